Source: an optimization exercise on an open RTL-to-GDS flow (aim: small area, a short achievable clock period and few clock cycles). Production flows keep margins and buffers that such runs may drop.
RTL that was checked went through simulation tests only; none was proved equivalent to the original.
The runs stand in the order in which they began. Some may have run side by side, so a run need not build on the results above it, and the first need not be the original design.
Some runs may be left out. An edit can pass the tests and still lose a function that they never use.
No functional check of the RTL was part of runs 3, 4, 6 and 11.

==> flow/design.v <==
package elg_pkg;
	localparam int W = 31;
	localparam int CNT_W = $clog2(W + 1);
	localparam logic [1:0] CFG_PRIME = 2'd0;
	localparam logic [1:0] CFG_GEN   = 2'd1;
	localparam logic [1:0] CFG_PUB   = 2'd2;
	localparam logic [1:0] SEL_PUB = 2'd0;   
	localparam logic [1:0] SEL_SIG = 2'd1;   
	localparam logic [1:0] SEL_GEN = 2'd2;   
	localparam logic [1:0] MK_REDUCE = 2'd0;   
	localparam logic [1:0] MK_RES    = 2'd1;   
	localparam logic [1:0] MK_SQR    = 2'd2;   
	localparam logic [1:0] MK_LEFT   = 2'd3;   
	typedef struct packed {
		logic [W-1:0] sig_r;
		logic [W-1:0] sig_s;
		logic [W-1:0] message;
	} in_t;
	typedef struct packed {
		logic         verified;
		logic [W-1:0] left_side;
		logic [W-1:0] right_side;
	} out_t;
	typedef struct packed {
		logic       capture;
		logic       exp_init;
		logic [1:0] sel;
		logic       mul_start;
		logic [1:0] kind;
		logic       shift_exp;
		logic       save_hold;
		logic       save_right;
	} cmd_t;
	typedef struct packed {
		logic p_zero;
		logic mul_done;
		logic exp_zero;
		logic exp_lsb;
	} sts_t;
endpackage
module elg_datapath (
	input  logic                 clk,
	input  logic                 arst_n,
	input  logic [elg_pkg::W-1:0] prime,
	input  logic [elg_pkg::W-1:0] gen,
	input  logic [elg_pkg::W-1:0] pub,
	input  elg_pkg::in_t         item,
	input  elg_pkg::cmd_t        cmd,
	output elg_pkg::sts_t        sts,
	output elg_pkg::out_t        result
);
	localparam int W = elg_pkg::W;
	logic [W-1:0] r_q, s_q, m_q;
	logic         zero_q;
	logic [W-1:0] exp_q, base_q, res_q, hold_q, right_q;
	logic [W-1:0] acc_q, ma_q, mb_q;
	logic [elg_pkg::CNT_W-1:0] mcnt_q;
	logic         mrun_q;
	logic [1:0]   kind_q;
	logic [W:0]   dbl, sum;
	logic [W-1:0] dr, nr;
	logic [W-1:0] raw_base, exp_src, op_a, op_b;
	logic         last;
	always_comb begin
		case (cmd.sel)
			elg_pkg::SEL_PUB: begin raw_base = pub; exp_src = r_q; end
			elg_pkg::SEL_SIG: begin raw_base = r_q; exp_src = s_q; end
			default:          begin raw_base = gen; exp_src = m_q; end
		endcase
	end
	always_comb begin
		case (cmd.kind)
			elg_pkg::MK_REDUCE: begin op_a = W'(1); op_b = raw_base; end
			elg_pkg::MK_RES:    begin op_a = res_q; op_b = base_q;   end
			elg_pkg::MK_SQR:    begin op_a = base_q; op_b = base_q;  end
			default:            begin op_a = hold_q; op_b = res_q;   end
		endcase
	end
	always_comb begin
		dbl = {acc_q, 1'b0};
		dr  = (dbl >= {1'b0, prime}) ? W'(dbl - {1'b0, prime}) : W'(dbl);
		sum = {1'b0, dr} + (mb_q[W-1] ? {1'b0, ma_q} : '0);
		nr  = (sum >= {1'b0, prime}) ? W'(sum - {1'b0, prime}) : W'(sum);
	end
	assign last = mrun_q && (mcnt_q == elg_pkg::CNT_W'(1));
	always_ff @(posedge clk or negedge arst_n) begin
		if (!arst_n) begin
			mrun_q <= 1'b0;
			mcnt_q <= '0;
		end else if (cmd.mul_start) begin
			mrun_q <= 1'b1;
			mcnt_q <= elg_pkg::CNT_W'(W);
		end else if (mrun_q) begin
			mcnt_q <= mcnt_q - 1'b1;
			if (last) mrun_q <= 1'b0;
		end
	end
	always_ff @(posedge clk) begin
		if (cmd.mul_start) begin
			acc_q  <= '0;
			ma_q   <= op_a;
			mb_q   <= op_b;
			kind_q <= cmd.kind;
		end else if (mrun_q) begin
			acc_q <= nr;
			mb_q  <= {mb_q[W-2:0], 1'b0};
		end
	end
	always_ff @(posedge clk) begin
		if (cmd.capture) begin
			r_q    <= item.sig_r;
			s_q    <= item.sig_s;
			m_q    <= item.message;
			zero_q <= (prime == '0);
		end
		if (cmd.exp_init) begin
			exp_q <= exp_src;
			res_q <= W'(1);
		end
		if (cmd.shift_exp) exp_q <= {1'b0, exp_q[W-1:1]};
		if (cmd.save_hold) hold_q <= res_q;
		if (cmd.save_right) right_q <= res_q;
		if (last) begin
			case (kind_q)
				elg_pkg::MK_RES:  res_q <= nr;
				elg_pkg::MK_LEFT: hold_q <= nr;
				default:          base_q <= nr;
			endcase
		end
	end
	assign sts.p_zero   = (prime == '0);
	assign sts.mul_done = last;
	assign sts.exp_zero = (exp_q == '0);
	assign sts.exp_lsb  = exp_q[0];
	assign result.left_side  = zero_q ? '0 : hold_q;
	assign result.right_side = zero_q ? '0 : right_q;
	assign result.verified   = zero_q ? 1'b0 : (hold_q == right_q);
endmodule
module elg_ctrl (
	input  logic          clk,
	input  logic          arst_n,
	input  logic          start,
	input  elg_pkg::sts_t sts,
	output elg_pkg::cmd_t cmd,
	output logic          busy,
	output logic          done
);
	localparam logic [3:0] ST_IDLE  = 4'd0;
	localparam logic [3:0] ST_INIT  = 4'd1;
	localparam logic [3:0] ST_WRED  = 4'd2;
	localparam logic [3:0] ST_CHK   = 4'd3;
	localparam logic [3:0] ST_WRES  = 4'd4;
	localparam logic [3:0] ST_SQ    = 4'd5;
	localparam logic [3:0] ST_WSQ   = 4'd6;
	localparam logic [3:0] ST_FIN   = 4'd7;
	localparam logic [3:0] ST_WLEFT = 4'd8;
	localparam logic [3:0] ST_DONE  = 4'd9;
	logic [3:0] state_q, state_d;
	logic [1:0] k_q, k_d;
	always_comb begin
		state_d = state_q;
		k_d     = k_q;
		cmd     = '0;
		cmd.sel = k_q;
		unique case (state_q)
			ST_IDLE: begin
				if (start) begin
					cmd.capture = 1'b1;
					k_d = elg_pkg::SEL_PUB;
					state_d = sts.p_zero ? ST_DONE : ST_INIT;
				end
			end
			ST_INIT: begin
				cmd.exp_init  = 1'b1;
				cmd.mul_start = 1'b1;
				cmd.kind      = elg_pkg::MK_REDUCE;
				state_d = ST_WRED;
			end
			ST_WRED: if (sts.mul_done) state_d = ST_CHK;
			ST_CHK: begin
				if (sts.exp_zero) begin
					state_d = ST_FIN;
				end else if (sts.exp_lsb) begin
					cmd.mul_start = 1'b1;
					cmd.kind = elg_pkg::MK_RES;
					state_d = ST_WRES;
				end else begin
					state_d = ST_SQ;
				end
			end
			ST_WRES: if (sts.mul_done) state_d = ST_SQ;
			ST_SQ: begin
				cmd.mul_start = 1'b1;
				cmd.kind = elg_pkg::MK_SQR;
				state_d = ST_WSQ;
			end
			ST_WSQ: begin
				if (sts.mul_done) begin
					cmd.shift_exp = 1'b1;
					state_d = ST_CHK;
				end
			end
			ST_FIN: begin
				unique case (k_q)
					elg_pkg::SEL_PUB: begin
						cmd.save_hold = 1'b1;
						k_d = elg_pkg::SEL_SIG;
						state_d = ST_INIT;
					end
					elg_pkg::SEL_SIG: begin
						cmd.mul_start = 1'b1;
						cmd.kind = elg_pkg::MK_LEFT;
						state_d = ST_WLEFT;
					end
					default: begin
						cmd.save_right = 1'b1;
						state_d = ST_DONE;
					end
				endcase
			end
			ST_WLEFT: begin
				if (sts.mul_done) begin
					k_d = elg_pkg::SEL_GEN;
					state_d = ST_INIT;
				end
			end
			ST_DONE: state_d = ST_IDLE;
			default: state_d = ST_IDLE;
		endcase
	end
	always_ff @(posedge clk or negedge arst_n) begin
		if (!arst_n) begin
			state_q <= ST_IDLE;
			k_q     <= elg_pkg::SEL_PUB;
		end else begin
			state_q <= state_d;
			k_q     <= k_d;
		end
	end
	assign busy = (state_q != ST_IDLE);
	assign done = (state_q == ST_DONE);
endmodule
module elgamal_signature_verify_unit (
	input  logic                  clk,
	input  logic                  arst_n,
	input  logic                  cfg_valid,
	output logic                  cfg_ready,
	input  logic [1:0]            cfg_index,
	input  logic [elg_pkg::W-1:0] cfg_data,
	input  logic                  start,
	output logic                  busy,
	input  logic [3*elg_pkg::W-1:0] item,
	output logic                  done,
	output logic [2*elg_pkg::W:0] result
);
	localparam int W = elg_pkg::W;
	logic [W-1:0]  prime_q, gen_q, pub_q;
	elg_pkg::cmd_t cmd;
	elg_pkg::sts_t sts;
	elg_pkg::in_t  item_s;
	elg_pkg::out_t result_s;
	assign item_s = elg_pkg::in_t'(item);
	assign result = result_s;
	assign cfg_ready = 1'b1;
	always_ff @(posedge clk or negedge arst_n) begin
		if (!arst_n) begin
			prime_q <= W'(23);
			gen_q   <= W'(5);
			pub_q   <= W'(1);
		end else if (cfg_valid) begin
			unique case (cfg_index)
				elg_pkg::CFG_PRIME: prime_q <= cfg_data;
				elg_pkg::CFG_GEN:   gen_q   <= cfg_data;
				elg_pkg::CFG_PUB:   pub_q   <= cfg_data;
				default: ;
			endcase
		end
	end
	elg_ctrl u_ctrl (
		.clk    (clk),
		.arst_n (arst_n),
		.start  (start),
		.sts    (sts),
		.cmd    (cmd),
		.busy   (busy),
		.done   (done)
	);
	elg_datapath u_dp (
		.clk    (clk),
		.arst_n (arst_n),
		.prime  (prime_q),
		.gen    (gen_q),
		.pub    (pub_q),
		.item   (item_s),
		.cmd    (cmd),
		.sts    (sts),
		.result (result_s)
	);
endmodule
==> flow/run.sh <==
#!/bin/bash
# synth_recipe.tcl (not shown) runs the flow's synth.tcl, then flattens the netlist and writes it again
# the make line also repeats each setting of config.mk as NAME=value (left out here)
make -C /OpenROAD-flow-scripts/flow DESIGN_CONFIG=/design/flow/config.mk WORK_HOME=/design/flow/orfs CLKGATE_MAP_FILE= SYNTH_SCRIPT=/design/flow/synth_recipe.tcl finish
==> flow/config.mk <==
export PLATFORM = sky130hd
export DESIGN_NAME = elgamal_signature_verify_unit
export DESIGN_NICKNAME = elgamal_signature_verify_unit
export VERILOG_FILES = /design/flow/design.v
export SDC_FILE = /design/flow/constraint.sdc
export NUM_CORES = 4
export LEC_CHECK = 0
export CAP_MARGIN = 20
export CORE_MARGIN = 2
export CORE_UTILIZATION = 40
export SLEW_MARGIN = 20
==> flow/constraint.sdc <==
create_clock -name core_clock -period 9.0 [get_ports {clk}]
set_input_delay 1.8000 -clock core_clock [delete_from_list [all_inputs] [get_ports {clk}]]
set_output_delay 1.8000 -clock core_clock [all_outputs]
set_load 0.01 [all_outputs]
==> results of run 1 <==
## final cells by class
cell class / instances / share of cell area, %
clock inverters: 25 / 0.965
well taps: 790 / 3.40
diodes: 1 / 0.00862
clock buffers: 69 / 4.66
multi-input cells: 1822 / 40.9
inverters: 93 / 1.20
flip-flops and latches: 449 / 41.4
repair buffers: 218 / 7.39
## cells in the final DEF, fill, tap and decap left out, drive strengths merged, types with 9 or more instances in the layout
master           n
xnor2           47
o21bai           9
nand2          272
nor4            28
o211ai          11
nor2b           71
clkbuf          69
ha              99
nand4           19
xor2            63
nor3            18
nor2           136
nand2b          16
inv             94
a31oi           13
nand3           51
mux2i           81
mux2            93
o21ai          316
dfrtp           98
and2            45
a21oi          195
dfxtp           94
clkinv          16
a211oi          14
a21o            43
edfxtp         250
buf             25
a22oi           66
and3            13
o21a            15
clkdlybuf4s50  193
## per-layer routing
metal | vias up | GRT usage (%) | part of all wire, %
met2 | 735 | 42.4 | 46
met1 | 9685 | 35.9 | 44
met4 | 8 | 5.46 | 1.7
met3 | 101 | 5.60 | 7.7
li1 | 9341 | - | -
met5 | - | 0 | 0.062
## state kept, by name, indices dropped and copies added, names as in the netlist, 31 cells and up
name          cells
gen_q            31
prime_q          31
pub_q            31
u_dp.acc_q       31
u_dp.base_q      31
u_dp.exp_q       31
u_dp.hold_q      31
u_dp.m_q         31
u_dp.ma_q        31
u_dp.mb_q        31
u_dp.r_q         31
u_dp.res_q       31
u_dp.right_q     31
u_dp.s_q         31
## logic make-up (layout without fill, tap and decap cells)
kind of cell	after synthesis	count (layout)	synth area share [%]
AOI/OAI and AO/OA	740	740	17.7
xor gates and xnor gates	110	110	3.89
adders and majority gates	102	102	5.24
buffers and inverters	235	405	3.82
DFF	449	449	48.6
muxes	174	174	7.50
other	1	2	0.0151
and+or+nand+nor	695	695	13.3
## Yosys cell counts, drive strengths merged, types with 4 or more instances
master   number
a31oi        13
o21a         15
a21o         43
nor2b        71
a22oi        66
mux2         93
xor2         63
buf          31
and2         45
ha           99
nor2        136
o21bai        9
nor3b         5
dfrtp        98
nand4        19
dfxtp        94
a31o          4
nand2       272
o21ai       316
a211oi       14
clkbuf      111
nand2b       16
dfstp         7
inv          93
edfxtp      250
a41oi         5
nor3         18
nor4         28
o21ba         4
a2111oi       7
xnor2        47
o31ai         5
nand3        51
and3         13
o22ai         5
o211ai       11
mux2i        81
or2           4
nand3b        5
a21oi       195
## worst max-delay path, delay by kind of cell (launching register included)
kind / cells / cell delay, ns
compound gates: 17 / 4.25
mux: 1 / 0.36
flops: 1 / 0.55
buf+inv: 4 / 0.67
fa+ha+maj: 3 / 1.25
simple gates: 5 / 0.95
## stage by stage
| step | setup slack [ns] | cell area [um2] | util [%] | cells |
|---|---|---|---|---|
| floorplan | 1.96 | 24800 | - | 2506 |
| global placement | 0.652 | 27400 | 44.5 | 3372 |
| detailed placement | 0.359 | 27400 | 44.5 | 3372 |
| CTS | 0.338 | 29000 | 47.2 | 3466 |
| global route | 0.0509 | 29000 | 47.2 | 3466 |
| finish | 0.703 | 29000 | 47.2 | 3467 |
## final timing paths
| path | from | slack [ns] | cells after the start | end |
|---|---|---|---|---|
| setup / recovery | prime_q[0]$_DFFE_PN1P_ | 0.70 | 30 | u_dp.hold_q[10]$_DFF_P_ |
| min in group asynchronous | arst_n | 1.13 | 1 | u_ctrl.state_q[0]$_DFFE_PN0P_ |
| max in group asynchronous | arst_n | 6.47 | 2 | prime_q[6]$_DFFE_PN0P_ |
| setup reg to reg | prime_q[0]$_DFFE_PN1P_ | 0.70 | 30 | u_dp.hold_q[10]$_DFF_P_ |
| hold / removal | u_dp.mb_q[18]$_DFFE_PP_ | 0.47 | 2 | u_dp.mb_q[19]$_DFFE_PP_ |
| hold reg to reg | u_dp.mb_q[18]$_DFFE_PP_ | 0.47 | 2 | u_dp.mb_q[19]$_DFFE_PP_ |
==> results_dict.tcl, run 1 <==
set metrics [dict create \
    status "no timing/DRC/antenna violations" \
    die_area_um2 63900 \
    drc 0 \
    grt_usage_pct 26.1 \
    slew_headroom_pct 23.8 \
    cts.htree.levels 2 \
    drv_slew 0 \
    period_needed_ns 8.30 \
    grt_pass1_vias 19300 \
    arrival_ns 8.71 \
    gp_congestion 0.944 \
    finalHoldViolCount 0 \
    critPathLaunchType "flop" \
    cp_slowest_stage_delay_ns 0.55 \
    die_y_um 253 \
    cts_tree "built" \
    hold_path_class "reg2reg" \
    critPathSlowestCell "dfstp_2" \
    max-cap-violations 0 \
    row_count 91 \
    cts_made_buffers 50 \
    fin_hold_ws_ns 0.474 \
    root_buffer "clkbuf_16" \
    ff_latch_area_um2 12000 \
    yosys-top-cells-area "edfxtp_1 30%, dfrtp_1 9.9%, dfxtp_1 7.6%" \
    drtPass1Iterations 6 \
    synthCells 2506 \
    die_w_um 253 \
    insertion_delay_ns 0.63 \
    cts_sinks 449 \
    fin_setup_tns_ns 0 \
    initial_core_util_pct 40.3 \
    setup-violations-final 0 \
    grt_pass1_wl_mm 124 \
    overflow 0 \
    crit_fanout 38 \
    drive_gt1_share_pct 9.01 \
    dp_hpwl_mm 63.0 \
    yosys_warnings 3 \
    synth_top_cell_by_area "edfxtp_1" \
    tightest_slew_ns 1.13 \
    antenna_found_initial 7 \
    dominantRegCellSynth "edfxtp_1" \
    ys_seq_area_share_pct 48.6 \
    synth_top_area_share_pct 30.3 \
    hold_buffers 0 \
    worstSetupEndpointType "flop" \
    core-area_um2 61500 \
    routed_wl_mm 84.5 \
    drtAntennaViolNets 0 \
    rsz0062_at_grt "no" \
    via_per_inst 5.73 \
    ys_async_sr_fraction_pct 23.4 \
    synthToLayoutAreaGrowth_pct 17.2 \
    path_class "reg2reg" \
    required_ns 9.41 \
    ioPinCount 196 \
    multiInputGateArea_um2 11900 \
    yosys.cell_types.count 77 \
    cts_resized 0 \
    postCtsSetupBuffers 0 \
    synth-edff-count 250 \
    max_freq_mhz 121 \
    grt_max_degree 89 \
    syn_area_um2 24800 \
    numPortBuffers 194 \
    syn-num-nets 2738 \
    synth.avg_cell_area_um2 9.88 \
    vias 19900 \
    cts_buffer_depth 3 \
    nets 2866 \
    drtIter0Drc 1618 \
    cts.clk_slew.worst_paths_ns 0.06 \
    period_share_pct 92.2 \
    wl_per_cell_um 24.4 \
    skew_ns 0.0649 \
    synth-seq-cells 449 \
    cpMostUsedCell "o21ai_0" \
    n_fill_cell 5816 \
]
Testbench counts, summed over its fixed seeds: cycles 1,290,841.
Power of run 1 is not shown: the default activity estimate is doubtful for this run.
==> inputs of run 2 (changes only) <==
==> flow/design.v (replaced) <==
package elg_pkg;
	localparam int W = 31;
endpackage
module elgamal_signature_verify_unit (
	input  logic                  clk,
	input  logic                  arst_n,
	input  logic                  cfg_valid,
	output logic                  cfg_ready,
	input  logic [1:0]            cfg_index,
	input  logic [elg_pkg::W-1:0] cfg_data,
	input  logic                  start,
	output logic                  busy,
	input  logic [3*elg_pkg::W-1:0] item,
	output logic                  done,
	output logic [2*elg_pkg::W:0] result
);
	localparam int W    = elg_pkg::W;
	localparam int K    = 2;                      
	localparam int NCYC = (W + 2 + K - 1) / K;    
	localparam int NIT  = NCYC * K;               
	localparam int VW   = W + 1;                  
	localparam int SW   = W + 2;                  
	localparam int XW   = W + 3;                  
	localparam int AXW  = K * (NCYC + 1);         
	localparam int PTOP = W - 1;                  
	localparam int JTOP = PTOP / K;
	localparam int KTOP = PTOP % K;
	localparam int DBL_HI = 2 * NIT - (W - 1);    
	localparam int DBL_LO = 2 * NIT;              
	typedef enum logic [3:0] {
		ST_IDLE, ST_ZERO, ST_R2I, ST_DBL, ST_RUN, ST_PRUN, ST_MEND, ST_SCAN,
		ST_FRED, ST_COPY, ST_CMP, ST_DONE
	} state_t;
	typedef enum logic [2:0] {
		OP_CG, OP_CR, OP_CY, OP_SQ, OP_MUL, OP_FIN, OP_YR
	} op_t;
	localparam logic [1:0] A_ACC = 2'd0, A_G = 2'd1, A_Y = 2'd2, A_R = 2'd3;
	localparam logic [2:0] B_ACC = 3'd0, B_T1 = 3'd1, B_T2 = 3'd2, B_T3 = 3'd3, B_ONE = 3'd4;
	localparam logic [1:0] D_ACC = 2'd0, D_T1 = 2'd1, D_T2 = 2'd2, D_T3 = 2'd3;
	logic [W-1:0]  p_q, g_q, y_q;
	logic [W-1:0]  r_q, s_q, m_q;
	logic [VW-1:0] acc_q, t1_q, t2_q, t3_q;
	logic [SW-1:0] sv_q, cv_q;
	logic [K-1:0]  abits_q;
	logic          ver_q, busy_q, done_q;
	state_t        state_q, state_d;
	op_t           op_q, op_d;
	logic [1:0]    asel_q, asel_d;
	logic [2:0]    bsel_q, bsel_d;
	logic [1:0]    dest_q, dest_d;
	logic [4:0]    jcnt_q, jcnt_d;
	logic [1:0]    kcnt_q, kcnt_d;
	logic [1:0]    ph_q, ph_d;
	logic [6:0]    dcnt_q, dcnt_d;
	logic [4:0]    bcnt_q, bcnt_d;
	logic          one_q, one_d;
	logic          left_q, left_d;
	logic mont;
	assign mont = p_q[0];
	assign cfg_ready = 1'b1;
	assign busy = busy_q;
	assign done = done_q;
	assign result = {ver_q, acc_q[W-1:0], m_q};
	always_ff @(posedge clk or negedge arst_n) begin
		if (!arst_n) begin
			p_q <= W'(23);
			g_q <= W'(5);
			y_q <= W'(1);
		end else if (cfg_valid) begin
			unique case (cfg_index)
				2'd0: p_q <= cfg_data;
				2'd1: g_q <= cfg_data;
				2'd2: y_q <= cfg_data;
				default: ;
			endcase
		end
	end
	logic [VW-1:0] bmux;
	logic [2:0]    bsel_eff;
	always_comb begin
		unique case (bsel_eff)
			B_ACC:   bmux = acc_q;
			B_T1:    bmux = t1_q;
			B_T2:    bmux = t2_q;
			B_T3:    bmux = t3_q;
			default: bmux = VW'(1);
		endcase
	end
	logic [1:0]    asel_eff;
	logic [4:0]    aidx;
	logic [AXW-1:0] asrc;
	logic [K-1:0]  amux;
	always_comb begin
		unique case (asel_eff)
			A_ACC:   asrc = AXW'(acc_q);
			A_G:     asrc = AXW'(g_q);
			A_Y:     asrc = AXW'(y_q);
			default: asrc = AXW'(r_q);
		endcase
		amux = '0;
		for (int j = 0; j <= NCYC; j++)
			if (aidx == 5'(j)) amux = asrc[K*j +: K];
	end
	logic [1:0] ebits;
	logic       enz;
	logic [2:0] tsel;
	always_comb begin
		ebits = left_q ? {r_q[W-1], s_q[W-1]} : {1'b0, m_q[W-1]};
		enz = |ebits;
		if (!left_q) tsel = B_T1;
		else unique case (ebits)
			2'b10:   tsel = B_T2;
			2'b01:   tsel = B_T3;
			default: tsel = B_T1;
		endcase
	end
	logic elast;
	assign elast = (bcnt_q == 5'd1);
	logic [SW-1:0] sv_n, cv_n;
	logic [SW:0]   s_t, c_t, x, y, s1, c1, s2, c2;
	logic          q;
	always_comb begin
		s_t = {1'b0, sv_q};
		c_t = {1'b0, cv_q};
		for (int i = 0; i < K; i++) begin
			x  = abits_q[i] ? (SW+1)'(bmux) : '0;
			s1 = s_t ^ c_t ^ x;
			c1 = ((s_t & c_t) | (s_t & x) | (c_t & x)) << 1;
			q  = s1[0];
			y  = q ? (SW+1)'(p_q) : '0;
			s2 = s1 ^ c1 ^ y;
			c2 = ((s1 & c1) | (s1 & y) | (c1 & y)) << 1;
			s_t = s2 >> 1;
			c_t = c2 >> 1;
		end
		sv_n = s_t[SW-1:0];
		cv_n = c_t[SW-1:0];
	end
	typedef enum logic [2:0] {
		XS_SV, XS_SV2, XS_ACC2, XS_FIN, XS_B, XS_INIT, XS_ZERO
	} xs_t;
	xs_t  xs;
	logic ys_cv, ys_b, ys_sub;
	logic [XW-1:0] ax, ay;
	logic [XW:0]   asum;
	logic [XW-1:0] ares;
	logic          abit;
	always_comb begin
		unique case (xs)
			XS_SV:   ax = XW'(sv_q);
			XS_SV2:  ax = XW'({sv_q, 1'b0});
			XS_ACC2: ax = XW'({acc_q, 1'b0});
			XS_FIN:  ax = one_q ? XW'(1) : XW'(acc_q);
			XS_B:    ax = XW'(bmux);
			XS_INIT: ax = (mont && p_q[W-1]) ? (XW'(1) << (W-1)) : XW'(1);
			default: ax = '0;
		endcase
		ay = '0;
		if (ys_cv) ay = XW'(cv_q);
		if (ys_b && abit) ay = XW'(bmux);
		if (ys_sub) ay = {{(XW-W){1'b1}}, ~p_q};
		asum = {1'b0, ax} + {1'b0, ay} + {{XW{1'b0}}, ys_sub};
		ares = (ys_sub && !asum[XW]) ? ax : asum[XW-1:0];
	end
	assign abit = abits_q[kcnt_q];
	logic          launch, chain;
	op_t           l_op;
	logic [1:0]    l_asel, l_dest;
	logic [2:0]    l_bsel;
	logic acc_we, t1_we, t2_we, t3_we, m_we, sv_we, rs_sh, m_sh, take;
	logic [W-1:0] m_in;
	always_comb begin
		state_d = state_q;
		op_d    = op_q;
		asel_d  = asel_q;
		bsel_d  = bsel_q;
		dest_d  = dest_q;
		jcnt_d  = jcnt_q;
		kcnt_d  = kcnt_q;
		ph_d    = ph_q;
		dcnt_d  = dcnt_q;
		bcnt_d  = bcnt_q;
		one_d   = one_q;
		left_d  = left_q;
		xs = XS_ZERO; ys_cv = 1'b0; ys_b = 1'b0; ys_sub = 1'b0;
		bsel_eff = bsel_q;
		asel_eff = asel_q;
		aidx = jcnt_q + 5'd1;
		launch = 1'b0; chain = 1'b0;
		l_op = OP_SQ; l_asel = A_ACC; l_bsel = B_ACC; l_dest = D_ACC;
		acc_we = 1'b0; t1_we = 1'b0; t2_we = 1'b0; t3_we = 1'b0;
		m_we = 1'b0; m_in = ares[W-1:0];
		sv_we = 1'b0; rs_sh = 1'b0; m_sh = 1'b0; take = 1'b0;
		unique case (state_q)
			ST_IDLE: begin
				if (start) begin
					take = 1'b1;
					state_d = (p_q == '0) ? ST_ZERO : ST_R2I;
				end
			end
			ST_ZERO: begin
				xs = XS_ZERO;
				acc_we = 1'b1;
				m_we = 1'b1;
				state_d = ST_CMP;
			end
			ST_R2I: begin
				xs = XS_INIT;
				acc_we = 1'b1;
				dcnt_d = p_q[W-1] ? 7'(DBL_HI) : 7'(DBL_LO);
				left_d = 1'b0;
				if (mont) state_d = ST_DBL;
				else begin
					launch = 1'b1; l_op = OP_CG; l_asel = A_G; l_bsel = B_ACC; l_dest = D_T1;
				end
			end
			ST_DBL: begin
				xs = XS_ACC2; ys_sub = 1'b1;
				acc_we = 1'b1;
				dcnt_d = dcnt_q - 7'd1;
				if (dcnt_q == 7'd1) begin
					launch = 1'b1; l_op = OP_CG; l_asel = A_G; l_bsel = B_ACC; l_dest = D_T1;
				end
			end
			ST_RUN: begin
				sv_we = 1'b1;
				jcnt_d = jcnt_q + 5'd1;
				if (jcnt_q == 5'(NCYC - 1)) state_d = ST_MEND;
			end
			ST_PRUN: begin
				sv_we = 1'b1;
				ph_d = ph_q + 2'd1;
				unique case (ph_q)
					2'd0: begin xs = XS_SV2; ys_b = 1'b1; end
					2'd1: begin xs = XS_SV; ys_sub = 1'b1; end
					default: begin
						xs = XS_SV; ys_sub = 1'b1;
						ph_d = 2'd0;
						if (kcnt_q == 2'd0) begin
							kcnt_d = 2'(K - 1);
							jcnt_d = jcnt_q - 5'd1;
						end else begin
							kcnt_d = kcnt_q - 2'd1;
						end
						aidx = jcnt_d;
						if (jcnt_q == 5'd0 && kcnt_q == 2'd0) state_d = ST_MEND;
					end
				endcase
			end
			ST_MEND: begin
				xs = XS_SV; ys_cv = 1'b1;
				unique case (dest_q)
					D_ACC: acc_we = 1'b1;
					D_T1:  t1_we = 1'b1;
					D_T2:  t2_we = 1'b1;
					default: t3_we = 1'b1;
				endcase
				unique case (op_q)
					OP_CG: begin
						launch = 1'b1; l_op = OP_CR; l_asel = A_R; l_bsel = B_ACC; l_dest = D_T3;
					end
					OP_CR: begin
						launch = 1'b1; l_op = OP_CY; l_asel = A_Y; l_bsel = B_ACC; l_dest = D_T2;
					end
					OP_CY: begin
						state_d = ST_SCAN; bcnt_d = 5'(W); one_d = 1'b1; left_d = 1'b0;
					end
					OP_YR: begin
						state_d = ST_SCAN; bcnt_d = 5'(W); one_d = 1'b1; left_d = 1'b1;
					end
					OP_FIN: state_d = ST_FRED;
					OP_SQ: begin
						launch = 1'b1; chain = 1'b1;
						if (enz) begin
							l_op = OP_MUL; l_bsel = tsel;
						end else if (elast) begin
							l_op = OP_FIN; l_bsel = B_ONE;
						end else begin
							l_op = OP_SQ; l_bsel = B_ACC;
							rs_sh = left_q; m_sh = !left_q; bcnt_d = bcnt_q - 5'd1;
						end
					end
					default: begin  
						launch = 1'b1; chain = 1'b1;
						if (elast) begin
							l_op = OP_FIN; l_bsel = B_ONE;
						end else begin
							l_op = OP_SQ; l_bsel = B_ACC;
							rs_sh = left_q; m_sh = !left_q; bcnt_d = bcnt_q - 5'd1;
						end
					end
				endcase
			end
			ST_SCAN: begin
				bsel_eff = tsel;
				if (!enz) begin
					if (elast) state_d = ST_FRED;
					else begin
						rs_sh = left_q; m_sh = !left_q; bcnt_d = bcnt_q - 5'd1;
					end
				end else begin
					xs = XS_B;
					acc_we = 1'b1;
					one_d = 1'b0;
					launch = 1'b1; chain = 1'b1;
					if (elast) begin
						l_op = OP_FIN; l_bsel = B_ONE;
					end else begin
						l_op = OP_SQ; l_bsel = B_ACC;
						rs_sh = left_q; m_sh = !left_q; bcnt_d = bcnt_q - 5'd1;
					end
				end
			end
			ST_FRED: begin
				xs = XS_FIN; ys_sub = 1'b1;
				if (!left_q) begin
					m_we = 1'b1;
					if (one_q) m_in = W'(1);
					state_d = ST_COPY;
				end else begin
					acc_we = 1'b1;
					state_d = ST_CMP;
				end
			end
			ST_COPY: begin
				bsel_eff = B_T2;
				xs = XS_B;
				acc_we = 1'b1;
				launch = 1'b1; chain = 1'b1;
				l_op = OP_YR; l_asel = A_ACC; l_bsel = B_T3; l_dest = D_T1;
			end
			ST_CMP: state_d = ST_DONE;
			ST_DONE: state_d = ST_IDLE;
			default: state_d = ST_IDLE;
		endcase
		if (launch) begin
			op_d = l_op; asel_d = l_asel; bsel_d = l_bsel; dest_d = l_dest;
			asel_eff = l_asel;
			ph_d = 2'd0;
			if (mont) begin
				state_d = ST_RUN;
				jcnt_d = 5'd0;
				aidx = 5'd0;
			end else begin
				state_d = ST_PRUN;
				jcnt_d = 5'(JTOP);
				kcnt_d = 2'(KTOP);
				aidx = 5'(JTOP);
			end
		end
	end
	logic [K-1:0] abits_d;
	always_comb begin
		abits_d = amux;
		if (launch && chain && acc_we)
			abits_d = mont ? ares[K-1:0] : ares[K*JTOP +: K];
	end
	always_ff @(posedge clk or negedge arst_n) begin
		if (!arst_n) begin
			state_q <= ST_IDLE;
			busy_q  <= 1'b0;
			done_q  <= 1'b0;
		end else begin
			state_q <= state_d;
			busy_q  <= (state_d != ST_IDLE);
			done_q  <= (state_d == ST_DONE);
		end
	end
	always_ff @(posedge clk) begin
		op_q   <= op_d;
		asel_q <= asel_d;
		bsel_q <= bsel_d;
		dest_q <= dest_d;
		jcnt_q <= jcnt_d;
		kcnt_q <= kcnt_d;
		ph_q   <= ph_d;
		dcnt_q <= dcnt_d;
		bcnt_q <= bcnt_d;
		one_q  <= one_d;
		left_q <= left_d;
		if (state_q == ST_RUN || (state_q == ST_PRUN && ph_q == 2'd2) || launch) abits_q <= abits_d;
	end
	always_ff @(posedge clk) begin
		if (take) begin
			r_q <= item[3*W-1:2*W];
			s_q <= item[2*W-1:W];
		end else if (rs_sh) begin
			r_q <= {r_q[W-2:0], 1'b0};
			s_q <= {s_q[W-2:0], 1'b0};
		end
		if (take) m_q <= item[W-1:0];
		else if (m_we) m_q <= m_in;
		else if (m_sh) m_q <= {m_q[W-2:0], 1'b0};
		if (acc_we) acc_q <= ares[VW-1:0];
		if (t1_we) t1_q <= ares[VW-1:0];
		if (t2_we) t2_q <= ares[VW-1:0];
		if (t3_we) t3_q <= ares[VW-1:0];
		if (launch) begin
			sv_q <= '0;
			cv_q <= '0;
		end else if (state_q == ST_RUN) begin
			sv_q <= sv_n;
			cv_q <= cv_n;
		end else if (sv_we) begin
			sv_q <= ares[SW-1:0];
		end
		if (state_q == ST_CMP) ver_q <= (acc_q[W-1:0] == m_q) && (p_q != '0);
	end
endmodule
==> results_dict.tcl, run 2 <==
set metrics [dict create \
    status "no timing/DRC/antenna violations" \
    ys_seq_area_share_pct 42.5 \
    die_area_um2 69500 \
    synth_commonest_cells "537 x nand2_1, 251 x edfxtp_1, 172 x inv_1" \
    initial_core_util_pct 40.3 \
    routed_wl_mm 99.9 \
    yosysMostFrequentCell "nand2_1" \
    cts.htree.levels 2 \
    drc 0 \
    finalHoldViolCount 0 \
    period_needed_ns 7.30 \
    hold_buffers 0 \
    yosys-top-cells-area "edfxtp_1 28%, fa_1 9.4%, dfrtp_1 8.5%" \
    synth.avg_cell_area_um2 9.88 \
    overflow 0 \
    final_common_cell "nand2_1" \
    drive_gt1_share_pct 10.7 \
    drv_slew 0 \
    cts.clk_slew.worst_paths_ns 0.07 \
    period_share_pct 81.2 \
    synth_top_area_share_pct 28.0 \
    cts_buffer_depth 3 \
    cts_tree "built" \
    nets 3127 \
    via_per_inst 6.10 \
    wl_per_cell_um 26.7 \
    core-area_um2 66900 \
    root_buffer "clkbuf_16" \
    drtPass1Iterations 8 \
    stdcell_area_um2 31300 \
    row_count 95 \
    synthCells 2729 \
    grt_pass1_wl_mm 148 \
    ioPinCount 196 \
    dp_hpwl_mm 68.5 \
    dpl_cell_area_um2 29500 \
    arrival_ns 7.62 \
    crit_fanout 26 \
    cts_sinks 422 \
    max_freq_mhz 137 \
    syn-num-nets 3033 \
    fin_util_pct 46.7 \
    tightest_slew_ns 1.19 \
    syn_area_um2 27000 \
    max-cap-violations 0 \
    gp_congestion 0.993 \
    insertion_delay_ns 0.62 \
    grt_max_degree 88 \
    worstSetupEndpointType "flop" \
    dominantRegCellSynth "edfxtp_1" \
    vias 22800 \
    synth_top_cell_by_area "edfxtp_1" \
    hold_path_class "reg2reg" \
    yosys_warnings 1 \
    cts_made_buffers 48 \
    critPathLaunchType "flop" \
    cts_resized 0 \
    numPortBuffers 194 \
    drtAntennaViolNets 0 \
    setup-violations-final 0 \
    drtIter0Drc 2890 \
    reg_top3 "cv_q (33), sv_q (33)" \
    slew_headroom_pct 20.9 \
    grt_pass1_vias 22500 \
    rsz0062_at_grt "no" \
    path_class "reg2reg" \
    ys_async_sr_fraction_pct 23.5 \
    yosys.cell_types.count 107 \
    fin_setup_tns_ns 0 \
    grt_usage_pct 28.4 \
    die_w_um 264 \
    die_y_um 264 \
    synth-edff-count 251 \
    antenna_found_initial 1 \
    synthToLayoutAreaGrowth_pct 16.0 \
    synth-seq-cells 422 \
    postCtsSetupBuffers 0 \
    required_ns 9.31 \
    final_cell_mix "537 x nand2_1, 251 x edfxtp_1, 193 x clkdlybuf4s50_1" \
    skew_ns 0.0260 \
]
-- run 2: cell count changes after synthesis, moves of 52 or more --
cell      previous run  this run
nand2_1            272       537
o21ai_0            290        95
fa_1                 3       127
inv_1               90       172
a21oi_1            189       116
mux2i_1             81        13
a222oi_1             0        63
ha_1                99        47
-- run 2: final timing paths --
path | from | to | slack, ns | depth (start not counted)
worst max-delay path | state_q[2]$_DFF_PN0_ | m_q[16]$_DFFE_PP_ | 1.70 | 23
worst min-delay path | cv_q[32]$_SDFFE_PP0P_ | cv_q[32]$_SDFFE_PP0P_ | 0.48 | 2
worst max register to register | state_q[2]$_DFF_PN0_ | m_q[16]$_DFFE_PP_ | 1.70 | 23
worst min register to register | cv_q[32]$_SDFFE_PP0P_ | cv_q[32]$_SDFFE_PP0P_ | 0.48 | 2
max in group asynchronous | arst_n | busy_q$_DFF_PN0_ | 6.62 | 2
min in group asynchronous | arst_n | y_q[21]$_DFFE_PN0P_ | 1.17 | 1
-- run 2: per-stage QoR --
| stage | setup slack [ns] | cells | hold slack [ns] |
|---|---|---|---|
| floorplan | 2.52 | 2729 | 0.450 |
| global placement | 2.04 | 3646 | 0.464 |
| detailed placement | 1.80 | 3646 | 0.467 |
| CTS | 1.80 | 3735 | 0.475 |
| global route | 1.16 | 3735 | 0.499 |
| finish | 1.70 | 3736 | 0.479 |
-- run 2: worst max-delay path, stage by stage (launching register included) --
cell,delay [ns]
dfrtp_1,0.81
and4b_1,0.56
inv_4,0.11
a21oi_2,0.18
o21a_1,0.23
nor3_4,0.06
buf_4,0.22
a222oi_1,0.29
nand2_1,0.18
a221oi_1,0.40
fa_1,0.27
inv_1,0.07
fa_1,0.47
a21o_1,0.20
nand4_1,0.09
nand3_1,0.15
o211a_1,0.35
o21a_1,0.22
nor2_1,0.27
o211a_1,0.70
nor2_2,0.26
buf_4,0.30
o21ai_0,0.40
o21ai_0,0.18
-- run 2: cells by family (layout without fill, tap and decap cells) --
logic type,count (synthesis),after routing,share of synthesized area (%)
AND/OR/NAND/NOR,983,983,17.2
AO/OA/AOI/OAI,588,588,15.5
other,1,2,0.0139
flip-flops,422,422,42.5
multiplexers,114,114,4.72
buffers and inverters,376,509,6.18
XOR/XNOR,71,71,2.31
adder cells (fa/ha/maj),174,174,11.6
-- run 2: final cells by class --
cell class                 count  area (um2)
fill                        6206       35600
multi-input combinational   1931       14000
sequential                   422       11500
timing repair buffer         244        2330
clock buffer                  64        1380
tap                          873        1090
inverter                     176         668
clock inverter                25         359
antenna                        1        2.50
-- run 2: layer usage --
layer / vias to the layer above / share of wire [%] / track usage [%]
li1: 9899 / - / -
met1: 11400 / 40 / 38.0
met2: 1233 / 45 / 43.9
met3: 272 / 8.7 / 4.68
met4: 2 / 6.2 / 15.6
met5: - / 0.0070 / 0
Testbench counts for the RTL of run 2, summed over its fixed seeds: cycles 534,250.
Power of run 2 is not shown: the default activity estimate is doubtful for this run.
==> inputs of run 3 (changes only) <==
==> flow/design.v (replaced) <==
package elg_pkg;
	localparam int W = 31;
endpackage
module elgamal_signature_verify_unit (
	input  logic                  clk,
	input  logic                  arst_n,
	input  logic                  cfg_valid,
	output logic                  cfg_ready,
	input  logic [1:0]            cfg_index,
	input  logic [elg_pkg::W-1:0] cfg_data,
	input  logic                  start,
	output logic                  busy,
	input  logic [3*elg_pkg::W-1:0] item,
	output logic                  done,
	output logic [2*elg_pkg::W:0] result
);
	localparam int W    = elg_pkg::W;
	localparam int K    = 3;                      
	localparam int NCYC = (W + 2 + K - 1) / K;    
	localparam int NIT  = NCYC * K;               
	localparam int VW   = W + 1;                  
	localparam int SW   = W + 2;                  
	localparam int XW   = W + 3;                  
	localparam int AXW  = K * (NCYC + 1);         
	localparam int PTOP = W - 1;                  
	localparam int JTOP = PTOP / K;
	localparam int KTOP = PTOP % K;
	localparam int DBL_HI = 2 * NIT - (W - 1);    
	localparam int DBL_LO = 2 * NIT;              
	localparam int I_IDLE = 0;    
	localparam int I_ZERO = 1;    
	localparam int I_R2I  = 2;    
	localparam int I_DBL  = 3;    
	localparam int I_RUN  = 4;    
	localparam int I_PA   = 5;    
	localparam int I_PB   = 6;    
	localparam int I_PC   = 7;    
	localparam int I_MEND = 8;    
	localparam int I_SCAN = 9;    
	localparam int I_FRED = 10;   
	localparam int I_COPY = 11;   
	localparam int I_CMP  = 12;   
	localparam int I_DONE = 13;   
	localparam int I_LYR  = 14;   
	localparam int NST    = 15;
	localparam int O_CG = 0, O_CR = 1, O_CY = 2, O_SQ = 3, O_MUL = 4, O_FIN = 5, O_YR = 6;
	localparam int NOP = 7;
	localparam logic [1:0] A_ACC = 2'd0, A_G = 2'd1, A_Y = 2'd2, A_R = 2'd3;
	localparam int B_ACC = 0, B_T1 = 1, B_T2 = 2, B_T3 = 3, B_ONE = 4;
	localparam int NB = 5;
	localparam int D_ACC = 0, D_T1 = 1, D_T2 = 2, D_T3 = 3;
	logic [W-1:0]  p_q, g_q, y_q;
	logic [W-1:0]  r_q, s_q, m_q;
	logic [VW-1:0] acc_q, t1_q, t2_q, t3_q;
	logic [SW-1:0] sv_q, cv_q;
	logic [VW-1:0] breg_q;        
	logic          first_q;       
	logic [K-1:0]  abits_q;
	logic          ver_q, busy_q, done_q;
	logic [NST-1:0] st_q, st_d;
	logic [NOP-1:0] op_q, op_d;
	logic [1:0]     asel_q, asel_d;
	logic [NB-1:0]  bs_q, bs_d;
	logic [3:0]     dest_q, dest_d;
	logic [4:0]     jcnt_q, jcnt_d;
	logic [1:0]     kcnt_q, kcnt_d;
	logic [6:0]     dcnt_q, dcnt_d;
	logic [4:0]     bcnt_q, bcnt_d;
	logic           one_q, one_d;
	logic           left_q, left_d;
	logic mont;
	assign mont = p_q[0];
	assign cfg_ready = 1'b1;
	assign busy = busy_q;
	assign done = done_q;
	assign result = {ver_q, acc_q[W-1:0], m_q};
	always_ff @(posedge clk or negedge arst_n) begin
		if (!arst_n) begin
			p_q <= W'(23);
			g_q <= W'(5);
			y_q <= W'(1);
		end else if (cfg_valid) begin
			unique case (cfg_index)
				2'd0: p_q <= cfg_data;
				2'd1: g_q <= cfg_data;
				2'd2: y_q <= cfg_data;
				default: ;
			endcase
		end
	end
	logic [VW-1:0] bmux;
	assign bmux = ({VW{bs_q[B_ACC]}} & acc_q) | ({VW{bs_q[B_T1]}} & t1_q) |
		({VW{bs_q[B_T2]}} & t2_q) | ({VW{bs_q[B_T3]}} & t3_q);
	logic [1:0]     asel_eff;
	logic [4:0]     aidx;
	logic [AXW-1:0] asrc;
	logic [K-1:0]   amux;
	always_comb begin
		unique case (asel_eff)
			A_ACC:   asrc = AXW'(acc_q);
			A_G:     asrc = AXW'(g_q);
			A_Y:     asrc = AXW'(y_q);
			default: asrc = AXW'(r_q);
		endcase
		amux = '0;
		for (int j = 0; j <= NCYC; j++)
			if (aidx == 5'(j)) amux = asrc[K*j +: K];
	end
	function automatic logic [NB-1:0] tsel(input logic left, input logic [1:0] bits);
		tsel = '0;
		if (!left || bits == 2'b11) tsel[B_T1] = 1'b1;
		else if (bits == 2'b10) tsel[B_T2] = 1'b1;
		else tsel[B_T3] = 1'b1;
	endfunction
	logic [1:0] ebits, ebits_nx;
	logic       enz, elast;
	assign ebits    = left_q ? {r_q[W-1], s_q[W-1]} : {1'b0, m_q[W-1]};
	assign ebits_nx = left_q ? {r_q[W-2], s_q[W-2]} : {1'b0, m_q[W-2]};
	assign enz   = |ebits;
	assign elast = (bcnt_q == 5'd1);
	logic [SW-1:0] sv_n, cv_n;
	logic [SW:0]   s_t, c_t, xv, yv, s1, c1, s2, c2;
	logic          q;
	always_comb begin
		s_t = first_q ? '0 : {1'b0, sv_q};
		c_t = first_q ? '0 : {1'b0, cv_q};
		for (int i = 0; i < K; i++) begin
			xv = abits_q[i] ? (SW+1)'(breg_q) : '0;
			s1 = s_t ^ c_t ^ xv;
			c1 = ((s_t & c_t) | (s_t & xv) | (c_t & xv)) << 1;
			q  = s1[0];
			yv = q ? (SW+1)'(p_q) : '0;
			s2 = s1 ^ c1 ^ yv;
			c2 = ((s1 & c1) | (s1 & yv) | (c1 & yv)) << 1;
			s_t = s2 >> 1;
			c_t = c2 >> 1;
		end
		sv_n = s_t[SW-1:0];
		cv_n = c_t[SW-1:0];
	end
	logic          sub_q, abit;    
	logic [XW-1:0] ax, ay;
	logic [XW:0]   asum;
	logic [XW-1:0] ares;
	logic [XW-1:0] init_v;
	assign init_v = (mont && p_q[W-1]) ? (XW'(1) << (W-1)) : XW'(1);
	always_comb begin
		ax = ({XW{st_q[I_MEND] | st_q[I_PB] | st_q[I_PC]}} & XW'(sv_q)) |
			({XW{st_q[I_PA] & !first_q}} & XW'({sv_q, 1'b0})) |
			({XW{st_q[I_DBL]}} & XW'({acc_q, 1'b0})) |
			({XW{st_q[I_FRED] & !one_q}} & XW'(acc_q)) |
			XW'(st_q[I_FRED] & one_q) |
			({XW{st_q[I_SCAN] | st_q[I_COPY]}} & XW'(bmux)) |
			({XW{st_q[I_R2I]}} & init_v);
		ay = ({XW{st_q[I_MEND] & mont}} & XW'(cv_q)) |
			({XW{st_q[I_PA] & abit}} & XW'(breg_q)) |
			({XW{sub_q}} & {{(XW-W){1'b1}}, ~p_q});
		asum = (XW+1)'(({1'b0, ax, 1'b1} + {1'b0, ay, sub_q}) >> 1);
		ares = (sub_q && !asum[XW]) ? ax : asum[XW-1:0];
	end
	logic          launch, chain;
	logic [NOP-1:0] l_op;
	logic [1:0]    l_asel;
	logic [NB-1:0] l_bs;
	logic [3:0]    l_dest;
	logic          acc_we, t1_we, t2_we, t3_we, m_we, m_one, rs_sh, m_sh, take;
	logic          adv;       
	always_comb begin
		st_d   = '0;
		op_d   = op_q;
		asel_d = asel_q;
		bs_d   = bs_q;
		dest_d = dest_q;
		jcnt_d = jcnt_q;
		kcnt_d = kcnt_q;
		dcnt_d = dcnt_q;
		bcnt_d = bcnt_q;
		one_d  = one_q;
		left_d = left_q;
		asel_eff = asel_q;
		aidx = jcnt_q + 5'd1;
		launch = 1'b0; chain = 1'b0;
		l_op = '0; l_op[O_SQ] = 1'b1;
		l_asel = A_ACC;
		l_bs = '0; l_bs[B_ACC] = 1'b1;
		l_dest = '0; l_dest[D_ACC] = 1'b1;
		acc_we = 1'b0; t1_we = 1'b0; t2_we = 1'b0; t3_we = 1'b0;
		m_we = 1'b0; m_one = 1'b0;
		take = 1'b0; adv = 1'b0;
		if (st_q[I_IDLE]) begin
			if (start) begin
				take = 1'b1;
				if (p_q == '0) st_d[I_ZERO] = 1'b1;
				else st_d[I_R2I] = 1'b1;
			end else st_d[I_IDLE] = 1'b1;
		end
		if (st_q[I_ZERO]) begin
			acc_we = 1'b1;
			m_we = 1'b1;
			st_d[I_CMP] = 1'b1;
		end
		if (st_q[I_R2I]) begin
			acc_we = 1'b1;
			dcnt_d = p_q[W-1] ? 7'(DBL_HI) : 7'(DBL_LO);
			left_d = 1'b0;
			if (mont) st_d[I_DBL] = 1'b1;
			else begin
				launch = 1'b1;
				l_op = '0; l_op[O_CG] = 1'b1; l_asel = A_G;
				l_dest = '0; l_dest[D_T1] = 1'b1;
			end
		end
		if (st_q[I_DBL]) begin
			acc_we = 1'b1;
			dcnt_d = dcnt_q - 7'd1;
			if (dcnt_q == 7'd1) begin
				launch = 1'b1;
				l_op = '0; l_op[O_CG] = 1'b1; l_asel = A_G;
				l_dest = '0; l_dest[D_T1] = 1'b1;
			end else st_d[I_DBL] = 1'b1;
		end
		if (st_q[I_RUN]) begin
			jcnt_d = jcnt_q + 5'd1;
			if (jcnt_q == 5'(NCYC - 1)) st_d[I_MEND] = 1'b1;
			else st_d[I_RUN] = 1'b1;
		end
		if (st_q[I_RUN] | st_q[I_PC]) begin
			if (op_q[O_SQ]) bs_d = tsel(left_q, ebits);
			else begin bs_d = '0; bs_d[B_ACC] = 1'b1; end
		end
		if (st_q[I_PA]) st_d[I_PB] = 1'b1;
		if (st_q[I_PB]) st_d[I_PC] = 1'b1;
		if (st_q[I_PC]) begin
			if (kcnt_q == 2'd0) begin
				kcnt_d = 2'(K - 1);
				jcnt_d = jcnt_q - 5'd1;
			end else begin
				kcnt_d = kcnt_q - 2'd1;
			end
			aidx = jcnt_d;
			if (jcnt_q == 5'd0 && kcnt_q == 2'd0) st_d[I_MEND] = 1'b1;
			else st_d[I_PA] = 1'b1;
		end
		if (st_q[I_MEND]) begin
			acc_we = dest_q[D_ACC];
			t1_we  = dest_q[D_T1];
			t2_we  = dest_q[D_T2];
			t3_we  = dest_q[D_T3];
			if (op_q[O_CG]) begin
				launch = 1'b1;
				l_op = '0; l_op[O_CR] = 1'b1; l_asel = A_R;
				l_dest = '0; l_dest[D_T3] = 1'b1;
			end
			if (op_q[O_CR]) begin
				launch = 1'b1;
				l_op = '0; l_op[O_CY] = 1'b1; l_asel = A_Y;
				l_dest = '0; l_dest[D_T2] = 1'b1;
			end
			if (op_q[O_CY]) begin
				st_d[I_SCAN] = 1'b1; bcnt_d = 5'(W); one_d = 1'b1; left_d = 1'b0;
				bs_d = tsel(1'b0, {1'b0, m_q[W-1]});
			end
			if (op_q[O_YR]) begin
				st_d[I_SCAN] = 1'b1; bcnt_d = 5'(W); one_d = 1'b1; left_d = 1'b1;
				bs_d = tsel(1'b1, {r_q[W-1], s_q[W-1]});
			end
			if (op_q[O_FIN]) st_d[I_FRED] = 1'b1;
			if (op_q[O_SQ] | op_q[O_MUL]) begin
				launch = 1'b1; chain = 1'b1;
				if (op_q[O_SQ] && enz) begin
					l_op = '0; l_op[O_MUL] = 1'b1;
					l_bs = tsel(left_q, ebits);
				end else if (elast) begin
					l_op = '0; l_op[O_FIN] = 1'b1;
					l_bs = '0; l_bs[B_ONE] = 1'b1;
				end else begin
					adv = 1'b1;
				end
			end
		end
		if (st_q[I_SCAN]) begin
			if (!enz) begin
				if (elast) st_d[I_FRED] = 1'b1;
				else begin
					adv = 1'b1;
					st_d[I_SCAN] = 1'b1;
					bs_d = tsel(left_q, ebits_nx);
				end
			end else begin
				acc_we = 1'b1;
				one_d = 1'b0;
				launch = 1'b1; chain = 1'b1;
				if (elast) begin
					l_op = '0; l_op[O_FIN] = 1'b1;
					l_bs = '0; l_bs[B_ONE] = 1'b1;
				end else begin
					adv = 1'b1;
				end
			end
		end
		if (st_q[I_FRED]) begin
			if (!left_q) begin
				m_we = 1'b1;
				m_one = one_q;
				st_d[I_COPY] = 1'b1;
				bs_d = '0; bs_d[B_T2] = 1'b1;
			end else begin
				acc_we = 1'b1;
				st_d[I_CMP] = 1'b1;
			end
		end
		if (st_q[I_COPY]) begin
			acc_we = 1'b1;
			st_d[I_LYR] = 1'b1;
			bs_d = '0; bs_d[B_T3] = 1'b1;
		end
		if (st_q[I_LYR]) begin
			launch = 1'b1;
			l_op = '0; l_op[O_YR] = 1'b1;
			l_bs = '0; l_bs[B_T3] = 1'b1;
			l_dest = '0; l_dest[D_T1] = 1'b1;
		end
		if (st_q[I_CMP]) st_d[I_DONE] = 1'b1;
		if (st_q[I_DONE]) st_d[I_IDLE] = 1'b1;
		if (adv) bcnt_d = bcnt_q - 5'd1;
		if (launch) begin
			op_d = l_op; asel_d = l_asel; dest_d = l_dest;
			asel_eff = l_asel;
			if (mont) begin
				st_d[I_RUN] = 1'b1;
				jcnt_d = 5'd0;
				aidx = 5'd0;
			end else begin
				st_d[I_PA] = 1'b1;
				jcnt_d = 5'(JTOP);
				kcnt_d = 2'(KTOP);
				aidx = 5'(JTOP);
			end
		end
	end
	assign rs_sh = adv & left_q;
	assign m_sh  = adv & !left_q;
	logic          b_from_sum;
	logic [VW-1:0] breg_d;
	assign b_from_sum = l_bs[B_ACC] & acc_we;
	always_comb begin
		if (l_bs[B_ONE]) breg_d = VW'(1);
		else if (b_from_sum) breg_d = ares[VW-1:0];
		else breg_d = bmux;
	end
	logic [K-1:0] abits_d;
	always_comb begin
		abits_d = amux;
		if (launch && chain)
			abits_d = mont ? ares[K-1:0] : ares[K*JTOP +: K];
	end
	always_ff @(posedge clk or negedge arst_n) begin
		if (!arst_n) begin
			st_q   <= NST'(1) << I_IDLE;
			busy_q <= 1'b0;
			done_q <= 1'b0;
		end else begin
			st_q   <= st_d;
			sub_q  <= st_d[I_DBL] | st_d[I_FRED] | st_d[I_PB] | st_d[I_PC];
			busy_q <= !st_d[I_IDLE];
			done_q <= st_d[I_DONE];
		end
	end
	always_ff @(posedge clk) begin
		op_q   <= op_d;
		asel_q <= asel_d;
		bs_q   <= bs_d;
		dest_q <= dest_d;
		jcnt_q <= jcnt_d;
		kcnt_q <= kcnt_d;
		dcnt_q <= dcnt_d;
		bcnt_q <= bcnt_d;
		one_q  <= one_d;
		left_q <= left_d;
		if (st_q[I_RUN] | st_q[I_PC] | launch) abits_q <= abits_d;
		if (launch) breg_q <= breg_d;
		if (st_q[I_PC] | launch) abit <= abits_d[kcnt_d];
		first_q <= launch;
	end
	always_ff @(posedge clk) begin
		if (take) begin
			r_q <= item[3*W-1:2*W];
			s_q <= item[2*W-1:W];
		end else if (rs_sh) begin
			r_q <= {r_q[W-2:0], 1'b0};
			s_q <= {s_q[W-2:0], 1'b0};
		end
		if (take) m_q <= item[W-1:0];
		else if (m_we) m_q <= m_one ? W'(1) : ares[W-1:0];
		else if (m_sh) m_q <= {m_q[W-2:0], 1'b0};
		if (acc_we) acc_q <= ares[VW-1:0];
		if (t1_we) t1_q <= ares[VW-1:0];
		if (t2_we) t2_q <= ares[VW-1:0];
		if (t3_we) t3_q <= ares[VW-1:0];
		sv_q <= (st_q[I_PA] | st_q[I_PB] | st_q[I_PC]) ? ares[SW-1:0] : sv_n;
		cv_q <= cv_n;
		if (st_q[I_CMP]) ver_q <= (acc_q[W-1:0] == m_q) && (p_q != '0);
	end
endmodule
--- a/flow/config.mk
+++ b/flow/config.mk
@@ -9,3 +9,4 @@
 export CORE_MARGIN = 2
 export CORE_UTILIZATION = 40
+export SETUP_SLACK_MARGIN = 5
 export SLEW_MARGIN = 20
==> results_dict.tcl, run 3 <==
set metrics [dict create \
    numPortBuffers 194 \
    period_share_pct 55.0 \
    hold_path_class "reg2reg" \
    worstPathCellList "buf_12 -> and2_4 -> fa_2 -> buf_12 -> nand2_4 -> fa_1 -> fa_2 -> nand2b_4 -> fa_1 -> fa_2 -> buf_12 -> buf_16 -> nor2b_4 -> fa_2 -> mux2_4" \
    rsz0062_at_grt "yes" \
    cts_buffer_depth 3 \
    r2r_end "sv_q[29]$_DFF_P_" \
    synth_top_area_share_pct 28.2 \
    max_freq_mhz 202 \
    critPathTopFamily "adder cells" \
    finalHoldViolCount 0 \
    synth_commonest_cells "470 x nand2_1, 282 x edfxtp_1, 195 x inv_1" \
    slew_headroom_pct 19.7 \
    skew_ns 0.0234 \
    hold_buffers 0 \
    synthCells 2922 \
    gp_congestion 0.992 \
    critPathBufInv 4 \
    arrival_ns 5.46 \
    dp_hpwl_mm 79.7 \
    yosysMostFrequentCell "nand2_1" \
    critPathSlowestCell "fa_1" \
    cts_sinks 473 \
    die_w_um 278 \
    initial_core_util_pct 40.4 \
    crit_fanout 8 \
    die_y_um 278 \
    syn_area_um2 30100 \
    path_class "reg2reg" \
    root_buffer "clkbuf_16" \
    required_ns 9.51 \
    synth.avg_cell_area_um2 10.3 \
    core-area_um2 74400 \
    cts.htree.levels 2 \
    r2r_start "abits_q[0]$_DFFE_PP_" \
    final_cell_mix "464 x nand2_1, 282 x edfxtp_1, 209 x buf_4" \
    fin_setup_tns_ns 0 \
    vias 25800 \
    min_path_cells 0 \
    drtIter0Drc 3960 \
    cp_slowest_stage_delay_ns 0.58 \
    yosys-top-cells-area "edfxtp_1 28%, fa_1 13%, dfrtp_1 8.4%" \
    synth_top_cell_by_area "edfxtp_1" \
    reg2regPathDepth 15 \
    setup-violations-final 0 \
    drv_slew 0 \
    reg_top3 "cv_q (33), sv_q (33)" \
    drtPass1Iterations 8 \
    cts_made_buffers 52 \
    multiInputGateArea_um2 17700 \
    row_count 100 \
    fin_hold_ws_ns 0.421 \
    regToRegSetupSlack_ns 4.05 \
    wl_per_cell_um 28.0 \
    ioPinCount 196 \
    fin_util_pct 53.4 \
    yosys.cell_types.count 102 \
    synth-seq-cells 473 \
    final_common_cell "nand2_1" \
    critPathLaunchType "flop" \
    synthToLayoutAreaGrowth_pct 32.1 \
    syn-num-nets 3294 \
    die_area_um2 77400 \
    cpMostUsedCell "fa_2" \
    overflow 0 \
    worstSetupEndpointType "flop" \
    drc 0 \
    max-cap-violations 0 \
    synth-edff-count 282 \
    ys_async_sr_fraction_pct 23.0 \
    nets 3684 \
    cts.clk_slew.worst_paths_ns 0.07 \
    n_fill_cell 6270 \
    drtAntennaViolNets 0 \
    period_needed_ns 4.95 \
    grt_max_degree 97 \
    dominantRegCellSynth "edfxtp_1" \
    grt_usage_pct 30.1 \
    routed_wl_mm 121 \
    cts_tree "built" \
    drive_gt1_share_pct 26.5 \
    insertion_delay_ns 0.63 \
    via_per_inst 5.97 \
    grt_pass1_wl_mm 172 \
    ff_latch_area_um2 12900 \
    holdPathEnd "st_q[13]$_DFF_PN0_" \
    tightest_slew_ns 1.21 \
    antenna_found_initial 2 \
    ys_seq_area_share_pct 42.7 \
    status "no timing/DRC/antenna violations" \
    grt_pass1_vias 24900 \
    yosys_warnings 1 \
    worst_hold_startpoint "st_q[12]$_DFF_PN0_" \
]
==> run 3: what timing repair did <==
action,CTS,global route
setup buffers,183,82
setup endpoints to repair,269,259
gates cloned,16,2
pin swaps,133,135
gates resized for setup,384,152
==> run 3: worst register-to-register path, stage by stage, from the launching register on <==
cell      delay, ns
edfxtp_1       0.44
buf_12         0.16
and2_4         0.13
fa_2           0.56
buf_12         0.12
nand2_4        0.04
fa_1           0.58
fa_2           0.45
nand2b_4       0.16
fa_1           0.56
fa_2           0.51
buf_12         0.17
buf_16         0.16
nor2b_4        0.11
fa_2           0.43
mux2_4         0.27
==> run 3: cell type report <==
type	count	share of cell area, %
inverter	198	1.98
sequential	473	32.4
multi-input combinational	2066	44.5
antenna	2	0.0126
tap	969	3.05
timing repair inverter	1	0.0189
clock buffer	67	3.54
timing repair buffer	520	13.3
clock inverter	31	1.23
==> run 3: worst max path at each step <==
| stage | start | end | slack [ns] | cells past startpoint |
|---|---|---|---|---|
| floorplan | first_q$_DFF_P_ | sv_q[29]$_DFF_P_ | 4.23 | 16 |
| global placement | abits_q[0]$_DFFE_PP_ | sv_q[14]$_DFF_P_ | 2.75 | 15 |
| detailed placement | abits_q[0]$_DFFE_PP_ | sv_q[14]$_DFF_P_ | 2.67 | 15 |
| CTS | abits_q[0]$_DFFE_PP_ | sv_q[29]$_DFF_P_ | 4.15 | 15 |
| global route | abits_q[0]$_DFFE_PP_ | sv_q[8]$_DFF_P_ | 3.96 | 17 |
| finish | abits_q[0]$_DFFE_PP_ | sv_q[29]$_DFF_P_ | 4.05 | 15 |
==> run 3: layer usage <==
metal / share of wire [%] / GRT usage (%) / vias up
met4: 5.8 / 13.7 / 0
li1: - / - / 10900
met1: 41 / 43.2 / 12900
met5: 0 / 0 / -
met3: 10 / 4.97 / 301
met2: 43 / 44.7 / 1633
==> run 3: per-stage QoR <==
step	area (um2)	setup slack, ns	cells
after floorplan	30200	4.23	2922
after global placement	32800	2.75	3943
after detailed placement	32800	2.67	3943
after CTS	38300	4.15	4240
after global routing	39700	3.96	4325
final	39700	4.05	4327
==> run 3: logic make-up (layout without fill, tap and decap cells) <==
| family | after synthesis | after routing | share of synthesized area [%] |
|---|---|---|---|
| AOI/OAI and AO/OA | 511 | 512 | 12.2 |
| other | 1 | 3 | 0.0125 |
| adders and majority gates | 242 | 242 | 14.8 |
| and+or+nand+nor | 1084 | 1088 | 17.1 |
| DFF | 473 | 473 | 42.7 |
| buffers and inverters | 388 | 817 | 5.54 |
| xor gates and xnor gates | 74 | 74 | 2.16 |
| muxes | 149 | 149 | 5.46 |
Power of run 3 is not shown: the default activity estimate is doubtful for this run.
==> inputs of run 4 (changes only) <==
--- a/flow/config.mk
+++ b/flow/config.mk
@@ -9,4 +9,3 @@
 export CORE_MARGIN = 2
 export CORE_UTILIZATION = 40
-export SETUP_SLACK_MARGIN = 5
 export SLEW_MARGIN = 20
==> results_dict.tcl, run 4 <==
set metrics [dict create \
    status "no timing/DRC/antenna violations" \
    yosys-top-cells-area "edfxtp_1 28%, fa_1 13%, dfrtp_1 8.4%" \
    syn-num-nets 3294 \
    ys_seq_area_share_pct 42.7 \
    fin_util_pct 46.4 \
    die_w_um 278 \
    vias 23800 \
    r2r_start "first_q$_DFF_P_" \
    fin_setup_tns_ns 0 \
    dpl_cell_area_um2 32700 \
    period_needed_ns 6.20 \
    hold_buffers 0 \
    die_area_um2 77400 \
    cts_buffer_depth 3 \
    max_freq_mhz 161 \
    gp_congestion 0.976 \
    synth.avg_cell_area_um2 10.3 \
    holdPathEnd "st_q[13]$_DFF_PN0_" \
    numPortBuffers 194 \
    dp_hpwl_mm 80.5 \
    arrival_ns 6.56 \
    slew_headroom_pct 28.3 \
    final_cell_mix "468 x nand2_1, 282 x edfxtp_1, 195 x inv_1" \
    synth-edff-count 282 \
    syn_area_um2 30100 \
    r2r_end "m_q[22]$_DFFE_PP_" \
    ioPinCount 196 \
    postCtsSetupBuffers 0 \
    synthToLayoutAreaGrowth_pct 15.0 \
    via_per_inst 5.89 \
    cts_made_buffers 52 \
    max-cap-violations 0 \
    cts_resized 0 \
    critPathLaunchType "flop" \
    yosys.cell_types.count 102 \
    row_count 100 \
    setup-violations-final 0 \
    drv_slew 0 \
    drc 0 \
    antenna_found_initial 5 \
    rsz0062_at_grt "no" \
    root_buffer "clkbuf_16" \
    drive_gt1_share_pct 9.99 \
    cts_tree "built" \
    min_path_cells 0 \
    cts.clk_slew.worst_paths_ns 0.06 \
    drtAntennaViolNets 0 \
    grt_pass1_wl_mm 162 \
    synth-seq-cells 473 \
    overflow 0 \
    tightest_slew_ns 1.07 \
    regToRegSetupSlack_ns 2.80 \
    initial_core_util_pct 40.4 \
    core-area_um2 74400 \
    stdcell_area_um2 34600 \
    reg_top3 "cv_q (33), sv_q (33)" \
    ys_async_sr_fraction_pct 23.0 \
    path_class "reg2reg" \
    skew_ns 0.0181 \
    drtIter0Drc 3366 \
    period_share_pct 68.9 \
    crit_fanout 35 \
    die_y_um 278 \
    reg2regPathDepth 19 \
    dominantRegCellSynth "edfxtp_1" \
    yosys_warnings 1 \
    place_ws_ns 2.55 \
    grt_pass1_vias 23800 \
    required_ns 9.36 \
    setup_slack_ns 2.80 \
    finalHoldViolCount 0 \
    grt_usage_pct 28.5 \
    insertion_delay_ns 0.62 \
    cts_sinks 473 \
    worst_hold_startpoint "st_q[12]$_DFF_PN0_" \
    yosysMostFrequentCell "nand2_1" \
    nets 3403 \
    grt_max_degree 97 \
    routed_wl_mm 111 \
    cts.htree.levels 2 \
    worstSetupEndpointType "flop" \
    synthCells 2922 \
    synth_top_cell_by_area "edfxtp_1" \
    synth_commonest_cells "470 x nand2_1, 282 x edfxtp_1, 195 x inv_1" \
    hold_path_class "reg2reg" \
    drtPass1Iterations 9 \
    wl_per_cell_um 27.4 \
    synth_top_area_share_pct 28.2 \
    final_common_cell "nand2_1" \
]
[run 4: layer usage]
layer  part of all wire [%]  vias up  track usage [%]
met5                  0.013        -                0
met1                     42    12000             39.8
met4                    4.6        2             12.0
met2                     43     1295             42.3
li1                       -    10400                -
met3                     11      190             6.66
[run 4: cell type report]
class,count,area [um2]
fillers,6897,39900
repair buffers,245,2340
flip-flops and latches,473,12800
inverters,198,751
clock inverters,27,337
diodes,5,12.5
well taps,969,1210
clock buffers,70,1470
multi-input cells,2061,15600
[run 4: worst max-delay path by stage]
stage                               start           endpoint  slack [ns]
after floorplan           first_q$_DFF_P_   sv_q[29]$_DFF_P_        3.52
after global placement    first_q$_DFF_P_   sv_q[23]$_DFF_P_        2.77
after detailed placement  first_q$_DFF_P_   sv_q[24]$_DFF_P_        2.55
after CTS                 first_q$_DFF_P_   sv_q[24]$_DFF_P_        2.52
after global routing      first_q$_DFF_P_  m_q[21]$_DFFE_PP_        2.45
final                     first_q$_DFF_P_  m_q[22]$_DFFE_PP_        2.80
[run 4: critical path, stage by stage (launching register included)]
cell      delay, ns
dfxtp_2        0.73
buf_4          0.47
nor2b_2        0.07
buf_4          0.27
a222oi_1       0.34
nand2_1        0.09
a21oi_1        0.16
inv_1          0.10
ha_1           0.38
o21ai_0        0.14
o21ai_1        0.30
a221oi_1       0.18
o32ai_2        0.44
nand4_2        0.24
a21bo_2        0.25
nand2_1        0.51
buf_4          0.39
mux2_2         0.46
a221oi_1       0.30
nor2_1         0.07
[run 4: cell families (layout without fill, tap and decap cells)]
logic type | Yosys count | count (layout) | share of synthesized area, %
other | 1 | 6 | 0.0125
muxes | 149 | 149 | 5.46
xor gates and xnor gates | 74 | 74 | 2.16
adders and majority gates | 242 | 242 | 14.8
AOI/OAI and AO/OA | 511 | 511 | 12.2
and+or+nand+nor | 1084 | 1084 | 17.1
DFF | 473 | 473 | 42.7
buffers and inverters | 388 | 540 | 5.54
[run 4: through the flow]
step | hold slack (ns) | std cells
final | 0.429 | 4048
after global routing | 0.435 | 4043
after global placement | 0.384 | 3945
after detailed placement | 0.400 | 3945
after CTS | 0.434 | 4042
after floorplan | 0.362 | 2922
Power of run 4 is not shown: the default activity estimate is doubtful for this run.
==> inputs of run 5 (changes only) <==
--- a/flow/design.v
+++ b/flow/design.v
@@ -42,6 +42,5 @@
 	localparam int I_CMP  = 12;   
 	localparam int I_DONE = 13;   
-	localparam int I_LYR  = 14;   
-	localparam int NST    = 15;
+	localparam int NST    = 14;
 	localparam int O_CG = 0, O_CR = 1, O_CY = 2, O_SQ = 3, O_MUL = 4, O_FIN = 5, O_YR = 6;
 	localparam int NOP = 7;
@@ -54,6 +53,4 @@
 	logic [VW-1:0] acc_q, t1_q, t2_q, t3_q;
 	logic [SW-1:0] sv_q, cv_q;
-	logic [VW-1:0] breg_q;        
-	logic          first_q;       
 	logic [K-1:0]  abits_q;
 	logic          ver_q, busy_q, done_q;
@@ -91,5 +88,5 @@
 	logic [VW-1:0] bmux;
 	assign bmux = ({VW{bs_q[B_ACC]}} & acc_q) | ({VW{bs_q[B_T1]}} & t1_q) |
-		({VW{bs_q[B_T2]}} & t2_q) | ({VW{bs_q[B_T3]}} & t3_q);
+		({VW{bs_q[B_T2]}} & t2_q) | ({VW{bs_q[B_T3]}} & t3_q) | VW'(bs_q[B_ONE]);
 	logic [1:0]     asel_eff;
 	logic [4:0]     aidx;
@@ -123,8 +120,8 @@
 	logic          q;
 	always_comb begin
-		s_t = first_q ? '0 : {1'b0, sv_q};
-		c_t = first_q ? '0 : {1'b0, cv_q};
+		s_t = {1'b0, sv_q};
+		c_t = {1'b0, cv_q};
 		for (int i = 0; i < K; i++) begin
-			xv = abits_q[i] ? (SW+1)'(breg_q) : '0;
+			xv = abits_q[i] ? (SW+1)'(bmux) : '0;
 			s1 = s_t ^ c_t ^ xv;
 			c1 = ((s_t & c_t) | (s_t & xv) | (c_t & xv)) << 1;
@@ -139,13 +136,14 @@
 		cv_n = c_t[SW-1:0];
 	end
-	logic          sub_q, abit;    
+	logic          sub_q, abit;
 	logic [XW-1:0] ax, ay;
 	logic [XW:0]   asum;
 	logic [XW-1:0] ares;
 	logic [XW-1:0] init_v;
+	assign abit   = abits_q[kcnt_q];
 	assign init_v = (mont && p_q[W-1]) ? (XW'(1) << (W-1)) : XW'(1);
 	always_comb begin
 		ax = ({XW{st_q[I_MEND] | st_q[I_PB] | st_q[I_PC]}} & XW'(sv_q)) |
-			({XW{st_q[I_PA] & !first_q}} & XW'({sv_q, 1'b0})) |
+			({XW{st_q[I_PA]}} & XW'({sv_q, 1'b0})) |
 			({XW{st_q[I_DBL]}} & XW'({acc_q, 1'b0})) |
 			({XW{st_q[I_FRED] & !one_q}} & XW'(acc_q)) |
@@ -154,5 +152,5 @@
 			({XW{st_q[I_R2I]}} & init_v);
 		ay = ({XW{st_q[I_MEND] & mont}} & XW'(cv_q)) |
-			({XW{st_q[I_PA] & abit}} & XW'(breg_q)) |
+			({XW{st_q[I_PA] & abit}} & XW'(bmux)) |
 			({XW{sub_q}} & {{(XW-W){1'b1}}, ~p_q});
 		asum = (XW+1)'(({1'b0, ax, 1'b1} + {1'b0, ay, sub_q}) >> 1);
@@ -225,8 +223,4 @@
 			else st_d[I_RUN] = 1'b1;
 		end
-		if (st_q[I_RUN] | st_q[I_PC]) begin
-			if (op_q[O_SQ]) bs_d = tsel(left_q, ebits);
-			else begin bs_d = '0; bs_d[B_ACC] = 1'b1; end
-		end
 		if (st_q[I_PA]) st_d[I_PB] = 1'b1;
 		if (st_q[I_PB]) st_d[I_PC] = 1'b1;
@@ -312,9 +306,5 @@
 		if (st_q[I_COPY]) begin
 			acc_we = 1'b1;
-			st_d[I_LYR] = 1'b1;
-			bs_d = '0; bs_d[B_T3] = 1'b1;
-		end
-		if (st_q[I_LYR]) begin
-			launch = 1'b1;
+			launch = 1'b1; chain = 1'b1;
 			l_op = '0; l_op[O_YR] = 1'b1;
 			l_bs = '0; l_bs[B_T3] = 1'b1;
@@ -325,5 +315,5 @@
 		if (adv) bcnt_d = bcnt_q - 5'd1;
 		if (launch) begin
-			op_d = l_op; asel_d = l_asel; dest_d = l_dest;
+			op_d = l_op; asel_d = l_asel; bs_d = l_bs; dest_d = l_dest;
 			asel_eff = l_asel;
 			if (mont) begin
@@ -341,12 +331,4 @@
 	assign rs_sh = adv & left_q;
 	assign m_sh  = adv & !left_q;
-	logic          b_from_sum;
-	logic [VW-1:0] breg_d;
-	assign b_from_sum = l_bs[B_ACC] & acc_we;
-	always_comb begin
-		if (l_bs[B_ONE]) breg_d = VW'(1);
-		else if (b_from_sum) breg_d = ares[VW-1:0];
-		else breg_d = bmux;
-	end
 	logic [K-1:0] abits_d;
 	always_comb begin
@@ -379,7 +361,4 @@
 		left_q <= left_d;
 		if (st_q[I_RUN] | st_q[I_PC] | launch) abits_q <= abits_d;
-		if (launch) breg_q <= breg_d;
-		if (st_q[I_PC] | launch) abit <= abits_d[kcnt_d];
-		first_q <= launch;
 	end
 	always_ff @(posedge clk) begin
@@ -398,6 +377,11 @@
 		if (t2_we) t2_q <= ares[VW-1:0];
 		if (t3_we) t3_q <= ares[VW-1:0];
-		sv_q <= (st_q[I_PA] | st_q[I_PB] | st_q[I_PC]) ? ares[SW-1:0] : sv_n;
-		cv_q <= cv_n;
+		if (launch) begin
+			sv_q <= '0;
+			cv_q <= '0;
+		end else begin
+			sv_q <= (st_q[I_PA] | st_q[I_PB] | st_q[I_PC]) ? ares[SW-1:0] : sv_n;
+			cv_q <= cv_n;
+		end
 		if (st_q[I_CMP]) ver_q <= (acc_q[W-1:0] == m_q) && (p_q != '0);
 	end
--- a/flow/config.mk
+++ b/flow/config.mk
@@ -9,3 +9,4 @@
 export CORE_MARGIN = 2
 export CORE_UTILIZATION = 40
+export SETUP_SLACK_MARGIN = 5
 export SLEW_MARGIN = 20
==> results_dict.tcl, run 5 <==
set metrics [dict create \
    path_class "reg2reg" \
    synth_top_area_share_pct 26.6 \
    die_area_um2 72500 \
    period_share_pct 58.2 \
    critPathLaunchType "flop" \
    hold_buffers 0 \
    critPathSlowestCell "fa_2" \
    overflow 0 \
    yosysMostFrequentCell "nand2_1" \
    die_w_um 269 \
    final_cell_mix "482 x nand2_1, 249 x edfxtp_1, 193 x clkdlybuf4s50_1" \
    ioPinCount 196 \
    drc 0 \
    vias 22500 \
    crit_path_start "bs_q[1]$_DFF_P_" \
    cp-endpoint "sv_q[16]$_SDFF_PN0_" \
    final_common_cell "nand2_1" \
    worstPathCellList "buf_12 -> a222oi_1 -> nand2_2 -> and2_4 -> fa_2 -> nand2_2 -> fa_1 -> fa_1 -> nand2b_4 -> fa_1 -> fa_2 -> buf_12 -> buf_12 -> buf_12 -> nor2b_4 -> fa_1 -> nor2_1 -> a211oi_1" \
    dp_hpwl_mm 67.4 \
    syn_area_um2 28100 \
    synthCells 2728 \
    dp_cells 3719 \
    ys_seq_area_share_pct 42.1 \
    r2r_end "sv_q[16]$_SDFF_PN0_" \
    synth_top_cell_by_area "edfxtp_1" \
    syn-num-nets 3100 \
    grt_pass1_wl_mm 146 \
    drv_slew 0 \
    yosys.cell_types.count 88 \
    skew_ns 0.0291 \
    numPortBuffers 194 \
    row_count 97 \
    synth-edff-count 249 \
    finalHoldViolCount 0 \
    drive_gt1_share_pct 19.9 \
    insertion_delay_ns 0.61 \
    initial_core_util_pct 40.3 \
    synth-seq-cells 439 \
    arrival_ns 5.76 \
    fin_setup_tns_ns 0 \
    max-cap-violations 0 \
    drtAntennaViolNets 0 \
    max_freq_mhz 191 \
    yosys-top-cells-area "edfxtp_1 27%, fa_1 13%, dfrtp_1 8.9%" \
    cts_buffer_depth 3 \
    yosys_warnings 1 \
    cts.clk_slew.worst_paths_ns 0.06 \
    via_per_inst 5.70 \
    tightest_slew_ns 1.04 \
    synthToLayoutAreaGrowth_pct 24.9 \
    grt_usage_pct 26.5 \
    antenna_found_initial 3 \
    diodes 0 \
    grt_pass1_vias 22800 \
    required_ns 9.52 \
    regToRegSetupSlack_ns 3.76 \
    fin_cells 3955 \
    drtPass1Iterations 8 \
    wl_per_cell_um 24.7 \
    status "no timing/DRC/antenna violations" \
    routed_wl_mm 97.5 \
    core-area_um2 69800 \
    setup-violations-final 0 \
    gp_congestion 0.922 \
    rsz0062_at_grt "yes" \
    grt_max_degree 63 \
    crit_fanout 6 \
    cts_made_buffers 51 \
    cp_slowest_stage_delay_ns 0.59 \
    nets 3347 \
    synth_commonest_cells "504 x nand2_1, 249 x edfxtp_1, 206 x inv_1" \
    reg_top3 "cv_q (33), sv_q (33)" \
    dominantRegCellSynth "edfxtp_1" \
    slew_headroom_pct 30.0 \
    cts.htree.levels 2 \
    drtIter0Drc 2412 \
    root_buffer "clkbuf_16" \
    synth.avg_cell_area_um2 10.3 \
    die_y_um 269 \
    r2r_start "bs_q[1]$_DFF_P_" \
    hold_path_class "reg2reg" \
    period_needed_ns 5.24 \
    reg2regPathDepth 18 \
    cts_sinks 439 \
    worstSetupEndpointType "flop" \
    cts_tree "built" \
    ys_async_sr_fraction_pct 24.6 \
]
-- run 5: cell count changes in the layout (fill, tap and decap cells not counted), sizes merged, moves of 17 or more --
cell and delta:
a22oi -20, nor3 -31, and2 +36, o21ai -17, a21oi -17, a221oi -25, edfxtp -33, a221o +31
nand3 +20, nand2 +34, buf +124, nor2b -27, nor2 -105
-- run 5: layout make-up --
type	instances	area, um2
Fill cell	6256	34700
Multi-Input combinational cell	1903	15800
Sequential cell	439	11900
Timing Repair Buffer	372	3920
Clock buffer	61	1360
Tap cell	940	1180
Inverter	208	792
Clock inverter	32	283
-- run 5: how the worst min path moves through the flow --
stage	start	endpoint	slack, ns	cells after the start
2_1_floorplan	st_q[12]$_DFF_PN0_	done_q$_DFF_PN0_	0.36	0
3_3_place_gp	st_q[12]$_DFF_PN0_	done_q$_DFF_PN0_	0.46	0
3_5_place_dp	st_q[12]$_DFF_PN0_	done_q$_DFF_PN0_	0.46	0
4_1_cts	st_q[12]$_DFF_PN0_	done_q$_DFF_PN0_	0.48	0
5_1_grt	st_q[6]$_DFF_PN0_	st_q[7]$_DFF_PN0_	0.49	0
6_report	st_q[12]$_DFF_PN0_	done_q$_DFF_PN0_	0.46	0
-- run 5: through the flow --
| stage | cell area (um2) | setup WS (ns) | util (%) | hold slack [ns] |
|---|---|---|---|---|
| 3_5_place_dp | 31100 | 2.57 | 44.6 | 0.458 |
| 2_1_floorplan | 28700 | 3.92 | - | 0.362 |
| 3_3_place_gp | 31100 | 2.65 | 44.6 | 0.464 |
| 6_report | 35100 | 3.76 | 50.3 | 0.457 |
| 4_1_cts | 34600 | 3.76 | 49.5 | 0.481 |
| 5_1_grt | 35100 | 3.63 | 50.3 | 0.491 |
-- run 5: layer usage --
layer | global-route usage [%] | part of all wire [%] | vias to the layer above
li1 | - | - | 9941
met1 | 37.4 | 44 | 11300
met2 | 40.6 | 45 | 1091
met3 | 5.99 | 9.1 | 163
met4 | 7.70 | 2.8 | 2
met5 | 0 | 0.0092 | -
-- run 5: logic make-up (layout without fill, tap and decap cells) --
group	after synthesis	after routing	synth area share [%]
AOI/OAI and AO/OA	449	449	11.7
xor gates and xnor gates	71	71	2.21
adders and majority gates	242	242	15.8
buffers and inverters	390	673	5.92
DFF	439	439	42.1
muxes	132	132	5.24
other	1	1	0.0133
and+or+nand+nor	1004	1008	17.0
-- run 5: what timing repair did --
action,in CTS,in global routing
setup endpoints to repair,228,228
pin swaps,57,47
gates resized for setup,178,71
setup buffers,99,30
cloned,11,0
-- run 5: critical path, delay by kind of cell (launching register included) --
kind,cells,cell delay [ns]
DFF,1,0.36
buffers and inverters,4,0.52
adders and majority gates,6,3.10
and+or+nand+nor,6,0.69
AOI/OAI and AO/OA,2,0.46
Testbench counts for the RTL of run 5, summed over its fixed seeds: cycles 360,292.
Power of run 5 is not shown: the default activity estimate is doubtful for this run.
==> inputs of run 6 (changes only) <==
==> flow/design.v: back to that of run 3 <==
--- a/flow/config.mk
+++ b/flow/config.mk
@@ -8,5 +8,6 @@
 export CAP_MARGIN = 20
 export CORE_MARGIN = 2
-export CORE_UTILIZATION = 40
+export CORE_UTILIZATION = 60
 export SETUP_SLACK_MARGIN = 5
 export SLEW_MARGIN = 20
+export TNS_END_PERCENT = 5
==> results_dict.tcl, run 6 <==
set metrics [dict create \
    status "no timing/DRC/antenna violations" \
    fin_util_pct 70.7 \
    skew_ns 0.0303 \
    synth_commonest_cells "470 x nand2_1, 282 x edfxtp_1, 195 x inv_1" \
    ys_async_sr_fraction_pct 23.0 \
    ioPinCount 196 \
    row_count 82 \
    ys_seq_area_share_pct 42.7 \
    final_cell_mix "466 x nand2_1, 282 x edfxtp_1, 193 x inv_1, 193 x clkdlybuf4s50_1, 185 x fa_1" \
    tightest_slew_ns 0.992 \
    dp_cells 3643 \
    crit_path_start "abits_q[0]$_DFFE_PP_" \
    cts.clk_slew.worst_paths_ns 0.06 \
    max-cap-violations 0 \
    core-area_um2 49800 \
    grt_usage_pct 40.6 \
    period_share_pct 53.5 \
    finalHoldViolCount 0 \
    die_area_um2 51900 \
    numPortBuffers 194 \
    root_buffer "clkbuf_16" \
    cts_tree "built" \
    overflow 0 \
    synthXorXnorAreaFrac_pct 2.16 \
    synth_top_cell_by_area "edfxtp_1" \
    hold_path_class "reg2reg" \
    yosys.area_share.simple_pct 17.1 \
    grt_pass1_wl_mm 156 \
    antenna_found_initial 4 \
    synthCells 2922 \
    drtIter0Drc 3514 \
    drive_gt1_share_pct 13.6 \
    synthToLayoutAreaGrowth_pct 17.1 \
    grt_max_degree 97 \
    die_y_um 228 \
    path_class "reg2reg" \
    synth-compound-area-share_pct 12.2 \
    rsz0062_at_grt "yes" \
    grt_pass1_vias 23800 \
    synth_mux_area_share_pct 5.46 \
    synth.avg_cell_area_um2 10.3 \
    synth-edff-count 282 \
    n_fill_cell 3722 \
    place_ws_ns 2.60 \
    cts_sinks 473 \
    cts_buffer_depth 3 \
    period_needed_ns 4.81 \
    cp-endpoint "sv_q[18]$_DFF_P_" \
    syn_area_um2 30100 \
    slew_headroom_pct 33.8 \
    crit_fanout 8 \
    yosys.area_share.adder_pct 14.8 \
    final_common_cell "nand2_1" \
    setup_slack_ns 4.19 \
    reg_top3 "cv_q (33), sv_q (33)" \
    critPathLaunchType "flop" \
    synth_top_area_share_pct 28.2 \
    wl_per_cell_um 27.9 \
    vias 24600 \
    drtAntennaViolNets 0 \
    via_per_inst 6.48 \
    die_w_um 228 \
    worstSetupEndpointType "flop" \
    gp_congestion 0.981 \
    max_freq_mhz 208 \
    drtPass1Iterations 8 \
    synth_comb_area_leader "simple AND/OR/NAND/NOR gates" \
    cts_made_buffers 50 \
    fin_cells 3794 \
    drv_slew 0 \
    regToRegSetupSlack_ns 4.19 \
    required_ns 9.46 \
    yosys_warnings 1 \
    syn-num-nets 3294 \
    dominantRegCellSynth "edfxtp_1" \
    r2r_end "sv_q[18]$_DFF_P_" \
    r2r_start "abits_q[0]$_DFFE_PP_" \
    nets 3448 \
    reg2regPathDepth 15 \
    insertion_delay_ns 0.63 \
    drc 0 \
    fin_setup_tns_ns 0 \
    yosys-top-cells-area "edfxtp_1 28%, fa_1 13%, dfrtp_1 8.4%" \
    setup-violations-final 0 \
    cts.htree.levels 2 \
    routed_wl_mm 106 \
    dp_hpwl_mm 74.3 \
    yosysMostFrequentCell "nand2_1" \
    initial_core_util_pct 60.4 \
    synth-seq-cells 473 \
    yosys.cell_types.count 102 \
    arrival_ns 5.28 \
]
## run 6: how the worst min path moves through the flow
stage | startpoint | to | cells past startpoint
2_1_floorplan | st_q[12]$_DFF_PN0_ | st_q[13]$_DFF_PN0_ | 0
3_3_place_gp | st_q[12]$_DFF_PN0_ | st_q[13]$_DFF_PN0_ | 0
3_5_place_dp | st_q[12]$_DFF_PN0_ | st_q[13]$_DFF_PN0_ | 0
4_1_cts | st_q[12]$_DFF_PN0_ | st_q[13]$_DFF_PN0_ | 0
5_1_grt | st_q[12]$_DFF_PN0_ | st_q[13]$_DFF_PN0_ | 0
6_report | st_q[12]$_DFF_PN0_ | st_q[13]$_DFF_PN0_ | 0
## run 6: logic make-up after synthesis
group                    count (synthesis)
multiplexers                           149
flip-flops                             473
XOR/XNOR                                74
AO/OA/AOI/OAI                          511
other                                    1
buffers and inverters                  388
AND/OR/NAND/NOR                       1084
adder cells (fa/ha/maj)                242
## run 6: through the flow
stage,hold WS (ns),cell area (um2)
global route,0.418,35200
finish,0.421,35200
detailed placement,0.402,32300
floorplan,0.362,30100
global placement,0.410,32300
CTS,0.419,34700
## run 6: critical path, cell delays in order, from the launching register on
cell and delay (ns):
edfxtp_1 0.43, buf_12 0.16, and2_4 0.13, fa_2 0.56, buf_12 0.12, nand2_4 0.04, fa_1 0.52, fa_2 0.46
nand2b_4 0.16, fa_1 0.47, fa_2 0.66, buf_12 0.16, nor2b_2 0.05, fa_1 0.50, nor2_2 0.17, a21oi_1 0.06
## run 6: layout make-up
class / instances / area [um2] / area share, %
diodes: 4 / 10.0 / 0.0284
clock buffers: 67 / 1400 / 3.96
repair buffers: 291 / 2960 / 8.41
clock inverters: 27 / 324 / 0.920
well taps: 672 / 841 / 2.39
inverters: 198 / 751 / 2.13
flip-flops and latches: 473 / 12900 / 36.5
multi-input cells: 2062 / 16100 / 45.6
## run 6: per-layer routing
metal | share of wire, % | GRT usage, %
met5 | 0.012 | 0
met4 | 5.4 | 18.9
met3 | 14 | 11.8
met2 | 41 | 56.8
met1 | 39 | 58.5
## run 6: timing repair
item | 4_1_cts | 5_1_grt
cloned | 6 | 1
hold buffers | 0 | 0
endpoints found under the setup margin | 260 | 260
setup buffers | 23 | 23
pin swaps | 15 | 17
gates resized for setup | 59 | 73
Power of run 6 is not shown: the default activity estimate is doubtful for this run.
==> inputs of run 7 (changes only) <==
--- a/flow/design.v
+++ b/flow/design.v
@@ -55,5 +55,5 @@
 	logic [SW-1:0] sv_q, cv_q;
 	logic [VW-1:0] breg_q;        
-	logic          first_q;       
+	logic          e_q;           
 	logic [K-1:0]  abits_q;
 	logic          ver_q, busy_q, done_q;
@@ -119,23 +119,47 @@
 	assign enz   = |ebits;
 	assign elast = (bcnt_q == 5'd1);
+	localparam int TW = SW + K;
 	logic [SW-1:0] sv_n, cv_n;
-	logic [SW:0]   s_t, c_t, xv, yv, s1, c1, s2, c2;
-	logic          q;
+	logic          e_n;
+	logic [TW-1:0] pp0, pp1, pp2, mm0, mm1, mm2;
+	logic [TW-1:0] x1, y1, x2, y2, x3, y3, x4, y4, x5, y5, xf, yf;
+	logic [2:0]    qq, qu;
+	logic          qb0, qh1, qg1, qh2, qg2, qhh, qc1, qc2;
+	function automatic logic [2*TW-1:0] csa(input logic [TW-1:0] a, b, c);
+		logic [TW-1:0] s, cy;
+		s  = a ^ b ^ c;
+		cy = ((a & b) | (a & c) | (b & c)) << 1;
+		csa = {s, cy};
+	endfunction
 	always_comb begin
-		s_t = first_q ? '0 : {1'b0, sv_q};
-		c_t = first_q ? '0 : {1'b0, cv_q};
-		for (int i = 0; i < K; i++) begin
-			xv = abits_q[i] ? (SW+1)'(breg_q) : '0;
-			s1 = s_t ^ c_t ^ xv;
-			c1 = ((s_t & c_t) | (s_t & xv) | (c_t & xv)) << 1;
-			q  = s1[0];
-			yv = q ? (SW+1)'(p_q) : '0;
-			s2 = s1 ^ c1 ^ yv;
-			c2 = ((s1 & c1) | (s1 & yv) | (c1 & yv)) << 1;
-			s_t = s2 >> 1;
-			c_t = c2 >> 1;
-		end
-		sv_n = s_t[SW-1:0];
-		cv_n = c_t[SW-1:0];
+		pp0 = abits_q[0] ? TW'(breg_q) : '0;
+		pp1 = (abits_q[1] ? TW'({breg_q, 1'b0}) : '0) | TW'(e_q);
+		pp2 = abits_q[2] ? TW'({breg_q, 2'b0}) : '0;
+		qb0 = abits_q[0] & breg_q[0];
+		qh1 = sv_q[0] ^ cv_q[0];
+		qg1 = sv_q[0] & cv_q[0];
+		qh2 = e_q ^ qb0;
+		qg2 = e_q & qb0;
+		qhh = qh1 | qh2;
+		qq[0] = qh1 ^ qh2;
+		qc1 = qhh ^ qg1 ^ qg2;
+		qc2 = (qhh & qg1) | (qhh & qg2) | (qg1 & qg2);
+		qu = 3'(sv_q[1]) + 3'(cv_q[1]) + 3'(abits_q[0] & breg_q[1]) + 3'(abits_q[1] & breg_q[0]) +
+			3'(qq[0] & p_q[1]) + 3'(qc1);
+		qq[1] = qu[0];
+		qq[2] = sv_q[2] ^ cv_q[2] ^ (abits_q[0] & breg_q[2]) ^ (abits_q[1] & breg_q[1]) ^
+			(abits_q[2] & breg_q[0]) ^ (qq[0] & p_q[2]) ^ (qq[1] & !p_q[1]) ^ qu[1] ^ qc2;
+		mm0 = qq[0] ? TW'(p_q) : '0;
+		mm1 = qq[1] ? TW'({p_q, 1'b0}) : '0;
+		mm2 = qq[2] ? TW'({p_q, 2'b0}) : '0;
+		{x1, y1} = csa(TW'(sv_q), TW'(cv_q), pp0);
+		{x2, y2} = csa(x1, y1, pp1);
+		{x3, y3} = csa(x2, y2, pp2);
+		{x4, y4} = csa(x3, y3, mm0);
+		{x5, y5} = csa(x4, y4, mm1);
+		{xf, yf} = csa(x5, y5, mm2);
+		e_n  = |(xf[2:0] | yf[2:0]);
+		sv_n = xf[K +: SW];
+		cv_n = yf[K +: SW];
 	end
 	logic          sub_q, abit;    
@@ -147,5 +171,5 @@
 	always_comb begin
 		ax = ({XW{st_q[I_MEND] | st_q[I_PB] | st_q[I_PC]}} & XW'(sv_q)) |
-			({XW{st_q[I_PA] & !first_q}} & XW'({sv_q, 1'b0})) |
+			({XW{st_q[I_PA]}} & XW'({sv_q, 1'b0})) |
 			({XW{st_q[I_DBL]}} & XW'({acc_q, 1'b0})) |
 			({XW{st_q[I_FRED] & !one_q}} & XW'(acc_q)) |
@@ -156,5 +180,5 @@
 			({XW{st_q[I_PA] & abit}} & XW'(breg_q)) |
 			({XW{sub_q}} & {{(XW-W){1'b1}}, ~p_q});
-		asum = (XW+1)'(({1'b0, ax, 1'b1} + {1'b0, ay, sub_q}) >> 1);
+		asum = (XW+1)'(({1'b0, ax, 1'b1} + {1'b0, ay, sub_q | (st_q[I_MEND] & mont & e_q)}) >> 1);
 		ares = (sub_q && !asum[XW]) ? ax : asum[XW-1:0];
 	end
@@ -381,5 +405,4 @@
 		if (launch) breg_q <= breg_d;
 		if (st_q[I_PC] | launch) abit <= abits_d[kcnt_d];
-		first_q <= launch;
 	end
 	always_ff @(posedge clk) begin
@@ -398,6 +421,13 @@
 		if (t2_we) t2_q <= ares[VW-1:0];
 		if (t3_we) t3_q <= ares[VW-1:0];
-		sv_q <= (st_q[I_PA] | st_q[I_PB] | st_q[I_PC]) ? ares[SW-1:0] : sv_n;
-		cv_q <= cv_n;
+		if (launch) begin
+			sv_q <= '0;
+			cv_q <= '0;
+			e_q  <= 1'b0;
+		end else begin
+			sv_q <= (st_q[I_PA] | st_q[I_PB] | st_q[I_PC]) ? ares[SW-1:0] : sv_n;
+			cv_q <= cv_n;
+			e_q  <= e_n;
+		end
 		if (st_q[I_CMP]) ver_q <= (acc_q[W-1:0] == m_q) && (p_q != '0);
 	end
==> results_dict.tcl, run 7 <==
set metrics [dict create \
    die_area_um2 51400 \
    hold_path_class "reg2reg" \
    synthCells 2904 \
    cts_sinks 473 \
    fin_setup_tns_ns 0 \
    via_per_inst 6.52 \
    worstPathCellList "nor2b_4 -> buf_12 -> a222oi_1 -> nand3_2 -> ha_4 -> a2111o_1 -> a211o_1 -> o21ai_4 -> nand4_4 -> and4_4 -> or2_4 -> clkbuf_16 -> o21ai_4 -> inv_2 -> a221oi_2 -> nor2_1" \
    reg_top3 "cv_q (33), sv_q (33)" \
    dp_cells 3620 \
    worstSetupEndpointType "flop" \
    critPathSlowestCell "a222oi_1" \
    path_class "reg2reg" \
    arrival_ns 4.80 \
    overflow 0 \
    vias 25100 \
    synthToLayoutAreaGrowth_pct 22.7 \
    period_share_pct 49.5 \
    cp_slowest_stage_delay_ns 0.45 \
    yosys-top-cells-area "edfxtp_1 28%, fa_1 13%, dfrtp_1 8.5%" \
    drive_gt1_share_pct 18.7 \
    cts_buffer_depth 3 \
    numPortBuffers 194 \
    ioPinCount 196 \
    final_cell_mix "502 x nand2_1, 282 x edfxtp_1, 193 x clkdlybuf4s50_1" \
    drtIter0Drc 3627 \
    routed_wl_mm 106 \
    final_common_cell "nand2_1" \
    cts.clk_slew.worst_paths_ns 0.06 \
    synth-seq-cells 473 \
    drv_slew 0 \
    ys_seq_area_share_pct 43.1 \
    cpMostUsedCell "o21ai_4" \
    setup-violations-final 0 \
    cts.htree.levels 2 \
    skew_ns 0.0294 \
    drtAntennaViolNets 0 \
    status "no timing/DRC/antenna violations" \
    initial_core_util_pct 60.8 \
    rsz0062_at_grt "yes" \
    cts_made_buffers 52 \
    insertion_delay_ns 0.62 \
    fin_cells 3848 \
    root_buffer "clkbuf_16" \
    synth_top_cell_by_area "edfxtp_1" \
    synth_commonest_cells "513 x nand2_1, 282 x edfxtp_1, 192 x nor2_1" \
    dp_hpwl_mm 71.1 \
    synth_top_area_share_pct 28.4 \
    core-area_um2 49000 \
    yosys_warnings 1 \
    dpl_cell_area_um2 32100 \
    grt_usage_pct 40.2 \
    nets 3520 \
    gp_congestion 0.952 \
    critPathLaunchType "flop" \
    stdcell_area_um2 36500 \
    hold_buffers 0 \
    grt_pass1_wl_mm 150 \
    dominantRegCellSynth "edfxtp_1" \
    slew_headroom_pct 19.1 \
    finalHoldViolCount 0 \
    die_w_um 227 \
    yosysMostFrequentCell "nand2_1" \
    drc 0 \
    syn_area_um2 29800 \
    crit_fanout 8 \
    die_y_um 227 \
    antenna_found_initial 1 \
    synth.avg_cell_area_um2 10.3 \
    max-cap-violations 0 \
    required_ns 9.35 \
    ys_async_sr_fraction_pct 23.0 \
    max_freq_mhz 225 \
    cts_tree "built" \
    synth-edff-count 282 \
    syn-num-nets 3286 \
    critPathBufInv 3 \
    period_needed_ns 4.45 \
    grt_pass1_vias 23900 \
    tightest_slew_ns 1.21 \
    grt_max_degree 98 \
    wl_per_cell_um 27.6 \
    yosys.cell_types.count 90 \
    row_count 81 \
    n_fill_cell 3366 \
    critPathTopFamily "compound AO/OA/AOI/OAI gates" \
    drtPass1Iterations 7 \
]
-- run 7: cell count changes after synthesis, sizes merged, moves of 7 or more --
cell | previous run | this run
nor2b | 98 | 8
and2 | 80 | 155
nand2 | 470 | 513
nand2b | 46 | 8
a21oi | 95 | 77
nand3 | 49 | 66
nor3 | 60 | 47
mux2 | 111 | 100
mux2i | 37 | 27
nor2 | 183 | 193
ha | 53 | 62
a211oi | 33 | 40
-- run 7: logic make-up after synthesis --
kind of cell    share of synthesized area (%)
compound gates                           12.2
xor+xnor                                 2.32
fa+ha+maj                                15.4
buf+inv                                  5.45
flops                                    43.1
mux                                      4.93
other cells                            0.0126
simple gates                             16.5
-- run 7: metal layers --
metal / GRT usage [%] / up-vias / share of wire [%]
met3: 10.1 / 306 / 14
met2: 56.6 / 1824 / 42
li1: - / 10600 / -
met1: 57.2 / 12400 / 38
met5: 0 / - / 0
met4: 21.7 / 0 / 6.1
-- run 7: final cells by class --
cell class | instances | area (um2) | area share (%)
antenna | 2 | 5.00 | 0.0137
clock buffer | 65 | 1430 | 3.92
tap | 664 | 831 | 2.27
sequential | 473 | 12900 | 35.2
timing repair buffer | 368 | 3720 | 10.2
clock inverter | 33 | 378 | 1.03
inverter | 195 | 737 | 2.02
multi-input combinational | 2048 | 16600 | 45.4
-- run 7: repair_timing --
item / CTS / global route
endpoints found under the hold margin: 0 / 0
setup endpoints to repair: 260 / 255
cloned: 8 / 8
setup buffers: 63 / 49
pin swaps: 55 / 56
resized for setup: 137 / 154
-- run 7: per-stage QoR --
| step | setup WS, ns | util (%) | hold WS (ns) |
|---|---|---|---|
| floorplan | 4.63 | - | 0.352 |
| global placement | 3.56 | 65.6 | 0.405 |
| detailed placement | 3.46 | 65.7 | 0.389 |
| CTS | 4.72 | 72.0 | 0.406 |
| global route | 4.49 | 74.6 | 0.410 |
| finish | 4.55 | 74.7 | 0.405 |
-- run 7: worst paths after layout --
path	slack [ns]	cells past startpoint	start	end
min in group asynchronous	1.29	1	arst_n	st_q[14]$_DFF_PN0_
worst max register to register	4.55	16	st_q[10]$_DFF_PN0_	m_q[12]$_DFFE_PP_
worst min register to register	0.40	0	st_q[12]$_DFF_PN0_	st_q[13]$_DFF_PN0_
worst min-delay path	0.40	0	st_q[12]$_DFF_PN0_	st_q[13]$_DFF_PN0_
max in group asynchronous	6.53	2	arst_n	g_q[9]$_DFFE_PN0P_
worst max-delay path	4.55	16	st_q[10]$_DFF_PN0_	m_q[12]$_DFFE_PP_
-- run 7: worst reg2reg max path: stages (launching register included) --
cell and delay, ns:
dfrtp_2 0.40, nor2b_4 0.16, buf_12 0.16, a222oi_1 0.45
nand3_2 0.21, ha_4 0.24, a2111o_1 0.38, a211o_1 0.33
o21ai_4 0.23, nand4_4 0.13, and4_4 0.23, or2_4 0.33
clkbuf_16 0.22, o21ai_4 0.24, inv_2 0.12, a221oi_2 0.28
nor2_1 0.07
Testbench counts for the RTL of run 7, summed over its fixed seeds: cycles 360,580.
Power of run 7 is not shown: the default activity estimate is doubtful for this run.
==> inputs of run 8 (changes only) <==
--- a/flow/design.v
+++ b/flow/design.v
@@ -163,5 +163,5 @@
 		cv_n = yf[K +: SW];
 	end
-	logic          sub_q, abit;    
+	logic          sub_q, xsv_q, xsv2_q, xacc2_q, xacc_q, xone_q, xb_q, xinit_q, ycv_q, yb_q;
 	logic [XW-1:0] ax, ay;
 	logic [XW:0]   asum;
@@ -170,15 +170,15 @@
 	assign init_v = (mont && p_q[W-1]) ? (XW'(1) << (W-1)) : XW'(1);
 	always_comb begin
-		ax = ({XW{st_q[I_MEND] | st_q[I_PB] | st_q[I_PC]}} & XW'(sv_q)) |
-			({XW{st_q[I_PA]}} & XW'({sv_q, 1'b0})) |
-			({XW{st_q[I_DBL]}} & XW'({acc_q, 1'b0})) |
-			({XW{st_q[I_FRED] & !one_q}} & XW'(acc_q)) |
-			XW'(st_q[I_FRED] & one_q) |
-			({XW{st_q[I_SCAN] | st_q[I_COPY]}} & XW'(bmux)) |
-			({XW{st_q[I_R2I]}} & init_v);
-		ay = ({XW{st_q[I_MEND] & mont}} & XW'(cv_q)) |
-			({XW{st_q[I_PA] & abit}} & XW'(breg_q)) |
+		ax = ({XW{xsv_q}} & XW'(sv_q)) |
+			({XW{xsv2_q}} & XW'({sv_q, 1'b0})) |
+			({XW{xacc2_q}} & XW'({acc_q, 1'b0})) |
+			({XW{xacc_q}} & XW'(acc_q)) |
+			XW'(xone_q) |
+			({XW{xb_q}} & XW'(bmux)) |
+			({XW{xinit_q}} & init_v);
+		ay = ({XW{ycv_q}} & XW'(cv_q)) |
+			({XW{yb_q}} & XW'(breg_q)) |
 			({XW{sub_q}} & {{(XW-W){1'b1}}, ~p_q});
-		asum = (XW+1)'(({1'b0, ax, 1'b1} + {1'b0, ay, sub_q | (st_q[I_MEND] & mont & e_q)}) >> 1);
+		asum = (XW+1)'(({1'b0, ax, 1'b1} + {1'b0, ay, sub_q | (ycv_q & e_q)}) >> 1);
 		ares = (sub_q && !asum[XW]) ? ax : asum[XW-1:0];
 	end
@@ -188,5 +188,5 @@
 	logic [NB-1:0] l_bs;
 	logic [3:0]    l_dest;
-	logic          acc_we, t1_we, t2_we, t3_we, m_we, m_one, rs_sh, m_sh, take;
+	logic          acc_we, t1_we, t2_we, t3_we, m_we, rs_sh, m_sh, take;
 	logic          adv;       
 	always_comb begin
@@ -210,5 +210,5 @@
 		l_dest = '0; l_dest[D_ACC] = 1'b1;
 		acc_we = 1'b0; t1_we = 1'b0; t2_we = 1'b0; t3_we = 1'b0;
-		m_we = 1'b0; m_one = 1'b0;
+		m_we = 1'b0;
 		take = 1'b0; adv = 1'b0;
 		if (st_q[I_IDLE]) begin
@@ -326,5 +326,4 @@
 			if (!left_q) begin
 				m_we = 1'b1;
-				m_one = one_q;
 				st_d[I_COPY] = 1'b1;
 				bs_d = '0; bs_d[B_T2] = 1'b1;
@@ -386,5 +385,5 @@
 		end else begin
 			st_q   <= st_d;
-			sub_q  <= st_d[I_DBL] | st_d[I_FRED] | st_d[I_PB] | st_d[I_PC];
+			sub_q  <= st_d[I_DBL] | st_d[I_PB] | st_d[I_PC] | (st_d[I_FRED] & !(one_d & !left_d));
 			busy_q <= !st_d[I_IDLE];
 			done_q <= st_d[I_DONE];
@@ -404,5 +403,13 @@
 		if (st_q[I_RUN] | st_q[I_PC] | launch) abits_q <= abits_d;
 		if (launch) breg_q <= breg_d;
-		if (st_q[I_PC] | launch) abit <= abits_d[kcnt_d];
+		xsv_q   <= st_d[I_MEND] | st_d[I_PB] | st_d[I_PC];
+		xsv2_q  <= st_d[I_PA];
+		xacc2_q <= st_d[I_DBL];
+		xacc_q  <= st_d[I_FRED] & !one_d;
+		xone_q  <= st_d[I_FRED] & one_d;
+		xb_q    <= st_d[I_SCAN] | st_d[I_COPY];
+		xinit_q <= st_d[I_R2I];
+		ycv_q   <= st_d[I_MEND] & mont;
+		yb_q    <= st_d[I_PA] & abits_d[kcnt_d];
 	end
 	always_ff @(posedge clk) begin
@@ -415,5 +422,5 @@
 		end
 		if (take) m_q <= item[W-1:0];
-		else if (m_we) m_q <= m_one ? W'(1) : ares[W-1:0];
+		else if (m_we) m_q <= ares[W-1:0];
 		else if (m_sh) m_q <= {m_q[W-2:0], 1'b0};
 		if (acc_we) acc_q <= ares[VW-1:0];
==> results_dict.tcl, run 8 <==
set metrics [dict create \
    ys_async_sr_fraction_pct 22.7 \
    synthCells 2961 \
    drive_gt1_share_pct 14.6 \
    arrival_ns 4.94 \
    yosys-top-cells-area "edfxtp_1 28%, fa_1 13%, dfrtp_1 8.4%" \
    synthXorXnorAreaFrac_pct 2.31 \
    cts_buffer_depth 3 \
    cp-endpoint "sv_q[6]$_SDFF_PN0_" \
    reg2regPathDepth 17 \
    max-cap-violations 0 \
    drtAntennaViolNets 0 \
    worstSetupEndpointType "flop" \
    status "no timing/DRC/antenna violations" \
    dp_hpwl_mm 73.9 \
    critPathLaunchType "flop" \
    drv_slew 0 \
    grt_pass1_wl_mm 154 \
    n_fill_cell 3555 \
    gp_congestion 1.04 \
    numPortBuffers 194 \
    path_class "reg2reg" \
    ys_seq_area_share_pct 43.3 \
    overflow 0 \
    yosys.area_share.simple_pct 17.3 \
    multiInputGateArea_um2 16000 \
    cts.htree.levels 2 \
    crit_path_start "abits_q[0]$_DFFE_PP_" \
    drc 0 \
    nets 3550 \
    final_common_cell "nand2_1" \
    initial_core_util_pct 61.0 \
    synth-edff-count 281 \
    rsz0062_at_grt "yes" \
    syn-num-nets 3343 \
    period_needed_ns 4.40 \
    row_count 81 \
    regToRegSetupSlack_ns 4.60 \
    fin_setup_tns_ns 0 \
    period_share_pct 48.9 \
    skew_ns 0.0319 \
    cts_tree "built" \
    via_per_inst 6.45 \
    synth_top_cell_by_area "edfxtp_1" \
    r2r_start "abits_q[0]$_DFFE_PP_" \
    insertion_delay_ns 0.63 \
    finalHoldViolCount 0 \
    reg_top3 "cv_q (33), sv_q (33)" \
    vias 25000 \
    stdcell_area_um2 35600 \
    synth_mux_area_share_pct 5.27 \
    cts_made_buffers 53 \
    dpl_cell_area_um2 32300 \
    slew_headroom_pct 24.8 \
    die_w_um 228 \
    setup-violations-final 0 \
    synth_top_area_share_pct 28.1 \
    wl_per_cell_um 27.5 \
    routed_wl_mm 107 \
    grt_pass1_vias 24000 \
    antenna_found_initial 3 \
    drtPass1Iterations 6 \
    core-area_um2 49200 \
    max_freq_mhz 227 \
    synth_comb_area_leader "simple AND/OR/NAND/NOR gates" \
    yosys.area_share.adder_pct 15.3 \
    die_y_um 228 \
    required_ns 9.54 \
    grt_usage_pct 41.0 \
    yosys.cell_types.count 91 \
    cts_sinks 481 \
    ioPinCount 196 \
    syn_area_um2 30000 \
    dominantRegCellSynth "edfxtp_1" \
    synth.avg_cell_area_um2 10.1 \
    tightest_slew_ns 1.13 \
    place_ws_ns 3.50 \
    setup_slack_ns 4.60 \
    synth-compound-area-share_pct 11.3 \
    grt_max_degree 71 \
    ff_latch_area_um2 13000 \
    root_buffer "clkbuf_16" \
    hold_path_class "reg2reg" \
    r2r_end "sv_q[6]$_SDFF_PN0_" \
    drtIter0Drc 3535 \
    final_cell_mix "538 x nand2_1, 281 x edfxtp_1, 193 x clkdlybuf4s50_1" \
    synth_commonest_cells "541 x nand2_1, 281 x edfxtp_1, 190 x fa_1" \
    crit_fanout 15 \
    synthToLayoutAreaGrowth_pct 18.7 \
    yosysMostFrequentCell "nand2_1" \
    synth-seq-cells 481 \
    fin_util_pct 72.4 \
    yosys_warnings 1 \
    die_area_um2 51800 \
    cts.clk_slew.worst_paths_ns 0.07 \
]
run 8: kinds of logic after synthesis:
group,Yosys count
muxes,144
DFF,481
buffers and inverters,366
other,1
adders and majority gates,252
xor gates and xnor gates,79
and+or+nand+nor,1134
AOI/OAI and AO/OA,504
run 8: per-layer routing:
layer | GRT usage, % | wire length, um | vias up
met2 | 56.5 | 44300 | 1779
met4 | 19.9 | 5560 | 0
met3 | 13.8 | 15600 | 253
met1 | 58.0 | 41200 | 12400
li1 | - | - | 10600
met5 | 0 | 0 | -
run 8: layout make-up:
class,count,area share (%)
sequential,481,36.5
antenna,4,0.0281
clock buffer,73,4.28
tap,664,2.33
multi-input combinational,2115,45.1
inverter,181,1.93
timing repair buffer,335,8.98
clock inverter,27,0.830
timing repair inverter,1,0.0141
run 8: critical path, stage by stage, from the launching register on:
cell      delay (ns)
edfxtp_1        0.44
buf_12          0.18
and2_4          0.15
ha_4            0.26
inv_2           0.04
ha_4            0.21
and2_4          0.16
fa_1            0.53
ha_4            0.22
nor2b_2         0.16
xnor2_2         0.15
xnor2_2         0.14
buf_4           0.17
xnor2_4         0.25
and2_1          0.25
fa_1            0.66
nor2_1          0.07
a211oi_1        0.24
run 8: worst min path at each step:
stage,start,endpoint,depth (start not counted),slack (ns)
after floorplan,st_q[12]$_DFF_PN0_,st_q[13]$_DFF_PN0_,0,0.36
after global placement,st_q[12]$_DFF_PN0_,st_q[13]$_DFF_PN0_,0,0.38
after detailed placement,st_q[12]$_DFF_PN0_,st_q[13]$_DFF_PN0_,0,0.39
after CTS,st_q[12]$_DFF_PN0_,st_q[13]$_DFF_PN0_,0,0.40
after global routing,st_q[12]$_DFF_PN0_,st_q[13]$_DFF_PN0_,0,0.41
final,st_q[12]$_DFF_PN0_,st_q[13]$_DFF_PN0_,0,0.40
run 8: what timing repair did:
action / in CTS / in global routing
resized for setup: 50 / 90
endpoints found under the setup margin: 242 / 260
setup buffers: 27 / 66
cloned: 2 / 2
hold buffers: 0 / 0
endpoints found under the hold margin: 0 / 0
pin swaps: 11 / 22
run 8: metrics by stage:
step	hold WS, ns	std cells
6_report	0.396	3881
5_1_grt	0.408	3877
4_1_cts	0.400	3809
3_5_place_dp	0.393	3680
3_3_place_gp	0.383	3680
2_1_floorplan	0.362	2961
Testbench counts for the RTL of run 8, summed over its fixed seeds: cycles 360,580.
Power of run 8 is not shown: the default activity estimate is doubtful for this run.
==> inputs of run 9 (changes only) <==
--- a/flow/config.mk
+++ b/flow/config.mk
@@ -11,3 +11,3 @@
 export SETUP_SLACK_MARGIN = 5
 export SLEW_MARGIN = 20
-export TNS_END_PERCENT = 5
+export TNS_END_PERCENT = 1
==> results_dict.tcl, run 9 <==
set metrics [dict create \
    cts.clk_slew.worst_paths_ns 0.06 \
    insertion_delay_ns 0.62 \
    r2r_end "sv_q[4]$_SDFF_PN0_" \
    drv_slew 0 \
    cts.htree.levels 2 \
    worst_hold_startpoint "st_q[12]$_DFF_PN0_" \
    reg2regPathDepth 13 \
    synth.avg_cell_area_um2 10.1 \
    numPortBuffers 194 \
    r2r_start "abits_q[0]$_DFFE_PP_" \
    grt_usage_pct 40.8 \
    status "no timing/DRC/antenna violations" \
    drc 0 \
    synth-edff-count 281 \
    synthCells 2961 \
    period_share_pct 48.6 \
    cts_tree "built" \
    path_class "reg2reg" \
    place_ws_ns 3.35 \
    fin_setup_tns_ns 0 \
    dp_hpwl_mm 72.5 \
    vias 24700 \
    nets 3525 \
    cts_sinks 481 \
    grt_pass1_wl_mm 153 \
    drtIter0Drc 3239 \
    final_common_cell "nand2_1" \
    critPathLaunchType "flop" \
    cts_made_buffers 53 \
    synth_top_area_share_pct 28.1 \
    drive_gt1_share_pct 12.7 \
    grt_max_degree 117 \
    dominantRegCellSynth "edfxtp_1" \
    required_ns 9.49 \
    tightest_slew_ns 1.05 \
    synth_top_cell_by_area "edfxtp_1" \
    syn_area_um2 30000 \
    syn-num-nets 3343 \
    setup-violations-final 0 \
    overflow 0 \
    arrival_ns 4.86 \
    wl_per_cell_um 27.1 \
    drtAntennaViolNets 0 \
    ys_async_sr_fraction_pct 22.7 \
    ioPinCount 196 \
    core-area_um2 49200 \
    root_buffer "clkbuf_16" \
    max_freq_mhz 229 \
    yosys_warnings 1 \
    synth-seq-cells 481 \
    crit_fanout 16 \
    drtPass1Iterations 9 \
    period_needed_ns 4.37 \
    final_cell_mix "539 x nand2_1, 281 x edfxtp_1, 193 x clkdlybuf4s50_1" \
    cts_buffer_depth 3 \
    max-cap-violations 0 \
    die_area_um2 51800 \
    gp_congestion 1.01 \
    rsz0062_at_grt "yes" \
    skew_ns 0.0328 \
    antenna_found_initial 3 \
    synthToLayoutAreaGrowth_pct 16.9 \
    yosys.cell_types.count 91 \
    critPathSlowestCell "fa_2" \
    slew_headroom_pct 29.9 \
    ys_seq_area_share_pct 43.3 \
    row_count 81 \
    die_y_um 228 \
    grt_pass1_vias 23900 \
    yosys-top-cells-area "edfxtp_1 28%, fa_1 13%, dfrtp_1 8.4%" \
    hold_path_class "reg2reg" \
    regToRegSetupSlack_ns 4.63 \
    worstSetupEndpointType "flop" \
    reg_top3 "cv_q (33), sv_q (33)" \
    worstPathCellList "buf_6 -> bufbuf_16 -> and2_1 -> fa_1 -> inv_1 -> fa_2 -> fa_2 -> fa_1 -> inv_1 -> fa_2 -> fa_1 -> nor2_1 -> nor3_1" \
    synth_commonest_cells "541 x nand2_1, 281 x edfxtp_1, 190 x fa_1" \
    finalHoldViolCount 0 \
    via_per_inst 6.40 \
    yosysMostFrequentCell "nand2_1" \
    cp_slowest_stage_delay_ns 0.54 \
    holdPathEnd "st_q[13]$_DFF_PN0_" \
    hold_buffers 0 \
    die_w_um 228 \
    routed_wl_mm 104 \
    setup_slack_ns 4.63 \
    initial_core_util_pct 61.0 \
    min_path_cells 0 \
]
[run 9: logic make-up (layout without fill, tap and decap cells)]
family,count (synthesis),count (layout),share of synthesized area (%)
multiplexers,144,144,5.27
other,1,3,0.0125
XOR/XNOR,79,80,2.31
flip-flops,481,481,43.3
AND/OR/NAND/NOR,1134,1134,17.3
AO/OA/AOI/OAI,504,504,11.3
adder cells (fa/ha/maj),252,252,15.3
buffers and inverters,366,590,5.18
[run 9: worst max-delay path by stage]
stage | startpoint | endpoint | slack (ns) | depth (start not counted)
after global routing | abits_q[0]$_DFFE_PP_ | sv_q[16]$_SDFF_PN0_ | 4.52 | 13
after detailed placement | abits_q[0]$_DFFE_PP_ | sv_q[29]$_SDFF_PN0_ | 3.35 | 16
after CTS | abits_q[0]$_DFFE_PP_ | sv_q[16]$_SDFF_PN0_ | 4.65 | 13
final | abits_q[0]$_DFFE_PP_ | sv_q[4]$_SDFF_PN0_ | 4.63 | 13
after global placement | abits_q[0]$_DFFE_PP_ | sv_q[29]$_SDFF_PN0_ | 3.45 | 16
after floorplan | abits_q[0]$_DFFE_PP_ | sv_q[15]$_SDFF_PN0_ | 4.74 | 18
[run 9: area by class of cell]
type	count	area, um2
antenna	2	5.00
clock buffer	76	1490
clock inverter	22	198
fill	3644	14100
inverter	181	682
multi-input combinational	2115	15800
sequential	481	13000
tap	664	831
timing repair buffer	311	3010
[run 9: critical path: cells and delay by family (launching register included)]
family / cells / cell delay, ns
adder cells (fa/ha/maj): 6 / 2.89
buffers and inverters: 4 / 0.56
flip-flops: 1 / 0.44
AND/OR/NAND/NOR: 3 / 0.33
[run 9: through the flow]
step           instances  util, %  hold slack, ns  instance area [um2]
2_1_floorplan       2961        -           0.362                30000
3_3_place_gp        3684     65.8           0.400                32300
3_5_place_dp        3684     65.8           0.393                32300
4_1_cts             3821     70.5           0.419                34700
5_1_grt             3850     71.3           0.428                35100
6_report            3852     71.3           0.424                35100
[run 9: what timing repair did]
action | 4_1_cts | 5_1_grt
setup endpoints to repair | 256 | 251
gates cloned | 3 | 1
setup buffers | 36 | 27
pin swaps | 22 | 9
resized for setup | 62 | 45
[run 9: metal layers]
metal	GRT usage [%]	part of all wire, %
met1	58.3	39
met2	57.8	42
met3	11.8	13
met4	18.6	5.2
met5	0	0.032
Power of run 9 is not shown: the default activity estimate is doubtful for this run.
==> inputs of run 10 (changes only) <==
--- a/flow/config.mk
+++ b/flow/config.mk
@@ -8,6 +8,6 @@
 export CAP_MARGIN = 20
 export CORE_MARGIN = 2
-export CORE_UTILIZATION = 60
+export CORE_UTILIZATION = 65
 export SETUP_SLACK_MARGIN = 5
 export SLEW_MARGIN = 20
-export TNS_END_PERCENT = 1
+export TNS_END_PERCENT = 5
==> results_dict.tcl, run 10 <==
set metrics [dict create \
    path_class "reg2reg" \
    die_w_um 219 \
    dpl_cell_area_um2 32200 \
    synth.avg_cell_area_um2 10.1 \
    yosysMostFrequentCell "nand2_1" \
    worstSetupEndpointType "flop" \
    period_needed_ns 4.30 \
    routed_wl_mm 108 \
    final_common_cell "nand2_1" \
    r2r_start "sv_q[0]$_SDFF_PN0_" \
    regToRegSetupSlack_ns 4.70 \
    met3_usage_pct 15.5 \
    via_per_inst 6.70 \
    drtAntennaViolNets 0 \
    arrival_ns 4.62 \
    hold_path_class "reg2reg" \
    synth-seq-cells 481 \
    crit_fanout 4 \
    rsz0062_at_grt "yes" \
    yosys.area_share.simple_pct 17.3 \
    cts.htree.levels 2 \
    synth_top_area_share_pct 28.1 \
    drive_gt1_share_pct 14.2 \
    synth-edff-count 281 \
    synthCells 2961 \
    use_met2_pct 61.3 \
    row_count 78 \
    drv_slew 0 \
    synth-compound-area-share_pct 11.3 \
    synth_comb_area_leader "simple AND/OR/NAND/NOR gates" \
    nets 3533 \
    yosys-top-cells-area "edfxtp_1 28%, fa_1 13%, dfrtp_1 8.4%" \
    syn_area_um2 30000 \
    antenna_found_initial 3 \
    grt_most_used_layer "met1" \
    fin_cells 3797 \
    numPortBuffers 194 \
    cts_sinks 481 \
    yosys.area_share.adder_pct 15.3 \
    drtIter0Drc 4111 \
    root_buffer "clkbuf_16" \
    synthToLayoutAreaGrowth_pct 18.1 \
    max_freq_mhz 233 \
    ys_async_sr_fraction_pct 22.7 \
    synth_mux_area_share_pct 5.27 \
    status "no timing/DRC/antenna violations" \
    reg_top3 "cv_q (33), sv_q (33)" \
    grt_usage_pct 44.5 \
    cts_made_buffers 50 \
    insertion_delay_ns 0.62 \
    initial_core_util_pct 65.9 \
    syn-num-nets 3343 \
    synth_top_cell_by_area "edfxtp_1" \
    max-cap-violations 0 \
    crit_path_start "sv_q[0]$_SDFF_PN0_" \
    ioPinCount 196 \
    dp_cells 3611 \
    dp_hpwl_mm 73.8 \
    fin_setup_tns_ns 0 \
    setup-violations-final 0 \
    drc 0 \
    slew_headroom_pct 23.5 \
    ys_seq_area_share_pct 43.3 \
    tightest_slew_ns 1.14 \
    die_y_um 219 \
    synth_commonest_cells "541 x nand2_1, 281 x edfxtp_1, 190 x fa_1" \
    hold_buffers 0 \
    die_area_um2 47900 \
    stdcell_area_um2 35400 \
    gp_congestion 1.06 \
    dominantRegCellSynth "edfxtp_1" \
    r2r_end "t2_q[31]$_DFFE_PP_" \
    yosys_warnings 1 \
    required_ns 9.32 \
    core-area_um2 45500 \
    final_cell_mix "537 x nand2_1, 281 x edfxtp_1, 193 x clkdlybuf4s50_1" \
    cts_tree "built" \
    use_met1_pct 62.0 \
    grt_pass1_wl_mm 155 \
    finalHoldViolCount 0 \
    overflow 0 \
    vias 25400 \
    period_share_pct 47.8 \
    critPathLaunchType "flop" \
    yosys.cell_types.count 91 \
    grt_max_degree 70 \
    cts.clk_slew.worst_paths_ns 0.06 \
    cts_buffer_depth 3 \
    synthXorXnorAreaFrac_pct 2.31 \
    drtPass1Iterations 8 \
    cp-endpoint "t2_q[31]$_DFFE_PP_" \
    wl_per_cell_um 28.4 \
    grt_pass1_vias 24600 \
    reg2regPathDepth 13 \
    skew_ns 0.0280 \
]
[run 10: cell count changes in the layout (fill, tap and decap cells not counted), moves of 5 or more]
cell,before,now
a21oi_1,93,88
ha_1,57,46
ha_4,2,11
nor2_2,2,8
nor2_1,183,175
buf_4,98,108
[run 10: worst min path at each step]
stage / start / to / slack (ns) / depth (start not counted)
2_1_floorplan: st_q[12]$_DFF_PN0_ / st_q[13]$_DFF_PN0_ / 0.36 / 0
3_3_place_gp: st_q[12]$_DFF_PN0_ / st_q[13]$_DFF_PN0_ / 0.38 / 0
3_5_place_dp: st_q[12]$_DFF_PN0_ / st_q[13]$_DFF_PN0_ / 0.38 / 0
4_1_cts: st_q[12]$_DFF_PN0_ / st_q[13]$_DFF_PN0_ / 0.40 / 0
5_1_grt: st_q[12]$_DFF_PN0_ / st_q[13]$_DFF_PN0_ / 0.41 / 0
6_report: st_q[12]$_DFF_PN0_ / st_q[13]$_DFF_PN0_ / 0.40 / 0
[run 10: area by class of cell]
| class | count | area (um2) |
|---|---|---|
| Tap cell | 600 | 751 |
| Clock inverter | 25 | 267 |
| Antenna cell | 4 | 10.0 |
| Multi-Input combinational cell | 2115 | 16200 |
| Sequential cell | 481 | 13000 |
| Timing Repair Buffer | 321 | 3120 |
| Timing Repair inverter | 1 | 5.00 |
| Clock buffer | 69 | 1410 |
| Inverter | 181 | 689 |
| Fill cell | 2946 | 10100 |
[run 10: cells by family (layout without fill, tap and decap cells)]
kind of cell    Yosys count  in the layout
fa+ha+maj               252            252
other cells               1              5
simple gates           1134           1134
xor+xnor                 79             80
flops                   481            481
mux                     144            144
compound gates          504            504
buf+inv                 366            597
[run 10: per-stage QoR]
| stage | util, % | hold WS [ns] | setup slack, ns |
|---|---|---|---|
| finish | 77.9 | 0.399 | 4.70 |
| global route | 77.9 | 0.414 | 4.66 |
| CTS | 76.1 | 0.403 | 4.73 |
| detailed placement | 70.9 | 0.382 | 3.67 |
| global placement | 70.9 | 0.376 | 3.63 |
| floorplan | - | 0.362 | 4.91 |
[run 10: what timing repair did]
action | CTS | global route
setup endpoints to repair | 241 | 265
resized for setup | 68 | 89
pin swaps | 20 | 19
setup buffers | 37 | 46
cloned | 3 | 2
[run 10: metal layers]
metal | part of all wire (%) | vias up
li1 | - | 10600
met1 | 37 | 12400
met2 | 41 | 2149
met3 | 16 | 332
met4 | 5.9 | 2
met5 | 0.012 | -
[run 10: critical path, cell delays in order, from the launching register on]
cell	delay [ns]
dfxtp_1	0.46
a221o_1	0.42
a221o_1	0.39
fa_2	0.41
a21o_1	0.20
a21oi_4	0.16
o21a_1	0.21
o31ai_4	0.11
a221o_1	0.43
o41ai_4	0.38
a31oi_1	0.21
xor2_2	0.23
mux2i_4	0.26
inv_1	0.15
Power of run 10 is not shown: the default activity estimate is doubtful for this run.
==> inputs of run 11 (changes only) <==
--- a/flow/design.v
+++ b/flow/design.v
@@ -126,4 +126,5 @@
 	logic [2:0]    qq, qu;
 	logic          qb0, qh1, qg1, qh2, qg2, qhh, qc1, qc2;
+	logic          qa1, qa2, qa3, qj1, qk1, qj2, qk2;
 	function automatic logic [2*TW-1:0] csa(input logic [TW-1:0] a, b, c);
 		logic [TW-1:0] s, cy;
@@ -145,6 +146,14 @@
 		qc1 = qhh ^ qg1 ^ qg2;
 		qc2 = (qhh & qg1) | (qhh & qg2) | (qg1 & qg2);
-		qu = 3'(sv_q[1]) + 3'(cv_q[1]) + 3'(abits_q[0] & breg_q[1]) + 3'(abits_q[1] & breg_q[0]) +
-			3'(qq[0] & p_q[1]) + 3'(qc1);
+		qa1 = abits_q[0] & breg_q[1];
+		qa2 = abits_q[1] & breg_q[0];
+		qa3 = qq[0] & p_q[1];
+		qj1 = sv_q[1] ^ cv_q[1] ^ qa1;
+		qk1 = (sv_q[1] & cv_q[1]) | (sv_q[1] & qa1) | (cv_q[1] & qa1);
+		qj2 = qa2 ^ qa3 ^ qc1;
+		qk2 = (qa2 & qa3) | (qa2 & qc1) | (qa3 & qc1);
+		qu[0] = qj1 ^ qj2;
+		qu[1] = qk1 ^ qk2 ^ (qj1 & qj2);
+		qu[2] = 1'b0;
 		qq[1] = qu[0];
 		qq[2] = sv_q[2] ^ cv_q[2] ^ (abits_q[0] & breg_q[2]) ^ (abits_q[1] & breg_q[1]) ^
==> results_dict.tcl, run 11 <==
set metrics [dict create \
    reg_top3 "cv_q (33), sv_q (33)" \
    grt_max_degree 81 \
    yosys_warnings 1 \
    ys_seq_area_share_pct 43.9 \
    drc 0 \
    synth.avg_cell_area_um2 10.7 \
    slew_headroom_pct 27.5 \
    ys_async_sr_fraction_pct 22.7 \
    grt_usage_pct 44.3 \
    numPortBuffers 194 \
    yosys-top-cells-area "edfxtp_1 28%, fa_1 13%, dfrtp_1 8.5%" \
    drive_gt1_share_pct 19.7 \
    yosys.area_share.adder_pct 15.5 \
    overflow 0 \
    final_cell_mix "414 x nand2_1, 281 x edfxtp_1, 193 x clkdlybuf4s50_1" \
    crit_path_start "abits_q[0]$_DFFE_PP_" \
    r2r_start "abits_q[0]$_DFFE_PP_" \
    multiInputGateArea_um2 16200 \
    reg2regPathDepth 20 \
    period_needed_ns 4.70 \
    synth-edff-count 281 \
    synth_commonest_cells "432 x nand2_1, 281 x edfxtp_1, 190 x fa_1" \
    syn-num-nets 3161 \
    setup-violations-final 0 \
    row_count 78 \
    initial_core_util_pct 65.6 \
    drtPass1Iterations 8 \
    cts.clk_slew.worst_paths_ns 0.07 \
    regToRegSetupSlack_ns 4.30 \
    final_common_cell "nand2_1" \
    drv_slew 0 \
    synth-seq-cells 481 \
    n_fill_cell 2683 \
    die_area_um2 47300 \
    cts.htree.levels 2 \
    routed_wl_mm 108 \
    arrival_ns 5.15 \
    yosysMostFrequentCell "nand2_1" \
    fin_setup_tns_ns 0 \
    antenna_found_initial 8 \
    root_buffer "clkbuf_16" \
    dominantRegCellSynth "edfxtp_1" \
    ff_latch_area_um2 13000 \
    via_per_inst 6.69 \
    dp_hpwl_mm 68.9 \
    path_class "reg2reg" \
    synthXorXnorAreaFrac_pct 2.22 \
    synth_top_cell_by_area "edfxtp_1" \
    cts_made_buffers 50 \
    gp_congestion 1.02 \
    skew_ns 0.0170 \
    routed.top_layer "met5" \
    wl_met2_mm 45.8 \
    drtAntennaViolNets 0 \
    synthToLayoutAreaGrowth_pct 22.9 \
    yosys.cell_types.count 79 \
    dpl_cell_area_um2 32200 \
    hold_path_class "reg2reg" \
    cts_sinks 481 \
    synth_comb_area_leader "adder cells" \
    syn_area_um2 29600 \
    cp-endpoint "sv_q[10]$_SDFF_PN0_" \
    ioPinCount 196 \
    period_share_pct 52.3 \
    nets 3432 \
    finalHoldViolCount 0 \
    met3WireLength_mm 16.4 \
    synthCells 2779 \
    yosys.area_share.simple_pct 14.2 \
    fin_util_pct 80.5 \
    critPathLaunchType "flop" \
    die_y_um 217 \
    required_ns 9.45 \
    synth_mux_area_share_pct 7.05 \
    grt_pass1_vias 23900 \
    rsz0062_at_grt "yes" \
    insertion_delay_ns 0.62 \
    core-area_um2 45200 \
    cts_buffer_depth 3 \
    status "no timing/DRC/antenna violations" \
    worstSetupEndpointType "flop" \
    r2r_end "sv_q[10]$_SDFF_PN0_" \
    m1WireLength_mm 38.1 \
    cts_tree "built" \
    synth_top_area_share_pct 28.5 \
    hold_buffers 0 \
    grt_pass1_wl_mm 153 \
    max_freq_mhz 213 \
    vias 24700 \
    wl_per_cell_um 29.1 \
    max-cap-violations 0 \
    drtIter0Drc 3748 \
    synth-compound-area-share_pct 11.9 \
    stdcell_area_um2 36400 \
    tightest_slew_ns 1.08 \
    die_w_um 217 \
    crit_fanout 6 \
]
run 11: cell count changes after synthesis, sizes merged, moves of 27 or more:
cell / delta
nand2: -109
a211oi: +32
nand3: -48
mux4: +28
nor3: -27
nor2: -32
run 11: layout make-up:
cell class | count | share of cell area (%)
multi-input combinational | 1923 | 44.6
inverter | 206 | 2.16
sequential | 481 | 35.8
tap | 600 | 2.06
timing repair buffer | 388 | 10.6
clock inverter | 24 | 0.818
clock buffer | 68 | 3.88
antenna | 6 | 0.0413
run 11: logic make-up (layout without fill, tap and decap cells):
group                    after synthesis  count (layout)
AND/OR/NAND/NOR                      917             917
AO/OA/AOI/OAI                        515             515
flip-flops                           481             481
buffers and inverters                376             686
adder cells (fa/ha/maj)              252             252
multiplexers                         162             162
XOR/XNOR                              75              76
other                                  1               7
run 11: worst max-delay path: stages (launching register included):
cell and delay, ns:
edfxtp_1 0.44, buf_12 0.16, and2_4 0.16, ha_4 0.27, inv_4 0.03, ha_4 0.15
fa_1 0.50, inv_1 0.06, fa_1 0.54, ha_4 0.22, nor2b_4 0.13, xnor2_2 0.16
xnor2_2 0.16, buf_6 0.15, buf_12 0.13, xnor2_4 0.28, buf_12 0.19, and2_4 0.14
fa_1 0.41, nor2_1 0.18, a211oi_2 0.07
run 11: through the flow:
| stage | hold WS (ns) | instances | setup slack, ns |
|---|---|---|---|
| 6_report | 0.411 | 3696 | 4.30 |
| 2_1_floorplan | 0.362 | 2779 | 4.78 |
| 4_1_cts | 0.413 | 3619 | 4.47 |
| 3_5_place_dp | 0.382 | 3447 | 3.36 |
| 5_1_grt | 0.423 | 3691 | 4.22 |
| 3_3_place_gp | 0.376 | 3447 | 3.44 |
run 11: worst min-delay path by stage:
stage,startpoint,to,slack (ns),depth (start not counted)
after global routing,st_q[6]$_DFF_PN0_,st_q[7]$_DFF_PN0_,0.42,0
final,st_q[12]$_DFF_PN0_,st_q[13]$_DFF_PN0_,0.41,0
after floorplan,st_q[12]$_DFF_PN0_,st_q[13]$_DFF_PN0_,0.36,0
after global placement,st_q[12]$_DFF_PN0_,st_q[13]$_DFF_PN0_,0.38,0
after CTS,st_q[12]$_DFF_PN0_,st_q[13]$_DFF_PN0_,0.41,0
after detailed placement,st_q[12]$_DFF_PN0_,st_q[13]$_DFF_PN0_,0.38,0
run 11: what timing repair did:
action | in CTS | in global routing
setup buffers | 74 | 65
cloned | 6 | 6
endpoints found under the setup margin | 265 | 261
gates resized for setup | 115 | 124
pin swaps | 53 | 37
run 11: layer usage:
| layer | track usage (%) | vias up |
|---|---|---|
| met4 | 26.6 | 2 |
| li1 | - | 10200 |
| met3 | 16.6 | 369 |
| met1 | 59.0 | 12100 |
| met2 | 62.0 | 2046 |
| met5 | 0 | - |
Power of run 11 is not shown: the default activity estimate is doubtful for this run.
==> inputs of run 12 (changes only) <==
--- a/flow/design.v
+++ b/flow/design.v
@@ -126,5 +126,4 @@
 	logic [2:0]    qq, qu;
 	logic          qb0, qh1, qg1, qh2, qg2, qhh, qc1, qc2;
-	logic          qa1, qa2, qa3, qj1, qk1, qj2, qk2;
 	function automatic logic [2*TW-1:0] csa(input logic [TW-1:0] a, b, c);
 		logic [TW-1:0] s, cy;
@@ -146,14 +145,6 @@
 		qc1 = qhh ^ qg1 ^ qg2;
 		qc2 = (qhh & qg1) | (qhh & qg2) | (qg1 & qg2);
-		qa1 = abits_q[0] & breg_q[1];
-		qa2 = abits_q[1] & breg_q[0];
-		qa3 = qq[0] & p_q[1];
-		qj1 = sv_q[1] ^ cv_q[1] ^ qa1;
-		qk1 = (sv_q[1] & cv_q[1]) | (sv_q[1] & qa1) | (cv_q[1] & qa1);
-		qj2 = qa2 ^ qa3 ^ qc1;
-		qk2 = (qa2 & qa3) | (qa2 & qc1) | (qa3 & qc1);
-		qu[0] = qj1 ^ qj2;
-		qu[1] = qk1 ^ qk2 ^ (qj1 & qj2);
-		qu[2] = 1'b0;
+		qu = 3'(sv_q[1]) + 3'(cv_q[1]) + 3'(abits_q[0] & breg_q[1]) + 3'(abits_q[1] & breg_q[0]) +
+			3'(qq[0] & p_q[1]) + 3'(qc1);
 		qq[1] = qu[0];
 		qq[2] = sv_q[2] ^ cv_q[2] ^ (abits_q[0] & breg_q[2]) ^ (abits_q[1] & breg_q[1]) ^
--- a/flow/config.mk
+++ b/flow/config.mk
@@ -8,5 +8,5 @@
 export CAP_MARGIN = 20
 export CORE_MARGIN = 2
-export CORE_UTILIZATION = 65
+export CORE_UTILIZATION = 72
 export SETUP_SLACK_MARGIN = 5
 export SLEW_MARGIN = 20
==> results_dict.tcl, run 12 <==
set metrics [dict create \
    use_met2_pct 69.1 \
    cts_made_buffers 51 \
    cts.clk_slew.worst_paths_ns 0.06 \
    arrival_ns 4.90 \
    core-area_um2 41000 \
    status "no timing/DRC/antenna violations" \
    wl_per_cell_um 29.7 \
    period_share_pct 48.9 \
    grt_pass1_vias 25700 \
    via_per_inst 7.05 \
    initial_core_util_pct 73.1 \
    critPathLaunchType "flop" \
    rsz0062_at_grt "yes" \
    yosys.cell_types.count 91 \
    worstSetupEndpointType "flop" \
    drv_slew 0 \
    final_common_cell "nand2_1" \
    tightest_slew_ns 1.12 \
    regToRegSetupSlack_ns 4.60 \
    r2r_end "sv_q[27]$_SDFF_PN0_" \
    min_path_cells 0 \
    root_buffer "clkbuf_16" \
    skew_ns 0.0286 \
    yosysMostFrequentCell "nand2_1" \
    die_y_um 208 \
    synth_commonest_cells "541 x nand2_1, 281 x edfxtp_1, 190 x fa_1" \
    syn_area_um2 30000 \
    numPortBuffers 194 \
    final_cell_mix "535 x nand2_1, 281 x edfxtp_1, 193 x clkdlybuf4s50_1" \
    slew_headroom_pct 25.4 \
    drc 0 \
    gp_congestion 1.03 \
    grt_usage_pct 49.4 \
    ys_async_sr_fraction_pct 22.7 \
    reg_top3 "cv_q (33), sv_q (33)" \
    synth.avg_cell_area_um2 10.1 \
    routed_wl_mm 111 \
    antenna_found_initial 1 \
    required_ns 9.50 \
    cts_buffer_depth 3 \
    finalHoldViolCount 0 \
    dominantRegCellSynth "edfxtp_1" \
    drtIter0Drc 5201 \
    ys_seq_area_share_pct 43.3 \
    synthCells 2961 \
    use_met1_pct 65.2 \
    yosys-top-cells-area "edfxtp_1 28%, fa_1 13%, dfrtp_1 8.4%" \
    nets 3564 \
    syn-num-nets 3343 \
    fin_setup_tns_ns 0 \
    synth_top_area_share_pct 28.1 \
    overflow 0 \
    yosys_warnings 1 \
    cts.htree.levels 2 \
    worst_hold_startpoint "st_q[12]$_DFF_PN0_" \
    synth_top_cell_by_area "edfxtp_1" \
    cts_tree "built" \
    max-cap-violations 0 \
    period_needed_ns 4.40 \
    r2r_start "abits_q[0]$_DFFE_PP_" \
    drtAntennaViolNets 0 \
    grt_max_degree 90 \
    die_area_um2 43300 \
    hold_path_class "reg2reg" \
    die_w_um 208 \
    vias 26500 \
    max_freq_mhz 227 \
    insertion_delay_ns 0.62 \
    holdPathEnd "st_q[13]$_DFF_PN0_" \
    setup-violations-final 0 \
    grt_pass1_wl_mm 158 \
    dp_hpwl_mm 71.7 \
    synth-seq-cells 481 \
    grt_most_used_layer "met2" \
    synth-edff-count 281 \
    crit_path_start "abits_q[0]$_DFFE_PP_" \
    synthToLayoutAreaGrowth_pct 18.4 \
    n_fill_cell 1965 \
    met3_usage_pct 19.1 \
    row_count 74 \
    ioPinCount 196 \
    cts_sinks 481 \
    path_class "reg2reg" \
    reg2regPathDepth 15 \
    crit_fanout 16 \
    drive_gt1_share_pct 15.6 \
    drtPass1Iterations 9 \
]
## run 12: cell types whose count changed in the layout (fill, tap and decap cells not counted), sizes merged, moves of 23 or more
| cell | delta |
|---|---|
| buf | -30 |
| nand2 | +109 |
| mux4 | -28 |
| a211oi | -32 |
| nor2 | +32 |
| inv | -25 |
| a21oi | +23 |
| nand3 | +48 |
| nor3 | +27 |
## run 12: worst max-delay path, cell delays in order (launching register included)
cell,delay (ns)
edfxtp_1,0.40
buf_6,0.16
buf_8,0.16
and2_1,0.16
fa_1,0.48
inv_1,0.05
fa_1,0.48
inv_1,0.06
fa_1,0.50
inv_1,0.06
fa_1,0.51
inv_1,0.08
fa_1,0.58
fa_1,0.43
o21ai_1,0.12
nor2_1,0.05
## run 12: kinds of logic (layout without fill, tap and decap cells)
group	after synthesis	count (layout)	share of synthesized area (%)
compound gates	504	504	11.3
xor+xnor	79	80	2.31
fa+ha+maj	252	252	15.3
buf+inv	366	627	5.18
flops	481	481	43.3
mux	144	144	5.27
other cells	1	5	0.0125
simple gates	1134	1134	17.3
## run 12: worst max path at each step
stage,to,depth (start not counted),slack [ns]
2_1_floorplan,yb_q$_DFF_P_,19,4.91
3_3_place_gp,sv_q[29]$_SDFF_PN0_,15,3.49
3_5_place_dp,sv_q[29]$_SDFF_PN0_,15,3.20
4_1_cts,abits_q[1]$_DFFE_PP_,17,4.71
5_1_grt,sv_q[27]$_SDFF_PN0_,15,4.51
6_report,sv_q[27]$_SDFF_PN0_,15,4.60
## run 12: metal layers
layer | vias to the layer above | share of wire [%]
li1 | 10600 | -
met1 | 12500 | 33
met5 | - | 0
met3 | 577 | 18
met4 | 0 | 7.9
met2 | 2780 | 41
## run 12: area by class of cell
cell class | instances | area [um2] | share of cell area, %
multi-input cells | 2115 | 16200 | 45.6
repair buffers | 350 | 3260 | 9.17
diodes | 4 | 10.0 | 0.0282
clock buffers | 63 | 1390 | 3.92
flip-flops and latches | 481 | 13000 | 36.6
inverters | 181 | 691 | 1.94
well taps | 532 | 666 | 1.87
clock inverters | 31 | 293 | 0.824
repair inverters | 2 | 10.0 | 0.0282
## run 12: what timing repair did
action                                 CTS  global route
gates cloned                             1             2
hold buffers                             0             0
pin swaps                               26            26
setup endpoints to repair              254           238
setup buffers                           56            60
gates resized for setup                 64            97
endpoints found under the hold margin    0             0
## run 12: per-stage QoR
stage               setup WS (ns)  cells  hold WS, ns  utilization, %  instance area [um2]
global placement             3.49   3542        0.379            78.4                32100
detailed placement           3.20   3542        0.382            78.4                32100
floorplan                    4.91   2961        0.362               -                30100
finish                       4.60   3759        0.398            86.6                35500
CTS                          4.71   3693        0.394            84.3                34600
global route                 4.51   3756        0.407            86.6                35500
Testbench counts for the RTL of run 12, summed over its fixed seeds: cycles 360,580.
Power of run 12 is not shown: the default activity estimate is doubtful for this run.
==> inputs of run 13 (changes only) <==
--- a/flow/config.mk
+++ b/flow/config.mk
@@ -8,6 +8,6 @@
 export CAP_MARGIN = 20
 export CORE_MARGIN = 2
-export CORE_UTILIZATION = 72
+export CORE_UTILIZATION = 65
 export SETUP_SLACK_MARGIN = 5
 export SLEW_MARGIN = 20
-export TNS_END_PERCENT = 5
+export TNS_END_PERCENT = 1
==> results_dict.tcl, run 13 <==
set metrics [dict create \
    status "no timing/DRC/antenna violations" \
    finalHoldViolCount 0 \
    synthCells 2961 \
    dominantRegCellSynth "edfxtp_1" \
    synth-edff-count 281 \
    ys_async_sr_fraction_pct 22.7 \
    synth_top_cell_by_area "edfxtp_1" \
    yosys_warnings 1 \
    path_class "reg2reg" \
    insertion_delay_ns 0.62 \
    fin_util_pct 77.4 \
    hold_buffers 0 \
    synth.avg_cell_area_um2 10.1 \
    final_common_cell "nand2_1" \
    syn_area_um2 30000 \
    die_y_um 219 \
    synth-seq-cells 481 \
    vias 25000 \
    n_fill_cell 3047 \
    synth_top_area_share_pct 28.1 \
    drc 0 \
    drtPass1Iterations 6 \
    cp_slowest_stage_delay_ns 0.44 \
    tightest_slew_ns 1.21 \
    routed_wl_mm 105 \
    cts_tree "built" \
    slew_headroom_pct 18.8 \
    reg_top3 "cv_q (33), sv_q (33)" \
    setup-violations-final 0 \
    cts_made_buffers 51 \
    cts_sinks 481 \
    met3WireLength_mm 16.0 \
    routed.top_layer "met4" \
    root_buffer "clkbuf_16" \
    period_share_pct 48.2 \
    hold_path_class "reg2reg" \
    rsz0062_at_grt "yes" \
    drtIter0Drc 3728 \
    antenna_found_initial 1 \
    max-cap-violations 0 \
    yosys.cell_types.count 91 \
    critPathLaunchType "flop" \
    fin_setup_tns_ns 0 \
    cts.htree.levels 2 \
    yosys-top-cells-area "edfxtp_1 28%, fa_1 13%, dfrtp_1 8.4%" \
    grt_usage_pct 43.5 \
    critPathSlowestCell "a221o_1" \
    wl_met2_mm 44.7 \
    overflow 0 \
    max_freq_mhz 231 \
    arrival_ns 4.72 \
    drv_slew 0 \
    grt_max_degree 81 \
    ys_seq_area_share_pct 43.3 \
    diodes 0 \
    synthToLayoutAreaGrowth_pct 17.3 \
    gp_congestion 0.995 \
    cts_buffer_depth 3 \
    skew_ns 0.0252 \
    grt_pass1_vias 24200 \
    crit_fanout 15 \
    dp_hpwl_mm 71.8 \
    yosysMostFrequentCell "nand2_1" \
    m1WireLength_mm 38.6 \
    ioPinCount 196 \
    via_per_inst 6.62 \
    initial_core_util_pct 65.9 \
    core-area_um2 45500 \
    nets 3517 \
    wl_per_cell_um 27.7 \
    synth_commonest_cells "541 x nand2_1, 281 x edfxtp_1, 190 x fa_1" \
    die_area_um2 47900 \
    drive_gt1_share_pct 13.2 \
    cts.clk_slew.worst_paths_ns 0.06 \
    grt_pass1_wl_mm 152 \
    final_cell_mix "539 x nand2_1, 281 x edfxtp_1, 193 x clkdlybuf4s50_1" \
    worstPathCellList "buf_12 -> a22oi_2 -> nand2_1 -> a221o_1 -> fa_2 -> a21o_1 -> a21oi_2 -> o21a_1 -> o31ai_2 -> a221o_1 -> o41ai_4 -> a21oi_2 -> xor2_1 -> mux2i_4 -> a211oi_2" \
    period_needed_ns 4.34 \
    required_ns 9.38 \
    row_count 78 \
    drtAntennaViolNets 0 \
    syn-num-nets 3343 \
    die_w_um 219 \
    numPortBuffers 194 \
    worstSetupEndpointType "flop" \
]
[run 13: final cells by class]
type,count,area [um2],share of cell area [%]
clock inverter,20,231,0.658
sequential,481,13000,37.0
tap,600,751,2.13
inverter,181,691,1.96
timing repair buffer,304,2940,8.37
clock buffer,75,1620,4.61
multi-input combinational,2115,15900,45.3
timing repair inverter,1,7.51,0.0213
[run 13: timing repair]
item	4_1_cts	5_1_grt
endpoints found under the setup margin	259	244
cloned	3	3
pin swaps	20	36
gates resized for setup	73	54
setup buffers	39	23
[run 13: routing by layer]
metal  up-vias  global-route usage [%]
li1      10500                       -
met1     12200                    60.6
met2      1949                    61.8
met3       270                    14.7
met4         0                    20.3
met5         -                       0
[run 13: path summary, 6_finish.rpt]
path	from	end	cells past startpoint	slack, ns
max in group asynchronous	arst_n	p_q[25]$_DFFE_PN0P_	2	6.72
setup reg to reg	bs_q[2]$_SDFF_PP0_	breg_q[29]$_SDFFCE_PP0N_	15	4.66
hold / removal	st_q[12]$_DFF_PN0_	st_q[13]$_DFF_PN0_	0	0.40
min in group asynchronous	arst_n	st_q[10]$_DFF_PN0_	1	1.16
setup / recovery	bs_q[2]$_SDFF_PP0_	breg_q[29]$_SDFFCE_PP0N_	15	4.66
hold reg to reg	st_q[12]$_DFF_PN0_	st_q[13]$_DFF_PN0_	0	0.40
[run 13: stage by stage]
stage	hold slack, ns	instances	area, um2	setup slack, ns
floorplan	0.362	2961	30000	4.74
global placement	0.377	3613	32200	2.73
detailed placement	0.391	3614	32200	2.53
CTS	0.395	3751	34800	4.69
global route	0.407	3777	35200	4.58
finish	0.402	3777	35200	4.66
[run 13: critical path, delay by kind of cell (launching register included)]
family	cells	cell delay, ns
flops	1	0.37
xor+xnor	1	0.24
buf+inv	1	0.16
mux	1	0.16
compound gates	10	2.68
fa+ha+maj	1	0.38
simple gates	1	0.12
[run 13: cell families after synthesis]
group / synth area share (%)
simple gates: 17.3
compound gates: 11.3
flops: 43.3
buf+inv: 5.18
fa+ha+maj: 15.3
mux: 5.27
xor+xnor: 2.31
other cells: 0.0125
Power of run 13 is not shown: the default activity estimate is doubtful for this run.

[static timing again, ports no longer ideal]
How much do the figures lean on ideal ports? The routed layouts below were timed once more, with nothing changed but the port constraints. Step 1, drivers: a clkbuf_16 drives clk and a buf_2 each remaining input, both assumed. Step 2 adds t to the input delays and takes it off the output delays; t is the mean of the earliest and latest rising clock arrival at the registers after step 1. Input paths then give back, and output paths get back, about the clock's delay inside the block. Three values: ideal, step 1, step 2; two values: the first two.
| run | shift t [ns] | slack for setup (ns) | worst setup path at the end |
|---|---|---|---|
| run 1 | 0.659 | 0.703 / 0.703 / 0.703 | register to register |
| run 2 | 0.670 | 1.695 / 1.695 / 1.695 | register to register |
| run 3 | 0.680 | 4.046 / 4.046 / 4.046 | register to register |
| run 4 | 0.671 | 2.800 / 2.800 / 2.800 | register to register |
| run 5 | 0.661 | 3.758 / 3.758 / 3.758 | register to register |
| run 6 | 0.672 | 4.185 / 4.185 / 4.185 | register to register |
| run 7 | 0.667 | 4.546 / 4.546 / 4.546 | register to register |
| run 8 | 0.676 | 4.602 / 4.602 / 4.602 | register to register |
| run 9 | 0.671 | 4.630 / 4.630 / 4.630 | register to register |
| run 10 | 0.662 | 4.702 / 4.702 / 4.471 | input to register |
| run 11 | 0.669 | 4.297 / 4.297 / 4.297 | register to register |
| run 12 | 0.661 | 4.601 / 4.601 / 4.491 | input to register |
| run 13 | 0.673 | 4.664 / 4.664 / 4.664 | register to register |
After both steps every run listed still meets setup and hold. For run 10, which loses most, drivers alone change the setup slack by 0.000 ns; drivers and shift together by -0.231 ns.
